Context: an optimization exercise on an open-source flow, tuned for small area, a short achievable clock period and few clock cycles per item. The choices shown serve that exercise and are no tape-out recipe. At most, simulation tests tie the RTL to the original design; equivalence was not proved. Order is by start time. A run may have started before the one above it ended, and the first run may already hold edits. Some runs may be left out. An edit can pass the tests and still lose a function that they never use. No functional check of the RTL was part of runs 2, 3, 6 and 16. Power is estimated from default activity; no workload was simulated.

--- design/flow/config.mk ---
export PLATFORM = sky130hd
export DESIGN_NAME = bidirectional_byte_stack_unit
export DESIGN_NICKNAME = bidirectional_byte_stack_unit
export VERILOG_FILES = /design/flow/design.v
export SDC_FILE = /design/flow/constraint.sdc
export NUM_CORES = 4
export LEC_CHECK = 0
export CAP_MARGIN = 20
export CORE_MARGIN = 2
export CORE_UTILIZATION = 30
export SETUP_SLACK_MARGIN = 0.3
export SLEW_MARGIN = 20
--- design/flow/constraint.sdc ---
create_clock -name core_clock -period 7.0 [get_ports {clk}]
set_input_delay 1.4000 -clock core_clock [delete_from_list [all_inputs] [get_ports {clk}]]
set_output_delay 1.4000 -clock core_clock [all_outputs]
set_load 0.01 [all_outputs]
--- design/flow/design.v ---
package bbs_pkg;
    localparam int STACK_DEPTH = 256;
    localparam int PTR_W = $clog2(STACK_DEPTH);
    typedef logic [PTR_W-1:0] ptr_t;
    typedef logic [7:0] byte_t;
    typedef enum logic [2:0] {
        CMD_PUSH    = 3'd0,
        CMD_POP     = 3'd1,
        CMD_DUP     = 3'd2,
        CMD_DROP    = 3'd3,
        CMD_PEEK    = 3'd4,
        CMD_COMPARE = 3'd5
    } cmd_t;
endpackage
module bbs_ram (
    input  logic       clk,
    input  logic       rst_n,
    input  logic       up,        
    input  logic       dn,        
    input  logic       wr_hi,     
    input  logic       wr_lo,     
    input  logic [7:0] wr_data,
    input  logic [7:0] s0_next,   
    output logic [7:0] s0,
    output logic [7:0] s1,
    output logic [7:0] s2,
    output logic [7:0] s254,
    output logic [7:0] s255
);
    logic             pol;
    logic [7:0]       r0;
    logic [2047:8]    ring;
    logic [2047:0]    cur;
    logic [2047:8]    ring_next;
    logic             hold;
    assign hold = ~(up | dn);
    assign cur  = {ring, r0};
    always_comb
    begin
        for (int i = 1; i < 256; i++)
        begin
            ring_next[8*i +: 8] = ~(({8{hold}} & cur[8*i +: 8])
                                  | ({8{up}}   & cur[8*((i+1)%256) +: 8])
                                  | ({8{dn}}   & cur[8*(i-1) +: 8]));
        end
        if (wr_lo)
        begin
            ring_next[15:8] = wr_data ^ {8{~pol}};
        end
        if (wr_hi)
        begin
            ring_next[2047:2040] = wr_data ^ {8{~pol}};
        end
    end
    always_ff @(posedge clk or negedge rst_n)
    begin
        if (!rst_n)
        begin
            pol <= 1'b0;
            r0  <= '0;
        end
        else
        begin
            pol <= ~pol;
            r0  <= s0_next ^ {8{~pol}};
        end
    end
    always_ff @(posedge clk)
    begin
        ring <= ring_next;
    end
    assign s0   = r0 ^ {8{pol}};
    assign s1   = ring[15:8] ^ {8{pol}};
    assign s2   = ring[23:16] ^ {8{pol}};
    assign s254 = ring[2039:2032] ^ {8{pol}};
    assign s255 = ring[2047:2040] ^ {8{pol}};
endmodule
module bidirectional_byte_stack_unit (
    input  logic       clk,
    input  logic       rst_n,
    input  logic       in_valid,
    output logic       in_stall,
    input  logic [2:0] command,
    input  logic       grow_down,
    input  logic [7:0] push_value,
    output logic       out_valid,
    input  logic       out_stall,
    output logic [7:0] read_value,
    output logic       zero_out,
    output logic       carry_out,
    output logic [7:0] pointer_out
);
    logic [7:0] sp_reg, sp_next;
    logic       zero_reg, zero_next;
    logic       carry_reg, carry_next;
    logic [7:0] du_reg, du_next;      
    logic [7:0] dd_reg, dd_next;      
    logic       full_reg, full_next;  
    logic [8:0] span;
    logic       o_valid, s_valid;
    logic [7:0] o_rv, s_rv;
    logic       o_z, s_z, o_c, s_c;
    logic [7:0] o_ptr, s_ptr;
    logic       accept, pop;
    logic       is_pd, is_rm, is_rd, is_cmp, is_push;
    logic       up, dn, wr_hi, wr_lo;
    logic       vp1, vp2, vm1, vm2;
    logic [7:0] s0, s1, s2, s254, s255;
    logic [7:0] a_val, b_val, wr_data, s0_next, rv;
    assign in_stall = s_valid;
    assign accept   = in_valid & ~s_valid;
    assign pop      = o_valid & ~out_stall;
    assign is_push = (command == bbs_pkg::CMD_PUSH);
    assign is_pd   = (command == bbs_pkg::CMD_PUSH) | (command == bbs_pkg::CMD_DUP);
    assign is_rm   = (command == bbs_pkg::CMD_POP)  | (command == bbs_pkg::CMD_DROP);
    assign is_rd   = (command == bbs_pkg::CMD_POP)  | (command == bbs_pkg::CMD_PEEK);
    assign is_cmp  = (command == bbs_pkg::CMD_COMPARE);
    assign up    = accept & ((is_pd & ~grow_down) | (is_rm & grow_down));
    assign dn    = accept & ((is_pd & grow_down) | (is_rm & ~grow_down));
    assign wr_hi = accept & is_pd & ~grow_down;
    assign wr_lo = accept & is_pd & grow_down;
    assign vp1 = full_reg | (du_reg != 8'd0);
    assign vp2 = full_reg | (du_reg[7:1] != 7'd0);
    assign vm1 = full_reg | (dd_reg != 8'd0);
    assign vm2 = full_reg | (dd_reg[7:1] != 7'd0);
    bbs_ram u_ram (
        .clk     (clk),
        .rst_n   (rst_n),
        .up      (up),
        .dn      (dn),
        .wr_hi   (wr_hi),
        .wr_lo   (wr_lo),
        .wr_data (wr_data),
        .s0_next (s0_next),
        .s0      (s0),
        .s1      (s1),
        .s2      (s2),
        .s254    (s254),
        .s255    (s255)
    );
    assign a_val = grow_down ? (vp1 ? s1 : 8'd0) : (vm1 ? s255 : 8'd0);
    assign b_val = grow_down ? (vp2 ? s2 : 8'd0) : (vm2 ? s254 : 8'd0);
    assign wr_data = is_push ? push_value : a_val;
    always_comb
    begin
        if (up)
        begin
            s0_next = (is_pd & vp1) ? s1 : 8'd0;
        end
        else if (dn)
        begin
            s0_next = (is_pd & vm1) ? s255 : 8'd0;
        end
        else
        begin
            s0_next = s0;
        end
    end
    assign rv = is_rd ? a_val : 8'd0;
    always_comb
    begin
        sp_next    = sp_reg;
        du_next    = du_reg;
        dd_next    = dd_reg;
        zero_next  = zero_reg;
        carry_next = carry_reg;
        if (up)
        begin
            sp_next = sp_reg + 8'd1;
            du_next = (du_reg == 8'd0) ? 8'd0 : du_reg - 8'd1;
            dd_next = (dd_reg == 8'd255) ? 8'd255 : dd_reg + 8'd1;
        end
        if (dn)
        begin
            sp_next = sp_reg - 8'd1;
            dd_next = (dd_reg == 8'd0) ? 8'd0 : dd_reg - 8'd1;
            du_next = (du_reg == 8'd255) ? 8'd255 : du_reg + 8'd1;
        end
        if (accept & is_cmp)
        begin
            zero_next  = (a_val == b_val);
            carry_next = (a_val < b_val);
        end
    end
    assign span      = {1'b0, du_next} + {1'b0, dd_next};
    assign full_next = full_reg | (span >= 9'd255);
    always_ff @(posedge clk or negedge rst_n)
    begin
        if (!rst_n)
        begin
            sp_reg    <= '0;
            zero_reg  <= 1'b0;
            carry_reg <= 1'b0;
            du_reg    <= '0;
            dd_reg    <= '0;
            full_reg  <= 1'b0;
            o_valid   <= 1'b0;
            s_valid   <= 1'b0;
        end
        else
        begin
            sp_reg    <= sp_next;
            zero_reg  <= zero_next;
            carry_reg <= carry_next;
            du_reg    <= du_next;
            dd_reg    <= dd_next;
            full_reg  <= full_next;
            if (s_valid)
            begin
                if (pop)
                begin
                    s_valid <= 1'b0;
                end
            end
            else if (accept)
            begin
                if (o_valid & ~pop)
                begin
                    s_valid <= 1'b1;
                end
                else
                begin
                    o_valid <= 1'b1;
                end
            end
            else if (pop)
            begin
                o_valid <= 1'b0;
            end
        end
    end
    always_ff @(posedge clk)
    begin
        if (s_valid)
        begin
            if (pop)
            begin
                o_rv  <= s_rv;
                o_z   <= s_z;
                o_c   <= s_c;
                o_ptr <= s_ptr;
            end
        end
        else if (accept)
        begin
            if (o_valid & ~pop)
            begin
                s_rv  <= rv;
                s_z   <= zero_next;
                s_c   <= carry_next;
                s_ptr <= sp_next;
            end
            else
            begin
                o_rv  <= rv;
                o_z   <= zero_next;
                o_c   <= carry_next;
                o_ptr <= sp_next;
            end
        end
    end
    assign out_valid   = o_valid;
    assign read_value  = o_rv;
    assign zero_out    = o_z;
    assign carry_out   = o_c;
    assign pointer_out = o_ptr;
endmodule
--- design/flow/run.sh ---
#!/bin/bash
# synth_recipe.tcl (not shown) runs the flow's synth.tcl, then flattens the netlist and writes it again
# the make line also repeats each setting of config.mk as NAME=value (left out here)
make -C /OpenROAD-flow-scripts/flow DESIGN_CONFIG=/design/flow/config.mk WORK_HOME=/design/flow/orfs CLKGATE_MAP_FILE= SYNTH_SCRIPT=/design/flow/synth_recipe.tcl finish
==> notes.md, run 1 <==
- The post-cts hold buffer count is 0.
- The synthesized design contains 36 enable-type register cells.
- The startpoint class of the critical path is a primary input.
- The number of max-slew violations in the final report is 0.
- The sequential fraction of the synthesis area is 0.5016.
- TritonCTS built the clock tree.
- The setup check on the worst reg-to-reg path leaves a slack of about 2.8 ns.
- The final weighted congestion in routability-driven placement is roughly 0.77.
- The worst hold path begins at u_ram.ring[444].
- The number of vias in the routed layout is 72230.
- In this run, synthesis produced a sequential element count of about 2100.
- The measured slew at the worst slew-check pin is 1.252 ns.
- The worst endpoint required time is 7.68 ns.
- In the final layout, the share of cells above drive strength 1 is 0.04074.
- Dividing the synthesized area by the synthesized cell count gives 7.316 um2.
- The endpoint with the worst hold slack is u_ram.ring[444].
- The maximum clock rate is 219.3 MHz.
- The run finished with no timing, DRC or antenna violations.
- 36 I/O pins were placed.
- In the synthesized netlist the async set-or-reset flop fraction comes to 0.01798.
- After floorplanning, the core was divided into 195 placement rows.
- The clock slew at the register clock pins of the worst setup and hold paths is approximately 0.06 ns.
- Counting the buffers created by CTS gives 219.
- The buffer depth of the longest clock path is 3.
- The maximum VDD drop is between 0.2 and 0.3 mV.
- Across the routed clock network, the largest skew measured is between 0.06 and 0.07 ns.
- The number of nets in the synthesized netlist is 11720.
- In this run the standard cell core region covers roughly 280000 um2.
- By count the netlist is led by 4129 x sky130_fd_sc_hd__a21oi_1, 4129 x sky130_fd_sc_hd__nand2_1, 2040 x sky130_fd_sc_hd__dfxtp_1.
- At the end of the flow the core is filled with cells to 0.3366.
- The hold-critical path depth is 1.
- The min-delay analysis places its worst path in the category flip-flop to flip-flop.
- For the worst flop-to-flop path, the logic depth is 14.
- The initial cell density of the core is 0.3022.
- The via count of the first global-routing pass came to 63370.
- The routed wire length per instance is approximately 11 um.
- The root buffer cell chosen for the clock tree is sky130_fd_sc_hd__clkbuf_16.
- STA puts the critical path data arrival time at 5.24 ns.
- In this run the critical register-to-register path is captured at o_c.
- Setup repair after global routing left no endpoint under its margin.
- In this run the post-CTS setup repair buffer count came out at 0.
- After detailed routing, no signal wire sits above met4.
- The minimum clock period is 4.561 ns.
- The register with the most flip-flops in the layout has 2040 of them.
- More flip-flops sit in one register than any other, and that register is u_ram.ring.
- Using the TritonRoute via totals, the vias-per-cell ratio works out to approximately 4.8.
- In the global route stage, overall resource usage came out at 0.1072.
- The worst slew margin relative to its limit is 0.1652.
- The area share of the largest cell type after synthesis is 0.4779.
- The clock latency of the later-clocked register in the worst-skew pair is between 0.8 and 0.9 ns.
- The overall die height is between 500 and 600 um.
- In this run, distinct cell masters in the synthesized netlist total 65.
- The cell type with the largest total area after synthesis is sky130_fd_sc_hd__dfxtp_1.
- The detailed-routing wirelength on met1 is ~84 mm.
- The DRC violation count after routing is 0.
- The global-route wire length before repair is 283.2 mm.
- Summing every instance area after synthesis gives 85460 um2.
- Entering global routing, the biggest net connects between 200 and 300 pins.
- The length of routed met3 wiring is 4.990 mm.
- The share of the cycle needed by the critical path after routing is 0.6515.
- Summed over all failing endpoints, the final setup total negative slack is 0 ns.
- The most common flop cell mapped by yosys is sky130_fd_sc_hd__dfxtp_1.
- The quantity of I/O buffers inserted on ports is 35.
- The leftover overflow at the end of global routing is 0.
- The total setup violations reported at the end of the flow is 0.
- The number of antenna violations at the first check in global routing is 1.
- The clock tree synthesis step divided the H-tree into 4 levels.
- The worst register-to-register path begins at dd_reg[5].
- The number of gates resized after CTS was 0.
- The die covers 289200 um2.
- The tightest hold margin is 0.4497 ns.
- During synthesis, Yosys emitted a total of 2 warnings.
- The hold violation count in the final report is 0.
- The layout has 30380 filler cells.
- From synthesis to final layout, the design area changed by 11.37%.
- The die width is ~540 um.
- The total power of the final layout is 45.66 mW.
- The detailed-routed wire length on met2 is slightly above 70 mm.
- The power density of the placed cells is 479.7 nW/um2.
- The number of maximum-capacitance violations is 0.
- The detailed router finished its first iteration with around 5200 violations.
- The worst setup path is captured at a flip-flop.
- The gate count of the mapped netlist is approximately 12000.
- The net count reported at finish is 11100.
- The detailed-routing iteration count for the pre-antenna-repair pass is 5.
- The total wirelength of the detailed-routed design is 163.3 mm.
- The wire-length estimate of the detail-placed layout is between 80 and 90 mm.
- Yosys attributes the largest share of cell area to sky130_fd_sc_hd__dfxtp_1 48%, sky130_fd_sc_hd__a21oi_1 24%, sky130_fd_sc_hd__nand2_1 18%.
- The critical path is of the primary input to flip-flop type.
- The CTS sink count is between 2000 and 2500.
- Once detail routing completed, the nets flagged for antenna violations numbered 0.
- The maximum fanout along the worst path is 19.
- The static leakage is 38.77 nW.
worst max path at each step:
stage | startpoint | end | slack (ns) | cells past startpoint
after floorplan | command[0] | full_reg | 2.55 | 14
after global placement | grow_down | full_reg | 1.56 | 14
after detailed placement | grow_down | full_reg | 1.67 | 14
after CTS | grow_down | full_reg | 2.56 | 14
after global routing | grow_down | full_reg | 2.21 | 14
final | grow_down | full_reg | 2.44 | 14
layer usage:
layer | global-route usage | vias up
met4 | 0.03057 | 0
met3 | 0.01855 | 228
met2 | 0.1784 | 608
met1 | 0.1419 | 33370
li1 | - | 38020
met5 | 0 | -
cells by family (layout without fill, tap and decap cells):
group	count (synthesis)	after routing	synth area share
compound gates	4273	4273	0.2539
xor+xnor	32	32	0.003587
fa+ha+maj	25	25	0.003748
buf+inv	965	527	0.04534
flops	2114	2114	0.5016
mux	19	19	0.002386
other cells	0	1	0
simple gates	4253	4253	0.1894
cell usage in the layout (no fill, tap or decap), types with 5 or more instances in the layout:
master	synthesis	routed
sky130_fd_sc_hd__clkdlybuf4s50_1	0	34
sky130_fd_sc_hd__inv_1	24	24
sky130_fd_sc_hd__nor2_1	55	54
sky130_fd_sc_hd__dfrtp_1	38	38
sky130_fd_sc_hd__nor4_1	7	7
sky130_fd_sc_hd__o21ai_2	10	10
sky130_fd_sc_hd__clkinv_2	0	41
sky130_fd_sc_hd__buf_4	1	29
sky130_fd_sc_hd__buf_12	0	31
sky130_fd_sc_hd__o21ai_1	10	10
sky130_fd_sc_hd__o221ai_1	9	9
sky130_fd_sc_hd__bufinv_16	0	17
sky130_fd_sc_hd__edfxtp_1	36	36
sky130_fd_sc_hd__a21o_1	5	5
sky130_fd_sc_hd__xor2_1	13	13
sky130_fd_sc_hd__clkbuf_1	644	48
sky130_fd_sc_hd__nor2b_1	5	5
sky130_fd_sc_hd__clkbuf_8	0	58
sky130_fd_sc_hd__clkbuf_16	0	220
sky130_fd_sc_hd__a221o_1	15	15
sky130_fd_sc_hd__o22ai_1	26	26
sky130_fd_sc_hd__nand3_1	11	11
sky130_fd_sc_hd__clkinv_16	0	6
sky130_fd_sc_hd__dfxtp_1	2040	2040
sky130_fd_sc_hd__o31ai_1	11	11
sky130_fd_sc_hd__nand4_1	10	10
sky130_fd_sc_hd__nor3_1	7	7
sky130_fd_sc_hd__mux2_2	11	11
sky130_fd_sc_hd__xnor2_1	17	16
sky130_fd_sc_hd__ha_1	24	24
sky130_fd_sc_hd__nand2_1	4129	4129
sky130_fd_sc_hd__a21oi_1	4129	4129
sky130_fd_sc_hd__o21a_1	6	6
sky130_fd_sc_hd__mux2i_1	8	8
sky130_fd_sc_hd__inv_16	0	6
sky130_fd_sc_hd__o21ai_0	29	29
layout make-up:
| type | instances | area, um2 | area share |
|---|---|---|---|
| antenna | 1 | 2.502 | 0.00002629 |
| clock buffer | 326 | 6484 | 0.06812 |
| clock inverter | 82 | 1124 | 0.01180 |
| inverter | 24 | 90.09 | 0.0009465 |
| multi-input combinational | 8602 | 38740 | 0.4070 |
| sequential | 2114 | 42870 | 0.4504 |
| tap | 3743 | 4683 | 0.04920 |
| timing repair buffer | 95 | 1190 | 0.01250 |
where the power goes:
| group | switching (mW) | internal (mW) | leakage, nW |
|---|---|---|---|
| logic | 5.72 | 4.40 | 17.0 |
| clock network | 4.94 | 7.07 | 3.75 |
| registers | 4.77 | 18.8 | 18.0 |
| total | 15.4 | 30.2 | 38.8 |
critical path, cell delays in order:
cell	delay [ns]
sky130_fd_sc_hd__clkdlybuf4s50_1	0.86
sky130_fd_sc_hd__xnor2_2	0.18
sky130_fd_sc_hd__buf_4	0.30
sky130_fd_sc_hd__nand2_1	0.22
sky130_fd_sc_hd__nor4b_1	0.53
sky130_fd_sc_hd__nand3_1	0.17
sky130_fd_sc_hd__xor2_1	0.16
sky130_fd_sc_hd__o32ai_1	0.17
sky130_fd_sc_hd__ha_1	0.34
sky130_fd_sc_hd__nor2b_1	0.16
sky130_fd_sc_hd__a221oi_1	0.29
sky130_fd_sc_hd__o21ai_0	0.18
sky130_fd_sc_hd__nor2_1	0.14
sky130_fd_sc_hd__o221ai_1	0.12
through the flow:
step | instances | setup WS, ns | instance area, um2
floorplan | 11680 | 2.550 | 85460
global placement | 14580 | 1.563 | 87560
detailed placement | 14580 | 1.667 | 87560
CTS | 14990 | 2.560 | 95170
global route | 14990 | 2.206 | 95180
finish | 14990 | 2.439 | 95180
Testbench counts, summed over its fixed seeds: cycles 32,008, items 32,000.
==> run 2, diff against run 1 <==
==> design/flow/design.v (replaced) <==
package bbs_pkg;
    localparam int STACK_DEPTH = 256;
    localparam int PTR_W = $clog2(STACK_DEPTH);
    typedef logic [PTR_W-1:0] ptr_t;
    typedef logic [7:0] byte_t;
    typedef enum logic [2:0] {
        CMD_PUSH    = 3'd0,
        CMD_POP     = 3'd1,
        CMD_DUP     = 3'd2,
        CMD_DROP    = 3'd3,
        CMD_PEEK    = 3'd4,
        CMD_COMPARE = 3'd5
    } cmd_t;
endpackage
module bbs_ram (
    input  logic       clk,
    input  logic       rst_n,
    input  logic       sh_p,
    input  logic       sh_m,
    input  logic       pol,
    input  logic       wr0,
    input  logic       wr1,
    input  logic       wr2,
    input  logic       wr255,
    input  logic [7:0] d0,
    input  logic [7:0] d1,
    input  logic [7:0] d2,
    input  logic [7:0] d255,
    output logic [7:0] q0,
    output logic [7:0] q1,
    output logic [7:0] q2,
    output logic [7:0] q3,
    output logic [7:0] q254,
    output logic [7:0] q255
);
    logic [7:0]    r0;
    logic [2047:8] ring;
    logic [2047:0] cur;
    logic [2047:0] nxt;
    assign cur = {ring, r0};
    always_comb
    begin
        for (int j = 0; j < 256; j++)
        begin
            nxt[8*j +: 8] = ~(({8{sh_p}} & cur[8*((j+1)%256) +: 8])
                            | ({8{sh_m}} & cur[8*((j+255)%256) +: 8]));
        end
        if (wr0)
        begin
            nxt[7:0] = d0 ^ {8{~pol}};
        end
        if (wr1)
        begin
            nxt[15:8] = d1 ^ {8{~pol}};
        end
        if (wr2)
        begin
            nxt[23:16] = d2 ^ {8{~pol}};
        end
        if (wr255)
        begin
            nxt[2047:2040] = d255 ^ {8{~pol}};
        end
    end
    always_ff @(posedge clk or negedge rst_n)
    begin
        if (!rst_n)
        begin
            r0 <= '0;
        end
        else
        begin
            r0 <= nxt[7:0];
        end
    end
    always_ff @(posedge clk)
    begin
        ring <= nxt[2047:8];
    end
    assign q0   = r0 ^ {8{pol}};
    assign q1   = ring[15:8] ^ {8{pol}};
    assign q2   = ring[23:16] ^ {8{pol}};
    assign q3   = ring[31:24] ^ {8{pol}};
    assign q254 = ring[2039:2032] ^ {8{pol}};
    assign q255 = ring[2047:2040] ^ {8{pol}};
endmodule
module bidirectional_byte_stack_unit (
    input  logic       clk,
    input  logic       rst_n,
    input  logic       in_valid,
    output logic       in_stall,
    input  logic [2:0] command,
    input  logic       grow_down,
    input  logic [7:0] push_value,
    output logic       out_valid,
    input  logic       out_stall,
    output logic [7:0] read_value,
    output logic       zero_out,
    output logic       carry_out,
    output logic [7:0] pointer_out
);
    logic       ir_valid;
    logic [2:0] ir_cmd;
    logic       ir_down;
    logic [7:0] ir_val;
    logic       sh_p, sh_m;      
    logic       off, off_next;   
    logic       pol;             
    logic [7:0] sp_reg, sp_next;
    logic       zero_reg, zero_next;
    logic       carry_reg, carry_next;
    logic [7:0] du_reg, du_next;      
    logic [7:0] dd_reg, dd_next;      
    logic       full_reg, full_next;  
    logic [2:0]  qv;
    logic [17:0] qd0, qd1, qd2;
    logic [17:0] res;
    logic        stall_reg;
    logic       accept, pop;
    logic       in_up, in_dn, in_step, in_shp;
    logic       is_push, is_pd, is_rm, is_rd, is_cmp;
    logic       up, dn;
    logic       vp1, vp2, vm1, vm2;
    logic       clr0, wr_hi, wr_lo;
    logic [7:0] q0, q1, q2, q3, q254, q255;
    logic [7:0] e1, e2, e254, e255;    
    logic [7:0] a_val, b_val, wr_data, rv;
    logic       wr0, wr1, wr2, wr255;
    logic [7:0] d0, d1, d2, d255;
    logic [1:0] nq;
    logic       n_ge1, n_ge2, n_ge3;
    assign in_stall = stall_reg;
    assign accept   = in_valid & ~stall_reg;
    assign pop      = qv[0] & ~out_stall;
    assign in_up   = ((command == bbs_pkg::CMD_PUSH) | (command == bbs_pkg::CMD_DUP)) & ~grow_down
                   | ((command == bbs_pkg::CMD_POP) | (command == bbs_pkg::CMD_DROP)) & grow_down;
    assign in_step = (command == bbs_pkg::CMD_PUSH) | (command == bbs_pkg::CMD_DUP)
                   | (command == bbs_pkg::CMD_POP) | (command == bbs_pkg::CMD_DROP);
    assign in_shp  = (accept & in_step) ? in_up : off_next;
    assign is_push = (ir_cmd == bbs_pkg::CMD_PUSH);
    assign is_pd   = (ir_cmd == bbs_pkg::CMD_PUSH) | (ir_cmd == bbs_pkg::CMD_DUP);
    assign is_rm   = (ir_cmd == bbs_pkg::CMD_POP)  | (ir_cmd == bbs_pkg::CMD_DROP);
    assign is_rd   = (ir_cmd == bbs_pkg::CMD_POP)  | (ir_cmd == bbs_pkg::CMD_PEEK);
    assign is_cmp  = (ir_cmd == bbs_pkg::CMD_COMPARE);
    assign up      = ir_valid & ((is_pd & ~ir_down) | (is_rm & ir_down));
    assign dn      = ir_valid & ((is_pd & ir_down) | (is_rm & ~ir_down));
    assign off_next = (up | dn) ? off : ~off;
    assign vp1 = full_reg | (du_reg != 8'd0);
    assign vp2 = full_reg | (du_reg[7:1] != 7'd0);
    assign vm1 = full_reg | (dd_reg != 8'd0);
    assign vm2 = full_reg | (dd_reg[7:1] != 7'd0);
    bbs_ram u_ram (
        .clk   (clk),
        .rst_n (rst_n),
        .sh_p  (sh_p),
        .sh_m  (sh_m),
        .pol   (pol),
        .wr0   (wr0),
        .wr1   (wr1),
        .wr2   (wr2),
        .wr255 (wr255),
        .d0    (d0),
        .d1    (d1),
        .d2    (d2),
        .d255  (d255),
        .q0    (q0),
        .q1    (q1),
        .q2    (q2),
        .q3    (q3),
        .q254  (q254),
        .q255  (q255)
    );
    assign e1   = off ? q2 : q1;
    assign e2   = off ? q3 : q2;
    assign e254 = off ? q255 : q254;
    assign e255 = off ? q0 : q255;
    assign a_val = ir_down ? (vp1 ? e1 : 8'd0) : (vm1 ? e255 : 8'd0);
    assign b_val = ir_down ? (vp2 ? e2 : 8'd0) : (vm2 ? e254 : 8'd0);
    assign wr_data = is_push ? ir_val : a_val;
    assign clr0  = ir_valid & (is_rm | (is_pd & (ir_down ? ~vm1 : ~vp1)));
    assign wr_hi = ir_valid & is_pd & ~ir_down;
    assign wr_lo = ir_valid & is_pd & ir_down;
    assign wr0   = (clr0 & ~off_next) | (wr_hi & off_next);
    assign wr1   = (clr0 & off_next) | (wr_lo & ~off_next);
    assign wr2   = wr_lo & off_next;
    assign wr255 = wr_hi & ~off_next;
    assign d0    = off_next ? wr_data : 8'd0;
    assign d1    = off_next ? 8'd0 : wr_data;
    assign d2    = wr_data;
    assign d255  = wr_data;
    assign rv = is_rd ? a_val : 8'd0;
    always_comb
    begin
        sp_next    = sp_reg;
        du_next    = du_reg;
        dd_next    = dd_reg;
        zero_next  = zero_reg;
        carry_next = carry_reg;
        if (up)
        begin
            sp_next = sp_reg + 8'd1;
            du_next = (du_reg == 8'd0) ? 8'd0 : du_reg - 8'd1;
            dd_next = dd_reg + 8'd1;
        end
        if (dn)
        begin
            sp_next = sp_reg - 8'd1;
            dd_next = (dd_reg == 8'd0) ? 8'd0 : dd_reg - 8'd1;
            du_next = du_reg + 8'd1;
        end
        if (ir_valid & is_cmp)
        begin
            zero_next  = (a_val == b_val);
            carry_next = (a_val < b_val);
        end
    end
    assign full_next = full_reg | (({1'b0, du_next} + {1'b0, dd_next}) >= 9'd255);
    assign res = {rv, zero_next, carry_next, sp_next};
    assign nq    = 2'(qv[0]) + 2'(qv[1]) + 2'(qv[2]) - 2'(pop) + 2'(ir_valid);
    assign n_ge1 = (nq >= 2'd1);
    assign n_ge2 = (nq >= 2'd2);
    assign n_ge3 = (nq == 2'd3);
    always_ff @(posedge clk or negedge rst_n)
    begin
        if (!rst_n)
        begin
            ir_valid  <= 1'b0;
            sh_p      <= 1'b0;
            sh_m      <= 1'b1;
            off       <= 1'b0;
            pol       <= 1'b0;
            sp_reg    <= '0;
            zero_reg  <= 1'b0;
            carry_reg <= 1'b0;
            du_reg    <= '0;
            dd_reg    <= '0;
            full_reg  <= 1'b0;
            qv        <= '0;
            stall_reg <= 1'b0;
        end
        else
        begin
            ir_valid  <= accept;
            sh_p      <= in_shp;
            sh_m      <= ~in_shp;
            off       <= off_next;
            pol       <= ~pol;
            sp_reg    <= sp_next;
            zero_reg  <= zero_next;
            carry_reg <= carry_next;
            du_reg    <= du_next;
            dd_reg    <= dd_next;
            full_reg  <= full_next;
            qv        <= {n_ge3, n_ge2, n_ge1};
            stall_reg <= n_ge3 | (n_ge2 & accept);
        end
    end
    always_ff @(posedge clk)
    begin
        ir_cmd  <= command;
        ir_down <= grow_down;
        ir_val  <= push_value;
        if (pop)
        begin
            if (qv[1])
            begin
                qd0 <= qd1;
            end
            else
            begin
                qd0 <= res;
            end
            if (qv[2])
            begin
                qd1 <= qd2;
            end
            else
            begin
                qd1 <= res;
            end
            qd2 <= res;
        end
        else
        begin
            if (!qv[0])
            begin
                qd0 <= res;
            end
            if (!qv[1])
            begin
                qd1 <= res;
            end
            if (!qv[2])
            begin
                qd2 <= res;
            end
        end
    end
    assign out_valid   = qv[0];
    assign read_value  = qd0[17:10];
    assign zero_out    = qd0[9];
    assign carry_out   = qd0[8];
    assign pointer_out = qd0[7:0];
endmodule
--- a/design/flow/config.mk
+++ b/design/flow/config.mk
@@ -8,5 +8,5 @@
 export CAP_MARGIN = 20
 export CORE_MARGIN = 2
 export CORE_UTILIZATION = 30
-export SETUP_SLACK_MARGIN = 0.3
+export SETUP_SLACK_MARGIN = 4.3
 export SLEW_MARGIN = 20
==> notes.md, run 2 <==
- The post-cts hold buffer count is 0 (unchanged).
- The number of cells on the worst reg-to-reg path is 11 (-3).
- The TritonCTS clock tree is built.
- The per-cell via count in the routed design is 4.982 (+3.4%).
- The CTS sink count is 2150 (+1.7%).
- The area share of the largest cell type after synthesis is 0.6449 (+0.1670).
- The adder and majority cell fraction of the synthesized area is 0.004864 (+0.001117).
- The library cell used most frequently in the layout, excluding fill and tap cells, is sky130_fd_sc_hd__dfxtp_1.
- The placed instance area came to 67390 um2 (-23%).
- The endpoint with the worst hold slack is u_ram.ring[1028].
- The parity-gate share of the synthesized area counting xor and xnor cells is 0.01054 (+0.006953).
- The main combinational cell family by area after synthesis is compound AO/OA/AOI/OAI gates.
- The DRC violation count after routing is 0 (unchanged).
- The placement-stage worst setup slack is 2.869 ns (+1.202 ns).
- The proportion of synthesized area in mux cells is 0.009111 (+0.006725).
- The summed instance area of the synthesized netlist is 64820 um2 (-24%).
- The worst endpoint required time is 7.72 ns (+0.04 ns).
- The total wirelength of the detailed-routed design came to 117.0 mm (-28%).
- The final instance area was 75180 um2 (-21%).
- The global-route wire length before repair is 193.8 mm (-32%).
- The remaining antenna violation count is 0 (unchanged).
- The flow ran to the end and the layout has no timing, DRC or antenna violations.
- The mean post-synth cell area came to 12.19 um2 (+67%).
- Setup repair after global routing could not meet its margin everywhere.
- The accumulated negative setup slack is 0 ns (unchanged).
- The static leakage is 29.59 nW (-24%).
- The worst hold path begins at u_ram.ring[1036].
- The hold-critical path depth came to 1 (unchanged).
- The type of the worst min-delay path is flip-flop to flip-flop.
- The quantity of I/O buffers inserted on ports is 35 (unchanged).
- In the post-synthesis netlist, the cell with the most instances is sky130_fd_sc_hd__dfxtp_1.
- The cell type with the largest total area after synthesis is sky130_fd_sc_hd__dfxtp_1.
- In this run the critical register-to-register path is launched from ir_cmd[0].
- The gate count of the mapped netlist came to 5318 (-54%).
- The floorplan core area is 214600 um2 (-24%).
- STA classifies the critical path endpoint as a flip-flop.
- The clock slew at the register clock pins of the worst setup and hold paths is 0.06 ns (about the same).
- The detailed-routing iteration count for the pre-antenna-repair pass is 6 (+1).
- The leftover overflow at the end of global routing is 0 (unchanged).
- The via count of the first global-routing pass is 39010 (-38%).
- In the layout the commonest cells are 2086 x sky130_fd_sc_hd__dfxtp_1, 2041 x sky130_fd_sc_hd__a22oi_1, 211 x sky130_fd_sc_hd__clkbuf_16.
- The total power of the final layout came to 46.34 mW (+1.5%).
- The DRC violation total after the first TritonRoute iteration was 3105 (-40%).
- The total of warnings raised by yosys is 2 (unchanged).
- The share of synthesized registers carrying an async set or reset was 0.02047 (+0.002490).
- The worst setup path is launched from a flip-flop.
- The net count reported at finish is 5199 (-53%).
- The worst reg-to-reg setup slack is 3.71 ns (+0.93 ns).
- The overall die height came to 468.8 um (-13%).
- The half-perimeter wire length after placement came to 65.17 mm (-23%).
- The number of maximum-capacitance violations is 0 (unchanged).
- The initial cell density of the core is 0.3020 (about the same).
- The count of non-filler cells in the finished layout is 8168 (-45%).
- The number of H-tree branching levels is 4 (unchanged).
- The area growth from synthesis to layout is 15.99%.
- The tightest hold margin is 0.4034 ns (-0.04629 ns).
- The slack of the critical path is 3.711 ns (+1.272 ns).
- The worst slew margin relative to its limit was 0.2258 (+0.06056).
- The fraction of layout instances using a drive strength above 1 is 0.09871 (+0.05797).
- The total routing resource utilization after global routing was 0.1013 (-0.005962).
- The largest net degree at the start of global routing is 265 (-4.0%).
- The measured slew at the worst slew-check pin is 1.161 ns (-0.09084 ns).
- The power density of the placed cells is 616.4 nW/um2 (+28%).
- The simple-gate share of the synthesized area is 0.01697 (-0.1724).
- The routed wire length per instance is 14.32 um (+31%).
- The number of top-level pins is 36 (unchanged).
- The number of vias in the routed layout is 40700 (-44%).
- The net count of the mapped netlist is 5358 (-54%).
- The share of the cycle needed by the critical path after routing was 0.4699 (-0.1817).
- The cell at the root of the clock tree is sky130_fd_sc_hd__clkbuf_16.
- The number of rows in the core area was 170 (-13%).
- The clock latency of the later-clocked register in the worst-skew pair is 0.82 ns (-0.05 ns).
- The total die area came to 219800 um2 (-24%).
- The fill cell total of the finished layout was 20700 (-32%).
- The number of antenna violations at the first check in global routing is 1 (unchanged).
- The maximum clock rate was 304.0 MHz (+39%).
- The total CTS buffers is 207 (-5.5%).
- Yosys attributes the largest share of cell area to sky130_fd_sc_hd__dfxtp_1 64%, sky130_fd_sc_hd__a22oi_1 24%, sky130_fd_sc_hd__clkbuf_1 2.7%.
- The total of flip-flops plus latches after synthesis is 2150 (+1.7%).
- The flip-flop count of the largest register after layout is 2040 (unchanged).
- The die width is 468.8 um (-13%).
- The count of distinct cell types in the synthesized netlist was 69 (+6.2%).
- The buffer depth of the longest clock path was 3 (unchanged).
- The fraction of the mapped netlist area in compound gates is 0.2572 (+0.003285).
- The most common flop cell mapped by yosys is sky130_fd_sc_hd__dfxtp_1.
- More flip-flops sit in one register than any other, and that register is u_ram.ring.
- The instance count after placement with tap cells included is 7732 (-47%).
- The clock skew after layout was 0.04670 ns (-0.01427 ns).
- The number of max-slew violations in the final report came to 0 (unchanged).
- The sequential fraction of the synthesis area is 0.6702 (+0.1686).
- The maximum VDD drop is 0.5745 mV (+100%).
- The hold violation count in the final report came to 0 (unchanged).
- The minimum clock period is 3.289 ns (-1.272 ns).
- The final weighted congestion in routability-driven placement came to 0.7484 (-2.4%).
- The setup path with the least slack is of type flip-flop to flip-flop.
- The number of flops mapped to enable cells by yosys is 18 (-50%).
- Sorting the synthesized cells by how often they occur yields 2088 x sky130_fd_sc_hd__dfxtp_1, 2041 x sky130_fd_sc_hd__a22oi_1, 473 x sky130_fd_sc_hd__clkbuf_1.
- The utilization after layout is 0.3503 (+0.01371).
- The arrival time of the worst setup path is 4.01 ns (-1.23 ns).
- The maximum fanout along the worst path was 8 (-11).
- The total setup violations reported at the end of the flow is 0 (unchanged).
- The endpoint identified for the worst register-to-register timing path is full_reg.
-- run 2: changes by cell type in the layout (fill, tap and decap cells not counted), sizes merged, moves of 12 or more --
cell,before,now
clkdlybuf4s50,34,13
edfxtp,36,18
a21oi,4130,68
xnor2,17,67
o22ai,26,10
a22o,0,24
nor2,55,67
a22oi,3,2041
nand2,4130,81
mux2i,8,59
dfxtp,2040,2088
a221o,15,0
buf,61,111
-- run 2: critical path, cell delays in order, from the launching register on --
cell                       delay, ns
sky130_fd_sc_hd__dfxtp_4        0.41
sky130_fd_sc_hd__xor2_4         0.22
sky130_fd_sc_hd__buf_4          0.18
sky130_fd_sc_hd__or4_1          0.59
sky130_fd_sc_hd__a21oi_2        0.21
sky130_fd_sc_hd__a31oi_1        0.07
sky130_fd_sc_hd__ha_1           0.33
sky130_fd_sc_hd__a21oi_1        0.23
sky130_fd_sc_hd__xnor2_1        0.16
sky130_fd_sc_hd__nand3_1        0.09
sky130_fd_sc_hd__or4b_1         0.50
sky130_fd_sc_hd__o311ai_1       0.23
-- run 2: cell families (layout without fill, tap and decap cells) --
kind of cell,count (synthesis),count (layout)
simple gates,229,230
other cells,0,1
flops,2150,2150
buf+inv,530,540
compound gates,2251,2251
fa+ha+maj,24,24
mux,59,59
xor+xnor,75,75
-- run 2: routing by layer --
metal	global-route usage	vias to the layer above	part of all wire
met2	0.1560	492	0.45
met5	0	-	0
li1	-	20080	-
met1	0.1401	19930	0.49
met4	0.03362	0	0.022
met3	0.02212	196	0.035
-- run 2: report_power, final --
| part | total, mW | leakage [nW] | internal (mW) | switching [mW] |
|---|---|---|---|---|
| clock network | 11.1 | 3.42 | 6.40 | 4.65 |
| logic | 11.9 | 7.85 | 5.64 | 6.29 |
| registers | 23.4 | 18.3 | 19.3 | 4.04 |
-- run 2: repair_timing --
item	CTS	global route
endpoints found under the setup margin	193	405
setup buffers	41	13
cloned	0	2
hold endpoints to repair	0	0
gates resized for setup	139	53
pin swaps	26	23
-- run 2: area by class of cell --
type / instances / area (um2) / share of cell area
clock buffer: 316 / 6153 / 0.08185
tap: 2838 / 3551 / 0.04723
timing repair buffer: 126 / 1300 / 0.01729
clock inverter: 63 / 827.0 / 0.01100
multi-input combinational: 2639 / 19740 / 0.2625
antenna: 1 / 2.502 / 0.00003328
sequential: 2150 / 43480 / 0.5783
inverter: 35 / 133.9 / 0.001781
-- run 2: how the worst max path moves through the flow --
stage | startpoint | to | slack [ns] | depth (start not counted)
3_3_place_gp | ir_down | full_reg | 2.84 | 14
5_1_grt | du_reg[0] | full_reg | 3.56 | 17
3_5_place_dp | ir_down | full_reg | 2.87 | 14
2_1_floorplan | dd_reg[1] | full_reg | 3.65 | 17
6_report | ir_cmd[0] | full_reg | 3.71 | 11
4_1_cts | du_reg[1] | full_reg | 3.58 | 17
==> run 3, diff against run 2 <==
--- a/design/flow/config.mk
+++ b/design/flow/config.mk
@@ -7,6 +7,7 @@
 export LEC_CHECK = 0
 export CAP_MARGIN = 20
 export CORE_MARGIN = 2
-export CORE_UTILIZATION = 30
+export CORE_UTILIZATION = 50
+export CTS_BUF_LIST = sky130_fd_sc_hd__clkbuf_4 sky130_fd_sc_hd__clkbuf_8
 export SETUP_SLACK_MARGIN = 4.3
 export SLEW_MARGIN = 20
==> notes.md, run 3 <==
- The count of distinct cell types in the synthesized netlist is 69 (unchanged).
- The critical path goes through xor2_4 -> buf_4 -> buf_4 -> or4_4 -> a21oi_2 -> a31oi_1 -> ha_1 -> a21oi_2 -> xnor2_1 -> nand3_1 -> or4b_1 -> o311ai_1.
- Setup repair after global routing could not meet its margin everywhere.
- The number of rows in the core area came to 132 (-22%).
- The cell at the root of the clock tree is sky130_fd_sc_hd__clkbuf_8.
- STA classifies the critical path startpoint as a flip-flop.
- The combined buffer and inverter count along the critical path was 2 (+1).
- The capturing element type of the critical path is a flip-flop.
- The critical setup path kind is flip-flop to flip-flop.
- The power share of the sequential group was 0.508 (+0.004).
- The most used standard cell by instance count after synthesis is sky130_fd_sc_hd__dfxtp_1.
- The measured slew at the worst slew-check pin is 1.114 ns (-0.04748 ns).
- The cell type with the largest total area after synthesis is sky130_fd_sc_hd__dfxtp_1.
- The internal power of the cells is 31.10 mW (-0.82%).
- The maximum clock rate was 292.8 MHz (-3.7%).
- The number of cells on the worst reg-to-reg path is 12 (+1).
- The via count of the first global-routing pass came to 39800 (+2.0%).
- The number of flops mapped to enable cells by yosys is 18 (unchanged).
- The type of the worst min-delay path is flip-flop to flip-flop.
- The most critical setup path has its startpoint at ir_cmd[0].
- The summed instance area of the synthesized netlist was 64820 um2 (unchanged).
- The remaining antenna violation count came to 0 (unchanged).
- The worst endpoint required time came to 7.84 ns (+0.12 ns).
- The area growth from synthesis to layout is 13.81%.
- The fraction of layout instances using a drive strength above 1 is 0.1414 (+0.04273).
- The most common cell after layout, fill and taps aside is sky130_fd_sc_hd__dfxtp_1.
- The DRC violation total after the first TritonRoute iteration is 2931 (-5.6%).
- The total wirelength of the detailed-routed design is 113.4 mm (-3.1%).
- The largest net degree at the start of global routing is 233 (-12%).
- The share of the cycle needed by the critical path after routing is 0.4879 (+0.01802).
- The utilization after layout came to 0.5711 (+0.2208).
- The flip-flop count of the largest register after layout is 2040 (unchanged).
- The cell depth of the worst setup path is 12 (+1).
- The register with the most flip-flops is u_ram.ring.
- The total die area is 132500 um2 (-40%).
- The CTS sink count was 2150 (unchanged).
- The total of warnings raised by yosys was 2 (unchanged).
- The flow ran to the end and the layout has no timing, DRC or antenna violations.
- The slack of the critical path is 3.585 ns (-0.1261 ns).
- The routed wire length per instance was 15.61 um (+8.9%).
- The die width was 364.0 um (-22%).
- The floorplan core area is 129200 um2 (-40%).
- The final weighted congestion in routability-driven placement was 0.7841 (+4.8%).
- The half-perimeter wire length after placement is 60.95 mm (-6.5%).
- The total routing resource utilization after global routing is 0.1655 (+0.06423).
- The net count reported at finish is 5338 (+2.7%).
- The number of maximum-capacitance violations is 0 (unchanged).
- The total setup violations reported at the end of the flow is 0 (unchanged).
- The sequential fraction of the synthesis area is 0.6702 (unchanged).
- The area share of the largest cell type after synthesis is 0.6449 (unchanged).
- The number of antenna violations at the first check in global routing came to 2 (+1).
- The top cell types in the final layout, fill and taps aside, are 2086 x sky130_fd_sc_hd__dfxtp_1, 2039 x sky130_fd_sc_hd__a22oi_1, 416 x sky130_fd_sc_hd__clkbuf_8.
- TritonCTS built the clock tree.
- The combinational share of power is 0.260 (+0.003).
- The share of synthesized registers carrying an async set or reset is 0.02047 (unchanged).
- The hold violation count in the final report is 0 (unchanged).
- The number of H-tree branching levels is 5 (+1).
- The clock slew at the register clock pins of the worst setup and hold paths is 0.06 ns (about the same).
- Sorting the synthesized cells by area gives the leading types as sky130_fd_sc_hd__dfxtp_1 64%, sky130_fd_sc_hd__a22oi_1 24%, sky130_fd_sc_hd__clkbuf_1 2.7%.
- The maximum VDD drop is 0.4771 mV (-17%).
- The gate count of the mapped netlist was 5318 (unchanged).
- The number of max-slew violations in the final report is 0 (unchanged).
- The minimum clock period is 3.415 ns (+0.1261 ns).
- The static leakage is 29.87 nW (+0.92%).
- The endpoint identified for the worst register-to-register timing path is full_reg.
- The number of vias in the routed layout is 41150 (+1.1%).
- The total CTS buffers is 348 (+68%).
- The leftover overflow at the end of global routing is 0 (unchanged).
- The cell family contributing the most delay on the critical path is simple AND/OR/NAND/NOR gates.
- The quantity of I/O buffers inserted on ports is 35 (unchanged).
- The worst slew margin relative to its limit was 0.2519 (+0.02607).
- The worst reg-to-reg setup slack is 3.58 ns (-0.13 ns).
- The startpoint identified for the worst register-to-register timing path is ir_cmd[0].
- Ranked by instance count, the synthesized netlist is headed by 2088 x sky130_fd_sc_hd__dfxtp_1, 2041 x sky130_fd_sc_hd__a22oi_1, 473 x sky130_fd_sc_hd__clkbuf_1.
- The clock network fraction of total power is 0.232 (-0.006).
- The clock skew after layout was 0.04885 ns (+0.002144 ns).
- The buffer depth of the longest clock path is 4 (+1).
- The DRC violation count after routing came to 0 (unchanged).
- The total of flip-flops plus latches after synthesis is 2150 (unchanged).
- The global-route wire length before repair is 191.4 mm (-1.3%).
- The detailed-routing iteration count for the pre-antenna-repair pass is 6 (unchanged).
- The peak per-stage delay on the critical path is 0.54 ns (-0.05 ns).
- The number of top-level pins came to 36 (unchanged).
- The accumulated negative setup slack is 0 ns (unchanged).
- The mean post-synth cell area is 12.19 um2 (unchanged).
- The initial cell density of the core is 0.5019 (+0.1998).
- In the synthesized netlist the dominant register cell turns out to be sky130_fd_sc_hd__dfxtp_1.
- The power dissipated by switching net loads is 14.74 mW (-1.6%).
- The net count of the mapped netlist is 5358 (unchanged).
- The fill cell total of the finished layout is 10980 (-47%).
- The arrival time of the worst setup path is 4.26 ns (+0.25 ns).
- The placement-stage worst setup slack is 3.066 ns (+0.1967 ns).
- The switching portion of total power is 0.3216 (-0.001726).
- The overall die height was 364.0 um (-22%).
- The per-cell via count in the routed design was 5.662 (+14%).
- The power density of the placed cells is 621.5 nW/um2 (+0.83%).
- The largest individual stage delay along the critical path comes from the cell sky130_fd_sc_hd__or4_4.
- The clock latency of the later-clocked register in the worst-skew pair is 0.95 ns (+0.13 ns).
- The maximum fanout along the worst path is 8 (unchanged).
- The termination of the worst setup path is full_reg.
[run 3: power groups by stage]
stage	combinational (mW)	clock (mW)	sequential, mW
2_1_floorplan	10.0	0	22.0
3_3_place_gp	11.0	0	23.5
3_5_place_dp	11.5	0	23.5
4_1_cts	11.8	11.0	23.3
5_1_grt	13.5	11.6	24.1
6_report	11.9	10.6	23.3
[run 3: through the flow]
step	std cells	hold slack (ns)	power, mW	cell area [um2]
floorplan	5318	0.4149	32.06	64890
global placement	6638	0.4223	34.51	66020
detailed placement	6639	0.4243	35.03	66030
CTS	7247	0.3888	46.11	73400
global route	7266	0.4127	49.21	73760
finish	7268	0.3919	45.84	73770
[run 3: layout make-up]
cell class,count,area [um2],area share
sequential,2150,43480,0.5894
timing repair buffer,125,1207,0.01637
clock inverter,42,350.3,0.004749
inverter,35,133.9,0.001815
clock buffer,532,6596,0.08942
antenna,4,10.01,0.0001357
tap,1742,2180,0.02955
multi-input combinational,2638,19810,0.2686
[run 3: cell families (layout without fill, tap and decap cells)]
| logic type | Yosys count | after routing | share of synthesized area |
|---|---|---|---|
| XOR/XNOR | 75 | 75 | 0.01054 |
| AND/OR/NAND/NOR | 229 | 229 | 0.01697 |
| adder cells (fa/ha/maj) | 24 | 24 | 0.004864 |
| other | 0 | 4 | 0 |
| buffers and inverters | 530 | 734 | 0.03106 |
| flip-flops | 2150 | 2150 | 0.6702 |
| AO/OA/AOI/OAI | 2251 | 2251 | 0.2572 |
| multiplexers | 59 | 59 | 0.009111 |
[run 3: worst min path at each step]
stage	startpoint	endpoint	slack (ns)	depth (start not counted)
after CTS	u_ram.ring[1109]	u_ram.ring[1101]	0.39	1
after global placement	u_ram.ring[1412]	u_ram.ring[1404]	0.42	1
after floorplan	u_ram.ring[2023]	u_ram.ring[2015]	0.41	1
final	u_ram.ring[1288]	u_ram.ring[1280]	0.39	1
after global routing	u_ram.ring[1201]	u_ram.ring[1193]	0.41	1
after detailed placement	u_ram.ring[1430]	u_ram.ring[1422]	0.42	1
[run 3: routing by layer]
metal / GRT usage / share of wire
met2: 0.2460 / 0.44
met3: 0.03486 / 0.035
met1: 0.2335 / 0.50
met4: 0.07017 / 0.026
met5: 0 / 0
[run 3: repair_timing]
item,4_1_cts,5_1_grt
hold buffers,0,0
setup endpoints to repair,360,346
pin swaps,16,26
hold endpoints to repair,0,0
setup buffers,34,17
gates resized for setup,135,44
==> run 4, diff against run 3 <==
--- a/design/flow/design.v
+++ b/design/flow/design.v
@@ -77,12 +77,12 @@
     begin
         ring <= nxt[2047:8];
     end
-    assign q0   = r0 ^ {8{pol}};
-    assign q1   = ring[15:8] ^ {8{pol}};
-    assign q2   = ring[23:16] ^ {8{pol}};
-    assign q3   = ring[31:24] ^ {8{pol}};
-    assign q254 = ring[2039:2032] ^ {8{pol}};
-    assign q255 = ring[2047:2040] ^ {8{pol}};
+    assign q0   = r0;
+    assign q1   = ring[15:8];
+    assign q2   = ring[23:16];
+    assign q3   = ring[31:24];
+    assign q254 = ring[2039:2032];
+    assign q255 = ring[2047:2040];
 endmodule
 module bidirectional_byte_stack_unit (
     input  logic       clk,
@@ -111,7 +111,11 @@
     logic       carry_reg, carry_next;
     logic [7:0] du_reg, du_next;      
     logic [7:0] dd_reg, dd_next;      
+    logic [7:0] cnt_reg, cnt_next;    
     logic       full_reg, full_next;  
+    logic       newterr;              
+    logic       vp1_reg, vp2_reg, vm1_reg, vm2_reg;
+    logic       vp1_next, vp2_next, vm1_next, vm2_next;
     logic [2:0]  qv;
     logic [17:0] qd0, qd1, qd2;
     logic [17:0] res;
@@ -124,7 +128,9 @@
     logic       clr0, wr_hi, wr_lo;
     logic [7:0] q0, q1, q2, q3, q254, q255;
     logic [7:0] e1, e2, e254, e255;    
-    logic [7:0] a_val, b_val, wr_data, rv;
+    logic [7:0] a_st, b_st;            
+    logic       a_eq_b, a_lt_b, a_gt_b;
+    logic [7:0] a_val, wr_data, rv;
     logic       wr0, wr1, wr2, wr255;
     logic [7:0] d0, d1, d2, d255;
     logic [1:0] nq;
@@ -145,10 +151,10 @@
     assign up      = ir_valid & ((is_pd & ~ir_down) | (is_rm & ir_down));
     assign dn      = ir_valid & ((is_pd & ir_down) | (is_rm & ~ir_down));
     assign off_next = (up | dn) ? off : ~off;
-    assign vp1 = full_reg | (du_reg != 8'd0);
-    assign vp2 = full_reg | (du_reg[7:1] != 7'd0);
-    assign vm1 = full_reg | (dd_reg != 8'd0);
-    assign vm2 = full_reg | (dd_reg[7:1] != 7'd0);
+    assign vp1 = vp1_reg;
+    assign vp2 = vp2_reg;
+    assign vm1 = vm1_reg;
+    assign vm2 = vm2_reg;
     bbs_ram u_ram (
         .clk   (clk),
         .rst_n (rst_n),
@@ -174,8 +180,12 @@
     assign e2   = off ? q3 : q2;
     assign e254 = off ? q255 : q254;
     assign e255 = off ? q0 : q255;
-    assign a_val = ir_down ? (vp1 ? e1 : 8'd0) : (vm1 ? e255 : 8'd0);
-    assign b_val = ir_down ? (vp2 ? e2 : 8'd0) : (vm2 ? e254 : 8'd0);
+    assign a_st = ir_down ? (vp1 ? e1 : {8{pol}}) : (vm1 ? e255 : {8{pol}});
+    assign b_st = ir_down ? (vp2 ? e2 : {8{pol}}) : (vm2 ? e254 : {8{pol}});
+    assign a_eq_b = (a_st == b_st);
+    assign a_lt_b = (a_st < b_st);
+    assign a_gt_b = (a_st > b_st);
+    assign a_val  = a_st ^ {8{pol}};
     assign wr_data = is_push ? ir_val : a_val;
     assign clr0  = ir_valid & (is_rm | (is_pd & (ir_down ? ~vm1 : ~vp1)));
     assign wr_hi = ir_valid & is_pd & ~ir_down;
@@ -189,32 +199,53 @@
     assign d2    = wr_data;
     assign d255  = wr_data;
     assign rv = is_rd ? a_val : 8'd0;
+    assign newterr = (up & ~vp1_reg) | (dn & ~vm1_reg);
     always_comb
     begin
         sp_next    = sp_reg;
         du_next    = du_reg;
         dd_next    = dd_reg;
+        vp1_next   = vp1_reg;
+        vp2_next   = vp2_reg;
+        vm1_next   = vm1_reg;
+        vm2_next   = vm2_reg;
         zero_next  = zero_reg;
         carry_next = carry_reg;
         if (up)
         begin
-            sp_next = sp_reg + 8'd1;
-            du_next = (du_reg == 8'd0) ? 8'd0 : du_reg - 8'd1;
-            dd_next = dd_reg + 8'd1;
+            sp_next  = sp_reg + 8'd1;
+            du_next  = (du_reg == 8'd0) ? 8'd0 : du_reg - 8'd1;
+            dd_next  = dd_reg + 8'd1;
+            vp1_next = vp2_reg;
+            vp2_next = du_reg > 8'd2;
+            vm1_next = 1'b1;
+            vm2_next = vm1_reg;
         end
         if (dn)
         begin
-            sp_next = sp_reg - 8'd1;
-            dd_next = (dd_reg == 8'd0) ? 8'd0 : dd_reg - 8'd1;
-            du_next = du_reg + 8'd1;
+            sp_next  = sp_reg - 8'd1;
+            dd_next  = (dd_reg == 8'd0) ? 8'd0 : dd_reg - 8'd1;
+            du_next  = du_reg + 8'd1;
+            vm1_next = vm2_reg;
+            vm2_next = dd_reg > 8'd2;
+            vp1_next = 1'b1;
+            vp2_next = vp1_reg;
+        end
+        if (full_next)
+        begin
+            vp1_next = 1'b1;
+            vp2_next = 1'b1;
+            vm1_next = 1'b1;
+            vm2_next = 1'b1;
         end
         if (ir_valid & is_cmp)
         begin
-            zero_next  = (a_val == b_val);
-            carry_next = (a_val < b_val);
+            zero_next  = a_eq_b;
+            carry_next = pol ? a_gt_b : a_lt_b;
         end
     end
-    assign full_next = full_reg | (({1'b0, du_next} + {1'b0, dd_next}) >= 9'd255);
+    assign cnt_next  = cnt_reg + 8'(newterr);
+    assign full_next = full_reg | (newterr & (cnt_reg == 8'd254));
     assign res = {rv, zero_next, carry_next, sp_next};
     assign nq    = 2'(qv[0]) + 2'(qv[1]) + 2'(qv[2]) - 2'(pop) + 2'(ir_valid);
     assign n_ge1 = (nq >= 2'd1);
@@ -234,7 +265,12 @@
             carry_reg <= 1'b0;
             du_reg    <= '0;
             dd_reg    <= '0;
+            cnt_reg   <= '0;
             full_reg  <= 1'b0;
+            vp1_reg   <= 1'b0;
+            vp2_reg   <= 1'b0;
+            vm1_reg   <= 1'b0;
+            vm2_reg   <= 1'b0;
             qv        <= '0;
             stall_reg <= 1'b0;
         end
@@ -250,7 +286,12 @@
             carry_reg <= carry_next;
             du_reg    <= du_next;
             dd_reg    <= dd_next;
+            cnt_reg   <= cnt_next;
             full_reg  <= full_next;
+            vp1_reg   <= vp1_next;
+            vp2_reg   <= vp2_next;
+            vm1_reg   <= vm1_next;
+            vm2_reg   <= vm2_next;
             qv        <= {n_ge3, n_ge2, n_ge1};
             stall_reg <= n_ge3 | (n_ge2 & accept);
         end
--- a/design/flow/config.mk
+++ b/design/flow/config.mk
@@ -7,7 +7,8 @@
 export LEC_CHECK = 0
 export CAP_MARGIN = 20
 export CORE_MARGIN = 2
-export CORE_UTILIZATION = 50
-export CTS_BUF_LIST = sky130_fd_sc_hd__clkbuf_4 sky130_fd_sc_hd__clkbuf_8
-export SETUP_SLACK_MARGIN = 4.3
+export CORE_UTILIZATION = 30
+export CTS_CLUSTER_DIAMETER = 100
+export CTS_CLUSTER_SIZE = 30
+export SETUP_SLACK_MARGIN = 4.5
 export SLEW_MARGIN = 20
==> notes.md, run 4 <==
- Among all flip-flop cells after synthesis, the most frequent one is sky130_fd_sc_hd__dfxtp_1.
- By count the netlist is led by 2088 x sky130_fd_sc_hd__dfxtp_1, 2033 x sky130_fd_sc_hd__a22oi_1, 473 x sky130_fd_sc_hd__clkbuf_1.
- The worst setup path is launched from a flip-flop.
- The post-cts hold buffer count is 0 (unchanged).
- The CTS sink count was 2162 (+0.56%).
- The peak per-stage delay on the critical path is 0.47 ns (-0.07 ns).
- The number of cells on the worst reg-to-reg path is 11 (-1).
- The flip-flop count of the largest register after layout came to 2040 (unchanged).
- The routed wire length per instance is 14.59 um (-6.5%).
- The critical path goes through buf_6.
- The combined buffer and inverter count along the critical path is 1 (-1).
- The cell at the root of the clock tree is sky130_fd_sc_hd__clkbuf_16.
- The arrival time of the worst setup path was 1.35 ns (-2.91 ns).
- The gate count of the mapped netlist is 5349 (+0.58%).
- The mean post-synth cell area is 12.17 um2 (-0.15%).
- The placement-stage worst setup slack is 2.981 ns (-0.08541 ns).
- The share of synthesized registers carrying an async set or reset came to 0.02590 (+0.005437).
- u_ram.ring holds more flip-flops than any other register.
- The net count of the mapped netlist is 5387 (+0.54%).
- The total of warnings raised by yosys is 2 (unchanged).
- The biggest area contributor in the post-synthesis netlist is sky130_fd_sc_hd__dfxtp_1.
- The worst slew margin relative to its limit is 0.1877 (-0.06412).
- The detailed-routing iteration count for the pre-antenna-repair pass was 6 (unchanged).
- The buffer depth of the longest clock path is 3 (-1).
- The clock skew after layout was 0.03039 ns (-0.01846 ns).
- The total die area was 220700 um2 (+67%).
- The measured slew at the worst slew-check pin is 1.218 ns (+0.1046 ns).
- The top cell types in the final layout, fill and taps aside, are 2086 x sky130_fd_sc_hd__dfxtp_1, 2033 x sky130_fd_sc_hd__a22oi_1, 88 x sky130_fd_sc_hd__clkbuf_16.
- The static leakage is 27.45 nW (-8.1%).
- In this run the worst hold path is classified as flip-flop to flip-flop.
- The maximum VDD drop was 0.4360 mV (-8.6%).
- TritonCTS built the clock tree.
- The per-cell via count in the routed design is 5.115 (-9.7%).
- The hold-critical path depth came to 1 (unchanged).
- From synthesis to final layout, the design area changed by 8.288%.
- The overall die height is 469.8 um (+29%).
- The run finished with no timing, DRC or antenna violations.
- The number of antenna violations at the first check in global routing came to 1 (-1).
- The number of H-tree branching levels is 3 (-2).
- The sequential standard cell area is 43760 um2 (+0.66%).
- The total routing resource utilization after global routing was 0.09661 (-0.06890).
- The tightest hold margin is 0.4214 ns (+0.02954 ns).
- In the post-synthesis netlist, the biggest area contributors are sky130_fd_sc_hd__dfxtp_1 64%, sky130_fd_sc_hd__a22oi_1 23%, sky130_fd_sc_hd__clkbuf_1 2.7%.
- The number of maximum-capacitance violations is 0 (unchanged).
- The summed instance area of the synthesized netlist is 65100 um2 (+0.43%).
- By instance count, the leading cell after synthesis is sky130_fd_sc_hd__dfxtp_1.
- The clock latency of the later-clocked register in the worst-skew pair was 0.73 ns (-0.22 ns).
- The endpoint with the worst hold slack is u_ram.ring[1108].
- The endpoint of the lowest-slack register-to-register path is qd0[8].
- The total of flip-flops plus latches after synthesis was 2162 (+0.56%).
- The quantity of I/O buffers inserted on ports is 35 (unchanged).
- The number of flops mapped to enable cells by yosys came to 18 (unchanged).
- Setup repair after global routing could not meet its margin everywhere.
- The launch instance of the worst min-delay path is u_ram.ring[1116].
- The worst reg-to-reg setup slack came to 4.33 ns (+0.75 ns).
- The number of rows in the core area is 170 (+29%).
- The total CTS buffers is 83 (-76%).
- The half-perimeter wire length after placement was 65.66 mm (+7.7%).
- The count of distinct cell types in the synthesized netlist is 65 (-5.8%).
- The share of the cycle needed by the critical path after routing was 0.3926 (-0.09531).
- The sequential fraction of the synthesis area is 0.6720 (+0.001740).
- The remaining antenna violation count came to 0 (unchanged).
- The slack of the critical path is 4.252 ns (+0.6671 ns).
- The accumulated negative setup slack was 0 ns (unchanged).
- The maximum clock rate is 363.9 MHz (+24%).
- The final weighted congestion in routability-driven placement came to 0.7824 (-0.22%).
- The clock slew at the register clock pins of the worst setup and hold paths is 0.12 ns (+0.06 ns).
- The total setup violations reported at the end of the flow is 0 (unchanged).
- The initial cell density of the core was 0.3024 (-0.1994).
- The area share of the largest cell type after synthesis is 0.6421 (-0.002764).
- The net count reported at finish is 5073 (-5.0%).
- The area of the multi-input gates came to 19470 um2 (-1.7%).
- The largest net degree at the start of global routing is 267 (+15%).
- The minimum clock period was 2.748 ns (-0.6671 ns).
- The power density of the placed cells is 579.4 nW/um2 (-6.8%).
- The die width is 469.8 um (+29%).
- The via count of the first global-routing pass is 37790 (-5.1%).
- The capturing element type of the critical path is an output pin.
- The number of max-slew violations in the final report came to 0 (unchanged).
- The slowest stage of the critical path is the sky130_fd_sc_hd__dfrtp_2 cell.
- The DRC violation total after the first TritonRoute iteration is 3064 (+4.5%).
- The number of vias in the routed layout is 40370 (-1.9%).
- The global-route wire length before repair came to 188.8 mm (-1.3%).
- The start point of the critical path is stall_reg.
- The fraction of layout instances using a drive strength above 1 is 0.05284 (-0.08859).
- The startpoint of the most critical register-to-register path is off.
- The maximum fanout along the worst path is 2 (-6).
- Broken down by cell family, the worst path's largest delay share belongs to flip-flops.
- The DRC violation count after routing is 0 (unchanged).
- The number of top-level pins came to 36 (unchanged).
- The most common cell after layout, fill and taps aside is sky130_fd_sc_hd__dfxtp_1.
- The worst endpoint required time was 5.60 ns (-2.24 ns).
- The critical path in this run is classified as flip-flop to output pin.
- The fill cell total of the finished layout is 21260 (+94%).
- The floorplan core area is 215300 um2 (+67%).
- The leftover overflow at the end of global routing is 0 (unchanged).
- The hold violation count in the final report is 0 (unchanged).
- The total wirelength of the detailed-routed design is 115.1 mm (+1.5%).
## run 4: cell count changes after synthesis, sizes merged, moves of 12 or more
cell | previous run | this run
dfrtp | 43 | 55
o22ai | 10 | 24
o211ai | 5 | 17
xnor2 | 67 | 21
o21ai | 57 | 40
nor2 | 67 | 91
nand3 | 14 | 48
mux2i | 59 | 42
nand2 | 81 | 57
buf | 22 | 34
## run 4: layer usage
layer  share of wire  global-route usage  vias up
li1                -                   -    19800
met1            0.50              0.1369    20020
met2            0.46              0.1533      430
met3           0.027             0.01539      117
met4           0.018             0.02335        0
met5               0                   0        -
## run 4: how the worst max path moves through the flow
stage                          end  slack (ns)  cells after the start
after CTS                 in_stall        4.16                      1
after floorplan              qv[2]        4.28                      7
after global routing      in_stall        4.17                      1
after detailed placement   qd0[10]        2.98                      5
after global placement      qd0[8]        3.01                      5
final                     in_stall        4.25                      1
## run 4: repair_timing
action / CTS / global route
pin swaps: 6 / 6
setup buffers: 16 / 11
endpoints found under the hold margin: 0 / 0
endpoints found under the setup margin: 1452 / 858
resized for setup: 131 / 32
cloned: 0 / 5
## run 4: layout make-up
| class | count | share of cell area |
|---|---|---|
| repair buffers | 108 | 0.01835 |
| inverters | 31 | 0.001704 |
| well taps | 2838 | 0.05037 |
| clock inverters | 13 | 0.002485 |
| flip-flops and latches | 2162 | 0.6208 |
| diodes | 1 | 0.00003550 |
| multi-input cells | 2649 | 0.2762 |
| clock buffers | 90 | 0.02998 |
## run 4: cell families (layout without fill, tap and decap cells)
kind of cell / Yosys count / in the layout / synth area share
other: 0 / 1 / 0
AOI/OAI and AO/OA: 2276 / 2276 / 0.2591
muxes: 47 / 47 / 0.007323
adders and majority gates: 22 / 22 / 0.004344
buffers and inverters: 538 / 242 / 0.03185
xor gates and xnor gates: 36 / 36 / 0.005074
and+or+nand+nor: 268 / 268 / 0.02032
DFF: 2162 / 2162 / 0.6720
## run 4: stage by stage
| stage | instance area (um2) | power [mW] | utilization | instances |
|---|---|---|---|---|
| 6_report | 70490 | 40.85 | 0.3275 | 7892 |
| 5_1_grt | 70490 | 43.97 | 0.3275 | 7892 |
| 4_1_cts | 70140 | 41.00 | 0.3258 | 7875 |
| 3_5_place_dp | 67580 | 34.92 | 0.3139 | 7756 |
| 3_3_place_gp | 67580 | 34.16 | 0.3139 | 7756 |
| 2_1_floorplan | 65160 | 31.89 | - | 5349 |
## run 4: power by group
| part | total, mW | internal, mW | switching, mW | leakage (nW) |
|---|---|---|---|---|
| registers | 23.3 | 19.3 | 4.00 | 18.5 |
| clock network | 5.81 | 2.23 | 3.58 | 1.12 |
| logic | 11.7 | 5.46 | 6.25 | 7.87 |
| total | 40.8 | 27.0 | 13.8 | 27.5 |
Testbench counts for the RTL of run 4, summed over its fixed seeds: cycles 32,016, items 32,000.
==> run 5, diff against run 4 <==
--- a/design/flow/config.mk
+++ b/design/flow/config.mk
@@ -7,7 +7,7 @@
 export LEC_CHECK = 0
 export CAP_MARGIN = 20
 export CORE_MARGIN = 2
-export CORE_UTILIZATION = 30
+export CORE_UTILIZATION = 50
 export CTS_CLUSTER_DIAMETER = 100
 export CTS_CLUSTER_SIZE = 30
 export SETUP_SLACK_MARGIN = 4.5
==> notes.md, run 5 <==
- The run finished with no timing, DRC or antenna violations.
- TritonCTS built the clock tree.
- The worst slew margin relative to its limit is 0.2844 (+0.09665).
- The detailed-routed wire length on met2 is 49.48 mm (-6.0%).
- The number of H-tree branching levels was 3 (unchanged).
- The worst endpoint required time was 5.60 ns (about the same).
- The floorplan core area is 129300 um2 (-40%).
- The die width came to 364.8 um (-22%).
- In the layout the commonest cells are 2086 x sky130_fd_sc_hd__dfxtp_1, 2033 x sky130_fd_sc_hd__a22oi_1, 90 x sky130_fd_sc_hd__clkbuf_16.
- Of all cell types, the one taking the most synthesized area is sky130_fd_sc_hd__dfxtp_1.
- The length of routed met3 wiring is 3.027 mm (-2.5%).
- The per-cell via count in the routed design is 5.892 (+15%).
- The power density of the placed cells is 590.2 nW/um2 (+1.9%).
- For this run, the leading register cell type out of synthesis is sky130_fd_sc_hd__dfxtp_1.
- The number of antenna diodes is 0 (-1).
- The detailed-routing wirelength on met1 came to 57.06 mm (-0.47%).
- The topmost layer with routed signal wires is met4.
- The total of flip-flops plus latches after synthesis is 2162 (unchanged).
- The CTS sink count is 2162 (unchanged).
- The minimum clock period is 2.672 ns (-0.07593 ns).
- The type of the worst min-delay path is flip-flop to flip-flop.
- The final weighted congestion in routability-driven placement is 0.7850 (+0.33%).
- Setup repair after global routing could not meet its margin everywhere.
- The DRC violation total after the first TritonRoute iteration was 3254 (+6.2%).
- The maximum VDD drop is 0.3870 mV (-11%).
- The most common cell after layout, fill and taps aside is sky130_fd_sc_hd__dfxtp_1.
- The buffer depth of the longest clock path is 3 (unchanged).
- The initial cell density of the core was 0.5034 (+0.2010).
- The area growth from synthesis to layout is 6.062%.
- The clock latency of the later-clocked register in the worst-skew pair is 0.70 ns (-0.03 ns).
- The fraction of layout instances using a drive strength above 1 came to 0.05110 (-0.001741).
- The summed instance area of the synthesized netlist came to 65100 um2 (unchanged).
- The cell depth of the worst setup path is 1 (unchanged).
- The number of flops mapped to enable cells by yosys is 18 (unchanged).
- The hold violation count in the final report was 0 (unchanged).
- The total wirelength of the detailed-routed design is 111.3 mm (-3.3%).
- The number of rows in the core area came to 132 (-22%).
- The share of synthesized registers carrying an async set or reset is 0.02590 (unchanged).
- The area share of the largest cell type after synthesis is 0.6421 (unchanged).
- The number of antenna violations at the first check in global routing is 0 (-1).
- The net count of the mapped netlist is 5387 (unchanged).
- The global-route wire length before repair came to 186.0 mm (-1.5%).
- The number of top-level pins was 36 (unchanged).
- The number of vias in the routed layout is 40010 (-0.88%).
- The critical setup path kind is flip-flop to output pin.
- The number of max-slew violations in the final report is 0 (unchanged).
- The slack of the critical path is 4.328 ns (+0.07593 ns).
- The count of distinct cell types in the synthesized netlist is 65 (unchanged).
- The kind of cell adding the most delay to the critical path is flip-flops.
- The master of the slowest instance on the critical path is sky130_fd_sc_hd__edfxtp_1.
- The leftover overflow at the end of global routing was 0 (unchanged).
- The total setup violations reported at the end of the flow is 0 (unchanged).
- The maximum fanout along the worst path is 1 (-1).
- STA classifies the critical path startpoint as a flip-flop.
- The total die area was 133100 um2 (-40%).
- The via count of the first global-routing pass is 37340 (-1.2%).
- The remaining antenna violation count is 0 (unchanged).
- The share of the cycle needed by the critical path after routing is 0.3817 (-0.01085).
- The net count reported at finish came to 5072 (-0.020%).
- The detailed-routing iteration count for the pre-antenna-repair pass is 5 (-1).
- The clock slew at the register clock pins of the worst setup and hold paths is 0.11 ns (about the same).
- The total of warnings raised by yosys is 2 (unchanged).
- Traced cell by cell, the critical path runs through buf_2.
- The total routing resource utilization after global routing is 0.1591 (+0.06248).
- The hold-critical path depth came to 1 (unchanged).
- The peak per-stage delay on the critical path is 0.41 ns (-0.06 ns).
- The routed wire length per instance is 16.40 um (+12%).
- The post-cts hold buffer count came to 0 (unchanged).
- The sequential fraction of the synthesis area is 0.6720 (unchanged).
- The number of maximum-capacitance violations is 0 (unchanged).
- The capturing element type of the critical path is an output pin.
- The total CTS buffers was 83 (unchanged).
- The DRC violation count after routing is 0 (unchanged).
- The arrival time of the worst setup path is 1.27 ns (-0.08 ns).
- The measured slew at the worst slew-check pin is 1.073 ns (-0.1450 ns).
- The placement-stage worst setup slack is 3.054 ns (+0.07385 ns).
- The maximum clock rate is 374.2 MHz (+2.8%).
- The half-perimeter wire length after placement is 62.32 mm (-5.1%).
- The cell at the root of the clock tree is sky130_fd_sc_hd__clkbuf_16.
- The mean post-synth cell area was 12.17 um2 (unchanged).
- More flip-flops sit in one register than any other, and that register is u_ram.ring.
- The accumulated negative setup slack was 0 ns (unchanged).
- The largest net degree at the start of global routing is 265 (-0.75%).
- By count the netlist is led by 2088 x sky130_fd_sc_hd__dfxtp_1, 2033 x sky130_fd_sc_hd__a22oi_1, 473 x sky130_fd_sc_hd__clkbuf_1.
- The gate count of the mapped netlist is 5349 (unchanged).
- The most used standard cell by instance count after synthesis is sky130_fd_sc_hd__dfxtp_1.
- The flip-flop count of the largest register after layout is 2040 (unchanged).
- The combined buffer and inverter count along the critical path is 1 (unchanged).
- The quantity of I/O buffers inserted on ports came to 35 (unchanged).
- The clock skew after layout was 0.02564 ns (-0.004753 ns).
- The static leakage came to 27.43 nW (about the same).
- In the post-synthesis netlist, the biggest area contributors are sky130_fd_sc_hd__dfxtp_1 64%, sky130_fd_sc_hd__a22oi_1 23%, sky130_fd_sc_hd__clkbuf_1 2.7%.
- The total power of the final layout was 40.75 mW (-0.24%).
- The overall die height came to 364.8 um (-22%).
- The number of cells on the worst reg-to-reg path is 11 (unchanged).
-- run 5: per-layer routing --
| layer | vias to the layer above | GRT usage |
|---|---|---|
| li1 | 19840 | - |
| met1 | 19680 | 0.2391 |
| met2 | 376 | 0.2410 |
| met3 | 116 | 0.02127 |
| met4 | 0 | 0.03946 |
| met5 | - | 0 |
-- run 5: area by class of cell --
type                    instances  area [um2]
multi-input cells            2649       19470
well taps                    1742        2180
clock buffers                  90        2167
clock inverters                10       117.6
fillers                     11210       60280
flip-flops and latches       2162       43760
inverters                      31       120.1
repair buffers                107        1222
-- run 5: where the power goes --
part,leakage (nW),switching [mW],internal [mW]
registers,18.5,4.02,19.3
logic,7.84,6.15,5.44
clock network,1.12,3.55,2.27
-- run 5: timing repair --
item | in CTS | in global routing
setup buffers | 17 | 13
gates resized for setup | 121 | 16
pin swaps | 13 | 7
cloned | 0 | 4
setup endpoints to repair | 1332 | 385
-- run 5: path summary, 6_finish.rpt --
path / start / end / slack [ns]
min reg2reg: u_ram.ring[720] / u_ram.ring[712] / 0.43
min: u_ram.ring[720] / u_ram.ring[712] / 0.43
max in group asynchronous: rst_n / off / 5.62
min in group asynchronous: rst_n / u_ram.r0[1] / 0.78
max: qd0[15] / read_value[5] / 4.33
max reg2reg: off / qd0[8] / 4.33
-- run 5: logic make-up after synthesis --
| family | Yosys count | synth area share |
|---|---|---|
| DFF | 2162 | 0.6720 |
| AOI/OAI and AO/OA | 2276 | 0.2591 |
| and+or+nand+nor | 268 | 0.02032 |
| buffers and inverters | 538 | 0.03185 |
| xor gates and xnor gates | 36 | 0.005074 |
| muxes | 47 | 0.007323 |
| adders and majority gates | 22 | 0.004344 |
-- run 5: metrics by stage --
stage	util	hold WS, ns	cell area, um2	instances
CTS	0.5316	0.4338	68750	6773
floorplan	-	0.4149	65160	5349
global placement	0.5119	0.4225	66190	6656
finish	0.5339	0.4300	69040	6791
detailed placement	0.5119	0.4253	66190	6656
global route	0.5339	0.4477	69040	6791
==> run 6, diff against run 5 <==
--- a/design/flow/design.v
+++ b/design/flow/design.v
@@ -127,7 +127,9 @@
     logic       vp1, vp2, vm1, vm2;
     logic       clr0, wr_hi, wr_lo;
     logic [7:0] q0, q1, q2, q3, q254, q255;
-    logic [7:0] e1, e2, e254, e255;    
+    logic       sa1, sa2, sa255, sa0, a_zp;
+    logic       sb2, sb3, sb254, sb255, b_zp;
+    logic       nv_p1, nv_p2, nv_m1, nv_m2, pol_next;
     logic [7:0] a_st, b_st;            
     logic       a_eq_b, a_lt_b, a_gt_b;
     logic [7:0] a_val, wr_data, rv;
@@ -176,12 +178,10 @@
         .q254  (q254),
         .q255  (q255)
     );
-    assign e1   = off ? q2 : q1;
-    assign e2   = off ? q3 : q2;
-    assign e254 = off ? q255 : q254;
-    assign e255 = off ? q0 : q255;
-    assign a_st = ir_down ? (vp1 ? e1 : {8{pol}}) : (vm1 ? e255 : {8{pol}});
-    assign b_st = ir_down ? (vp2 ? e2 : {8{pol}}) : (vm2 ? e254 : {8{pol}});
+    assign a_st = ({8{sa1}} & q1) | ({8{sa2}} & q2) | ({8{sa255}} & q255) | ({8{sa0}} & q0)
+                | {8{a_zp}};
+    assign b_st = ({8{sb2}} & q2) | ({8{sb3}} & q3) | ({8{sb254}} & q254) | ({8{sb255}} & q255)
+                | {8{b_zp}};
     assign a_eq_b = (a_st == b_st);
     assign a_lt_b = (a_st < b_st);
     assign a_gt_b = (a_st > b_st);
@@ -247,6 +247,11 @@
     assign cnt_next  = cnt_reg + 8'(newterr);
     assign full_next = full_reg | (newterr & (cnt_reg == 8'd254));
     assign res = {rv, zero_next, carry_next, sp_next};
+    assign nv_p1    = vp1_next;
+    assign nv_p2    = vp2_next;
+    assign nv_m1    = vm1_next;
+    assign nv_m2    = vm2_next;
+    assign pol_next = ~pol;
     assign nq    = 2'(qv[0]) + 2'(qv[1]) + 2'(qv[2]) - 2'(pop) + 2'(ir_valid);
     assign n_ge1 = (nq >= 2'd1);
     assign n_ge2 = (nq >= 2'd2);
@@ -273,6 +278,16 @@
             vm2_reg   <= 1'b0;
             qv        <= '0;
             stall_reg <= 1'b0;
+            sa1       <= 1'b0;
+            sa2       <= 1'b0;
+            sa255     <= 1'b0;
+            sa0       <= 1'b0;
+            a_zp      <= 1'b0;
+            sb2       <= 1'b0;
+            sb3       <= 1'b0;
+            sb254     <= 1'b0;
+            sb255     <= 1'b0;
+            b_zp      <= 1'b0;
         end
         else
         begin
@@ -294,6 +309,16 @@
             vm2_reg   <= vm2_next;
             qv        <= {n_ge3, n_ge2, n_ge1};
             stall_reg <= n_ge3 | (n_ge2 & accept);
+            sa1       <= grow_down & ~off_next & nv_p1;
+            sa2       <= grow_down & off_next & nv_p1;
+            sa255     <= ~grow_down & ~off_next & nv_m1;
+            sa0       <= ~grow_down & off_next & nv_m1;
+            a_zp      <= pol_next & (grow_down ? ~nv_p1 : ~nv_m1);
+            sb2       <= grow_down & ~off_next & nv_p2;
+            sb3       <= grow_down & off_next & nv_p2;
+            sb254     <= ~grow_down & ~off_next & nv_m2;
+            sb255     <= ~grow_down & off_next & nv_m2;
+            b_zp      <= pol_next & (grow_down ? ~nv_p2 : ~nv_m2);
         end
     end
     always_ff @(posedge clk)
@@ -301,16 +326,11 @@
         ir_cmd  <= command;
         ir_down <= grow_down;
         ir_val  <= push_value;
+        qd0 <= ({18{pop & qv[1]}} & qd1)
+             | ({18{(pop & ~qv[1]) | ~qv[0]}} & res)
+             | ({18{qv[0] & ~pop}} & qd0);
         if (pop)
         begin
-            if (qv[1])
-            begin
-                qd0 <= qd1;
-            end
-            else
-            begin
-                qd0 <= res;
-            end
             if (qv[2])
             begin
                 qd1 <= qd2;
@@ -323,10 +343,6 @@
         end
         else
         begin
-            if (!qv[0])
-            begin
-                qd0 <= res;
-            end
             if (!qv[1])
             begin
                 qd1 <= res;
--- a/design/flow/config.mk
+++ b/design/flow/config.mk
@@ -10,5 +10,5 @@
 export CORE_UTILIZATION = 50
 export CTS_CLUSTER_DIAMETER = 100
 export CTS_CLUSTER_SIZE = 30
-export SETUP_SLACK_MARGIN = 4.5
+export SETUP_SLACK_MARGIN = 4.6
 export SLEW_MARGIN = 20
==> notes.md, run 6 <==
- The global-route wire length before repair was 187.7 mm (+0.89%).
- The run finished with no timing, DRC or antenna violations.
- The summed instance area of the synthesized netlist was 65360 um2 (+0.41%).
- The overall die height came to 365.6 um (+0.20%).
- The total die area came to 133600 um2 (+0.40%).
- The switching portion of total power is 0.3339 (-0.002634).
- The worst slew margin relative to its limit is 0.2293 (-0.05507).
- The type of the worst min-delay path is flip-flop to flip-flop.
- The arrival time of the worst setup path is 1.33 ns (+0.06 ns).
- The count of distinct cell types in the synthesized netlist is 78 (+20%).
- The DRC violation total after the first TritonRoute iteration is 3380 (+3.9%).
- The start point of the critical path is qv[0].
- The clock latency of the later-clocked register in the worst-skew pair is 0.71 ns (about the same).
- The worst endpoint required time was 5.60 ns (about the same).
- The maximum fanout along the worst path is 2 (+1).
- Setup repair after global routing could not meet its margin everywhere.
- The minimum clock period is 2.732 ns (+0.06021 ns).
- The gate count of the mapped netlist is 5353 (+0.075%).
- The TritonCTS clock tree is built.
- The share of the cycle needed by the critical path after routing is 0.3903 (+0.008601).
- The total of flip-flops plus latches after synthesis is 2172 (+0.46%).
- The number of H-tree branching levels was 3 (unchanged).
- The largest net degree at the start of global routing was 252 (-4.9%).
- The clock skew after layout is 0.02674 ns (+0.001103 ns).
- The peak per-stage delay on the critical path came to 0.50 ns (+0.09 ns).
- The half-perimeter wire length after placement is 62.90 mm (+0.94%).
- In the post-synthesis netlist, the cell with the most instances is sky130_fd_sc_hd__dfxtp_1.
- Ranked by total cell area, the synthesized netlist is headed by sky130_fd_sc_hd__dfxtp_1 64%, sky130_fd_sc_hd__a22oi_1 24%, sky130_fd_sc_hd__clkbuf_1 2.7%.
- The utilization after layout is 0.5336 (about the same).
- The total wirelength of the detailed-routed design is 113.8 mm (+2.2%).
- The cell at the root of the clock tree is sky130_fd_sc_hd__clkbuf_16.
- The worst hold path begins at u_ram.ring[1499].
- The detailed-routing iteration count for the pre-antenna-repair pass came to 6 (+1).
- In the layout the commonest cells are 2068 x sky130_fd_sc_hd__dfxtp_1, 2048 x sky130_fd_sc_hd__a22oi_1, 84 x sky130_fd_sc_hd__clkbuf_16.
- The number of top-level pins came to 36 (unchanged).
- The combinational share of power is 0.276 (-0.008).
- The final weighted congestion in routability-driven placement was 0.7786 (-0.82%).
- Among cell families on the critical path, the largest total delay comes from flip-flops.
- The register with the most flip-flops in the final layout is u_ram.ring.
- The total CTS buffers is 83 (unchanged).
- The total routing resource utilization after global routing is 0.1612 (+0.002147).
- The die width was 365.6 um (+0.20%).
- The number of antenna violations at the first check in global routing is 0 (unchanged).
- The startpoint identified for the worst register-to-register timing path is sa255.
- The buffer depth of the longest clock path is 3 (unchanged).
- The placed instance area was 66380 um2 (+0.28%).
- The static leakage is 27.53 nW (+0.37%).
- The number of vias in the routed layout is 40120 (+0.27%).
- The placement-stage worst setup slack is 3.318 ns (+0.2639 ns).
- The quantity of I/O buffers inserted on ports is 35 (unchanged).
- The net count reported at finish came to 5061 (-0.22%).
- The slack of the critical path is 4.268 ns (-0.06021 ns).
- The area share of the largest cell type after synthesis is 0.6395 (-0.002606).
- The remaining antenna violation count is 0 (unchanged).
- The DRC violation count after routing is 0 (unchanged).
- The maximum VDD drop is 0.3635 mV (-6.1%).
- The sequential fraction of the synthesis area was 0.6731 (+0.001101).
- The hold violation count in the final report is 0 (unchanged).
- The accumulated negative setup slack was 0 ns (unchanged).
- The number of max-slew violations in the final report came to 0 (unchanged).
- The leftover overflow at the end of global routing is 0 (unchanged).
- The most common flop cell mapped by yosys is sky130_fd_sc_hd__dfxtp_1.
- The measured slew at the worst slew-check pin was 1.156 ns (+0.08261 ns).
- The CTS sink count is 2172 (+0.46%).
- The final instance area was 69180 um2 (+0.20%).
- The count of non-filler cells in the finished layout is 6780 (-0.16%).
- The share of synthesized registers carrying an async set or reset is 0.03039 (+0.004485).
- The power density of the placed cells is 583.9 nW/um2 (-1.1%).
- The instance count after placement with tap cells included was 6649 (-0.11%).
- The internal power of the cells came to 26.91 mW (-0.47%).
- The initial cell density of the core is 0.5041 (+0.0007635).
- The total of warnings raised by yosys is 2 (unchanged).
- The number of antenna diodes came to 0 (unchanged).
- The routed wire length per instance was 16.78 um (+2.4%).
- Among all stages on the critical path, the largest delay is contributed by sky130_fd_sc_hd__dfrtp_4.
- The most common cell after layout, fill and taps aside is sky130_fd_sc_hd__dfxtp_1.
- The fraction of layout instances using a drive strength above 1 was 0.05339 (+0.002295).
- The area growth from synthesis to layout is 5.848%.
- The net count of the mapped netlist is 5391 (+0.074%).
- The worst setup path is captured at an output pin.
- The power share of the sequential group came to 0.581 (+0.008).
- The setup path with the least slack is of type flip-flop to output pin.
- The commonest cells after synthesis are 2088 x sky130_fd_sc_hd__dfxtp_1, 2048 x sky130_fd_sc_hd__a22oi_1, 476 x sky130_fd_sc_hd__clkbuf_1.
- The number of flops mapped to enable cells by yosys was 18 (unchanged).
- The biggest area contributor in the post-synthesis netlist is sky130_fd_sc_hd__dfxtp_1.
- The number of maximum-capacitance violations is 0 (unchanged).
- The total setup violations reported at the end of the flow is 0 (unchanged).
- The number of rows in the core area is 132 (unchanged).
- The clock network fraction of total power is 0.143 (about the same).
- The clock slew at the register clock pins of the worst setup and hold paths was 0.11 ns (about the same).
- The via count of the first global-routing pass came to 37910 (+1.5%).
- The power dissipated by switching net loads is 13.49 mW (-1.6%).
- The signal on the critical path passes through buf_6.
- STA classifies the critical path startpoint as a flip-flop.
- The flip-flop count of the largest register after layout is 2040 (unchanged).
- The mean post-synth cell area came to 12.21 um2 (+0.33%).
- The maximum clock rate is 366.0 MHz (-2.2%).
- The floorplan core area is 129600 um2 (+0.26%).
- The combined buffer and inverter count along the critical path is 1 (unchanged).
- The per-cell via count in the routed design is 5.917 (+0.43%).
run 6: path summary, 6_finish.rpt:
kind	to	slack (ns)	cells after the start
worst max-delay path	out_valid	4.27	1
worst min-delay path	u_ram.ring[1491]	0.43	1
worst max register to register	qd0[8]	4.47	10
worst min register to register	u_ram.ring[1491]	0.43	1
max in group asynchronous	sh_p	5.38	2
min in group asynchronous	cnt_reg[2]	0.91	2
run 6: through the flow:
stage	hold slack (ns)	power, mW
floorplan	0.4149	31.60
global placement	0.4230	34.04
detailed placement	0.4244	34.56
CTS	0.4298	40.62
global route	0.4414	43.42
finish	0.4266	40.40
run 6: per-layer routing:
layer  up-vias  track usage  share of wire
met5         -            0              0
met4         0      0.03817          0.021
li1      19810            -              -
met2       366       0.2582           0.47
met3       143      0.02322          0.028
met1     19800       0.2303           0.48
run 6: power by group through the flow:
stage / Combinational [mW] / Clock, mW / Sequential [mW]
floorplan: 9.41 / 0 / 22.2
global placement: 10.3 / 0 / 23.7
detailed placement: 10.8 / 0 / 23.7
CTS: 11.1 / 6.05 / 23.5
global route: 12.7 / 6.51 / 24.2
finish: 11.2 / 5.78 / 23.5
run 6: area by class of cell:
class | count | area, um2
clock buffers | 92 | 2131
fillers | 11210 | 60470
clock inverters | 8 | 118.9
flip-flops and latches | 2172 | 44040
inverters | 32 | 125.1
well taps | 1742 | 2180
repair buffers | 98 | 1189
multi-input cells | 2636 | 19400
run 6: timing repair:
item	in CTS	in global routing
pin swaps	16	13
hold buffers	0	0
cloned	3	1
resized for setup	144	25
setup buffers	16	11
setup endpoints to repair	1149	603
run 6: cells by family after synthesis:
group           after synthesis  share of synthesized area
compound gates             2312                     0.2630
flops                      2172                     0.6731
buf+inv                     547                    0.03227
mux                          25                   0.004212
xor+xnor                     38                   0.005666
fa+ha+maj                    22                   0.004326
simple gates                237                    0.01748
==> run 7, diff against run 6 <==
--- a/design/flow/design.v
+++ b/design/flow/design.v
@@ -111,12 +111,14 @@
     logic       carry_reg, carry_next;
     logic [7:0] du_reg, du_next;      
     logic [7:0] dd_reg, dd_next;      
-    logic [7:0] cnt_reg, cnt_next;    
+    logic [8:0] span;                 
     logic       full_reg, full_next;  
     logic       newterr;              
     logic       vp1_reg, vp2_reg, vm1_reg, vm2_reg;
     logic       vp1_next, vp2_next, vm1_next, vm2_next;
-    logic [2:0]  qv;
+    logic [1:0]  qc;         
+    logic [2:0]  qv;         
+    logic        ov_reg;     
     logic [17:0] qd0, qd1, qd2;
     logic [17:0] res;
     logic        stall_reg;
@@ -138,8 +140,9 @@
     logic [1:0] nq;
     logic       n_ge1, n_ge2, n_ge3;
     assign in_stall = stall_reg;
-    assign accept   = in_valid & ~stall_reg;
+    assign accept   = in_valid & ~((qc == 2'd3) | ((qc == 2'd2) & ir_valid));
     assign pop      = qv[0] & ~out_stall;
+    assign qv       = {qc == 2'd3, qc[1], qc != 2'd0};
     assign in_up   = ((command == bbs_pkg::CMD_PUSH) | (command == bbs_pkg::CMD_DUP)) & ~grow_down
                    | ((command == bbs_pkg::CMD_POP) | (command == bbs_pkg::CMD_DROP)) & grow_down;
     assign in_step = (command == bbs_pkg::CMD_PUSH) | (command == bbs_pkg::CMD_DUP)
@@ -244,15 +247,15 @@
             carry_next = pol ? a_gt_b : a_lt_b;
         end
     end
-    assign cnt_next  = cnt_reg + 8'(newterr);
-    assign full_next = full_reg | (newterr & (cnt_reg == 8'd254));
+    assign span      = {1'b0, du_reg} + {1'b0, dd_reg};
+    assign full_next = full_reg | (newterr & (span == 9'd254));
     assign res = {rv, zero_next, carry_next, sp_next};
     assign nv_p1    = vp1_next;
     assign nv_p2    = vp2_next;
     assign nv_m1    = vm1_next;
     assign nv_m2    = vm2_next;
     assign pol_next = ~pol;
-    assign nq    = 2'(qv[0]) + 2'(qv[1]) + 2'(qv[2]) - 2'(pop) + 2'(ir_valid);
+    assign nq    = qc - 2'(pop) + 2'(ir_valid);
     assign n_ge1 = (nq >= 2'd1);
     assign n_ge2 = (nq >= 2'd2);
     assign n_ge3 = (nq == 2'd3);
@@ -270,24 +273,13 @@
             carry_reg <= 1'b0;
             du_reg    <= '0;
             dd_reg    <= '0;
-            cnt_reg   <= '0;
             full_reg  <= 1'b0;
             vp1_reg   <= 1'b0;
             vp2_reg   <= 1'b0;
             vm1_reg   <= 1'b0;
             vm2_reg   <= 1'b0;
-            qv        <= '0;
-            stall_reg <= 1'b0;
-            sa1       <= 1'b0;
-            sa2       <= 1'b0;
-            sa255     <= 1'b0;
-            sa0       <= 1'b0;
-            a_zp      <= 1'b0;
-            sb2       <= 1'b0;
-            sb3       <= 1'b0;
-            sb254     <= 1'b0;
-            sb255     <= 1'b0;
-            b_zp      <= 1'b0;
+            qc        <= '0;
+            ov_reg    <= 1'b0;
         end
         else
         begin
@@ -301,28 +293,31 @@
             carry_reg <= carry_next;
             du_reg    <= du_next;
             dd_reg    <= dd_next;
-            cnt_reg   <= cnt_next;
             full_reg  <= full_next;
             vp1_reg   <= vp1_next;
             vp2_reg   <= vp2_next;
             vm1_reg   <= vm1_next;
             vm2_reg   <= vm2_next;
-            qv        <= {n_ge3, n_ge2, n_ge1};
-            stall_reg <= n_ge3 | (n_ge2 & accept);
-            sa1       <= grow_down & ~off_next & nv_p1;
-            sa2       <= grow_down & off_next & nv_p1;
-            sa255     <= ~grow_down & ~off_next & nv_m1;
-            sa0       <= ~grow_down & off_next & nv_m1;
-            a_zp      <= pol_next & (grow_down ? ~nv_p1 : ~nv_m1);
-            sb2       <= grow_down & ~off_next & nv_p2;
-            sb3       <= grow_down & off_next & nv_p2;
-            sb254     <= ~grow_down & ~off_next & nv_m2;
-            sb255     <= ~grow_down & off_next & nv_m2;
-            b_zp      <= pol_next & (grow_down ? ~nv_p2 : ~nv_m2);
+            qc        <= nq;
+            ov_reg    <= n_ge1;
         end
     end
     always_ff @(posedge clk)
     begin
+        stall_reg <= n_ge3 | (n_ge2 & accept);
+        sa1       <= grow_down & ~off_next & nv_p1;
+        sa2       <= grow_down & off_next & nv_p1;
+        sa255     <= ~grow_down & ~off_next & nv_m1;
+        sa0       <= ~grow_down & off_next & nv_m1;
+        a_zp      <= pol_next & (grow_down ? ~nv_p1 : ~nv_m1);
+        sb2       <= grow_down & ~off_next & nv_p2;
+        sb3       <= grow_down & off_next & nv_p2;
+        sb254     <= ~grow_down & ~off_next & nv_m2;
+        sb255     <= ~grow_down & off_next & nv_m2;
+        b_zp      <= pol_next & (grow_down ? ~nv_p2 : ~nv_m2);
+    end
+    always_ff @(posedge clk)
+    begin
         ir_cmd  <= command;
         ir_down <= grow_down;
         ir_val  <= push_value;
@@ -353,7 +348,7 @@
             end
         end
     end
-    assign out_valid   = qv[0];
+    assign out_valid   = ov_reg;
     assign read_value  = qd0[17:10];
     assign zero_out    = qd0[9];
     assign carry_out   = qd0[8];
==> notes.md, run 7 <==
- The net count of the mapped netlist came to 5404 (+0.24%).
- The count of distinct cell types in the synthesized netlist is 64 (-18%).
- The fraction of layout instances using a drive strength above 1 came to 0.06133 (+0.007935).
- The number of rows in the core area was 132 (unchanged).
- The number of flops mapped to enable cells by yosys is 18 (unchanged).
- The total power of the final layout is 41.43 mW (+2.5%).
- The half-perimeter wire length after placement is 60.43 mm (-3.9%).
- The total of warnings raised by yosys is 2 (unchanged).
- The run finished with no timing, DRC or antenna violations.
- The net count reported at finish is 5104 (+0.85%).
- The worst slew margin relative to its limit is 0.2187 (-0.01061).
- The fraction of the mapped netlist area in compound gates was 0.2641 (+0.001155).
- The static leakage is 27.36 nW (-0.59%).
- The area share of the largest cell type after synthesis was 0.6465 (+0.006946).
- The flip-flop count of the largest register after layout is 2040 (unchanged).
- The most common flop cell mapped by yosys is sky130_fd_sc_hd__dfxtp_1.
- The arrival time of the worst setup path was 1.24 ns (-0.09 ns).
- The maximum VDD drop is 0.4077 mV (+12%).
- The worst endpoint required time is 5.60 ns (about the same).
- By count the netlist is led by 2099 x sky130_fd_sc_hd__dfxtp_1, 2044 x sky130_fd_sc_hd__a22oi_1, 488 x sky130_fd_sc_hd__clkbuf_1.
- The clock skew after layout is 0.02161 ns (-0.005129 ns).
- The total of flip-flops plus latches after synthesis is 2164 (-0.37%).
- The maximum clock rate is 379.1 MHz (+3.6%).
- The hold violation count in the final report was 0 (unchanged).
- The sequential fraction of the synthesis area is 0.6729 (about the same).
- The remaining antenna violation count is 0 (unchanged).
- The share of synthesized registers carrying an async set or reset was 0.02172 (-0.008668).
- The area growth from synthesis to layout is 6.818%.
- The measured slew at the worst slew-check pin came to 1.172 ns (+0.01591 ns).
- The critical setup path kind is flip-flop to output pin.
- The capturing element type of the critical path is an output pin.
- The buffer depth of the longest clock path came to 3 (unchanged).
- The simple-gate share of the synthesized area is 0.01721 (-0.0002685).
- The adder and majority cell fraction of the synthesized area is 0.005698 (+0.001372).
- The number of max-slew violations in the final report is 0 (unchanged).
- The proportion of synthesized area in mux cells is 0.002887 (-0.001324).
- The post-cts hold buffer count is 0 (unchanged).
- The initial cell density of the core came to 0.5026 (-0.001508).
- The DRC violation total after the first TritonRoute iteration is 3632 (+7.5%).
- More flip-flops sit in one register than any other, and that register is u_ram.ring.
- The floorplan core area is 129300 um2 (-0.25%).
- The total die area is 132900 um2 (-0.55%).
- The cell at the root of the clock tree is sky130_fd_sc_hd__clkbuf_16.
- The leftover overflow at the end of global routing is 0 (unchanged).
- The routed wire length per instance is 16.75 um (-0.19%).
- The largest net degree at the start of global routing came to 271 (+7.5%).
- The sequential standard cell area came to 43800 um2 (-0.54%).
- The minimum clock period is 2.638 ns (-0.09434 ns).
- The mean post-synth cell area was 12.13 um2 (-0.66%).
- The number of vias in the routed layout is 40340 (+0.56%).
- Summed over all instances, the cell type with the most area after synthesis is sky130_fd_sc_hd__dfxtp_1.
- The worst setup path is launched from a flip-flop.
- The share of the cycle needed by the critical path after routing is 0.3769 (-0.01348).
- The CTS sink count is 2164 (-0.37%).
- The quantity of I/O buffers inserted on ports is 35 (unchanged).
- TritonCTS built the clock tree.
- The parity-gate share of the synthesized area counting xor and xnor cells is 0.005390 (-0.0002765).
- The number of maximum-capacitance violations is 0 (unchanged).
- The slowest stage of the critical path belongs to the cell sky130_fd_sc_hd__dfrtp_1.
- The number of H-tree branching levels came to 3 (unchanged).
- The fill cell total of the finished layout was 11200 (-0.062%).
- By area, the combinational part of the netlist is dominated by compound AO/OA/AOI/OAI gates.
- The critical path goes through buf_6.
- In the post-synthesis netlist, the biggest area contributors are sky130_fd_sc_hd__dfxtp_1 65%, sky130_fd_sc_hd__a22oi_1 24%, sky130_fd_sc_hd__clkbuf_1 2.8%.
- The total CTS buffers was 82 (-1.2%).
- The accumulated negative setup slack is 0 ns (unchanged).
- The total routing resource utilization after global routing is 0.1613 (about the same).
- Setup repair after global routing could not meet its margin everywhere.
- The overall die height came to 364.6 um (-0.27%).
- The combined buffer and inverter count along the critical path was 1 (unchanged).
- The global-route wire length before repair is 187.2 mm (-0.24%).
- The detailed-routing iteration count for the pre-antenna-repair pass is 6 (unchanged).
- The number of antenna violations at the first check in global routing was 0 (unchanged).
- The kind of cell with the highest combined delay along the critical path is flip-flops.
- The per-cell via count in the routed design is 5.921 (about the same).
- The number of antenna diodes came to 0 (unchanged).
- The summed instance area of the synthesized netlist is 65000 um2 (-0.55%).
- Yosys instantiated no cell more often than sky130_fd_sc_hd__dfxtp_1.
- The peak per-stage delay on the critical path is 0.43 ns (-0.07 ns).
- The min-delay analysis places its worst path in the category flip-flop to flip-flop.
- The most common cell after layout, fill and taps aside is sky130_fd_sc_hd__dfxtp_1.
- The total wirelength of the detailed-routed design is 114.1 mm (+0.30%).
- The clock latency of the later-clocked register in the worst-skew pair is 0.67 ns (-0.04 ns).
- The number of top-level pins is 36 (unchanged).
- The gate count of the mapped netlist came to 5359 (+0.11%).
- The DRC violation count after routing is 0 (unchanged).
- The library cells used most frequently in the layout, excluding fill and tap cells, are 2070 x sky130_fd_sc_hd__dfxtp_1, 2043 x sky130_fd_sc_hd__a22oi_1, 94 x sky130_fd_sc_hd__nand2_1.
- The total setup violations reported at the end of the flow is 0 (unchanged).
- The area of the multi-input gates was 19410 um2 (about the same).
- The via count of the first global-routing pass is 37500 (-1.1%).
- The maximum fanout along the worst path is 1 (-1).
- The clock slew at the register clock pins of the worst setup and hold paths came to 0.11 ns (about the same).
- The power density of the placed cells was 596.7 nW/um2 (+2.2%).
- The final weighted congestion in routability-driven placement was 0.7758 (-0.36%).
- The die width is 364.6 um (-0.27%).
[run 7: changes by cell type after synthesis, moves of 10 or more]
cell and delta:
sky130_fd_sc_hd__a32oi_1 +15, sky130_fd_sc_hd__dfrtp_1 -19, sky130_fd_sc_hd__clkbuf_1 +12, sky130_fd_sc_hd__dfxtp_1 +11, sky130_fd_sc_hd__o211ai_1 +11, sky130_fd_sc_hd__buf_2 -10
sky130_fd_sc_hd__nand2_1 +42, sky130_fd_sc_hd__o21ai_0 +26, sky130_fd_sc_hd__a2bb2oi_1 -17, sky130_fd_sc_hd__nor2_1 -15, sky130_fd_sc_hd__o22ai_1 -16
[run 7: routing by layer]
layer | up-vias | part of all wire | routed length [um] | GRT usage
li1 | 19880 | - | - | -
met1 | 19840 | 0.51 | 57830 | 0.2400
met2 | 494 | 0.44 | 50510 | 0.2486
met3 | 128 | 0.031 | 3577 | 0.02250
met4 | 0 | 0.019 | 2222 | 0.03630
met5 | - | 0 | 0 | 0
[run 7: report_power, final]
part / leakage (nW) / switching [mW] / internal, mW
sequential: 18.5 / 4.05 / 19.4
combinational: 7.83 / 6.44 / 5.85
clock: 1.07 / 3.49 / 2.20
total: 27.4 / 14.0 / 27.4
[run 7: path summary, 6_finish.rpt]
path                                       start               end  slack [ns]  cells after the start
worst min-delay path            u_ram.ring[1676]  u_ram.ring[1668]        0.43                      1
max in group asynchronous                  rst_n              sh_p        5.67                      2
worst max-delay path                      ov_reg         out_valid        4.36                      1
worst max register to register         du_reg[0]             sa255        4.60                     10
min in group asynchronous                  rst_n       u_ram.r0[2]        0.83                      2
worst min register to register  u_ram.ring[1676]  u_ram.ring[1668]        0.43                      1
[run 7: area by class of cell]
cell class / count / area share
clock buffer: 90 / 0.03060
clock inverter: 6 / 0.0007929
inverter: 27 / 0.001514
multi-input combinational: 2653 / 0.2796
sequential: 2164 / 0.6309
tap: 1742 / 0.03139
timing repair buffer: 130 / 0.02510
timing repair inverter: 1 / 0.0001081
[run 7: cells by family after synthesis]
group	count (synthesis)
AO/OA/AOI/OAI	2327
flip-flops	2164
buffers and inverters	544
AND/OR/NAND/NOR	241
XOR/XNOR	37
adder cells (fa/ha/maj)	29
multiplexers	17
[run 7: repair_timing]
| action | in CTS | in global routing |
|---|---|---|
| pin swaps | 16 | 16 |
| cloned | 9 | 6 |
| setup endpoints to repair | 1192 | 686 |
| gates resized for setup | 165 | 38 |
| hold endpoints to repair | 0 | 0 |
| setup buffers | 30 | 11 |
[run 7: metrics by stage]
| step | setup slack (ns) | hold slack, ns | std cells | area, um2 | utilization |
|---|---|---|---|---|---|
| after CTS | 4.298 | 0.4304 | 6795 | 69010 | 0.5337 |
| after global routing | 4.301 | 0.4455 | 6813 | 69430 | 0.5369 |
| after global placement | 3.529 | 0.4188 | 6660 | 66080 | 0.5110 |
| final | 4.362 | 0.4297 | 6813 | 69430 | 0.5369 |
| after detailed placement | 3.552 | 0.4245 | 6660 | 66080 | 0.5110 |
| after floorplan | 4.112 | 0.4149 | 5359 | 65090 | - |
Testbench counts for the RTL of run 7, summed over its fixed seeds: cycles 32,016, items 32,000.
==> run 8, diff against run 7 <==
--- a/design/flow/config.mk
+++ b/design/flow/config.mk
@@ -7,8 +7,8 @@
 export LEC_CHECK = 0
 export CAP_MARGIN = 20
 export CORE_MARGIN = 2
-export CORE_UTILIZATION = 50
-export CTS_CLUSTER_DIAMETER = 100
-export CTS_CLUSTER_SIZE = 30
-export SETUP_SLACK_MARGIN = 4.6
+export CORE_UTILIZATION = 55
+export CTS_CLUSTER_DIAMETER = 80
+export CTS_CLUSTER_SIZE = 24
+export SETUP_SLACK_MARGIN = 4.8
 export SLEW_MARGIN = 20
==> notes.md, run 8 <==
- The run finished with no timing, DRC or antenna violations.
- The overall die height is 347.8 um (-4.6%).
- The DRC violation count after routing is 0 (unchanged).
- The total setup violations reported at the end of the flow is 0 (unchanged).
- By area the synthesized netlist is led by sky130_fd_sc_hd__dfxtp_1 65%, sky130_fd_sc_hd__a22oi_1 24%, sky130_fd_sc_hd__clkbuf_1 2.8%.
- The minimum clock period is 2.602 ns (-0.03608 ns).
- The share of synthesized registers carrying an async set or reset is 0.02172 (unchanged).
- The maximum fanout along the worst path is 1 (unchanged).
- The static leakage is 27.55 nW (+0.70%).
- The number of maximum-capacitance violations was 0 (unchanged).
- The type of the worst min-delay path is flip-flop to flip-flop.
- The largest net degree at the start of global routing came to 244 (-10%).
- The quantity of I/O buffers inserted on ports was 35 (unchanged).
- The mean post-synth cell area is 12.13 um2 (unchanged).
- The clock network fraction of total power came to 0.151 (+0.014).
- The total CTS buffers was 101 (+23%).
- The initial cell density of the core is 0.5527 (+0.05005).
- The cell family contributing the most delay on the critical path is flip-flops.
- The worst endpoint required time came to 5.60 ns (about the same).
- The total of warnings raised by yosys is 2 (unchanged).
- The sequential fraction of the synthesis area is 0.6729 (unchanged).
- The number of top-level pins is 36 (unchanged).
- Yosys instantiated no cell more often than sky130_fd_sc_hd__dfxtp_1.
- Setup repair after global routing could not meet its margin everywhere.
- STA classifies the critical path startpoint as a flip-flop.
- sky130_fd_sc_hd__dfxtp_1 takes more of the synthesized area than any other cell.
- The via count of the first global-routing pass came to 37750 (+0.67%).
- The power dissipated by switching net loads was 14.00 mW (+0.12%).
- The combined buffer and inverter count along the critical path was 1 (unchanged).
- The fraction of layout instances using a drive strength above 1 is 0.06485 (+0.003517).
- The launch instance of the worst min-delay path is u_ram.ring[1377].
- The combinational share of power is 0.290 (-0.007).
- The top cell types in the final layout, fill and taps aside, are 2070 x sky130_fd_sc_hd__dfxtp_1, 2044 x sky130_fd_sc_hd__a22oi_1, 107 x sky130_fd_sc_hd__clkbuf_16.
- The critical path is of the flip-flop to output pin type.
- The number of vias in the routed layout is 40350 (+0.022%).
- The post-cts hold buffer count is 0 (unchanged).
- In this run the critical register-to-register path is launched from du_reg[0].
- The share of the cycle needed by the critical path after routing was 0.3717 (-0.005154).
- The accumulated negative setup slack is 0 ns (unchanged).
- The half-perimeter wire length after placement came to 59.80 mm (-1.0%).
- The number of H-tree branching levels is 3 (unchanged).
- The global-route wire length before repair is 187.9 mm (+0.38%).
- The final instance area came to 69610 um2 (+0.26%).
- From synthesis to final layout, the design area changed by 7.091%.
- The area share of the largest cell type after synthesis was 0.6465 (unchanged).
- The placed instance area is 65840 um2 (-0.36%).
- The clock skew after layout is 0.01908 ns (-0.002533 ns).
- The instance count after placement with tap cells included came to 6450 (-3.2%).
- The total routing resource utilization after global routing was 0.1768 (+0.01553).
- The critical path starts at ov_reg.
- The capturing element type of the critical path is an output pin.
- The number of flops mapped to enable cells by yosys came to 18 (unchanged).
- The switching portion of total power is 0.3343 (-0.003182).
- The signal on the critical path passes through buf_2.
- By count the netlist is led by 2099 x sky130_fd_sc_hd__dfxtp_1, 2044 x sky130_fd_sc_hd__a22oi_1, 488 x sky130_fd_sc_hd__clkbuf_1.
- The per-cell via count in the routed design is 6.090 (+2.8%).
- The summed instance area of the synthesized netlist came to 65000 um2 (unchanged).
- The tightest hold margin is 0.4275 ns (-0.002265 ns).
- The count of distinct cell types in the synthesized netlist is 64 (unchanged).
- The register with the most flip-flops is u_ram.ring.
- The net count reported at finish was 5116 (+0.24%).
- The worst slew margin relative to its limit came to 0.3090 (+0.09030).
- The final weighted congestion in routability-driven placement was 0.8094 (+4.3%).
- The TritonCTS clock tree is built.
- The die width is 347.8 um (-4.6%).
- The remaining antenna violation count is 0 (unchanged).
- The count of non-filler cells in the finished layout was 6626 (-2.7%).
- The library cell used most frequently in the layout, excluding fill and tap cells, is sky130_fd_sc_hd__dfxtp_1.
- The clock slew at the register clock pins of the worst setup and hold paths is 0.09 ns (-0.02 ns).
- The measured slew at the worst slew-check pin was 1.036 ns (-0.1354 ns).
- The most common flop cell mapped by yosys is sky130_fd_sc_hd__dfxtp_1.
- The peak per-stage delay on the critical path was 0.37 ns (-0.06 ns).
- The flip-flop count of the largest register after layout came to 2040 (unchanged).
- The gate count of the mapped netlist is 5359 (unchanged).
- The power share of the sequential group was 0.559 (-0.007).
- The total die area came to 120900 um2 (-9.0%).
- The DRC violation total after the first TritonRoute iteration is 3756 (+3.4%).
- The placement-stage worst setup slack was 3.531 ns (-0.02047 ns).
- The floorplan core area is 117600 um2 (-9.1%).
- The slack of the critical path is 4.398 ns (+0.03608 ns).
- The total of flip-flops plus latches after synthesis is 2164 (unchanged).
- The number of antenna violations at the first check in global routing is 0 (unchanged).
- The power density of the placed cells was 601.5 nW/um2 (+0.81%).
- The CTS sink count is 2164 (unchanged).
- The detailed-routing iteration count for the pre-antenna-repair pass came to 10 (+4).
- The cell at the root of the clock tree is sky130_fd_sc_hd__clkbuf_16.
- The arrival time of the worst setup path is 1.20 ns (-0.04 ns).
- The hold violation count in the final report is 0 (unchanged).
- The maximum clock rate is 384.3 MHz (+1.4%).
- The number of rows in the core area is 126 (-4.5%).
- The net count of the mapped netlist came to 5404 (unchanged).
- The number of max-slew violations in the final report is 0 (unchanged).
- The slowest stage of the critical path is the sky130_fd_sc_hd__dfrtp_1 cell.
- The internal power of the cells is 27.87 mW (+1.6%).
- The buffer depth of the longest clock path came to 3 (unchanged).
- The routed wire length per instance is 16.92 um (+1.0%).
- The maximum VDD drop is 0.4425 mV (+8.5%).
- The clock latency of the later-clocked register in the worst-skew pair was 0.71 ns (+0.04 ns).
- The leftover overflow at the end of global routing was 0 (unchanged).
- The total wirelength of the detailed-routed design was 112.1 mm (-1.8%).
[run 8: cell counts after synthesis]
Identical to the previous run, type by type.
[run 8: logic make-up after synthesis]
group	after synthesis	synth area share
compound gates	2327	0.2641
flops	2164	0.6729
buf+inv	544	0.03180
simple gates	241	0.01721
xor+xnor	37	0.005390
fa+ha+maj	29	0.005698
mux	17	0.002887
[run 8: power groups by stage]
stage	logic [mW]	registers (mW)	clock network, mW
after floorplan	9.97	22.2	0
after global routing	13.8	24.2	7.06
after detailed placement	11.4	23.7	0
after CTS	11.9	23.4	6.63
after global placement	11.0	23.7	0
final	12.1	23.4	6.33
[run 8: cell type report]
cell class                 instances  area [um2]
fill                            9817       48000
tap                             1536        1922
multi-input combinational       2653       19410
clock buffer                     112        2654
clock inverter                     9       96.34
timing repair inverter             1       7.507
sequential                      2164       43800
timing repair buffer             123        1593
antenna                            1       2.502
inverter                          27       120.1
[run 8: routing by layer]
layer	GRT usage	wire, um
met5	0	0
met1	0.2716	57900
met4	0.04205	1621
met3	0.02276	3871
met2	0.2639	48730
[run 8: path summary, 6_finish.rpt]
kind	end	slack (ns)	cells past startpoint
worst max-delay path	out_valid	4.40	1
worst min-delay path	u_ram.ring[1369]	0.43	1
worst min register to register	u_ram.ring[1369]	0.43	1
min in group asynchronous	dd_reg[7]	0.82	2
max in group asynchronous	sh_p	5.67	2
worst max register to register	sb254	4.55	10
[run 8: timing repair]
item,4_1_cts,5_1_grt
resized for setup,174,29
setup buffers,33,12
cloned,6,3
pin swaps,22,9
setup endpoints to repair,1770,830
[run 8: stage by stage]
| stage | power, mW | utilization |
|---|---|---|
| final | 41.87 | 0.5919 |
| after detailed placement | 35.12 | 0.5598 |
| after CTS | 42.01 | 0.5890 |
| after global routing | 45.08 | 0.5919 |
| after global placement | 34.64 | 0.5597 |
| after floorplan | 32.16 | - |
==> run 9, diff against run 8 <==
--- a/design/flow/config.mk
+++ b/design/flow/config.mk
@@ -7,8 +7,9 @@
 export LEC_CHECK = 0
 export CAP_MARGIN = 20
 export CORE_MARGIN = 2
-export CORE_UTILIZATION = 55
+export CORE_UTILIZATION = 70
 export CTS_CLUSTER_DIAMETER = 80
 export CTS_CLUSTER_SIZE = 24
+export PLACE_DENSITY = 0.8
 export SETUP_SLACK_MARGIN = 4.8
 export SLEW_MARGIN = 20
==> notes.md, run 9 <==
- The number of H-tree branching levels is 3 (unchanged).
- The clock skew after layout is 0.02911 ns (+0.01003 ns).
- The number of rows in the core area was 111 (-12%).
- The worst slew margin relative to its limit came to 0.3703 (+0.06128).
- The worst endpoint required time is 5.60 ns (about the same).
- The area share of the largest cell type after synthesis is 0.6465 (unchanged).
- The power density of the placed cells is 610.0 nW/um2 (+1.4%).
- The clock slew at the register clock pins of the worst setup and hold paths came to 0.10 ns (about the same).
- The post-cts hold buffer count is 0 (unchanged).
- The final instance area is 69690 um2 (+0.11%).
- The area growth from synthesis to layout is 7.215%.
- The gate count of the mapped netlist was 5359 (unchanged).
- TritonCTS built the clock tree.
- The half-perimeter wire length after placement came to 59.96 mm (+0.27%).
- The master of the slowest instance on the critical path is sky130_fd_sc_hd__dfrtp_1.
- The cell type with the largest total area after synthesis is sky130_fd_sc_hd__dfxtp_1.
- The detailed-routing iteration count for the pre-antenna-repair pass is 10 (unchanged).
- The capturing element type of the critical path is an output pin.
- The DRC violation total after the first TritonRoute iteration came to 4611 (+23%).
- The register with the most flip-flops is u_ram.ring.
- The number of maximum-capacitance violations came to 0 (unchanged).
- The sequential fraction of the synthesis area is 0.6729 (unchanged).
- The via count of the first global-routing pass was 37920 (+0.45%).
- The global-route wire length before repair is 184.2 mm (-2.0%).
- The floorplan core area is 91800 um2 (-22%).
- The sequential standard cell area is 43810 um2 (about the same).
- The run finished with no timing, DRC or antenna violations.
- The total power of the final layout is 42.51 mW (+1.5%).
- The number of antenna diodes is 0 (-1).
- The share of synthesized registers carrying an async set or reset is 0.02172 (unchanged).
- The most used flip-flop cell after synthesis is sky130_fd_sc_hd__dfxtp_1.
- The fraction of layout instances using a drive strength above 1 was 0.07136 (+0.006513).
- The count of distinct cell types in the synthesized netlist is 64 (unchanged).
- The die width is 308.7 um (-11%).
- The overall die height is 308.7 um (-11%).
- The type of the worst min-delay path is flip-flop to flip-flop.
- The net count reported at finish is 5144 (+0.55%).
- The remaining antenna violation count came to 0 (unchanged).
- The final weighted congestion in routability-driven placement is 0.8433 (+4.2%).
- sky130_fd_sc_hd__dfxtp_1 is the most common cell in the netlist.
- The maximum VDD drop is 0.4520 mV (+2.2%).
- The measured slew at the worst slew-check pin is 0.9446 ns (-0.09192 ns).
- The mean post-synth cell area is 12.13 um2 (unchanged).
- The placed instance area is 65490 um2 (-0.53%).
- In the layout the commonest cells are 2070 x sky130_fd_sc_hd__dfxtp_1, 2044 x sky130_fd_sc_hd__a22oi_1, 110 x sky130_fd_sc_hd__clkbuf_16.
- The total routing resource utilization after global routing was 0.2231 (+0.04631).
- The largest net degree at the start of global routing was 265 (+8.6%).
- The DRC violation count after routing is 0 (unchanged).
- The most common cell after layout, fill and taps aside is sky130_fd_sc_hd__dfxtp_1.
- The clock latency of the later-clocked register in the worst-skew pair is 0.72 ns (about the same).
- The static leakage is 27.80 nW (+0.90%).
- The number of flops mapped to enable cells by yosys is 18 (unchanged).
- The summed instance area of the synthesized netlist came to 65000 um2 (unchanged).
- The CTS sink count was 2164 (unchanged).
- The area of the multi-input gates is 19530 um2 (+0.60%).
- The arrival time of the worst setup path is 1.27 ns (+0.07 ns).
- The total of flip-flops plus latches after synthesis is 2164 (unchanged).
- The tree is rooted in a sky130_fd_sc_hd__clkbuf_16.
- The startpoint class of the critical path is a flip-flop.
- The number of antenna violations at the first check in global routing is 1 (+1).
- The per-cell via count in the routed design came to 6.468 (+6.2%).
- The hold violation count in the final report is 0 (unchanged).
- The quantity of I/O buffers inserted on ports came to 35 (unchanged).
- The share of the cycle needed by the critical path after routing is 0.3816 (+0.009884).
- The maximum clock rate is 374.4 MHz (-2.6%).
- The total wirelength of the detailed-routed design is 113.8 mm (+1.5%).
- Broken down by cell family, the worst path's largest delay share belongs to flip-flops.
- The number of top-level pins came to 36 (unchanged).
- The leftover overflow at the end of global routing was 0 (unchanged).
- The total of warnings raised by yosys is 2 (unchanged).
- The accumulated negative setup slack was 0 ns (unchanged).
- In the synthesized netlist, the cells that appear most often are 2099 x sky130_fd_sc_hd__dfxtp_1, 2044 x sky130_fd_sc_hd__a22oi_1, 488 x sky130_fd_sc_hd__clkbuf_1.
- The routed wire length per instance is 17.90 um (+5.8%).
- The fill cell total of the finished layout came to 5954 (-39%).
- By area the synthesized netlist is led by sky130_fd_sc_hd__dfxtp_1 65%, sky130_fd_sc_hd__a22oi_1 24%, sky130_fd_sc_hd__clkbuf_1 2.8%.
- The buffer depth of the longest clock path is 3 (unchanged).
- The total CTS buffers came to 100 (-0.99%).
- The flip-flop count of the largest register after layout is 2040 (unchanged).
- The maximum fanout along the worst path is 1 (unchanged).
- The peak per-stage delay on the critical path was 0.42 ns (+0.05 ns).
- Setup repair after global routing could not meet its margin everywhere.
- The total setup violations reported at the end of the flow is 0 (unchanged).
- The net count of the mapped netlist is 5404 (unchanged).
- The number of max-slew violations in the final report is 0 (unchanged).
- The combined buffer and inverter count along the critical path was 1 (unchanged).
- The critical setup path kind is flip-flop to output pin.
- The number of vias in the routed layout is 41130 (+1.9%).
- The initial cell density of the core was 0.7080 (+0.1554).
- Traced cell by cell, the critical path runs through buf_2.
- The minimum clock period is 2.671 ns (+0.06919 ns).
- The worst reg-to-reg setup slack is 4.49 ns (-0.06 ns).
- The total die area is 95310 um2 (-21%).
## run 9: cell counts after synthesis
Identical to the previous run, type by type.
## run 9: routing by layer
layer	vias to the layer above	part of all wire	global-route usage	routed length [um]
met5	-	0.00011	0	13
met4	2	0.019	0.05230	2113
met3	177	0.040	0.03069	4537
met2	769	0.47	0.3574	53740
li1	19970	-	-	-
met1	20210	0.47	0.3233	53420
## run 9: stage by stage
step                  util  hold WS, ns  setup WS, ns  std cells
finish              0.7591       0.4221         4.329       6358
global route        0.7591       0.4442         4.276       6358
CTS                 0.7541       0.4244         4.273       6334
detailed placement  0.7134       0.4238         3.532       6155
global placement    0.7133       0.4171         3.553       6155
floorplan                -       0.4149         4.112       5359
## run 9: path summary, 6_finish.rpt
check | from | endpoint | cells past startpoint
hold reg to reg | u_ram.ring[72] | u_ram.ring[64] | 1
max in group asynchronous | rst_n | sh_p | 2
hold / removal | u_ram.ring[72] | u_ram.ring[64] | 1
setup reg to reg | du_reg[0] | sa1 | 10
min in group asynchronous | rst_n | du_reg[6] | 2
setup / recovery | ov_reg | out_valid | 1
## run 9: kinds of logic after synthesis
kind of cell | after synthesis | synth area share
AO/OA/AOI/OAI | 2327 | 0.2641
flip-flops | 2164 | 0.6729
buffers and inverters | 544 | 0.03180
AND/OR/NAND/NOR | 241 | 0.01721
XOR/XNOR | 37 | 0.005390
adder cells (fa/ha/maj) | 29 | 0.005698
multiplexers | 17 | 0.002887
## run 9: area by class of cell
type / instances / area share
flip-flops and latches: 2164 / 0.6286
multi-input cells: 2655 / 0.2802
clock buffers: 113 / 0.03844
repair buffers: 150 / 0.02795
well taps: 1243 / 0.02232
inverters: 27 / 0.001508
clock inverters: 5 / 0.0008618
repair inverters: 1 / 0.0001077
## run 9: report_power, final
group          total, mW  switching, mW  internal [mW]
combinational       12.7           6.69           6.05
clock               6.26           3.54           2.72
sequential          23.5           4.09           19.4
## run 9: worst reg2reg max path: cells and delay by family, from the launching register on
| family | cells | cell delay (ns) |
|---|---|---|
| AND/OR/NAND/NOR | 4 | 0.97 |
| flip-flops | 1 | 0.44 |
| AO/OA/AOI/OAI | 2 | 0.27 |
| adder cells (fa/ha/maj) | 2 | 0.57 |
| buffers and inverters | 2 | 0.19 |
## run 9: timing repair
item | in CTS | in global routing
endpoints found under the setup margin | 2029 | 1089
resized for setup | 190 | 45
setup buffers | 51 | 18
pin swaps | 23 | 21
cloned | 10 | 6
==> run 10, diff against run 9 <==
--- a/design/flow/design.v
+++ b/design/flow/design.v
@@ -117,9 +117,11 @@
     logic       vp1_reg, vp2_reg, vm1_reg, vm2_reg;
     logic       vp1_next, vp2_next, vm1_next, vm2_next;
     logic [1:0]  qc;         
-    logic [2:0]  qv;         
+    logic [1:0]  qv;         
     logic        ov_reg;     
-    logic [17:0] qd0, qd1, qd2;
+    logic [17:0] qd0, qd1;
+    logic        exec;       
+    logic        ir_valid_next, nx_down, nx_step, nx_up;
     logic [17:0] res;
     logic        stall_reg;
     logic       accept, pop;
@@ -138,23 +140,23 @@
     logic       wr0, wr1, wr2, wr255;
     logic [7:0] d0, d1, d2, d255;
     logic [1:0] nq;
-    logic       n_ge1, n_ge2, n_ge3;
+    logic       n_ge1, n_ge2;
+    assign exec     = ir_valid & ~qc[1];
     assign in_stall = stall_reg;
-    assign accept   = in_valid & ~((qc == 2'd3) | ((qc == 2'd2) & ir_valid));
+    assign accept   = in_valid & ~(ir_valid & qc[1]);
     assign pop      = qv[0] & ~out_stall;
-    assign qv       = {qc == 2'd3, qc[1], qc != 2'd0};
+    assign qv       = {qc[1], qc != 2'd0};
     assign in_up   = ((command == bbs_pkg::CMD_PUSH) | (command == bbs_pkg::CMD_DUP)) & ~grow_down
                    | ((command == bbs_pkg::CMD_POP) | (command == bbs_pkg::CMD_DROP)) & grow_down;
     assign in_step = (command == bbs_pkg::CMD_PUSH) | (command == bbs_pkg::CMD_DUP)
                    | (command == bbs_pkg::CMD_POP) | (command == bbs_pkg::CMD_DROP);
-    assign in_shp  = (accept & in_step) ? in_up : off_next;
     assign is_push = (ir_cmd == bbs_pkg::CMD_PUSH);
     assign is_pd   = (ir_cmd == bbs_pkg::CMD_PUSH) | (ir_cmd == bbs_pkg::CMD_DUP);
     assign is_rm   = (ir_cmd == bbs_pkg::CMD_POP)  | (ir_cmd == bbs_pkg::CMD_DROP);
     assign is_rd   = (ir_cmd == bbs_pkg::CMD_POP)  | (ir_cmd == bbs_pkg::CMD_PEEK);
     assign is_cmp  = (ir_cmd == bbs_pkg::CMD_COMPARE);
-    assign up      = ir_valid & ((is_pd & ~ir_down) | (is_rm & ir_down));
-    assign dn      = ir_valid & ((is_pd & ir_down) | (is_rm & ~ir_down));
+    assign up      = exec & ((is_pd & ~ir_down) | (is_rm & ir_down));
+    assign dn      = exec & ((is_pd & ir_down) | (is_rm & ~ir_down));
     assign off_next = (up | dn) ? off : ~off;
     assign vp1 = vp1_reg;
     assign vp2 = vp2_reg;
@@ -190,9 +192,9 @@
     assign a_gt_b = (a_st > b_st);
     assign a_val  = a_st ^ {8{pol}};
     assign wr_data = is_push ? ir_val : a_val;
-    assign clr0  = ir_valid & (is_rm | (is_pd & (ir_down ? ~vm1 : ~vp1)));
-    assign wr_hi = ir_valid & is_pd & ~ir_down;
-    assign wr_lo = ir_valid & is_pd & ir_down;
+    assign clr0  = exec & (is_rm | (is_pd & (ir_down ? ~vm1 : ~vp1)));
+    assign wr_hi = exec & is_pd & ~ir_down;
+    assign wr_lo = exec & is_pd & ir_down;
     assign wr0   = (clr0 & ~off_next) | (wr_hi & off_next);
     assign wr1   = (clr0 & off_next) | (wr_lo & ~off_next);
     assign wr2   = wr_lo & off_next;
@@ -241,7 +243,7 @@
             vm1_next = 1'b1;
             vm2_next = 1'b1;
         end
-        if (ir_valid & is_cmp)
+        if (exec & is_cmp)
         begin
             zero_next  = a_eq_b;
             carry_next = pol ? a_gt_b : a_lt_b;
@@ -255,10 +257,14 @@
     assign nv_m1    = vm1_next;
     assign nv_m2    = vm2_next;
     assign pol_next = ~pol;
-    assign nq    = qc - 2'(pop) + 2'(ir_valid);
-    assign n_ge1 = (nq >= 2'd1);
-    assign n_ge2 = (nq >= 2'd2);
-    assign n_ge3 = (nq == 2'd3);
+    assign nq    = qc - 2'(pop) + 2'(exec);
+    assign n_ge1 = (nq != 2'd0);
+    assign n_ge2 = nq[1];
+    assign ir_valid_next = accept | (ir_valid & ~exec);
+    assign nx_down       = accept ? grow_down : ir_down;
+    assign nx_step       = accept ? in_step : (is_pd | is_rm);
+    assign nx_up         = accept ? in_up : ((is_pd & ~ir_down) | (is_rm & ir_down));
+    assign in_shp        = (ir_valid_next & ~n_ge2 & nx_step) ? nx_up : off_next;
     always_ff @(posedge clk or negedge rst_n)
     begin
         if (!rst_n)
@@ -283,7 +289,7 @@
         end
         else
         begin
-            ir_valid  <= accept;
+            ir_valid  <= ir_valid_next;
             sh_p      <= in_shp;
             sh_m      <= ~in_shp;
             off       <= off_next;
@@ -304,48 +310,32 @@
     end
     always_ff @(posedge clk)
     begin
-        stall_reg <= n_ge3 | (n_ge2 & accept);
-        sa1       <= grow_down & ~off_next & nv_p1;
-        sa2       <= grow_down & off_next & nv_p1;
-        sa255     <= ~grow_down & ~off_next & nv_m1;
-        sa0       <= ~grow_down & off_next & nv_m1;
-        a_zp      <= pol_next & (grow_down ? ~nv_p1 : ~nv_m1);
-        sb2       <= grow_down & ~off_next & nv_p2;
-        sb3       <= grow_down & off_next & nv_p2;
-        sb254     <= ~grow_down & ~off_next & nv_m2;
-        sb255     <= ~grow_down & off_next & nv_m2;
-        b_zp      <= pol_next & (grow_down ? ~nv_p2 : ~nv_m2);
+        stall_reg <= ir_valid_next & n_ge2;
+        sa1       <= nx_down & ~off_next & nv_p1;
+        sa2       <= nx_down & off_next & nv_p1;
+        sa255     <= ~nx_down & ~off_next & nv_m1;
+        sa0       <= ~nx_down & off_next & nv_m1;
+        a_zp      <= pol_next & (nx_down ? ~nv_p1 : ~nv_m1);
+        sb2       <= nx_down & ~off_next & nv_p2;
+        sb3       <= nx_down & off_next & nv_p2;
+        sb254     <= ~nx_down & ~off_next & nv_m2;
+        sb255     <= ~nx_down & off_next & nv_m2;
+        b_zp      <= pol_next & (nx_down ? ~nv_p2 : ~nv_m2);
     end
     always_ff @(posedge clk)
     begin
-        ir_cmd  <= command;
-        ir_down <= grow_down;
-        ir_val  <= push_value;
+        if (accept)
+        begin
+            ir_cmd  <= command;
+            ir_down <= grow_down;
+            ir_val  <= push_value;
+        end
         qd0 <= ({18{pop & qv[1]}} & qd1)
              | ({18{(pop & ~qv[1]) | ~qv[0]}} & res)
              | ({18{qv[0] & ~pop}} & qd0);
-        if (pop)
-        begin
-            if (qv[2])
-            begin
-                qd1 <= qd2;
-            end
-            else
-            begin
-                qd1 <= res;
-            end
-            qd2 <= res;
-        end
-        else
+        if (!qv[1])
         begin
-            if (!qv[1])
-            begin
-                qd1 <= res;
-            end
-            if (!qv[2])
-            begin
-                qd2 <= res;
-            end
+            qd1 <= res;
         end
     end
     assign out_valid   = ov_reg;
--- a/design/flow/config.mk
+++ b/design/flow/config.mk
@@ -7,9 +7,8 @@
 export LEC_CHECK = 0
 export CAP_MARGIN = 20
 export CORE_MARGIN = 2
-export CORE_UTILIZATION = 70
-export CTS_CLUSTER_DIAMETER = 80
-export CTS_CLUSTER_SIZE = 24
-export PLACE_DENSITY = 0.8
-export SETUP_SLACK_MARGIN = 4.8
+export CORE_UTILIZATION = 45
+export CTS_CLUSTER_DIAMETER = 70
+export CTS_CLUSTER_SIZE = 20
+export SETUP_SLACK_MARGIN = 5.0
 export SLEW_MARGIN = 20
==> notes.md, run 10 <==
- The static leakage is 27.92 nW (+0.43%).
- The post-cts hold buffer count was 0 (unchanged).
- The quantity of I/O buffers inserted on ports came to 35 (unchanged).
- In the final layout, the registers with the most flip-flops are u_ram.ring x2040, qd0 x18, qd1 x18.
- The total wirelength of the detailed-routed design is 115.3 mm (+1.3%).
- The flip-flop count of the largest register after layout is 2040 (unchanged).
- The buffer depth of the longest clock path is 3 (unchanged).
- Yosys attributes the largest share of cell area to sky130_fd_sc_hd__dfxtp_1 65%, sky130_fd_sc_hd__a22oi_1 24%, sky130_fd_sc_hd__clkbuf_1 2.8%.
- The die width is 381.6 um (+24%).
- Setup repair after global routing could not meet its margin everywhere.
- The placed instance area was 65570 um2 (+0.11%).
- The run finished with no timing, DRC or antenna violations.
- The number of top-level pins is 36 (unchanged).
- The measured slew at the worst slew-check pin is 0.8366 ns (-0.1079 ns).
- The gate count of the mapped netlist is 5236 (-2.3%).
- The min-delay analysis places its worst path in the category flip-flop to flip-flop.
- The sequential fraction of the synthesis area is 0.6776 (+0.004733).
- The total of warnings raised by yosys is 2 (unchanged).
- The utilization after layout is 0.4995 (-0.2596).
- The final weighted congestion in routability-driven placement is 0.8191 (-2.9%).
- The count of non-filler cells in the finished layout is 6930 (+9.0%).
- The summed instance area of the synthesized netlist came to 64180 um2 (-1.3%).
- The number of maximum-capacitance violations is 0 (unchanged).
- The routed wire length per instance was 16.64 um (-7.0%).
- The CTS sink count is 2146 (-0.83%).
- The TritonCTS clock tree is built.
- The worst setup path is launched from a flip-flop.
- The critical path goes through buf_2.
- The number of flops mapped to enable cells by yosys is 29 (+11).
- The top cell types in the final layout, fill and taps aside, are 2062 x sky130_fd_sc_hd__a22oi_1, 2043 x sky130_fd_sc_hd__dfxtp_1, 130 x sky130_fd_sc_hd__clkbuf_16.
- The clock slew at the register clock pins of the worst setup and hold paths was 0.08 ns (-0.02 ns).
- The DRC violation count after routing is 0 (unchanged).
- The combined buffer and inverter count along the critical path is 1 (unchanged).
- The net count of the mapped netlist is 5281 (-2.3%).
- The total die area is 145700 um2 (+53%).
- The kind of cell adding the most delay to the critical path is flip-flops.
- The total setup violations reported at the end of the flow came to 0 (unchanged).
- The worst setup path is of the flip-flop to output pin kind.
- The largest net degree at the start of global routing was 246 (-7.2%).
- The number of vias in the routed layout is 40280 (-2.1%).
- The tightest hold margin is 0.4186 ns (-0.003522 ns).
- The DRC violation total after the first TritonRoute iteration is 3312 (-28%).
- The most common cell after layout, fill and taps aside is sky130_fd_sc_hd__a22oi_1.
- The net count reported at finish is 5060 (-1.6%).
- The maximum fanout along the worst path was 1 (unchanged).
- The initial cell density of the core was 0.4533 (-0.2548).
- The slack of the critical path is 4.320 ns (-0.008810 ns).
- The total power of the final layout is 43.29 mW (+1.8%).
- The share of the cycle needed by the critical path after routing came to 0.3829 (+0.001259).
- The number of max-slew violations in the final report was 0 (unchanged).
- The via count of the first global-routing pass is 38140 (+0.58%).
- The clock latency of the later-clocked register in the worst-skew pair was 0.74 ns (+0.02 ns).
- The area share of the largest cell type after synthesis is 0.6457 (-0.0007530).
- The total routing resource utilization after global routing is 0.1471 (-0.07600).
- The remaining antenna violation count is 0 (unchanged).
- The placement-stage worst setup slack is 3.499 ns (-0.03302 ns).
- The worst slew margin relative to its limit was 0.4422 (+0.07195).
- The detailed-routing iteration count for the pre-antenna-repair pass is 6 (-4).
- The maximum VDD drop is 0.3938 mV (-13%).
- The share of synthesized registers carrying an async set or reset is 0.02190 (+0.0001822).
- The arrival time of the worst setup path is 1.28 ns (about the same).
- For this run, the leading register cell type out of synthesis is sky130_fd_sc_hd__dfxtp_1.
- The count of distinct cell types in the synthesized netlist is 72 (+13%).
- The half-perimeter wire length after placement was 59.14 mm (-1.4%).
- By count the netlist is led by 2070 x sky130_fd_sc_hd__dfxtp_1, 2064 x sky130_fd_sc_hd__a22oi_1, 478 x sky130_fd_sc_hd__clkbuf_1.
- The instance count after placement with tap cells included is 6697 (+8.8%).
- The number of antenna diodes is 0 (unchanged).
- The cell at the root of the clock tree is sky130_fd_sc_hd__clkbuf_16.
- The accumulated negative setup slack came to 0 ns (unchanged).
- The peak per-stage delay on the critical path is 0.40 ns (-0.02 ns).
- The leftover overflow at the end of global routing is 0 (unchanged).
- The number of antenna violations at the first check in global routing is 0 (-1).
- The maximum clock rate is 373.1 MHz (-0.33%).
- The per-cell via count in the routed design is 5.812 (-10%).
- The clock skew after layout is 0.03228 ns (+0.003167 ns).
- The minimum clock period is 2.680 ns (+0.008810 ns).
- The fraction of layout instances using a drive strength above 1 is 0.08274 (+0.01138).
- The worst endpoint required time is 5.60 ns (about the same).
- The register with the most flip-flops in the final layout is u_ram.ring.
- The number of H-tree branching levels is 3 (unchanged).
- From synthesis to final layout, the design area changed by 10.19%.
- The number of rows in the core area is 138 (+24%).
- The overall die height is 381.6 um (+24%).
- The mean post-synth cell area is 12.26 um2 (+1.1%).
- The slowest stage of the critical path belongs to the cell sky130_fd_sc_hd__dfrtp_1.
- The final instance area is 70720 um2 (+1.5%).
- The synthesized design spends more area on one cell type than any other, namely sky130_fd_sc_hd__dfxtp_1.
- The capturing element type of the critical path is an output pin.
- The floorplan core area is 141600 um2 (+54%).
- The most common cell in the synthesized netlist is sky130_fd_sc_hd__dfxtp_1.
- The total of flip-flops plus latches after synthesis was 2146 (-0.83%).
- The global-route wire length before repair is 189.0 mm (+2.6%).
- The hold violation count in the final report is 0 (unchanged).
- The power density of the placed cells is 612.2 nW/um2 (+0.35%).
- The total CTS buffers is 121 (+21%).
-- run 10: area by class of cell --
cell class / instances / area, um2
clock buffers: 134 / 3161
clock inverters: 14 / 173.9
fillers: 12600 / 70870
inverters: 28 / 111.4
multi-input cells: 2562 / 19220
flip-flops and latches: 2146 / 43540
well taps: 1890 / 2365
repair buffers: 155 / 2133
repair inverters: 1 / 7.507
-- run 10: layer usage --
metal	global-route usage	vias up	wire length, um
met4	0.03886	0	2312
met3	0.02611	185	4149
met5	0	-	0
met1	0.2097	19920	56450
li1	-	19660	-
met2	0.2301	518	52430
-- run 10: cells by family (layout without fill, tap and decap cells) --
logic type | after synthesis | count (layout) | share of synthesized area
xor+xnor | 34 | 34 | 0.004640
compound gates | 2284 | 2284 | 0.2644
simple gates | 206 | 207 | 0.01509
fa+ha+maj | 29 | 29 | 0.005771
mux | 8 | 8 | 0.001287
flops | 2146 | 2146 | 0.6776
buf+inv | 529 | 332 | 0.03121
-- run 10: final timing paths --
path	slack (ns)	from	cells past startpoint	to
max in group asynchronous	5.70	rst_n	2	sh_p
setup reg to reg	4.44	sb3	8	qd1[8]
hold reg to reg	0.42	u_ram.ring[764]	1	u_ram.ring[756]
setup / recovery	4.32	ov_reg	1	out_valid
hold / removal	0.42	u_ram.ring[764]	1	u_ram.ring[756]
min in group asynchronous	0.78	rst_n	2	du_reg[5]
-- run 10: where the power goes --
part	internal [mW]	switching, mW	total [mW]
Sequential	19.3	3.98	23.3
Clock	3.21	3.80	7.02
Combinational	6.17	6.81	13.0
Total	28.7	14.6	43.3
-- run 10: timing repair --
action	4_1_cts	5_1_grt
setup buffers	46	21
pin swaps	40	48
setup endpoints to repair	2081	796
resized for setup	229	76
cloned	11	7
Testbench counts for the RTL of run 10, summed over its fixed seeds: cycles 32,016, items 32,000.
==> run 11, diff against run 10 <==
--- a/design/flow/config.mk
+++ b/design/flow/config.mk
@@ -7,8 +7,9 @@
 export LEC_CHECK = 0
 export CAP_MARGIN = 20
 export CORE_MARGIN = 2
-export CORE_UTILIZATION = 45
-export CTS_CLUSTER_DIAMETER = 70
-export CTS_CLUSTER_SIZE = 20
-export SETUP_SLACK_MARGIN = 5.0
+export CORE_UTILIZATION = 55
+export CTS_BUF_LIST = sky130_fd_sc_hd__clkbuf_8 sky130_fd_sc_hd__clkbuf_16
+export CTS_CLUSTER_DIAMETER = 80
+export CTS_CLUSTER_SIZE = 24
+export SETUP_SLACK_MARGIN = 4.8
 export SLEW_MARGIN = 20
==> notes.md, run 11 <==
- The run finished with no timing, DRC or antenna violations.
- Setup repair after global routing could not meet its margin everywhere.
- The remaining antenna violation count is 0 (unchanged).
- The share of the cycle needed by the critical path after routing is 0.3756 (-0.007301).
- The DRC violation count after routing came to 0 (unchanged).
- The worst slew margin relative to its limit is 0.2216 (-0.2206).
- STA classifies the critical path startpoint as a flip-flop.
- For this design, the slowest cell found on the critical path is sky130_fd_sc_hd__dfrtp_1.
- The routed wire length per instance came to 16.94 um (+1.8%).
- The number of rows in the core area is 125 (-9.4%).
- The cell type with the largest total area after synthesis is sky130_fd_sc_hd__dfxtp_1.
- The total die area is 119400 um2 (-18%).
- The power density of the placed cells is 609.5 nW/um2 (-0.43%).
- The number of antenna diodes is 0 (unchanged).
- The clock slew at the register clock pins of the worst setup and hold paths is 0.10 ns (+0.02 ns).
- The area share of the largest cell type after synthesis came to 0.6457 (unchanged).
- The per-cell via count in the routed design is 6.066 (+4.4%).
- The cell depth of the worst setup path is 1 (unchanged).
- The sequential standard cell area is 43550 um2 (about the same).
- TritonCTS built the clock tree.
- The quantity of I/O buffers inserted on ports is 35 (unchanged).
- The most used standard cell by instance count after synthesis is sky130_fd_sc_hd__dfxtp_1.
- The top cell types in the final layout, fill and taps aside, are 2064 x sky130_fd_sc_hd__a22oi_1, 2042 x sky130_fd_sc_hd__dfxtp_1, 106 x sky130_fd_sc_hd__clkbuf_16.
- The area of the multi-input gates was 18980 um2 (-1.2%).
- The mean post-synth cell area is 12.26 um2 (unchanged).
- The termination of the worst setup path is out_valid.
- The static leakage is 27.34 nW (-2.1%).
- The DRC violation total after the first TritonRoute iteration is 3178 (-4.0%).
- The net count of the mapped netlist is 5281 (unchanged).
- Walking the worst path, the cells encountered are buf_2.
- The clock skew after layout is 0.02383 ns (-0.008446 ns).
- The total of flip-flops plus latches after synthesis is 2146 (unchanged).
- The minimum clock period came to 2.629 ns (-0.05111 ns).
- The number of maximum-capacitance violations came to 0 (unchanged).
- The post-cts hold buffer count is 0 (unchanged).
- The measured slew at the worst slew-check pin is 1.168 ns (+0.3309 ns).
- The gate count of the mapped netlist is 5236 (unchanged).
- The global-route wire length before repair is 184.9 mm (-2.1%).
- The detailed-routing iteration count for the pre-antenna-repair pass is 8 (+2).
- The total CTS buffers was 101 (-17%).
- The worst setup path is of the flip-flop to output pin kind.
- The clock latency of the later-clocked register in the worst-skew pair is 0.70 ns (-0.04 ns).
- The placement-stage worst setup slack is 3.511 ns (+0.01189 ns).
- The die width is 345.6 um (-9.4%).
- The total of warnings raised by yosys is 2 (unchanged).
- The count of distinct cell types in the synthesized netlist is 72 (unchanged).
- The initial cell density of the core came to 0.5538 (+0.1005).
- The largest registers in the layout are u_ram.ring x2040, qd0 x18, qd1 x18.
- The utilization after layout is 0.5946 (+0.09508).
- The slack of the critical path is 4.371 ns (+0.05111 ns).
- The fill cell total of the finished layout came to 9597 (-24%).
- The number of top-level pins came to 36 (unchanged).
- The summed instance area of the synthesized netlist is 64180 um2 (unchanged).
- The commonest cells after synthesis are 2070 x sky130_fd_sc_hd__dfxtp_1, 2064 x sky130_fd_sc_hd__a22oi_1, 478 x sky130_fd_sc_hd__clkbuf_1.
- For this run, the leading register cell type out of synthesis is sky130_fd_sc_hd__dfxtp_1.
- The worst endpoint required time is 5.60 ns (about the same).
- The share of synthesized registers carrying an async set or reset is 0.02190 (unchanged).
- The via count of the first global-routing pass is 37460 (-1.8%).
- The number of max-slew violations in the final report is 0 (unchanged).
- The maximum clock rate is 380.4 MHz (+1.9%).
- The maximum VDD drop is 0.4831 mV (+23%).
- The total setup violations reported at the end of the flow came to 0 (unchanged).
- The start point of the critical path is ov_reg.
- The worst reg-to-reg setup slack came to 4.46 ns (+0.02 ns).
- The half-perimeter wire length after placement is 59.60 mm (+0.78%).
- The number of antenna violations at the first check in global routing was 0 (unchanged).
- The worst register-to-register path begins at dd_reg[0].
- The sequential fraction of the synthesis area came to 0.6776 (unchanged).
- The combined buffer and inverter count along the critical path came to 1 (unchanged).
- The buffer depth of the longest clock path is 3 (unchanged).
- The net count reported at finish is 5004 (-1.1%).
- The fraction of layout instances using a drive strength above 1 was 0.06363 (-0.01911).
- The largest net degree at the start of global routing is 262 (+6.5%).
- The min-delay analysis places its worst path in the category flip-flop to flip-flop.
- The cell at the root of the clock tree is sky130_fd_sc_hd__clkbuf_16.
- The floorplan core area was 115900 um2 (-18%).
- The kind of cell adding the most delay to the critical path is flip-flops.
- By area the synthesized netlist is led by sky130_fd_sc_hd__dfxtp_1 65%, sky130_fd_sc_hd__a22oi_1 24%, sky130_fd_sc_hd__clkbuf_1 2.8%.
- Compared with the post-synthesis result, the final layout area differs by 7.368%.
- The final weighted congestion in routability-driven placement is 0.8062 (-1.6%).
- The accumulated negative setup slack came to 0 ns (unchanged).
- The total routing resource utilization after global routing came to 0.1754 (+0.02827).
- The library cell used most frequently in the layout, excluding fill and tap cells, is sky130_fd_sc_hd__a22oi_1.
- The overall die height is 345.6 um (-9.4%).
- The endpoint of the lowest-slack register-to-register path is sb3.
- The capturing element type of the critical path is an output pin.
- The peak per-stage delay on the critical path came to 0.39 ns (about the same).
- The hold violation count in the final report is 0 (unchanged).
- The number of H-tree branching levels was 3 (unchanged).
- The number of flops mapped to enable cells by yosys was 29 (unchanged).
- The number of cells on the worst reg-to-reg path was 10 (+2).
- The CTS sink count is 2146 (unchanged).
- The number of vias in the routed layout is 39470 (-2.0%).
- The register with the most flip-flops in the final layout is u_ram.ring.
- The flip-flop count of the largest register after layout came to 2040 (unchanged).
- The total wirelength of the detailed-routed design came to 110.2 mm (-4.5%).
- The maximum fanout along the worst path is 1 (unchanged).
- The leftover overflow at the end of global routing came to 0 (unchanged).
- The arrival time of the worst setup path was 1.23 ns (-0.05 ns).
## run 11: cell type report
type / count / area share
Sequential cell: 2146 / 0.6320
Timing Repair Buffer: 120 / 0.02235
Tap cell: 1524 / 0.02767
Clock inverter: 21 / 0.002706
Clock buffer: 105 / 0.03813
Inverter: 28 / 0.001580
Timing Repair inverter: 1 / 0.00007263
Multi-Input combinational cell: 2561 / 0.2755
## run 11: what timing repair did
item | CTS | global route
resized for setup | 193 | 34
gates cloned | 5 | 1
pin swaps | 12 | 20
setup endpoints to repair | 1977 | 814
setup buffers | 27 | 19
## run 11: worst min path at each step
stage,startpoint,end,slack (ns),cells after the start
floorplan,u_ram.ring[2023],u_ram.ring[2015],0.41,1
global placement,u_ram.ring[129],u_ram.ring[121],0.42,1
detailed placement,u_ram.ring[811],u_ram.ring[803],0.42,1
CTS,u_ram.ring[1178],u_ram.ring[1170],0.44,1
global route,u_ram.ring[1074],u_ram.ring[1066],0.43,1
finish,u_ram.ring[1178],u_ram.ring[1170],0.43,1
## run 11: cells by family after synthesis
family	count (synthesis)	synth area share
AOI/OAI and AO/OA	2284	0.2644
DFF	2146	0.6776
buffers and inverters	529	0.03121
and+or+nand+nor	206	0.01509
xor gates and xnor gates	34	0.004640
adders and majority gates	29	0.005771
muxes	8	0.001287
## run 11: layer usage
layer / part of all wire / vias up / global-route usage
met5: 0 / - / 0
met4: 0.022 / 0 / 0.04574
met3: 0.030 / 153 / 0.02404
met2: 0.45 / 453 / 0.2745
met1: 0.50 / 19330 / 0.2561
li1: - / 19530 / -
## run 11: through the flow
stage               area [um2]  total power [mW]  hold slack, ns  std cells
finish                   68900             42.00          0.4307       6506
global placement         65070             34.74          0.4196       6328
CTS                      68590             42.17          0.4351       6486
floorplan                64320             32.15          0.4149       5236
global route             68900             45.17          0.4346       6506
detailed placement       65070             35.17          0.4237       6328
## run 11: report_power, final
group          internal (mW)  leakage, nW  total [mW]  switching (mW)
registers               19.3         18.3        23.3            3.98
clock network           2.75         1.42        6.36            3.61
logic                   5.86         7.61        12.4            6.49
total                   27.9         27.3        42.0            14.1
==> run 12, diff against run 11 <==
--- a/design/flow/config.mk
+++ b/design/flow/config.mk
@@ -8,8 +8,8 @@
 export CAP_MARGIN = 20
 export CORE_MARGIN = 2
 export CORE_UTILIZATION = 55
-export CTS_BUF_LIST = sky130_fd_sc_hd__clkbuf_8 sky130_fd_sc_hd__clkbuf_16
-export CTS_CLUSTER_DIAMETER = 80
-export CTS_CLUSTER_SIZE = 24
+export CTS_BUF_LIST = sky130_fd_sc_hd__clkbuf_8
+export CTS_CLUSTER_DIAMETER = 60
+export CTS_CLUSTER_SIZE = 16
 export SETUP_SLACK_MARGIN = 4.8
 export SLEW_MARGIN = 20
==> notes.md, run 12 <==
- The run finished with no timing, DRC or antenna violations.
- In this run the critical register-to-register path is launched from dd_reg[0].
- The switching portion of total power came to 0.3402 (+0.004844).
- The worst setup path is of the flip-flop to output pin kind.
- The hold violation count in the final report is 0 (unchanged).
- The TritonCTS clock tree is built.
- The placement-stage worst setup slack was 3.511 ns (unchanged).
- The worst hold path begins at u_ram.ring[1470].
- The number of maximum-capacitance violations is 0 (unchanged).
- The number of max-slew violations in the final report came to 0 (unchanged).
- The cell type with the largest total area after synthesis is sky130_fd_sc_hd__dfxtp_1.
- The minimum clock period is 2.768 ns (+0.1392 ns).
- The capturing element type of the critical path is an output pin.
- The flip-flop count of the largest register after layout was 2040 (unchanged).
- The number of top-level pins is 36 (unchanged).
- The leftover overflow at the end of global routing is 0 (unchanged).
- The per-cell via count in the routed design is 6.064 (about the same).
- The area growth from synthesis to layout is 7.163%.
- The maximum fanout along the worst path was 1 (unchanged).
- The initial cell density of the core came to 0.5538 (unchanged).
- The share of the cycle needed by the critical path after routing is 0.3954 (+0.01989).
- The endpoint with the worst hold slack is u_ram.ring[1462].
- The worst endpoint required time is 5.60 ns (about the same).
- The fraction of layout instances using a drive strength above 1 came to 0.07715 (+0.01352).
- The count of distinct cell types in the synthesized netlist is 72 (unchanged).
- The kind of cell adding the most delay to the critical path is flip-flops.
- The hold-critical path depth is 1 (unchanged).
- The quantity of I/O buffers inserted on ports is 35 (unchanged).
- The total wirelength of the detailed-routed design is 113.1 mm (+2.6%).
- The via count of the first global-routing pass is 38130 (+1.8%).
- The share of synthesized registers carrying an async set or reset is 0.02190 (unchanged).
- The number of cells on the worst reg-to-reg path was 10 (unchanged).
- The total power of the final layout is 41.75 mW (-0.59%).
- The DRC violation total after the first TritonRoute iteration is 3462 (+8.9%).
- The gate count of the mapped netlist was 5236 (unchanged).
- The combinational share of power came to 0.300 (+0.006).
- The half-perimeter wire length after placement is 59.60 mm (unchanged).
- The slack of the critical path is 4.232 ns (-0.1392 ns).
- The final weighted congestion in routability-driven placement is 0.8062 (unchanged).
- The power density of the placed cells is 607.1 nW/um2 (-0.40%).
- The cell at the root of the clock tree is sky130_fd_sc_hd__clkbuf_8.
- The arrival time of the worst setup path is 1.37 ns (+0.14 ns).
- The most used standard cell by instance count after synthesis is sky130_fd_sc_hd__dfxtp_1.
- The total of warnings raised by yosys is 2 (unchanged).
- The min-delay analysis places its worst path in the category flip-flop to flip-flop.
- The utilization after layout is 0.5934 (-0.001134).
- The remaining antenna violation count is 0 (unchanged).
- The placed instance area is 65070 um2 (unchanged).
- The buffer depth of the longest clock path came to 3 (unchanged).
- The largest registers in the layout are u_ram.ring x2040, qd0 x18, qd1 x18.
- The number of rows in the core area is 125 (unchanged).
- Walking the worst path, the cells encountered are buf_2.
- Setup repair after global routing could not meet its margin everywhere.
- The total routing resource utilization after global routing was 0.1782 (+0.002796).
- The total CTS buffers is 156 (+54%).
- The combined buffer and inverter count along the critical path is 1 (unchanged).
- The largest net degree at the start of global routing is 262 (unchanged).
- The internal power of the cells is 27.55 mW (-1.3%).
- The most common cell after layout, fill and taps aside is sky130_fd_sc_hd__a22oi_1.
- The sequential fraction of the synthesis area is 0.6776 (unchanged).
- The global-route wire length before repair came to 186.9 mm (+1.1%).
- The number of antenna violations at the first check in global routing is 2 (+2).
- The worst setup path is launched from a flip-flop.
- The clock skew after layout is 0.02369 ns (-0.0001456 ns).
- The number of vias in the routed layout was 39910 (+1.1%).
- The total of flip-flops plus latches after synthesis came to 2146 (unchanged).
- The power share of the sequential group is 0.558 (+0.003).
- The maximum VDD drop is 0.4632 mV (-4.1%).
- The maximum clock rate is 361.3 MHz (-5.0%).
- The net count of the mapped netlist is 5281 (unchanged).
- The power dissipated by switching net loads is 14.20 mW (+0.84%).
- The master of the slowest instance on the critical path is sky130_fd_sc_hd__dfrtp_1.
- The floorplan core area is 115900 um2 (unchanged).
- The area share of the largest cell type after synthesis is 0.6457 (unchanged).
- The fill cell total of the finished layout came to 9635 (+0.40%).
- The number of H-tree branching levels is 4 (+1).
- The clock network fraction of total power is 0.142 (-0.009).
- The net count reported at finish is 5062 (+1.2%).
- The DRC violation count after routing is 0 (unchanged).
- The worst slew margin relative to its limit is 0.2170 (-0.004602).
- The static leakage is 27.34 nW (about the same).
- The number of flops mapped to enable cells by yosys is 29 (unchanged).
- The most common flop cell mapped by yosys is sky130_fd_sc_hd__dfxtp_1.
- The clock slew at the register clock pins of the worst setup and hold paths came to 0.10 ns (about the same).
- The peak per-stage delay on the critical path is 0.39 ns (about the same).
- The total die area is 119400 um2 (unchanged).
- The accumulated negative setup slack is 0 ns (unchanged).
- The summed instance area of the synthesized netlist was 64180 um2 (unchanged).
- After synthesis, the cell types taking the most area are sky130_fd_sc_hd__dfxtp_1 65%, sky130_fd_sc_hd__a22oi_1 24%, sky130_fd_sc_hd__clkbuf_1 2.8%.
- The measured slew at the worst slew-check pin was 1.174 ns (+0.006903 ns).
- The worst reg-to-reg setup slack is 4.46 ns (about the same).
- The detailed-routing iteration count for the pre-antenna-repair pass is 6 (-2).
- The clock latency of the later-clocked register in the worst-skew pair is 0.84 ns (+0.14 ns).
- The cell depth of the worst setup path was 1 (unchanged).
- The overall die height is 345.6 um (unchanged).
- In this run the critical register-to-register path is captured at sb3.
- u_ram.ring holds more flip-flops than any other register.
- The mean post-synth cell area is 12.26 um2 (unchanged).
- The final instance area was 68770 um2 (-0.19%).
- The routed wire length per instance came to 17.18 um (+1.4%).
- The total setup violations reported at the end of the flow came to 0 (unchanged).
- The CTS sink count was 2146 (unchanged).
- Leaving out fill and tap cells, the most frequent cells in the layout are 2064 x sky130_fd_sc_hd__a22oi_1, 2042 x sky130_fd_sc_hd__dfxtp_1, 169 x sky130_fd_sc_hd__clkbuf_8.
- After synthesis, the most frequently instantiated cells are 2070 x sky130_fd_sc_hd__dfxtp_1, 2064 x sky130_fd_sc_hd__a22oi_1, 478 x sky130_fd_sc_hd__clkbuf_1.
- The die width came to 345.6 um (unchanged).
## run 12: cell counts after synthesis
Identical to the previous run, type by type.
## run 12: kinds of logic after synthesis
| logic type | count (synthesis) | synth area share |
|---|---|---|
| buffers and inverters | 529 | 0.03121 |
| xor gates and xnor gates | 34 | 0.004640 |
| and+or+nand+nor | 206 | 0.01509 |
| DFF | 2146 | 0.6776 |
| muxes | 8 | 0.001287 |
| adders and majority gates | 29 | 0.005771 |
| AOI/OAI and AO/OA | 2284 | 0.2644 |
## run 12: what timing repair did
item,in CTS,in global routing
setup buffers,28,18
hold buffers,0,0
pin swaps,18,16
cloned,5,4
gates resized for setup,191,38
setup endpoints to repair,1971,781
## run 12: stage by stage
stage / std cells / hold slack [ns]
after CTS: 6557 / 0.4336
after global routing: 6582 / 0.4472
after floorplan: 5236 / 0.4149
final: 6582 / 0.4296
after global placement: 6328 / 0.4196
after detailed placement: 6328 / 0.4237
## run 12: metal layers
metal | vias up | GRT usage | routed length (um)
met2 | 499 | 0.2748 | 50960
met1 | 19590 | 0.2580 | 56070
met4 | 0 | 0.05397 | 2282
met3 | 192 | 0.02851 | 3739
li1 | 19630 | - | -
met5 | - | 0 | 0
## run 12: final cells by class
type / instances / area, um2 / area share
flip-flops and latches: 2146 / 43550 / 0.6332
diodes: 3 / 7.507 / 0.0001092
repair inverters: 1 / 7.507 / 0.0001092
clock buffers: 169 / 2326 / 0.03382
well taps: 1524 / 1907 / 0.02773
repair buffers: 123 / 1623 / 0.02360
inverters: 28 / 108.9 / 0.001583
clock inverters: 27 / 240.2 / 0.003493
multi-input cells: 2561 / 19010 / 0.2764
## run 12: worst register-to-register path: stages (launching register included)
cell and delay (ns):
sky130_fd_sc_hd__dfrtp_2 0.45, sky130_fd_sc_hd__ha_4 0.17, sky130_fd_sc_hd__inv_2 0.05, sky130_fd_sc_hd__fa_1 0.40, sky130_fd_sc_hd__or3_4 0.38, sky130_fd_sc_hd__a2111oi_4 0.21
sky130_fd_sc_hd__o2111ai_2 0.19, sky130_fd_sc_hd__o41ai_4 0.25, sky130_fd_sc_hd__buf_6 0.22, sky130_fd_sc_hd__nor2_4 0.06, sky130_fd_sc_hd__nor2_1 0.11
## run 12: power by group through the flow
stage	combinational [mW]	sequential, mW	clock, mW
global placement	11.2	23.6	0
floorplan	10.1	22.1	0
CTS	12.2	23.3	6.24
detailed placement	11.6	23.6	0
global route	14.2	24.1	6.70
finish	12.5	23.3	5.94
## run 12: worst max path at each step
stage                 to  startpoint  slack [ns]
5_1_grt        out_valid      ov_reg        4.14
6_report       out_valid      ov_reg        4.23
2_1_floorplan       sh_p   out_stall        4.27
3_5_place_dp        sh_p   out_stall        3.51
3_3_place_gp        sh_m   out_stall        3.48
4_1_cts        out_valid      ov_reg        4.12
==> run 13, diff against run 12 <==
--- a/design/flow/config.mk
+++ b/design/flow/config.mk
@@ -8,8 +8,7 @@
 export CAP_MARGIN = 20
 export CORE_MARGIN = 2
 export CORE_UTILIZATION = 55
-export CTS_BUF_LIST = sky130_fd_sc_hd__clkbuf_8
-export CTS_CLUSTER_DIAMETER = 60
-export CTS_CLUSTER_SIZE = 16
+export CTS_CLUSTER_DIAMETER = 80
+export CTS_CLUSTER_SIZE = 24
 export SETUP_SLACK_MARGIN = 4.8
 export SLEW_MARGIN = 20
==> notes.md, run 13 <==
- The flow ran to the end and the layout has no timing, DRC or antenna violations.
- The clock slew at the register clock pins of the worst setup and hold paths is 0.10 ns (about the same).
- The number of flops mapped to enable cells by yosys is 29 (unchanged).
- The share of the cycle needed by the critical path after routing is 0.3752 (-0.02025).
- The gate count of the mapped netlist is 5236 (unchanged).
- Setup repair after global routing could not meet its margin everywhere.
- The via count of the first global-routing pass came to 37450 (-1.8%).
- The largest net degree at the start of global routing is 262 (unchanged).
- The die width is 345.6 um (unchanged).
- The total setup violations reported at the end of the flow is 0 (unchanged).
- The parity-gate share of the synthesized area counting xor and xnor cells was 0.004640 (unchanged).
- The worst hold path belongs to the class flip-flop to flip-flop.
- The global-route wire length before repair is 184.9 mm (-1.0%).
- The number of antenna violations at the first check in global routing came to 0 (-2).
- Traced cell by cell, the critical path runs through buf_2.
- The proportion of synthesized area in mux cells is 0.001287 (unchanged).
- The TritonCTS clock tree is built.
- Leaving out fill and tap cells, the most frequent cell in the layout is sky130_fd_sc_hd__a22oi_1.
- For this run, the leading register cell type out of synthesis is sky130_fd_sc_hd__dfxtp_1.
- The final weighted congestion in routability-driven placement is 0.8062 (unchanged).
- The worst endpoint required time is 5.60 ns (about the same).
- Summed over all instances, the cell type with the most area after synthesis is sky130_fd_sc_hd__dfxtp_1.
- The maximum VDD drop is 0.4829 mV (+4.3%).
- The combined buffer and inverter count along the critical path is 1 (unchanged).
- The detailed-routing iteration count for the pre-antenna-repair pass is 10 (+4).
- The static leakage is 27.30 nW (-0.13%).
- The fill cell total of the finished layout is 9597 (-0.39%).
- The combinational share of power was 0.294 (-0.006).
- The worst reg-to-reg setup slack is 4.46 ns (about the same).
- The fraction of the mapped netlist area in compound gates is 0.2644 (unchanged).
- The mean post-synth cell area came to 12.26 um2 (unchanged).
- The buffer depth of the longest clock path was 3 (unchanged).
- The worst slew margin relative to its limit is 0.2059 (-0.01113).
- The power share of the sequential group came to 0.554 (-0.004).
- The total of flip-flops plus latches after synthesis is 2146 (unchanged).
- The per-cell via count in the routed design is 6.062 (about the same).
- The CTS sink count came to 2146 (unchanged).
- The clock skew after layout is 0.02329 ns (-0.0003990 ns).
- The share of synthesized registers carrying an async set or reset is 0.02190 (unchanged).
- The arrival time of the worst setup path is 1.23 ns (-0.14 ns).
- The minimum clock period is 2.626 ns (-0.1417 ns).
- The total wirelength of the detailed-routed design is 110.3 mm (-2.5%).
- The summed instance area of the synthesized netlist is 64180 um2 (unchanged).
- The area share of the largest cell type after synthesis was 0.6457 (unchanged).
- Among all cell types in the netlist, the one instantiated most often is sky130_fd_sc_hd__dfxtp_1.
- The clock network fraction of total power is 0.152 (+0.010).
- The master of the slowest instance on the critical path is sky130_fd_sc_hd__dfrtp_1.
- The power dissipated by switching net loads is 14.09 mW (-0.84%).
- The power density of the placed cells was 609.8 nW/um2 (+0.44%).
- The DRC violation total after the first TritonRoute iteration is 3274 (-5.4%).
- The cell at the root of the clock tree is sky130_fd_sc_hd__clkbuf_16.
- The quantity of I/O buffers inserted on ports came to 35 (unchanged).
- The utilization after layout came to 0.5946 (+0.001134).
- The kind of cell adding the most delay to the critical path is flip-flops.
- The net count reported at finish is 5004 (-1.1%).
- The accumulated negative setup slack is 0 ns (unchanged).
- The largest registers in the layout are u_ram.ring x2040, qd0 x18, qd1 x18.
- The DRC violation count after routing is 0 (unchanged).
- After synthesis, the most frequently instantiated cells are 2070 x sky130_fd_sc_hd__dfxtp_1, 2064 x sky130_fd_sc_hd__a22oi_1, 478 x sky130_fd_sc_hd__clkbuf_1.
- The main combinational cell family by area after synthesis is compound AO/OA/AOI/OAI gates.
- The clock latency of the later-clocked register in the worst-skew pair is 0.70 ns (-0.14 ns).
- The area growth from synthesis to layout is 7.368%.
- The flip-flop count of the largest register after layout is 2040 (unchanged).
- The floorplan core area is 115900 um2 (unchanged).
- The initial cell density of the core is 0.5538 (unchanged).
- The net count of the mapped netlist is 5281 (unchanged).
- The fraction of layout instances using a drive strength above 1 is 0.06363 (-0.01352).
- The total routing resource utilization after global routing is 0.1754 (-0.002796).
- In the layout the commonest cells are 2064 x sky130_fd_sc_hd__a22oi_1, 2042 x sky130_fd_sc_hd__dfxtp_1, 106 x sky130_fd_sc_hd__clkbuf_16.
- The maximum clock rate is 380.8 MHz (+5.4%).
- The total power of the final layout was 42.02 mW (+0.64%).
- The instance count after placement with tap cells included came to 6328 (unchanged).
- The count of non-filler cells in the finished layout is 6506 (-1.2%).
- The tightest hold margin is 0.4318 ns (+0.002220 ns).
- The count of distinct cell types in the synthesized netlist is 72 (unchanged).
- The measured slew at the worst slew-check pin was 1.191 ns (+0.01670 ns).
- The total die area is 119400 um2 (unchanged).
- The hold violation count in the final report is 0 (unchanged).
- The remaining antenna violation count is 0 (unchanged).
- By area the synthesized netlist is led by sky130_fd_sc_hd__dfxtp_1 65%, sky130_fd_sc_hd__a22oi_1 24%, sky130_fd_sc_hd__clkbuf_1 2.8%.
- The number of vias in the routed layout came to 39440 (-1.2%).
- The number of antenna diodes is 0 (-3).
- The peak per-stage delay on the critical path is 0.39 ns (about the same).
- The routed wire length per instance is 16.95 um (-1.3%).
- The worst setup path is launched from a flip-flop.
- The number of maximum-capacitance violations came to 0 (unchanged).
- The maximum fanout along the worst path was 1 (unchanged).
- The number of H-tree branching levels is 3 (-1).
- The adder and majority cell fraction of the synthesized area is 0.005771 (unchanged).
- The sequential fraction of the synthesis area was 0.6776 (unchanged).
- The register with the most flip-flops is u_ram.ring.
- The half-perimeter wire length after placement is 59.60 mm (unchanged).
- The capturing element type of the critical path is an output pin.
- The number of top-level pins is 36 (unchanged).
- The total of warnings raised by yosys is 2 (unchanged).
- The total CTS buffers was 101 (-35%).
- By startpoint and endpoint, the worst setup path is classified as flip-flop to output pin.
- The simple-gate share of the synthesized area is 0.01509 (unchanged).
- The leftover overflow at the end of global routing is 0 (unchanged).
- The internal power of the cells came to 27.93 mW (+1.4%).
- The number of rows in the core area is 125 (unchanged).
- The number of max-slew violations in the final report is 0 (unchanged).
- The overall die height was 345.6 um (unchanged).
- The switching portion of total power is 0.3353 (-0.004976).
run 13: cell counts after synthesis:
No cell type changed its count.
run 13: final timing paths:
check / start / end / cells past startpoint
max: ov_reg / out_valid / 1
min: u_ram.ring[1178] / u_ram.ring[1170] / 1
max reg2reg: dd_reg[0] / sb3 / 10
min reg2reg: u_ram.ring[1178] / u_ram.ring[1170] / 1
max in group asynchronous: rst_n / sh_p / 2
min in group asynchronous: rst_n / du_reg[2] / 2
run 13: layout make-up:
class / count / area, um2 / area share
clock inverter: 11 / 148.9 / 0.002161
multi-input combinational: 2561 / 18980 / 0.2755
tap: 1524 / 1907 / 0.02767
timing repair inverter: 1 / 5.005 / 0.00007263
timing repair buffer: 120 / 1540 / 0.02235
clock buffer: 115 / 2665 / 0.03868
inverter: 28 / 108.9 / 0.001580
sequential: 2146 / 43550 / 0.6320
run 13: what timing repair did:
action,in CTS,in global routing
setup buffers,27,19
pin swaps,12,20
cloned,5,1
gates resized for setup,193,34
hold buffers,0,0
endpoints found under the setup margin,1977,815
run 13: layer usage:
metal,global-route usage,up-vias,wire [um]
li1,-,19530,-
met1,0.2561,19310,54750
met2,0.2745,445,49840
met3,0.02404,152,3253
met4,0.04574,0,2412
met5,0,-,0
run 13: power groups by stage:
| stage | Combinational, mW | Sequential (mW) | Clock, mW |
|---|---|---|---|
| after global routing | 14.0 | 24.1 | 7.09 |
| final | 12.4 | 23.3 | 6.37 |
| after detailed placement | 11.6 | 23.6 | 0 |
| after floorplan | 10.1 | 22.1 | 0 |
| after CTS | 12.2 | 23.3 | 6.68 |
| after global placement | 11.2 | 23.6 | 0 |
run 13: stage by stage:
step                instance area (um2)  worst slack, ns
finish                            68900            4.374
global route                      68900            4.307
CTS                               68590            4.300
detailed placement                65070            3.511
global placement                  65070            3.484
floorplan                         64320            4.273
run 13: logic make-up (layout without fill, tap and decap cells):
family | after synthesis | count (layout)
adder cells (fa/ha/maj) | 29 | 29
AO/OA/AOI/OAI | 2284 | 2284
flip-flops | 2146 | 2146
multiplexers | 8 | 8
buffers and inverters | 529 | 275
XOR/XNOR | 34 | 34
AND/OR/NAND/NOR | 206 | 206
==> run 14, diff against run 13 <==
--- a/design/flow/config.mk
+++ b/design/flow/config.mk
@@ -10,5 +10,5 @@
 export CORE_UTILIZATION = 55
 export CTS_CLUSTER_DIAMETER = 80
 export CTS_CLUSTER_SIZE = 24
-export SETUP_SLACK_MARGIN = 4.8
+export SETUP_SLACK_MARGIN = 4.5
 export SLEW_MARGIN = 20
==> notes.md, run 14 <==
- The flow ran to the end and the layout has no timing, DRC or antenna violations.
- The clock slew at the register clock pins of the worst setup and hold paths was 0.10 ns (about the same).
- The clock skew after layout is 0.01878 ns (-0.004505 ns).
- The leftover overflow at the end of global routing is 0 (unchanged).
- The quantity of I/O buffers inserted on ports is 35 (unchanged).
- The number of max-slew violations in the final report is 0 (unchanged).
- The worst slew margin relative to its limit is 0.2061 (+0.0002460).
- The initial cell density of the core is 0.5538 (unchanged).
- The count of distinct cell types in the synthesized netlist was 72 (unchanged).
- The largest net degree at the start of global routing is 266 (+1.5%).
- The maximum fanout along the worst path was 1 (unchanged).
- The placed instance area came to 65030 um2 (about the same).
- The most common cell after layout, fill and taps aside is sky130_fd_sc_hd__a22oi_1.
- The flip-flop count of the largest register after layout is 2040 (unchanged).
- The total of flip-flops plus latches after synthesis was 2146 (unchanged).
- The count of non-filler cells in the finished layout is 6471 (-0.54%).
- By startpoint and endpoint, the worst setup path is classified as flip-flop to output pin.
- The instance count after placement with tap cells included is 6326 (-0.032%).
- The power dissipated by switching net loads is 14.00 mW (-0.61%).
- The commonest cells after synthesis are 2070 x sky130_fd_sc_hd__dfxtp_1, 2064 x sky130_fd_sc_hd__a22oi_1, 478 x sky130_fd_sc_hd__clkbuf_1.
- The minimum clock period is 2.619 ns (-0.006910 ns).
- The sequential fraction of the synthesis area is 0.6776 (unchanged).
- The net count of the mapped netlist is 5281 (unchanged).
- The TritonCTS clock tree is built.
- The detailed-routing iteration count for the pre-antenna-repair pass is 8 (-2).
- The number of top-level pins is 36 (unchanged).
- The CTS sink count is 2146 (unchanged).
- The fill cell total of the finished layout was 9606 (+0.094%).
- The master of the slowest instance on the critical path is sky130_fd_sc_hd__dfrtp_1.
- The peak per-stage delay on the critical path is 0.39 ns (about the same).
- The routed wire length per instance came to 17.16 um (+1.3%).
- The internal power of the cells was 27.66 mW (-0.98%).
- The mean post-synth cell area is 12.26 um2 (unchanged).
- The combined buffer and inverter count along the critical path is 1 (unchanged).
- The DRC violation total after the first TritonRoute iteration is 3350 (+2.3%).
- The total die area was 119400 um2 (unchanged).
- The combinational share of power is 0.285 (-0.009).
- The measured slew at the worst slew-check pin is 1.191 ns (-0.0003699 ns).
- The type of the worst min-delay path is flip-flop to flip-flop.
- The number of rows in the core area is 125 (unchanged).
- The via count of the first global-routing pass is 37500 (+0.12%).
- The signal on the critical path passes through buf_2.
- The accumulated negative setup slack is 0 ns (unchanged).
- The per-cell via count in the routed design was 6.095 (+0.54%).
- The slack of the critical path came to 4.381 ns (+0.006910 ns).
- The share of synthesized registers carrying an async set or reset is 0.02190 (unchanged).
- The power density of the placed cells is 610.0 nW/um2 (about the same).
- The placement-stage worst setup slack is 3.466 ns (-0.04477 ns).
- The static leakage is 27.02 nW (-1.0%).
- The floorplan core area is 115900 um2 (unchanged).
- The cell family contributing the most delay on the critical path is flip-flops.
- By instance count, the leading cell after synthesis is sky130_fd_sc_hd__dfxtp_1.
- The final instance area is 68290 um2 (-0.90%).
- The number of antenna violations at the first check in global routing is 0 (unchanged).
- The die width came to 345.6 um (unchanged).
- Leaving out fill and tap cells, the most frequent cells in the layout are 2064 x sky130_fd_sc_hd__a22oi_1, 2045 x sky130_fd_sc_hd__dfxtp_1, 105 x sky130_fd_sc_hd__clkbuf_16.
- The capturing element type of the critical path is an output pin.
- The number of vias in the routed layout was 39440 (unchanged).
- The overall die height is 345.6 um (unchanged).
- The number of flops mapped to enable cells by yosys is 29 (unchanged).
- The total routing resource utilization after global routing is 0.1760 (+0.0005925).
- The area share of the largest cell type after synthesis is 0.6457 (unchanged).
- The clock network fraction of total power was 0.152 (about the same).
- The fraction of layout instances using a drive strength above 1 is 0.05235 (-0.01127).
- The power share of the sequential group is 0.562 (+0.008).
- The cell type with the largest total area after synthesis is sky130_fd_sc_hd__dfxtp_1.
- The net count reported at finish is 4973 (-0.62%).
- The number of antenna diodes is 0 (unchanged).
- The share of the cycle needed by the critical path after routing was 0.3742 (-0.0009871).
- The clock latency of the later-clocked register in the worst-skew pair is 0.69 ns (about the same).
- The worst endpoint required time is 5.60 ns (about the same).
- Ranked by total cell area, the synthesized netlist is headed by sky130_fd_sc_hd__dfxtp_1 65%, sky130_fd_sc_hd__a22oi_1 24%, sky130_fd_sc_hd__clkbuf_1 2.8%.
- The number of H-tree branching levels is 3 (unchanged).
- The number of maximum-capacitance violations is 0 (unchanged).
- The maximum clock rate is 381.8 MHz (+0.26%).
- The half-perimeter wire length after placement is 61.34 mm (+2.9%).
- The cell at the root of the clock tree is sky130_fd_sc_hd__clkbuf_16.
- The total of warnings raised by yosys is 2 (unchanged).
- STA classifies the critical path startpoint as a flip-flop.
- The remaining antenna violation count is 0 (unchanged).
- The hold violation count in the final report is 0 (unchanged).
- The buffer depth of the longest clock path is 3 (unchanged).
- The summed instance area of the synthesized netlist came to 64180 um2 (unchanged).
- Ranked by flip-flop count, first place goes to u_ram.ring.
- The most common flop cell mapped by yosys is sky130_fd_sc_hd__dfxtp_1.
- The total CTS buffers is 100 (-0.99%).
- In the final layout, the registers with the most flip-flops are u_ram.ring x2040, qd0 x18, qd1 x18.
- The total setup violations reported at the end of the flow is 0 (unchanged).
- The switching portion of total power is 0.3361 (+0.0008248).
- The arrival time of the worst setup path came to 1.22 ns (about the same).
- Setup repair after global routing could not meet its margin everywhere.
- The final weighted congestion in routability-driven placement came to 0.8308 (+3.1%).
- The DRC violation count after routing is 0 (unchanged).
- The global-route wire length before repair is 185.2 mm (+0.14%).
- The gate count of the mapped netlist was 5236 (unchanged).
- The maximum VDD drop is 0.5628 mV (+17%).
- The area growth from synthesis to layout is 6.404%.
- The total wirelength of the detailed-routed design was 111.0 mm (+0.72%).
==> run 14: cell counts after synthesis <==
Identical to the previous run, type by type.
==> run 14: cell families (layout without fill, tap and decap cells) <==
logic type | count (synthesis) | count (layout) | share of synthesized area
DFF | 2146 | 2146 | 0.6776
AOI/OAI and AO/OA | 2284 | 2284 | 0.2644
xor gates and xnor gates | 34 | 34 | 0.004640
and+or+nand+nor | 206 | 206 | 0.01509
muxes | 8 | 8 | 0.001287
adders and majority gates | 29 | 29 | 0.005771
buffers and inverters | 529 | 240 | 0.03121
==> run 14: per-layer routing <==
layer	track usage	part of all wire	vias to the layer above
li1	-	-	19490
met1	0.2539	0.50	19430
met2	0.2798	0.45	385
met3	0.02173	0.028	138
met4	0.04789	0.020	0
met5	0	0	-
==> run 14: repair_timing <==
item | CTS | global route
setup endpoints to repair | 630 | 387
gates cloned | 1 | 0
resized for setup | 164 | 16
pin swaps | 11 | 7
setup buffers | 15 | 8
hold endpoints to repair | 0 | 0
hold buffers | 0 | 0
==> run 14: area by class of cell <==
type / instances / area, um2 / area share
inverters: 28 / 108.9 / 0.001594
multi-input cells: 2561 / 18890 / 0.2766
clock inverters: 5 / 66.31 / 0.0009711
well taps: 1524 / 1907 / 0.02792
repair buffers: 91 / 1079 / 0.01579
flip-flops and latches: 2146 / 43540 / 0.6376
clock buffers: 116 / 2699 / 0.03952
==> run 14: per-stage QoR <==
stage / util / total power [mW] / hold WS, ns
2_1_floorplan: - / 32.11 / 0.4149
4_1_cts: 0.5880 / 41.94 / 0.4371
6_report: 0.5892 / 41.66 / 0.4332
3_3_place_gp: 0.5611 / 34.83 / 0.4208
3_5_place_dp: 0.5611 / 35.25 / 0.4251
5_1_grt: 0.5892 / 44.76 / 0.4469
==> run 14: worst paths after layout <==
kind,slack (ns),from,cells after the start,endpoint
min in group asynchronous,0.82,rst_n,2,sp_reg[2]
min,0.43,u_ram.ring[1548],1,u_ram.ring[1540]
max reg2reg,4.48,sa1,8,qd1[8]
min reg2reg,0.43,u_ram.ring[1548],1,u_ram.ring[1540]
max in group asynchronous,5.68,rst_n,2,sh_p
max,4.38,ov_reg,1,out_valid
==> run 14: power by group through the flow <==
stage / Sequential, mW / Clock, mW / Combinational, mW
finish: 23.4 / 6.35 / 11.9
global route: 24.2 / 7.03 / 13.5
CTS: 23.5 / 6.61 / 11.9
detailed placement: 23.7 / 0 / 11.6
global placement: 23.7 / 0 / 11.2
floorplan: 22.1 / 0 / 10.1
==> run 15, diff against run 14 <==
--- a/design/flow/config.mk
+++ b/design/flow/config.mk
@@ -10,5 +10,6 @@
 export CORE_UTILIZATION = 55
 export CTS_CLUSTER_DIAMETER = 80
 export CTS_CLUSTER_SIZE = 24
-export SETUP_SLACK_MARGIN = 4.5
+export HOLD_SLACK_MARGIN = 0.0
+export SETUP_SLACK_MARGIN = 4.3
 export SLEW_MARGIN = 20
==> notes.md, run 15 <==
- The clock slew at the register clock pins of the worst setup and hold paths is 0.10 ns (about the same).
- The number of H-tree branching levels is 3 (unchanged).
- The global-route wire length before repair is 184.9 mm (-0.14%).
- The net count reported at finish was 4968 (-0.10%).
- The total routing resource utilization after global routing is 0.1751 (-0.0009460).
- The type of the worst min-delay path is flip-flop to flip-flop.
- The share of the cycle needed by the critical path after routing was 0.3805 (+0.006301).
- The half-perimeter wire length after placement was 61.34 mm (about the same).
- The final instance area is 67980 um2 (-0.45%).
- The area share of the largest cell type after synthesis was 0.6457 (unchanged).
- The utilization after layout came to 0.5866 (-0.002666).
- The number of antenna diodes is 0 (unchanged).
- The clock skew after layout is 0.01808 ns (-0.0006998 ns).
- The largest net degree at the start of global routing came to 268 (+0.75%).
- The post-cts hold buffer count was 0 (unchanged).
- The static leakage came to 26.89 nW (-0.48%).
- The clock latency of the later-clocked register in the worst-skew pair is 0.69 ns (about the same).
- The number of top-level pins is 36 (unchanged).
- The routed wire length per instance is 17.11 um (-0.30%).
- The total setup violations reported at the end of the flow is 0 (unchanged).
- In this run the clock root is driven by a sky130_fd_sc_hd__clkbuf_16.
- The total power of the final layout is 41.37 mW (-0.69%).
- The internal power of the cells is 27.46 mW (-0.73%).
- The buffer depth of the longest clock path was 3 (unchanged).
- The initial cell density of the core is 0.5538 (unchanged).
- The clock network fraction of total power is 0.151 (about the same).
- The die width was 345.6 um (unchanged).
- The placed instance area was 65070 um2 (about the same).
- The maximum fanout along the worst path is 2 (+1).
- The total CTS buffers is 100 (unchanged).
- The combinational share of power is 0.283 (-0.002).
- The net count of the mapped netlist is 5281 (unchanged).
- The synthesized design spends more area on one cell type than any other, namely sky130_fd_sc_hd__dfxtp_1.
- The flip-flop count of the largest register after layout is 2040 (unchanged).
- The power density of the placed cells is 608.6 nW/um2 (-0.23%).
- The number of antenna violations at the first check in global routing came to 0 (unchanged).
- The quantity of I/O buffers inserted on ports is 35 (unchanged).
- The final weighted congestion in routability-driven placement is 0.8056 (-3.0%).
- The hold violation count in the final report was 0 (unchanged).
- The capturing element type of the critical path is an output pin.
- The signal on the critical path passes through clkbuf_2.
- The register with the most flip-flops is u_ram.ring.
- The gate count of the mapped netlist was 5236 (unchanged).
- By instance count, the leading cell after synthesis is sky130_fd_sc_hd__dfxtp_1.
- The share of synthesized registers carrying an async set or reset is 0.02190 (unchanged).
- The sequential fraction of the synthesis area is 0.6776 (unchanged).
- The worst slew margin relative to its limit is 0.2883 (+0.08211).
- The remaining antenna violation count is 0 (unchanged).
- The CTS sink count is 2146 (unchanged).
- The accumulated negative setup slack was 0 ns (unchanged).
- The TritonCTS clock tree is built.
- The maximum VDD drop came to 0.3464 mV (-38%).
- The total of warnings raised by yosys is 2 (unchanged).
- The DRC violation total after the first TritonRoute iteration was 3137 (-6.4%).
- The number of maximum-capacitance violations came to 0 (unchanged).
- The number of max-slew violations in the final report is 0 (unchanged).
- The floorplan core area came to 115900 um2 (unchanged).
- The area growth from synthesis to layout is 5.923%.
- The measured slew at the worst slew-check pin came to 1.068 ns (-0.1232 ns).
- The total of flip-flops plus latches after synthesis is 2146 (unchanged).
- Counting instances in the post-synthesis netlist gives the leading cell types as 2070 x sky130_fd_sc_hd__dfxtp_1, 2064 x sky130_fd_sc_hd__a22oi_1, 478 x sky130_fd_sc_hd__clkbuf_1.
- The fraction of layout instances using a drive strength above 1 is 0.04859 (-0.003762).
- By area the synthesized netlist is led by sky130_fd_sc_hd__dfxtp_1 65%, sky130_fd_sc_hd__a22oi_1 24%, sky130_fd_sc_hd__clkbuf_1 2.8%.
- The worst endpoint required time came to 5.60 ns (about the same).
- The master of the slowest instance on the critical path is sky130_fd_sc_hd__dfxtp_1.
- The leftover overflow at the end of global routing is 0 (unchanged).
- In the layout the commonest cells are 2064 x sky130_fd_sc_hd__a22oi_1, 2049 x sky130_fd_sc_hd__dfxtp_1, 102 x sky130_fd_sc_hd__clkbuf_16.
- The arrival time of the worst setup path is 1.26 ns (+0.04 ns).
- The critical path is of the flip-flop to output pin type.
- The number of rows in the core area is 125 (unchanged).
- The count of distinct cell types in the synthesized netlist is 72 (unchanged).
- The DRC violation count after routing is 0 (unchanged).
- The switching portion of total power is 0.3364 (about the same).
- The combined buffer and inverter count along the critical path is 1 (unchanged).
- The total die area is 119400 um2 (unchanged).
- The number of flops mapped to enable cells by yosys is 29 (unchanged).
- The total wirelength of the detailed-routed design is 110.6 mm (-0.43%).
- In the final layout, the registers with the most flip-flops are u_ram.ring x2040, qd0 x18, qd1 x18.
- The power dissipated by switching net loads is 13.92 mW (-0.60%).
- Setup repair after global routing could not meet its margin everywhere.
- The run finished with no timing, DRC or antenna violations.
- The maximum clock rate is 375.4 MHz (-1.7%).
- The summed instance area of the synthesized netlist is 64180 um2 (unchanged).
- The overall die height is 345.6 um (unchanged).
- In the synthesized netlist the dominant register cell turns out to be sky130_fd_sc_hd__dfxtp_1.
- The minimum clock period is 2.664 ns (+0.04411 ns).
- The number of vias in the routed layout is 39330 (-0.29%).
- The mean post-synth cell area is 12.26 um2 (unchanged).
- The per-cell via count in the routed design came to 6.085 (-0.17%).
- The most common cell after layout, fill and taps aside is sky130_fd_sc_hd__a22oi_1.
- The kind of cell adding the most delay to the critical path is flip-flops.
- The power share of the sequential group is 0.566 (+0.004).
- The startpoint class of the critical path is a flip-flop.
- The detailed-routing iteration count for the pre-antenna-repair pass was 7 (-1).
- The via count of the first global-routing pass was 37420 (-0.20%).
- The peak per-stage delay on the critical path is 0.35 ns (-0.04 ns).
[run 15: cell type report]
type                       instances  area, um2
sequential                      2146      43530
tap                             1524       1907
fill                            9683      47910
clock inverter                     9      115.1
timing repair buffer              86      963.4
multi-input combinational       2561      18790
inverter                          28      108.9
clock buffer                     109       2567
[run 15: metal layers]
layer / track usage / routed length (um)
met1: 0.2542 / 54670
met2: 0.2739 / 50280
met3: 0.02307 / 3343
met4: 0.05066 / 2276
met5: 0 / 0
[run 15: power by group through the flow]
stage	Combinational [mW]	Sequential, mW	Clock [mW]
6_report	11.7	23.4	6.26
5_1_grt	13.3	24.2	6.98
4_1_cts	11.7	23.4	6.55
3_5_place_dp	11.6	23.7	0
3_3_place_gp	11.1	23.7	0
2_1_floorplan	10.0	22.1	0
[run 15: cell families after synthesis]
kind of cell / synth area share
flops: 0.6776
mux: 0.001287
buf+inv: 0.03121
xor+xnor: 0.004640
compound gates: 0.2644
simple gates: 0.01509
fa+ha+maj: 0.005771
[run 15: per-stage QoR]
step | std cells | setup WS (ns) | hold WS (ns)
2_1_floorplan | 5236 | 4.224 | 0.4149
3_3_place_gp | 6332 | 3.436 | 0.4208
3_5_place_dp | 6332 | 3.454 | 0.4241
4_1_cts | 6456 | 4.073 | 0.4282
5_1_grt | 6463 | 4.264 | 0.4440
6_report | 6463 | 4.336 | 0.4311
[run 15: worst paths after layout]
check | cells after the start | startpoint | slack [ns] | to
worst max-delay path | 1 | qd0[14] | 4.34 | read_value[4]
min in group asynchronous | 1 | rst_n | 0.56 | du_reg[7]
max in group asynchronous | 2 | rst_n | 5.54 | sh_p
worst min-delay path | 1 | u_ram.ring[1194] | 0.43 | u_ram.ring[1186]
worst max register to register | 9 | sb3 | 4.36 | qd1[8]
worst min register to register | 1 | u_ram.ring[1194] | 0.43 | u_ram.ring[1186]
[run 15: repair_timing]
| action | in CTS | in global routing |
|---|---|---|
| cloned | 0 | 1 |
| setup buffers | 6 | 4 |
| endpoints found under the setup margin | 430 | 683 |
| resized for setup | 106 | 25 |
| pin swaps | 5 | 10 |
==> run 16, diff against run 15 <==
--- a/design/flow/design.v
+++ b/design/flow/design.v
@@ -111,7 +111,7 @@
     logic       carry_reg, carry_next;
     logic [7:0] du_reg, du_next;      
     logic [7:0] dd_reg, dd_next;      
-    logic [8:0] span;                 
+    logic [7:0] cnt_reg, cnt_next;    
     logic       full_reg, full_next;  
     logic       newterr;              
     logic       vp1_reg, vp2_reg, vm1_reg, vm2_reg;
@@ -249,8 +249,8 @@
             carry_next = pol ? a_gt_b : a_lt_b;
         end
     end
-    assign span      = {1'b0, du_reg} + {1'b0, dd_reg};
-    assign full_next = full_reg | (newterr & (span == 9'd254));
+    assign cnt_next  = cnt_reg + 8'(newterr);
+    assign full_next = full_reg | (newterr & (cnt_reg == 8'd254));
     assign res = {rv, zero_next, carry_next, sp_next};
     assign nv_p1    = vp1_next;
     assign nv_p2    = vp2_next;
@@ -279,6 +279,7 @@
             carry_reg <= 1'b0;
             du_reg    <= '0;
             dd_reg    <= '0;
+            cnt_reg   <= '0;
             full_reg  <= 1'b0;
             vp1_reg   <= 1'b0;
             vp2_reg   <= 1'b0;
@@ -299,6 +300,7 @@
             carry_reg <= carry_next;
             du_reg    <= du_next;
             dd_reg    <= dd_next;
+            cnt_reg   <= cnt_next;
             full_reg  <= full_next;
             vp1_reg   <= vp1_next;
             vp2_reg   <= vp2_next;
--- a/design/flow/config.mk
+++ b/design/flow/config.mk
@@ -8,8 +8,8 @@
 export CAP_MARGIN = 20
 export CORE_MARGIN = 2
 export CORE_UTILIZATION = 55
-export CTS_CLUSTER_DIAMETER = 80
-export CTS_CLUSTER_SIZE = 24
+export CTS_CLUSTER_DIAMETER = 100
+export CTS_CLUSTER_SIZE = 30
 export HOLD_SLACK_MARGIN = 0.0
-export SETUP_SLACK_MARGIN = 4.3
+export SETUP_SLACK_MARGIN = 4.65
 export SLEW_MARGIN = 20
==> notes.md, run 16 <==
- The sequential standard cell area is 43740 um2 (+0.49%).
- The number of max-slew violations in the final report is 0 (unchanged).
- The simple-gate share of the synthesized area is 0.01579 (+0.0006983).
- The peak per-stage delay on the critical path is 0.39 ns (+0.04 ns).
- The share of the cycle needed by the critical path after routing is 0.3744 (-0.006101).
- The maximum VDD drop was 0.4230 mV (+22%).
- The adder and majority cell fraction of the synthesized area was 0.004283 (-0.001488).
- The fraction of layout instances using a drive strength above 1 is 0.05637 (+0.007777).
- The critical setup path kind is flip-flop to output pin.
- After synthesis, the most frequently instantiated cells are 2070 x sky130_fd_sc_hd__dfxtp_1, 2051 x sky130_fd_sc_hd__a22oi_1, 471 x sky130_fd_sc_hd__clkbuf_1.
- The global-route wire length before repair is 184.7 mm (-0.12%).
- The TritonCTS clock tree is built.
- The worst setup path is launched from a flip-flop.
- The half-perimeter wire length after placement came to 59.81 mm (-2.5%).
- The net count of the mapped netlist is 5234 (-0.89%).
- The initial cell density of the core is 0.5538 (about the same).
- The total setup violations reported at the end of the flow was 0 (unchanged).
- The area share of the largest cell type after synthesis is 0.6448 (-0.0009428).
- The measured slew at the worst slew-check pin came to 1.118 ns (+0.05065 ns).
- The number of H-tree branching levels is 3 (unchanged).
- The clock slew at the register clock pins of the worst setup and hold paths was 0.11 ns (about the same).
- The number of flops mapped to enable cells by yosys is 29 (unchanged).
- The master of the slowest instance on the critical path is sky130_fd_sc_hd__dfrtp_1.
- The per-cell via count in the routed design was 6.094 (+0.16%).
- The hold violation count in the final report is 0 (unchanged).
- The total of flip-flops plus latches after synthesis is 2154 (+0.37%).
- The DRC violation count after routing was 0 (unchanged).
- The summed instance area of the synthesized netlist is 64270 um2 (+0.15%).
- The worst setup path is captured at an output pin.
- The overall die height is 345.8 um (about the same).
- The flow ran to the end and the layout has no timing, DRC or antenna violations.
- The maximum clock rate is 381.6 MHz (+1.6%).
- Setup repair after global routing could not meet its margin everywhere.
- The total power of the final layout is 41.22 mW (-0.38%).
- The largest registers in the layout are u_ram.ring x2040, qd0 x18, qd1 x18.
- The sequential fraction of the synthesis area is 0.6798 (+0.002125).
- The critical path goes through buf_2.
- The total CTS buffers came to 81 (-19%).
- The combined buffer and inverter count along the critical path came to 1 (unchanged).
- The most used standard cell by instance count after synthesis is sky130_fd_sc_hd__dfxtp_1.
- The area of the multi-input gates is 18770 um2 (-0.13%).
- The type of the worst min-delay path is flip-flop to flip-flop.
- The number of antenna diodes is 0 (unchanged).
- The detailed-routing iteration count for the pre-antenna-repair pass is 10 (+3).
- The share of synthesized registers carrying an async set or reset is 0.02553 (+0.003633).
- The buffer depth of the longest clock path was 3 (unchanged).
- The worst slew margin relative to its limit was 0.2545 (-0.03376).
- The worst reg-to-reg setup slack is 4.61 ns (+0.25 ns).
- The fill cell total of the finished layout came to 9659 (-0.25%).
- The number of top-level pins came to 36 (unchanged).
- The CTS sink count is 2154 (+0.37%).
- The quantity of I/O buffers inserted on ports is 35 (unchanged).
- Clock tree synthesis selected as its root buffer the cell sky130_fd_sc_hd__clkbuf_16.
- The routed wire length per instance is 17.51 um (+2.3%).
- The fraction of the mapped netlist area in compound gates was 0.2600 (-0.004338).
- The largest total area in the synthesized netlist belongs to sky130_fd_sc_hd__dfxtp_1.
- The mean post-synth cell area is 12.37 um2 (+0.92%).
- The total routing resource utilization after global routing came to 0.1756 (+0.0005673).
- The via count of the first global-routing pass is 36790 (-1.7%).
- The worst endpoint required time is 5.60 ns (about the same).
- The total wirelength of the detailed-routed design is 112.7 mm (+1.9%).
- The count of distinct cell types in the synthesized netlist came to 75 (+4.2%).
- Leaving out fill and tap cells, the most frequent cell in the layout is sky130_fd_sc_hd__a22oi_1.
- The clock latency of the later-clocked register in the worst-skew pair is 0.69 ns (about the same).
- The accumulated negative setup slack is 0 ns (unchanged).
- The library cells used most frequently in the layout, excluding fill and tap cells, are 2051 x sky130_fd_sc_hd__a22oi_1, 2043 x sky130_fd_sc_hd__dfxtp_1, 89 x sky130_fd_sc_hd__clkbuf_16.
- The minimum clock period is 2.621 ns (-0.04271 ns).
- The die width is 345.8 um (about the same).
- The gate count of the mapped netlist came to 5196 (-0.76%).
- The slack of the critical path is 4.379 ns (+0.04271 ns).
- The post-cts hold buffer count is 0 (unchanged).
- The arrival time of the worst setup path was 1.22 ns (-0.04 ns).
- Yosys attributes the largest share of cell area to sky130_fd_sc_hd__dfxtp_1 64%, sky130_fd_sc_hd__a22oi_1 24%, sky130_fd_sc_hd__clkbuf_1 2.8%.
- The DRC violation total after the first TritonRoute iteration is 3356 (+7.0%).
- The tightest hold margin is 0.4339 ns (+0.002790 ns).
- The flip-flop count of the largest register after layout is 2040 (unchanged).
- Counting flops per register, the top entry is u_ram.ring.
- The number of vias in the routed layout is 39240 (-0.23%).
- The number of maximum-capacitance violations is 0 (unchanged).
- The parity-gate share of the synthesized area counting xor and xnor cells is 0.005568 (+0.0009277).
- The placement-stage worst setup slack is 3.449 ns (-0.004360 ns).
- Relative to the synthesized area, the layout overhead comes to 6.160%.
- The floorplan core area is 116000 um2 (+0.14%).
- The largest net degree at the start of global routing was 267 (-0.37%).
- The number of antenna violations at the first check in global routing came to 0 (unchanged).
- The total die area came to 119600 um2 (+0.14%).
- The number of rows in the core area came to 125 (unchanged).
- The main combinational cell family by area after synthesis is compound AO/OA/AOI/OAI gates.
- The maximum fanout along the worst path is 1 (-1).
- The remaining antenna violation count was 0 (unchanged).
- The static leakage is 26.98 nW (+0.31%).
- The most common flop cell mapped by yosys is sky130_fd_sc_hd__dfxtp_1.
- The clock skew after layout is 0.01547 ns (-0.002615 ns).
- The proportion of synthesized area in mux cells came to 0.003329 (+0.002042).
- The net count reported at finish is 4938 (-0.60%).
- The power density of the placed cells is 604.1 nW/um2 (-0.74%).
- The leftover overflow at the end of global routing is 0 (unchanged).
- The final weighted congestion in routability-driven placement was 0.7911 (-1.8%).
- The kind of cell adding the most delay to the critical path is flip-flops.
- The total of warnings raised by yosys was 2 (unchanged).
run 16: cell types whose count changed after synthesis, sizes merged, moves of 7 or more:
cell    change
mux2        +7
clkbuf      -7
and2        +7
a22o       -11
nand2       -8
dfrtp       +8
xnor2       +7
or4         +7
nor2       -19
a22oi      -13
a21oi      -24
a221o       +7
run 16: repair_timing:
action | CTS | global route
setup endpoints to repair | 1905 | 784
gates cloned | 5 | 4
setup buffers | 19 | 24
resized for setup | 151 | 25
pin swaps | 7 | 12
run 16: cells by family (layout without fill, tap and decap cells):
logic type               count (synthesis)  count (layout)
buffers and inverters                  523             240
multiplexers                            19              19
AO/OA/AOI/OAI                         2241            2241
AND/OR/NAND/NOR                        200             200
XOR/XNOR                                37              38
flip-flops                            2154            2154
adder cells (fa/ha/maj)                 22              22
run 16: per-stage QoR:
| step | utilization | cells | area [um2] |
|---|---|---|---|
| 2_1_floorplan | - | 5196 | 64320 |
| 3_3_place_gp | 0.5608 | 6289 | 65080 |
| 3_5_place_dp | 0.5608 | 6289 | 65080 |
| 4_1_cts | 0.5842 | 6410 | 67800 |
| 5_1_grt | 0.5879 | 6438 | 68230 |
| 6_report | 0.5879 | 6438 | 68230 |
run 16: area by class of cell:
class	count	area share
clock buffer	94	0.03167
multi-input combinational	2520	0.2750
timing repair buffer	119	0.02257
inverter	24	0.001357
tap	1524	0.02795
sequential	2154	0.6411
clock inverter	3	0.0003484
run 16: per-layer routing:
layer	vias to the layer above	track usage	share of wire
met4	0	0.03814	0.017
met1	19330	0.2615	0.50
li1	19370	-	-
met3	116	0.02458	0.028
met5	-	0	0
met2	417	0.2719	0.46
run 16: where the power goes:
group / internal (mW) / switching (mW)
clock: 2.22 / 3.45
combinational: 5.74 / 6.40
sequential: 19.3 / 4.06
run 16: worst paths after layout:
check / startpoint / to / cells past startpoint
max in group asynchronous: rst_n / sh_p / 2
min reg2reg: u_ram.ring[1062] / u_ram.ring[1054] / 1
max: ov_reg / out_valid / 1
min: u_ram.ring[1062] / u_ram.ring[1054] / 1
min in group asynchronous: rst_n / dd_reg[5] / 1
max reg2reg: sb3 / qd1[8] / 8
==> run 17, diff against run 16 <==
--- a/design/flow/design.v
+++ b/design/flow/design.v
@@ -111,7 +111,7 @@
     logic       carry_reg, carry_next;
     logic [7:0] du_reg, du_next;      
     logic [7:0] dd_reg, dd_next;      
-    logic [7:0] cnt_reg, cnt_next;    
+    logic [8:0] span;                 
     logic       full_reg, full_next;  
     logic       newterr;              
     logic       vp1_reg, vp2_reg, vm1_reg, vm2_reg;
@@ -249,8 +249,8 @@
             carry_next = pol ? a_gt_b : a_lt_b;
         end
     end
-    assign cnt_next  = cnt_reg + 8'(newterr);
-    assign full_next = full_reg | (newterr & (cnt_reg == 8'd254));
+    assign span      = {1'b0, du_reg} + {1'b0, dd_reg};
+    assign full_next = full_reg | (newterr & (span == 9'd254));
     assign res = {rv, zero_next, carry_next, sp_next};
     assign nv_p1    = vp1_next;
     assign nv_p2    = vp2_next;
@@ -279,7 +279,6 @@
             carry_reg <= 1'b0;
             du_reg    <= '0;
             dd_reg    <= '0;
-            cnt_reg   <= '0;
             full_reg  <= 1'b0;
             vp1_reg   <= 1'b0;
             vp2_reg   <= 1'b0;
@@ -300,7 +299,6 @@
             carry_reg <= carry_next;
             du_reg    <= du_next;
             dd_reg    <= dd_next;
-            cnt_reg   <= cnt_next;
             full_reg  <= full_next;
             vp1_reg   <= vp1_next;
             vp2_reg   <= vp2_next;
--- a/design/flow/config.mk
+++ b/design/flow/config.mk
@@ -7,9 +7,10 @@
 export LEC_CHECK = 0
 export CAP_MARGIN = 20
 export CORE_MARGIN = 2
-export CORE_UTILIZATION = 55
+export CORE_UTILIZATION = 60
 export CTS_CLUSTER_DIAMETER = 100
 export CTS_CLUSTER_SIZE = 30
 export HOLD_SLACK_MARGIN = 0.0
-export SETUP_SLACK_MARGIN = 4.65
+export PLACE_DENSITY = 0.68
+export SETUP_SLACK_MARGIN = 4.7
 export SLEW_MARGIN = 20
==> notes.md, run 17 <==
- The buffer depth of the longest clock path came to 3 (unchanged).
- The final instance area came to 67890 um2 (-0.50%).
- STA classifies the critical path startpoint as a flip-flop.
- The CTS sink count is 2146 (-0.37%).
- The synthesized design spends more area on one cell type than any other, namely sky130_fd_sc_hd__dfxtp_1.
- The flip-flop count of the largest register after layout is 2040 (unchanged).
- The total setup violations reported at the end of the flow is 0 (unchanged).
- The TritonCTS clock tree is built.
- The most common cell after layout, fill and taps aside is sky130_fd_sc_hd__a22oi_1.
- The overall die height is 331.1 um (-4.3%).
- Walking the worst path, the cells encountered are ha_4 -> inv_2 -> fa_1 -> or3_4 -> a2111oi_4 -> o2111ai_2 -> o41ai_4 -> buf_6 -> nor2_4 -> nor2_1.
- The slack of the critical path is 4.381 ns (+0.001500 ns).
- The leftover overflow at the end of global routing is 0 (unchanged).
- The floorplan core area is 105700 um2 (-8.9%).
- The number of antenna diodes is 0 (unchanged).
- The library cells used most frequently in the layout, excluding fill and tap cells, are 2064 x sky130_fd_sc_hd__a22oi_1, 2044 x sky130_fd_sc_hd__dfxtp_1, 85 x sky130_fd_sc_hd__clkbuf_16.
- The sequential fraction of the synthesis area was 0.6776 (-0.002125).
- The worst slew margin relative to its limit was 0.2223 (-0.03216).
- The total die area is 109600 um2 (-8.4%).
- The number of maximum-capacitance violations is 0 (unchanged).
- The total of flip-flops plus latches after synthesis was 2146 (-0.37%).
- The detailed-routing iteration count for the pre-antenna-repair pass was 9 (-1).
- The fill cell total of the finished layout is 8289 (-14%).
- The count of distinct cell types in the synthesized netlist came to 72 (-4.0%).
- The routed wire length per instance is 17.25 um (-1.5%).
- The maximum clock rate is 381.8 MHz (about the same).
- The number of H-tree branching levels was 3 (unchanged).
- The most used standard cell by instance count after synthesis is sky130_fd_sc_hd__dfxtp_1.
- The accumulated negative setup slack is 0 ns (unchanged).
- The die width is 331.1 um (-4.3%).
- The total wirelength of the detailed-routed design is 109.2 mm (-3.2%).
- The total routing resource utilization after global routing is 0.1889 (+0.01329).
- The run finished with no timing, DRC or antenna violations.
- The half-perimeter wire length after placement is 58.81 mm (-1.7%).
- The measured slew at the worst slew-check pin is 1.167 ns (+0.04824 ns).
- The kind of cell adding the most delay to the critical path is compound AO/OA/AOI/OAI gates.
- The minimum clock period came to 2.619 ns (-0.001500 ns).
- The per-cell via count in the routed design is 6.244 (+2.5%).
- The number of antenna violations at the first check in global routing came to 0 (unchanged).
- The fraction of layout instances using a drive strength above 1 came to 0.05367 (-0.002704).
- The power density of the placed cells is 606.4 nW/um2 (+0.39%).
- The area share of the largest cell type after synthesis is 0.6457 (+0.0009428).
- The share of synthesized registers carrying an async set or reset was 0.02190 (-0.003633).
- The peak per-stage delay on the critical path is 0.46 ns (+0.07 ns).
- The quantity of I/O buffers inserted on ports was 35 (unchanged).
- The hold violation count in the final report is 0 (unchanged).
- The clock latency of the later-clocked register in the worst-skew pair came to 0.69 ns (about the same).
- The number of flops mapped to enable cells by yosys is 29 (unchanged).
- The DRC violation total after the first TritonRoute iteration was 3694 (+10%).
- The net count reported at finish is 4969 (+0.63%).
- The maximum fanout along the worst path is 6 (+5).
- The most common flop cell mapped by yosys is sky130_fd_sc_hd__dfxtp_1.
- The final weighted congestion in routability-driven placement is 0.8400 (+6.2%).
- STA classifies the critical path endpoint as a flip-flop.
- Yosys attributes the largest share of cell area to sky130_fd_sc_hd__dfxtp_1 65%, sky130_fd_sc_hd__a22oi_1 24%, sky130_fd_sc_hd__clkbuf_1 2.8%.
- Sorting the synthesized cells by how often they occur yields 2070 x sky130_fd_sc_hd__dfxtp_1, 2064 x sky130_fd_sc_hd__a22oi_1, 478 x sky130_fd_sc_hd__clkbuf_1.
- The arrival time of the worst setup path came to 3.25 ns (+2.03 ns).
- The area growth from synthesis to layout is 5.785%.
- The DRC violation count after routing is 0 (unchanged).
- The critical setup path kind is flip-flop to flip-flop.
- The total CTS buffers is 81 (unchanged).
- More flip-flops sit in one register than any other, and that register is u_ram.ring.
- The combined buffer and inverter count along the critical path is 2 (+1).
- The gate count of the mapped netlist was 5236 (+0.77%).
- The net count of the mapped netlist was 5281 (+0.90%).
- The placed instance area is 64870 um2 (-0.33%).
- The slowest stage of the critical path is the sky130_fd_sc_hd__dfrtp_2 cell.
- The number of vias in the routed layout is 39520 (+0.72%).
- The initial cell density of the core is 0.6071 (+0.05326).
- The via count of the first global-routing pass was 37080 (+0.77%).
- The static leakage is 26.91 nW (-0.23%).
- The global-route wire length before repair is 180.8 mm (-2.1%).
- The number of top-level pins was 36 (unchanged).
- The clock skew after layout was 0.02211 ns (+0.006641 ns).
- The summed instance area of the synthesized netlist is 64180 um2 (-0.15%).
- Setup repair after global routing could not meet its margin everywhere.
- The maximum VDD drop is 0.3900 mV (-7.8%).
- The number of max-slew violations in the final report was 0 (unchanged).
- The worst reg-to-reg setup slack is 4.38 ns (-0.23 ns).
- The number of rows in the core area was 119 (-4.8%).
- The share of the cycle needed by the critical path after routing was 0.3742 (about the same).
- The placement-stage worst setup slack is 3.473 ns (+0.02351 ns).
- The mean post-synth cell area is 12.26 um2 (-0.91%).
- The remaining antenna violation count came to 0 (unchanged).
- The worst endpoint required time is 7.63 ns (+2.03 ns).
- The post-cts hold buffer count came to 0 (unchanged).
- The total of warnings raised by yosys is 2 (unchanged).
- The largest net degree at the start of global routing is 268 (+0.37%).
- The clock slew at the register clock pins of the worst setup and hold paths is 0.11 ns (about the same).
- In the final layout, the registers with the most flip-flops are u_ram.ring x2040, qd0 x18, qd1 x18.
- Clock tree synthesis selected as its root buffer the cell sky130_fd_sc_hd__clkbuf_16.
- The worst hold path belongs to the class flip-flop to flip-flop.
run 17: cell count changes in the layout (fill, tap and decap cells not counted), moves of 7 or more:
cell	before	now
sky130_fd_sc_hd__a21oi_1	48	73
sky130_fd_sc_hd__nor2_1	42	58
sky130_fd_sc_hd__a22oi_1	2051	2064
sky130_fd_sc_hd__buf_4	50	37
sky130_fd_sc_hd__dfrtp_1	53	40
sky130_fd_sc_hd__a22o_1	9	20
sky130_fd_sc_hd__o21ai_0	31	41
sky130_fd_sc_hd__ha_1	18	26
sky130_fd_sc_hd__mux2_2	8	0
sky130_fd_sc_hd__a221o_1	8	1
sky130_fd_sc_hd__nand2_1	56	63
sky130_fd_sc_hd__o21ai_1	16	9
run 17: final cells by class:
class | count | area, um2 | share of cell area
timing repair buffer | 106 | 1385 | 0.02040
clock buffer | 90 | 2103 | 0.03098
inverter | 28 | 108.9 | 0.001603
tap | 1391 | 1740 | 0.02564
sequential | 2146 | 43540 | 0.6413
multi-input combinational | 2561 | 18930 | 0.2788
clock inverter | 7 | 82.58 | 0.001216
run 17: layer usage:
layer	part of all wire	GRT usage
met1	0.49	0.2747
met2	0.46	0.3017
met3	0.031	0.02544
met5	0	0
met4	0.018	0.04221
run 17: through the flow:
step / hold slack, ns / power [mW] / cells / utilization
6_report: 0.4260 / 41.17 / 6329 / 0.6422
2_1_floorplan: 0.4149 / 32.14 / 5236 / -
4_1_cts: 0.4224 / 41.29 / 6315 / 0.6399
3_5_place_dp: 0.4238 / 35.12 / 6193 / 0.6136
3_3_place_gp: 0.4185 / 34.55 / 6193 / 0.6136
5_1_grt: 0.4503 / 44.16 / 6329 / 0.6422
run 17: power breakdown:
| part | switching [mW] | internal, mW |
|---|---|---|
| logic | 6.47 | 5.75 |
| registers | 4.05 | 19.3 |
| clock network | 3.43 | 2.18 |
run 17: final timing paths:
check / start / to / cells past startpoint
worst max-delay path: dd_reg[0] / sa255 / 10
worst min-delay path: u_ram.ring[1830] / u_ram.ring[1822] / 1
worst max register to register: dd_reg[0] / sa255 / 10
worst min register to register: u_ram.ring[1830] / u_ram.ring[1822] / 1
max in group asynchronous: rst_n / sh_p / 2
min in group asynchronous: rst_n / du_reg[6] / 2
run 17: timing repair:
action | 4_1_cts | 5_1_grt
endpoints found under the setup margin | 2035 | 675
gates resized for setup | 177 | 21
pin swaps | 13 | 12
cloned | 4 | 2
setup buffers | 21 | 12
run 17: kinds of logic (layout without fill, tap and decap cells):
kind of cell / Yosys count / count (layout) / share of synthesized area
fa+ha+maj: 29 / 29 / 0.005771
mux: 8 / 8 / 0.001287
xor+xnor: 34 / 34 / 0.004640
compound gates: 2284 / 2284 / 0.2644
flops: 2146 / 2146 / 0.6776
simple gates: 206 / 206 / 0.01509
buf+inv: 529 / 231 / 0.03121
run 17: worst reg2reg max path: cells and delay by family (launching register included):
family,cells,cell delay [ns]
flops,1,0.46
fa+ha+maj,2,0.58
buf+inv,2,0.27
compound gates,3,0.69
simple gates,3,0.56
Testbench counts for the RTL of run 17, summed over its fixed seeds: cycles 32,016, items 32,000.
==> run 18, diff against run 17 <==
--- a/design/flow/config.mk
+++ b/design/flow/config.mk
@@ -7,10 +7,9 @@
 export LEC_CHECK = 0
 export CAP_MARGIN = 20
 export CORE_MARGIN = 2
-export CORE_UTILIZATION = 60
+export CORE_UTILIZATION = 55
 export CTS_CLUSTER_DIAMETER = 100
 export CTS_CLUSTER_SIZE = 30
 export HOLD_SLACK_MARGIN = 0.0
-export PLACE_DENSITY = 0.68
-export SETUP_SLACK_MARGIN = 4.7
+export SETUP_SLACK_MARGIN = 4.65
 export SLEW_MARGIN = 20
==> notes.md, run 18 <==
- The largest net degree at the start of global routing was 252 (-6.0%).
- The total routing resource utilization after global routing is 0.1747 (-0.01424).
- The maximum clock rate is 382.9 MHz (+0.29%).
- The DRC violation total after the first TritonRoute iteration is 3735 (+1.1%).
- The CTS sink count is 2146 (unchanged).
- The floorplan core area is 115900 um2 (+9.6%).
- The number of vias in the routed layout came to 39170 (-0.88%).
- The quantity of I/O buffers inserted on ports is 35 (unchanged).
- The placement-stage worst setup slack was 3.465 ns (-0.007720 ns).
- The clock skew after layout is 0.02071 ns (-0.001395 ns).
- The critical setup path kind is flip-flop to output pin.
- The mean post-synth cell area is 12.26 um2 (unchanged).
- The overall die height is 345.6 um (+4.4%).
- The remaining antenna violation count is 0 (unchanged).
- The total CTS buffers was 81 (unchanged).
- The detailed-routing iteration count for the pre-antenna-repair pass was 8 (-1).
- The most common flop cell mapped by yosys is sky130_fd_sc_hd__dfxtp_1.
- The number of top-level pins came to 36 (unchanged).
- The global-route wire length before repair is 184.8 mm (+2.2%).
- The number of H-tree branching levels is 3 (unchanged).
- The clock network fraction of total power is 0.138 (+0.002).
- The flip-flop count of the largest register after layout is 2040 (unchanged).
- The number of maximum-capacitance violations is 0 (unchanged).
- The startpoint class of the critical path is a flip-flop.
- The combinational share of power is 0.294 (-0.003).
- The static leakage is 26.89 nW (about the same).
- The utilization after layout is 0.5867 (-0.05550).
- The number of antenna diodes is 0 (unchanged).
- The net count reported at finish is 4971 (+0.040%).
- Ranked by instance count, the synthesized netlist is headed by 2070 x sky130_fd_sc_hd__dfxtp_1, 2064 x sky130_fd_sc_hd__a22oi_1, 478 x sky130_fd_sc_hd__clkbuf_1.
- The buffer depth of the longest clock path is 3 (unchanged).
- The combined buffer and inverter count along the critical path is 1 (-1).
- Setup repair after global routing could not meet its margin everywhere.
- The fill cell total of the finished layout is 9706 (+17%).
- The worst slew margin relative to its limit is 0.2041 (-0.01820).
- The power density of the placed cells is 604.9 nW/um2 (-0.26%).
- The number of max-slew violations in the final report is 0 (unchanged).
- The count of distinct cell types in the synthesized netlist is 72 (unchanged).
- The number of flops mapped to enable cells by yosys is 29 (unchanged).
- The most used standard cell by instance count after synthesis is sky130_fd_sc_hd__dfxtp_1.
- From synthesis to final layout, the design area changed by 5.948%.
- The kind of cell adding the most delay to the critical path is flip-flops.
- The arrival time of the worst setup path is 1.21 ns (-2.04 ns).
- Summed over all instances, the cell type with the most area after synthesis is sky130_fd_sc_hd__dfxtp_1.
- The final instance area was 67990 um2 (+0.15%).
- The placed instance area is 65090 um2 (+0.35%).
- Yosys attributes the largest share of cell area to sky130_fd_sc_hd__dfxtp_1 65%, sky130_fd_sc_hd__a22oi_1 24%, sky130_fd_sc_hd__clkbuf_1 2.8%.
- The maximum fanout along the worst path came to 1 (-5).
- The flow ran to the end and the layout has no timing, DRC or antenna violations.
- TritonCTS built the clock tree.
- The largest registers in the layout are u_ram.ring x2040, qd0 x18, qd1 x18.
- The signal on the critical path passes through buf_2.
- The minimum clock period is 2.612 ns (-0.007510 ns).
- The number of antenna violations at the first check in global routing came to 0 (unchanged).
- The accumulated negative setup slack is 0 ns (unchanged).
- The maximum VDD drop is 0.4268 mV (+9.4%).
- STA classifies the critical path endpoint as an output pin.
- The tightest hold margin is 0.4344 ns (+0.008354 ns).
- The slack of the critical path came to 4.388 ns (+0.007510 ns).
- The per-cell via count in the routed design is 6.062 (-2.9%).
- The power share of the sequential group is 0.567 (about the same).
- The switching portion of total power is 0.3376 (-0.001070).
- The number of rows in the core area came to 125 (+5.0%).
- The share of the cycle needed by the critical path after routing is 0.3731 (-0.001073).
- The library cell used most frequently in the layout, excluding fill and tap cells, is sky130_fd_sc_hd__a22oi_1.
- The gate count of the mapped netlist is 5236 (unchanged).
- The clock latency of the later-clocked register in the worst-skew pair is 0.69 ns (about the same).
- The final weighted congestion in routability-driven placement is 0.8382 (-0.21%).
- The total die area is 119400 um2 (+9.0%).
- The clock slew at the register clock pins of the worst setup and hold paths is 0.12 ns (about the same).
- The summed instance area of the synthesized netlist is 64180 um2 (unchanged).
- The type of the worst min-delay path is flip-flop to flip-flop.
- The power dissipated by switching net loads is 13.88 mW (-0.42%).
- The cell at the root of the clock tree is sky130_fd_sc_hd__clkbuf_16.
- The top cell types in the final layout, fill and taps aside, are 2064 x sky130_fd_sc_hd__a22oi_1, 2043 x sky130_fd_sc_hd__dfxtp_1, 87 x sky130_fd_sc_hd__clkbuf_16.
- The peak per-stage delay on the critical path is 0.39 ns (-0.07 ns).
- The initial cell density of the core was 0.5538 (-0.05332).
- The via count of the first global-routing pass is 37540 (+1.2%).
- The fraction of layout instances using a drive strength above 1 is 0.05346 (-0.0002025).
- The half-perimeter wire length after placement was 60.53 mm (+2.9%).
- The total setup violations reported at the end of the flow came to 0 (unchanged).
- The area share of the largest cell type after synthesis is 0.6457 (unchanged).
- The post-cts hold buffer count is 0 (unchanged).
- The routed wire length per instance came to 16.95 um (-1.7%).
- The sequential fraction of the synthesis area is 0.6776 (unchanged).
- The DRC violation count after routing was 0 (unchanged).
- The total of flip-flops plus latches after synthesis was 2146 (unchanged).
- The worst endpoint required time is 5.60 ns (-2.03 ns).
- The total wirelength of the detailed-routed design is 109.6 mm (+0.36%).
- The largest individual stage delay along the critical path comes from the cell sky130_fd_sc_hd__dfrtp_1.
- The die width is 345.6 um (+4.4%).
- The leftover overflow at the end of global routing is 0 (unchanged).
- The net count of the mapped netlist is 5281 (unchanged).
- The hold violation count in the final report came to 0 (unchanged).
- The measured slew at the worst slew-check pin is 1.194 ns (+0.02730 ns).
- The register with the most flip-flops is u_ram.ring.
- The internal power of the cells came to 27.24 mW (about the same).
- The share of synthesized registers carrying an async set or reset is 0.02190 (unchanged).
- The total of warnings raised by yosys is 2 (unchanged).
## run 18: changes by cell type in the layout (fill, tap and decap cells not counted), sizes merged
cell	delta
buf	+4
clkbuf	+1
clkinv	+2
bufbuf	-1
clkinvlp	-1
inv	-5
## run 18: area by class of cell
class                           instances  area, um2  area share
Sequential cell                      2146      43540      0.6404
Multi-Input combinational cell       2561      18900      0.2780
Clock buffer                           92       2175     0.03198
Tap cell                             1524       1907     0.02804
Timing Repair Buffer                  108       1326     0.01951
Inverter                               28      105.1    0.001546
Clock inverter                          3      37.54   0.0005520
## run 18: routing by layer
metal  part of all wire  global-route usage  wire length (um)
met5                  0                   0                 0
met4              0.019             0.03912              2043
met3              0.027             0.02334              2933
met2               0.45              0.2708             49320
met1               0.50              0.2602             55260
## run 18: path summary, 6_finish.rpt
| check | endpoint | slack [ns] | start | depth (start not counted) |
|---|---|---|---|---|
| min in group asynchronous | u_ram.r0[7] | 0.79 | rst_n | 2 |
| worst min register to register | u_ram.ring[1078] | 0.43 | u_ram.ring[1086] | 1 |
| worst min-delay path | u_ram.ring[1078] | 0.43 | u_ram.ring[1086] | 1 |
| worst max-delay path | out_valid | 4.39 | ov_reg | 1 |
| max in group asynchronous | du_reg[1] | 5.70 | rst_n | 2 |
| worst max register to register | sb255 | 4.45 | dd_reg[0] | 10 |
## run 18: power by group through the flow
stage	Clock [mW]	Combinational [mW]	Sequential, mW
global route	6.38	13.8	24.1
detailed placement	0	11.6	23.6
global placement	0	11.2	23.6
CTS	5.97	12.0	23.4
floorplan	0	10.1	22.1
finish	5.69	12.1	23.3
## run 18: repair_timing
action | in CTS | in global routing
gates cloned | 3 | 1
resized for setup | 174 | 20
pin swaps | 15 | 15
setup buffers | 12 | 18
endpoints found under the setup margin | 1329 | 1028
## run 18: cells by family after synthesis
family | after synthesis | share of synthesized area
buffers and inverters | 529 | 0.03121
adders and majority gates | 29 | 0.005771
DFF | 2146 | 0.6776
muxes | 8 | 0.001287
xor gates and xnor gates | 34 | 0.004640
and+or+nand+nor | 206 | 0.01509
AOI/OAI and AO/OA | 2284 | 0.2644
## run 18: per-stage QoR
step | power [mW] | std cells
after CTS | 41.33 | 6443
after global placement | 34.76 | 6333
after detailed placement | 35.23 | 6333
after global routing | 44.29 | 6462
final | 41.13 | 6462
after floorplan | 32.13 | 5236
==> run 19, diff against run 18 <==
--- a/design/flow/config.mk
+++ b/design/flow/config.mk
@@ -5,11 +5,11 @@
 export SDC_FILE = /design/flow/constraint.sdc
 export NUM_CORES = 4
 export LEC_CHECK = 0
-export CAP_MARGIN = 20
+export CAP_MARGIN = 5
 export CORE_MARGIN = 2
 export CORE_UTILIZATION = 55
 export CTS_CLUSTER_DIAMETER = 100
 export CTS_CLUSTER_SIZE = 30
 export HOLD_SLACK_MARGIN = 0.0
 export SETUP_SLACK_MARGIN = 4.65
-export SLEW_MARGIN = 20
+export SLEW_MARGIN = 5
==> notes.md, run 19 <==
- The area of the multi-input gates was 18900 um2 (unchanged).
- The global-route wire length before repair is 184.8 mm (unchanged).
- The detailed-routing iteration count for the pre-antenna-repair pass was 8 (unchanged).
- The maximum clock rate is 382.9 MHz (unchanged).
- The DRC violation total after the first TritonRoute iteration is 3735 (unchanged).
- The summed instance area of the synthesized netlist is 64180 um2 (unchanged).
- Clock tree synthesis selected as its root buffer the cell sky130_fd_sc_hd__clkbuf_16.
- The number of vias in the routed layout is 39170 (unchanged).
- The fraction of layout instances using a drive strength above 1 is 0.05346 (unchanged).
- The power density of the placed cells is 604.9 nW/um2 (unchanged).
- The total power of the final layout came to 41.13 mW (unchanged).
- The worst register-to-register path begins at dd_reg[0].
- The largest registers in the layout are u_ram.ring x2040, qd0 x18, qd1 x18.
- The remaining antenna violation count is 0 (unchanged).
- The total setup violations reported at the end of the flow came to 0 (unchanged).
- The largest net degree at the start of global routing is 252 (unchanged).
- Setup repair after global routing could not meet its margin everywhere.
- The routing usage on met2 is 0.2708 (unchanged).
- The maximum fanout along the worst path is 1 (unchanged).
- The worst setup path is captured at an output pin.
- The startpoint class of the critical path is a flip-flop.
- The flow ran to the end and the layout has no timing, DRC or antenna violations.
- The number of flops mapped to enable cells by yosys is 29 (unchanged).
- The arrival time of the worst setup path is 1.21 ns (about the same).
- The fill cell total of the finished layout is 9706 (unchanged).
- The worst reg-to-reg setup slack is 4.45 ns (about the same).
- The net count reported at finish came to 4971 (unchanged).
- The mean post-synth cell area is 12.26 um2 (unchanged).
- The total die area is 119400 um2 (unchanged).
- The floorplan core area is 115900 um2 (unchanged).
- The met3 track utilization from global routing came to 0.02334 (unchanged).
- The final instance area was 67990 um2 (unchanged).
- The flip-flop count of the largest register after layout is 2040 (unchanged).
- By area the synthesized netlist is led by sky130_fd_sc_hd__dfxtp_1 65%, sky130_fd_sc_hd__a22oi_1 24%, sky130_fd_sc_hd__clkbuf_1 2.8%.
- The leftover overflow at the end of global routing came to 0 (unchanged).
- The total CTS buffers is 81 (unchanged).
- The sequential fraction of the synthesis area came to 0.6776 (unchanged).
- The number of top-level pins is 36 (unchanged).
- The buffer depth of the longest clock path is 3 (unchanged).
- Leaving out fill and tap cells, the most frequent cells in the layout are 2064 x sky130_fd_sc_hd__a22oi_1, 2043 x sky130_fd_sc_hd__dfxtp_1, 87 x sky130_fd_sc_hd__clkbuf_16.
- The cell type with the largest total area after synthesis is sky130_fd_sc_hd__dfxtp_1.
- The clock latency of the later-clocked register in the worst-skew pair is 0.69 ns (about the same).
- The quantity of I/O buffers inserted on ports is 35 (unchanged).
- The combined buffer and inverter count along the critical path is 1 (unchanged).
- The clock slew at the register clock pins of the worst setup and hold paths came to 0.12 ns (about the same).
- The min-delay analysis places its worst path in the category flip-flop to flip-flop.
- The DRC violation count after routing is 0 (unchanged).
- The area growth from synthesis to layout is 5.948% (unchanged).
- The hold violation count in the final report is 0 (unchanged).
- The share of the cycle needed by the critical path after routing is 0.3731 (unchanged).
- The net count of the mapped netlist came to 5281 (unchanged).
- The die width is 345.6 um (unchanged).
- The total routing resource utilization after global routing was 0.1747 (unchanged).
- The overall die height is 345.6 um (unchanged).
- The endpoint of the lowest-slack register-to-register path is sb255.
- Ranked by flip-flop count, first place goes to u_ram.ring.
- The total wirelength of the detailed-routed design is 109.6 mm (unchanged).
- The total of flip-flops plus latches after synthesis is 2146 (unchanged).
- In this run the most critical hold path is launched from u_ram.ring[1086].
- The half-perimeter wire length after placement is 60.53 mm (unchanged).
- TritonCTS built the clock tree.
- The most used standard cell by instance count after synthesis is sky130_fd_sc_hd__dfxtp_1.
- The endpoint with the worst hold slack is u_ram.ring[1078].
- The met1 layer usage reported by global route is 0.2602 (unchanged).
- The maximum VDD drop is 0.4268 mV (unchanged).
- The start point of the critical path is ov_reg.
- The area share of the largest cell type after synthesis came to 0.6457 (unchanged).
- The utilization after layout is 0.5867 (unchanged).
- The number of H-tree branching levels was 3 (unchanged).
- The accumulated negative setup slack is 0 ns (unchanged).
- The master of the slowest instance on the critical path is sky130_fd_sc_hd__dfrtp_1.
- The worst endpoint required time is 5.60 ns (about the same).
- The number of antenna diodes is 0 (unchanged).
- The minimum clock period was 2.612 ns (unchanged).
- The worst slew margin relative to its limit is 0.2041 (unchanged).
- The CTS sink count is 2146 (unchanged).
- The kind of cell adding the most delay to the critical path is flip-flops.
- The via count of the first global-routing pass is 37540 (unchanged).
- The total of warnings raised by yosys was 2 (unchanged).
- The gate count of the mapped netlist is 5236 (unchanged).
- Sorting the synthesized cells by how often they occur yields 2070 x sky130_fd_sc_hd__dfxtp_1, 2064 x sky130_fd_sc_hd__a22oi_1, 478 x sky130_fd_sc_hd__clkbuf_1.
- The library cell used most frequently in the layout, excluding fill and tap cells, is sky130_fd_sc_hd__a22oi_1.
- The clock skew after layout is 0.02071 ns (unchanged).
- The number of max-slew violations in the final report is 0 (unchanged).
- The static leakage is 26.89 nW (unchanged).
- The placed instance area is 65090 um2 (unchanged).
- The final weighted congestion in routability-driven placement is 0.8382 (unchanged).
- The hold-critical path depth came to 1 (unchanged).
- The critical setup path kind is flip-flop to output pin.
- The critical path goes through buf_2.
- The number of maximum-capacitance violations was 0 (unchanged).
- The share of synthesized registers carrying an async set or reset is 0.02190 (unchanged).
- The number of antenna violations at the first check in global routing was 0 (unchanged).
- The number of rows in the core area is 125 (unchanged).
- After global routing, the most crowded layer is met2.
- The peak per-stage delay on the critical path came to 0.39 ns (about the same).
- The initial cell density of the core is 0.5538 (unchanged).
- The most common flop cell mapped by yosys is sky130_fd_sc_hd__dfxtp_1.
- The number of cells on the worst reg-to-reg path came to 10 (unchanged).
- The per-cell via count in the routed design was 6.062 (unchanged).
- The measured slew at the worst slew-check pin is 1.194 ns (unchanged).
- The routed wire length per instance came to 16.95 um (unchanged).
- The count of distinct cell types in the synthesized netlist came to 72 (unchanged).
- The sequential standard cell area is 43540 um2 (unchanged).
[run 19: cell counts after synthesis]
Identical to the previous run, type by type.
[run 19: routing by layer]
metal	part of all wire	vias up
li1	-	19470
met5	0	-
met4	0.019	0
met2	0.45	388
met3	0.027	130
met1	0.50	19190
[run 19: cell families after synthesis]
family,synth area share
muxes,0.001287
DFF,0.6776
xor gates and xnor gates,0.004640
AOI/OAI and AO/OA,0.2644
adders and majority gates,0.005771
buffers and inverters,0.03121
and+or+nand+nor,0.01509
[run 19: timing repair]
action | in CTS | in global routing
cloned | 3 | 1
setup buffers | 12 | 18
pin swaps | 15 | 15
gates resized for setup | 174 | 20
hold buffers | 0 | 0
setup endpoints to repair | 1329 | 1028
[run 19: worst max-delay path by stage]
stage	to	slack, ns	depth (start not counted)
after CTS	out_valid	4.33	1
after floorplan	sh_p	4.24	10
final	out_valid	4.39	1
after global routing	sb255	4.33	10
after detailed placement	sh_p	3.47	10
after global placement	sh_m	3.47	10
[run 19: layout make-up]
cell class,instances,share of cell area
sequential,2146,0.6404
clock inverter,3,0.0005520
clock buffer,92,0.03198
inverter,28,0.001546
tap,1524,0.02804
timing repair buffer,108,0.01951
multi-input combinational,2561,0.2780
[run 19: power by group]
part           total (mW)  internal [mW]  leakage (nW)  switching (mW)
registers            23.3           19.3          18.3            4.03
clock network        5.69           2.24          1.08            3.46
logic                12.1           5.72          7.49            6.39
[run 19: stage by stage]
step | std cells | setup WS [ns] | hold slack (ns)
CTS | 6443 | 4.331 | 0.4347
finish | 6462 | 4.388 | 0.4344
global route | 6462 | 4.328 | 0.4498
detailed placement | 6333 | 3.465 | 0.4247
floorplan | 5236 | 4.243 | 0.4149
global placement | 6333 | 3.471 | 0.4207

==> what the ideal ports hide <==
In the flow no input, the clock included, has a driving cell. The finished layouts below were timed again as built, in two steps.
Step 1 assumes that a clkbuf_16 drives the clock port and a buf_2 every other input.
Step 2 adds t to the input delays and takes it off the output delays; t is the mean of the earliest and latest rising clock arrival at the registers after step 1. Input paths then give back, and output paths get back, about the clock's delay inside the block.
Three values: no drivers, after step 1, after step 2; two values: the first two.
run	shift t [ns]	setup WS [ns]	worst setup path at the end	latest minus earliest clock arrival (ns)	slew at the worst register clock pin (ns)
run 1	0.929	2.439 / 2.438 / 1.508	input to register	0.065 / 0.065	0.06 / 0.06
run 2	0.877	3.711 / 3.711 / 3.711	register to register	0.051 / 0.051	0.06 / 0.06
run 3	0.996	3.585 / 3.585 / 3.516	input to register	0.063 / 0.063	0.07 / 0.07
run 4	0.797	4.252 / 4.172 / 3.954	input to register	0.037 / 0.038	0.12 / 0.12
run 5	0.755	4.328 / 4.257 / 4.007	input to register	0.029 / 0.030	0.11 / 0.11
run 6	0.764	4.268 / 4.197 / 4.079	input to register	0.037 / 0.037	0.12 / 0.12
run 7	0.737	4.362 / 4.294 / 3.974	input to register	0.032 / 0.032	0.12 / 0.12
run 8	0.771	4.398 / 4.322 / 4.156	input to register	0.023 / 0.024	0.10 / 0.10
run 9	0.764	4.329 / 4.263 / 4.157	input to register	0.047 / 0.048	0.10 / 0.10
run 10	0.802	4.320 / 4.249 / 4.020	input to register	0.036 / 0.036	0.09 / 0.09
run 11	0.764	4.371 / 4.299 / 3.944	input to register	0.026 / 0.025	0.10 / 0.10
run 12	0.896	4.232 / 4.168 / 3.946	input to register	0.026 / 0.026	0.11 / 0.11
run 13	0.763	4.374 / 4.301 / 3.944	input to register	0.026 / 0.026	0.10 / 0.10
run 14	0.748	4.381 / 4.315 / 3.789	input to register	0.021 / 0.021	0.10 / 0.10
run 15	0.758	4.336 / 4.261 / 3.749	input to register	0.019 / 0.019	0.10 / 0.10
run 16	0.755	4.379 / 4.310 / 4.021	input to register	0.026 / 0.026	0.11 / 0.11
run 17	0.753	4.381 / 4.312 / 3.914	input to register	0.030 / 0.030	0.12 / 0.12
run 18	0.751	4.388 / 4.319 / 3.910	input to register	0.024 / 0.024	0.12 / 0.12
run 19	0.751	4.388 / 4.319 / 3.910	input to register	0.024 / 0.024	0.12 / 0.12
After both steps every run listed still meets setup and hold. The setup slack of run 1, which loses most, moves by -0.001 ns with the drivers and by -0.931 ns with both steps.
